Context: an optimization exercise on an open-source flow, tuned for small area, a short achievable clock period and few clock cycles per item. The choices shown serve that exercise and are no tape-out recipe. RTL that was checked went through simulation tests only; none was proved equivalent to the original. The runs stand in the order in which they began. Some may have run side by side, so a run need not build on the results above it, and the first need not be the original design. Some runs may be left out. An edit can pass the tests and still lose a function that they never use. The RTL of runs 2, 3 and 17 was laid out without a check of its function. Power figures rest on the tool's default switching activity, not on a simulated workload.

<file path="design.v">
package ln_pkg;
    typedef enum logic [1:0] {
        IDLE,
        SUM,    
        DIV,    
        OUT     
    } ln_state_e;
    typedef struct packed {
        logic [6:0] m;
        logic [4:0] e;
    } ln_div_t;
    typedef struct packed {
        logic [12-1:0]          channel_number;   
        logic [15:0]                  im_base;
        logic [15:0]                  om_base;
        logic [11:0]                  ifm_align;        
        logic [11:0]                  ofm_align;
        logic [11:0]                  block_count;
        logic [3:0]                   shift_out;
        logic [4*12-1:0]      div;              
    } ln_cfg_t;
    typedef struct packed {
        ln_state_e           state;
        logic [12-1:0] cnt;    
    } ln_phase_t;
    typedef struct packed {
        logic                  ren;
        logic [13-1:0] raddr;
        logic                  wen;
        logic [13-1:0] waddr;
    } ln_lbuf_req_t;
    typedef struct packed {
        logic                    ren;
        logic                    wen;
        logic [11-1:0] addr;    
    } ln_cache_req_t;
    typedef struct packed {
        logic clear;
        logic acc_en;
        logic mean_start;
        logic out_en;
    } ln_lane_ctl_t;
endpackage
`timescale 1ns/1ps
module ln_ctrl (
    input  logic              core_clk,
    input  logic              rst_n,
    input  logic              ln_start,
    input  ln_pkg::ln_cfg_t   cfg,
    output ln_pkg::ln_phase_t phase,
    output logic              block_done,
    output logic              ln_end
);
    ln_pkg::ln_state_e   state;
    ln_pkg::ln_state_e   state_nxt;
    logic [12-1:0] cnt;
    logic [12-1:0] cnt_nxt;
    logic [11:0]         blk_cnt;     
    logic                sum_last;
    logic                div_last;
    logic                out_last;
    logic                job_last;
    assign sum_last = (state == ln_pkg::SUM) &&
                      (cnt == cfg.channel_number + 12'(2 - 1));
    assign div_last = (state == ln_pkg::DIV) &&
                      (cnt == 12'(2 - 1));
    assign out_last = (state == ln_pkg::OUT) &&
                      (cnt == cfg.channel_number + 12'(2));
    assign job_last = out_last && (blk_cnt == cfg.block_count - 12'd1);
    always_comb begin
        state_nxt = state;
        cnt_nxt   = cnt + 12'(1);
        case (state)
            ln_pkg::IDLE: begin
                cnt_nxt = '0;
                if (ln_start) state_nxt = ln_pkg::SUM;
            end
            ln_pkg::SUM: begin
                if (sum_last) begin
                    state_nxt = ln_pkg::DIV;
                    cnt_nxt   = '0;
                end
            end
            ln_pkg::DIV: begin
                if (div_last) begin
                    state_nxt = ln_pkg::OUT;
                    cnt_nxt   = '0;
                end
            end
            ln_pkg::OUT: begin
                if (out_last) begin
                    state_nxt = job_last ? ln_pkg::IDLE : ln_pkg::SUM;
                    cnt_nxt   = '0;
                end
            end
            default: begin
                state_nxt = ln_pkg::IDLE;
                cnt_nxt   = '0;
            end
        endcase
    end
    always_ff @(posedge core_clk or negedge rst_n) begin
        if (!rst_n) begin
            state   <= ln_pkg::IDLE;
            cnt     <= '0;
            blk_cnt <= '0;
            ln_end  <= 1'b0;
        end else begin
            state  <= state_nxt;
            cnt    <= cnt_nxt;
            ln_end <= job_last;      
            if (state == ln_pkg::IDLE)
                blk_cnt <= '0;
            else if (out_last)
                blk_cnt <= blk_cnt + 12'd1;
        end
    end
    assign block_done  = out_last;
    assign phase.state = state;
    assign phase.cnt   = cnt;
endmodule
`timescale 1ns/1ps
module ln_mem_sched (
    input  logic                  core_clk,
    input  logic                  rst_n,
    input  ln_pkg::ln_cfg_t       cfg,
    input  ln_pkg::ln_phase_t     phase,
    input  logic                  ln_start,
    input  logic                  block_done,
    output ln_pkg::ln_lbuf_req_t  lbuf_req,
    output ln_pkg::ln_cache_req_t cache_req,
    output ln_pkg::ln_lane_ctl_t  lane_ctl
);
    logic [13-1:0] rd_base;
    logic [13-1:0] wr_base;
    logic [2-1:0]   lbuf_ren_sr;     
    logic [2-1:0]  cache_ren_sr;
    logic                  in_sum;
    logic                  in_out;
    logic                  lbuf_ren;
    logic                  cache_ren;
    logic [12-1:0]   cwr_idx;
    logic [12-1:0]   lwr_idx;
    assign in_sum = (phase.state == ln_pkg::SUM);
    assign in_out = (phase.state == ln_pkg::OUT);
    always_ff @(posedge core_clk or negedge rst_n) begin
        if (!rst_n) begin
            rd_base <= '0;
            wr_base <= '0;
        end else if (ln_start && phase.state == ln_pkg::IDLE) begin
            rd_base <= cfg.im_base[13-1:0];
            wr_base <= cfg.om_base[13-1:0];
        end else if (block_done) begin
            rd_base <= rd_base + 13'(cfg.ifm_align);
            wr_base <= wr_base + 13'(cfg.ofm_align);
        end
    end
    assign lbuf_ren  = in_sum && (phase.cnt < cfg.channel_number);
    assign cache_ren = in_out && (phase.cnt < cfg.channel_number);
    assign cwr_idx   = phase.cnt - 12'(2);
    assign lwr_idx   = phase.cnt - 12'(2 + 1);
    assign lbuf_req.ren   = lbuf_ren;
    assign lbuf_req.raddr = rd_base + 13'(phase.cnt);
    assign lbuf_req.wen   = in_out && (phase.cnt >= 12'(2 + 1)) &&
                            (phase.cnt < cfg.channel_number + 12'(2 + 1));
    assign lbuf_req.waddr = wr_base + 13'(lwr_idx);
    assign cache_req.ren  = cache_ren;
    assign cache_req.wen  = in_sum && (phase.cnt >= 12'(2)) &&
                            (phase.cnt < cfg.channel_number + 12'(2));
    assign cache_req.addr = cache_ren ? phase.cnt[11-1:0]
                                      : cwr_idx[11-1:0];
    always_ff @(posedge core_clk or negedge rst_n) begin
        if (!rst_n) begin
            lbuf_ren_sr  <= '0;
            cache_ren_sr <= '0;
        end else begin
            lbuf_ren_sr  <= {lbuf_ren_sr[2-2:0], lbuf_ren};
            cache_ren_sr <= {cache_ren_sr[2-2:0], cache_ren};
        end
    end
    assign lane_ctl.clear      = in_sum && (phase.cnt == '0);
    assign lane_ctl.acc_en     = lbuf_ren_sr[2-1];
    assign lane_ctl.mean_start = (phase.state == ln_pkg::DIV) && (phase.cnt == '0);
    assign lane_ctl.out_en     = cache_ren_sr[2-1];
endmodule
`timescale 1ns/1ps
module ln_lane (
    input  logic                               core_clk,
    input  logic                               rst_n,
    input  ln_pkg::ln_lane_ctl_t               lane_ctl,
    input  ln_pkg::ln_div_t                    div,
    input  logic [3:0]                         shift_out,
    input  logic [4*8-1:0]    din,
    output logic [4*8-1:0]    dout
);
    localparam int PROD_W = (8 + 11 + 1) + 8;      
    localparam int SHL_W  = PROD_W + 1 + 15;    
    localparam logic signed [SHL_W-1:0] SAT_MAX = 127;
    localparam logic signed [SHL_W-1:0] SAT_MIN = -128;
    logic mean_pend;    
    always_ff @(posedge core_clk or negedge rst_n) begin
        if (!rst_n)
            mean_pend <= 1'b0;
        else
            mean_pend <= lane_ctl.mean_start;
    end
    for (genvar s = 0; s < 4; s++) begin : g_slot
        logic signed [8-1:0] x;
        logic signed [(8 + 11 + 1)-1:0]  acc;
        logic signed [PROD_W-1:0]     prod;
        logic signed [PROD_W-1:0]     mean;
        logic signed [SHL_W-1:0]      diff_shl;
        logic signed [8-1:0] sat;
        logic        [8-1:0] q;
        assign x = din[s*8 +: 8];
        always_ff @(posedge core_clk) begin
            if (lane_ctl.clear)
                acc <= '0;
            else if (lane_ctl.acc_en)
                acc <= acc + x;
        end
        always_ff @(posedge core_clk) begin
            if (lane_ctl.mean_start)
                prod <= acc * $signed({1'b0, div.m});
            if (mean_pend)
                mean <= prod >>> div.e;      
        end
        assign diff_shl = (SHL_W'(x) - SHL_W'(mean)) <<< shift_out;
        always_comb begin
            if (diff_shl > SAT_MAX)
                sat = 8'h7f;
            else if (diff_shl < SAT_MIN)
                sat = 8'h80;
            else
                sat = diff_shl[8-1:0];
        end
        always_ff @(posedge core_clk) begin
            if (lane_ctl.out_en)
                q <= sat;
        end
        assign dout[s*8 +: 8] = q;
    end
endmodule
`timescale 1ns/1ps
module ln_top (
    input  logic                  core_clk,
    input  logic                  rst_n,
    input  logic                  ln_start,       
    input  ln_pkg::ln_cfg_t       cfg,            
    input  logic [(4 * 4 * 8)-1:0] lbuf_rdata,
    input  logic [(4 * 4 * 8)-1:0] cache_rdata,
    output logic                  ln_end,
    output ln_pkg::ln_lbuf_req_t  lbuf_req,
    output logic [(4 * 4 * 8)-1:0] lbuf_wdata,
    output ln_pkg::ln_cache_req_t cache_req,
    output logic [(4 * 4 * 8)-1:0] cache_wdata
);
    localparam int LANE_W = 4 * 8;
    ln_pkg::ln_phase_t    phase;
    ln_pkg::ln_lane_ctl_t lane_ctl;
    logic                 block_done;
    logic [(4 * 4 * 8)-1:0] lane_din;
    logic [4*12-1:0] div_flat;    
    assign div_flat = cfg.div;
    ln_ctrl u_ctrl (
        .core_clk   (core_clk),
        .rst_n      (rst_n),
        .ln_start   (ln_start),
        .cfg        (cfg),
        .phase      (phase),
        .block_done (block_done),
        .ln_end     (ln_end)
    );
    ln_mem_sched u_sched (
        .core_clk   (core_clk),
        .rst_n      (rst_n),
        .cfg        (cfg),
        .phase      (phase),
        .ln_start   (ln_start),
        .block_done (block_done),
        .lbuf_req   (lbuf_req),
        .cache_req  (cache_req),
        .lane_ctl   (lane_ctl)
    );
    assign lane_din    = (phase.state == ln_pkg::SUM) ? lbuf_rdata : cache_rdata;
    assign cache_wdata = lbuf_rdata;
    for (genvar i = 0; i < 4; i++) begin : g_lane
        ln_lane u_lane (
            .core_clk  (core_clk),
            .rst_n     (rst_n),
            .lane_ctl  (lane_ctl),
            .div       (div_flat[i*12 +: 12]),
            .shift_out (cfg.shift_out),
            .din       (lane_din[i*LANE_W +: LANE_W]),
            .dout      (lbuf_wdata[i*LANE_W +: LANE_W])
        );
    end
endmodule
</file>
<file path="run.sh">
#!/bin/bash
# synth_recipe.tcl (not shown) runs the flow's synth.tcl, then flattens the netlist and writes it again
# the make line also repeats each setting of config.mk as NAME=value (left out here)
make -C /OpenROAD-flow-scripts/flow DESIGN_CONFIG=/design/flow/config.mk WORK_HOME=/design/flow/orfs CLKGATE_MAP_FILE= SYNTH_SCRIPT=/design/flow/synth_recipe.tcl finish
</file>
<file path="config.mk">
export PLATFORM = sky130hd
export DESIGN_NAME = ln_top
export DESIGN_NICKNAME = ln_top
export VERILOG_FILES = /design/flow/design.v
export SDC_FILE = /design/flow/constraint.sdc
export NUM_CORES = 4
export LEC_CHECK = 0
export CAP_MARGIN = 20
export CORE_MARGIN = 2
export CORE_UTILIZATION = 25
export PLACE_DENSITY = 0.4
export SLEW_MARGIN = 20
</file>
<file path="constraint.sdc">
create_clock -name core_clock -period 9.0 [get_ports {core_clk}]
set_input_delay 1.8000 -clock core_clock [delete_from_list [all_inputs] [get_ports {core_clk}]]
set_output_delay 1.8000 -clock core_clock [all_outputs]
set_load 0.01 [all_outputs]
</file>
==> summary.md, run 1 <==
| Metric | Value |
|---|---|
| GR Util All Layers | 18.3% |
| Finish-stage setup viols | 0 |
| Metal2 WL | 413000 µm |
| M1 WL | about 380000 µm |
| CORE AREA | 913000 µm² |
| Outcome | finished clean |
| Synth Cell Area | 229000 µm² |
| Placed inst area | roughly 250000 µm² |
| Fin crit share | 86.7% |
| Worst-path clk slew | 0.06 ns |
| Async SR Flop Fraction | 4.14% |
| Die X | 960 µm |
| Pre-antenna DRT Iters | 8 |
| First-pass GRT wire length | between 1000000 and 1500000 µm |
| Synth unique cells | 108 |
| Critical path's top delay family | compound AO/OA/AOI/OAI gates |
| Die Ht | 960 µm |
| MaxCap Viol Count | 0 |
| Final setup margin | 1.19 ns |
| Startpoint Class | register |
| Count of input and output buffers | 682 |
| DR DRC count | 0 |
| Post-synth top flop | edfxtp_1 |
| Via/cell ratio | slightly above 5 |
| Critical-path cell list | inv_1 > ha_4 > buf_12 > buf_4 > mux2_2 > ha_1 > nor2b_1 > o31a_1 > o311a_1 > a2111oi_1 > buf_4 > nor2_1 > o311ai_1 > nor2_1 > a2111oi_0 > nand3_1 > a2111oi_0 > nand4_1 > nor4b_1 > a31oi_1 > o31ai_1 |
| Post-synth top area share | 15.2% |
| Post-synth top cells | inv_1 (2979), nand2_1 (2370), nor2_1 (1950) |
| Worst setup path class | reg2reg |
| Design Area, Final | 255000 µm² |
| Syn Nets | 31500 |
| GPL Wtd Cong | 0.897 |
| Slowest cell on the critical path | a2111oi_0 |
| Critical path required time | 9.79 ns |
| Antenna Violating Nets Remaining | 0 |
| Fmax | about 130 MHz |
| Post_cts resized | 0 |
| Fin crit period | 7.81 ns |
| Largest area contributor in the synthesized netlist | fa_1 |
| Site Rows | 351 |
| Critical Path Fanout Max | 21 |
| Vias in the first global route | 205000 |
| Die area | 922000 µm² |
| Slowest Stage Delay on Critical Path | between 0.7 and 0.8 ns |
| CTS tree | done |
| Post-Syn Instances | 27600 |
| Setup tns final | 0 ns |
| Routed wire length | 874000 µm |
| Most frequent cell after synthesis | inv_1 |
| Post-synth EDFFs | 1024 |
| Clock Sinks | between 1000 and 1500 |
| Biggest regs | g_lane.u_lane.g_slot.mean (448), g_lane.u_lane.g_slot.prod (448), g_lane.u_lane.g_slot.acc (320) |
| Worst-case clock skew | a little under 0.09 ns |
| RSZ-0062 raised after global routing | no |
| Least-Margin Pin Slew | 1.29 ns |
| Worst hold-check path type | reg2reg |
| Cts hold-fix bufs | 0 |
| Share of cells above drive strength 1 | 6.56% |
| Gr ovfl total | 0 |
| Seq/Total Area, Yosys | between 15 and 20% |
| Starting density of the core | 25.1% |
| # H-tree levels | 4 |
| Buf/Inv on CP | 4 |
| Yosys warns | 3 |
| Synthesis-to-layout area growth | 11.6% |
| CTS root buf | clkbuf_16 |
| Largest net degree at the start of global routing | 121 |
| Initial antenna violation count | 80 |
| CP Data Arrival Time | between 8 and 9 ns |
| Final HPWL DP | just under 700000 µm |
| WL/cell | ~22 µm |
| Max-slew violation count | 0 |
| Met3 Wirelength | 42900 µm |
| Avg Synthesized Cell Area | 8.27 µm² |
| Fin nets | about 31000 |
| CTS buffer count | 206 |
| Post-CTS setup buffers | 0 |
| Highest metal used | met5 |
| DR vias | 202000 |
| Clock Tree Buf Depth | 4 |
| Fin. Hold Viols | 0 |
| Synthesized flop and latch total | roughly 1400 |
| Pre-CTS WS | 0.550 ns |
| DR iter-0 viols | between 10000 and 15000 |
| Critical path capture point type | register |
| Worst skew pair latency | 1.03 ns |
| Slew margin rel. | 13.7% |
| Largest cells by area after synthesis | fa_1 (15%), edfxtp_1 (13%), ha_1 (9.7%) |
| Num ports | 689 |
-- placed cells by master, fill, tap and decap left out, drive strengths merged, types with 440 or more instances in the layout --
cell           synthesis  layout
nor2                1950    1950
ha                  1765    1765
a21oi               1637    1637
mux2                 440     440
mux2i                971     971
nor3                 560     560
nand2               2371    2371
nand3                492     492
edfxtp              1024    1024
o21ai               1463    1463
fa                  1732    1732
inv                 2989    3006
clkdlybuf4s50          0     629
xnor2                802     802
and2                1876    1876
buf                  444     513
-- metrics by stage --
stage | hold slack (ns) | utilization (%) | std cells
after detailed placement | 0.336 | 27.2 | 39300
after global placement | 0.339 | 27.2 | 39300
final | 0.349 | 28.0 | 39700
after CTS | 0.354 | 28.0 | 39700
after global routing | 0.374 | 28.0 | 39700
after floorplan | 0.331 | - | 27600
-- logic make-up (layout without fill, tap and decap cells) --
group	after synthesis	count (layout)	synth area share (%)
AND/OR/NAND/NOR	8808	8808	19.1
AO/OA/AOI/OAI	6663	6663	19.2
buffers and inverters	4637	4524	7.87
adder cells (fa/ha/maj)	3497	3497	24.8
multiplexers	1581	1581	8.09
flip-flops	1402	1402	16.9
XOR/XNOR	1051	1051	4.03
other	0	37	0
-- per-layer routing --
layer,track usage (%),vias to the layer above
met5,0,-
met4,6.06,32
met3,2.34,1174
met2,31.4,5091
met1,23.8,99200
li1,-,96500
-- final cells by class --
type	count	area (µm²)
Antenna cell	37	92.6
Clock buffer	226	5330
Clock inverter	153	1620
Fill cell	98700	657000
Inverter	3002	11300
Multi-Input combinational cell	21600	172000
Sequential cell	1402	38600
Tap cell	12200	15200
Timing Repair Buffer	1143	10700
-- final timing paths --
| kind | from | slack, ns | endpoint | cells past startpoint |
|---|---|---|---|---|
| max in group asynchronous | rst_n | 7.14 | u_sched.lbuf_ren_sr[1]$_DFF_PN0_ | 2 |
| hold / removal | u_sched.lbuf_ren_sr[0]$_DFF_PN0_ | 0.35 | u_sched.lbuf_ren_sr[1]$_DFF_PN0_ | 0 |
| setup / recovery | u_ctrl.state[1]$_DFFE_PN0P_ | 1.19 | g_lane[0].u_lane.g_slot[0].q[0]$_SDFFCE_PN1P_ | 21 |
| min in group asynchronous | rst_n | 0.74 | g_lane[3].u_lane.mean_pend$_DFF_PN0_ | 1 |
| hold reg to reg | u_sched.lbuf_ren_sr[0]$_DFF_PN0_ | 0.35 | u_sched.lbuf_ren_sr[1]$_DFF_PN0_ | 0 |
| setup reg to reg | u_ctrl.state[1]$_DFFE_PN0P_ | 1.19 | g_lane[0].u_lane.g_slot[0].q[0]$_SDFFCE_PN1P_ | 21 |
Testbench counts, summed over its fixed seeds: cycles 82,868, items 40,736.
Power of run 1 is not shown: the default activity estimate is doubtful for this run.
==> run 2, diff against run 1 <==
==> design.v (replaced) <==
package ln_pkg;
    typedef enum logic [1:0] {
        IDLE,
        SUM,    
        DIV,    
        OUT     
    } ln_state_e;
    typedef struct packed {
        logic [6:0] m;
        logic [4:0] e;
    } ln_div_t;
    typedef struct packed {
        logic [12-1:0]          channel_number;   
        logic [15:0]                  im_base;
        logic [15:0]                  om_base;
        logic [11:0]                  ifm_align;        
        logic [11:0]                  ofm_align;
        logic [11:0]                  block_count;
        logic [3:0]                   shift_out;
        logic [4*12-1:0]      div;              
    } ln_cfg_t;
    typedef struct packed {
        ln_state_e           state;
        logic [12-1:0] cnt;    
    } ln_phase_t;
    typedef struct packed {
        logic                  ren;
        logic [13-1:0] raddr;
        logic                  wen;
        logic [13-1:0] waddr;
    } ln_lbuf_req_t;
    typedef struct packed {
        logic                    ren;
        logic                    wen;
        logic [11-1:0] addr;    
    } ln_cache_req_t;
    typedef struct packed {
        logic clear;
        logic acc_en;
        logic mean_start;
        logic out_en;
    } ln_lane_ctl_t;
endpackage
`timescale 1ns/1ps
module ln_top (
    input  logic                  core_clk,
    input  logic                  rst_n,
    input  logic                  ln_start,       
    input  ln_pkg::ln_cfg_t       cfg,            
    input  logic [(4 * 4 * 8)-1:0] lbuf_rdata,
    input  logic [(4 * 4 * 8)-1:0] cache_rdata,
    output logic                  ln_end,
    output ln_pkg::ln_lbuf_req_t  lbuf_req,
    output logic [(4 * 4 * 8)-1:0] lbuf_wdata,
    output ln_pkg::ln_cache_req_t cache_req,
    output logic [(4 * 4 * 8)-1:0] cache_wdata
);
    localparam int ROWS  = 4 * 4;
    localparam int ACC_W = 19;                    
    localparam int P_W   = 26;                    
    localparam logic [1:0] PT_SUMC = 2'd0;
    localparam logic [1:0] PT_SUMX = 2'd1;
    localparam logic [1:0] PT_OUTL = 2'd2;
    localparam logic [4:0] GAP     = 5'd17;       
    logic [3:0]            sh_q;
    logic [13-1:0] ia_q, oa_q;
    always_ff @(posedge core_clk) begin
        sh_q <= cfg.shift_out;
        ia_q <= 13'(cfg.ifm_align);
        oa_q <= 13'(cfg.ofm_align);
    end
    logic                  busy;
    logic                  act;         
    logic                  first;       
    logic [1:0]            pt;          
    logic [1:0]            pend;        
    logic [12-1:0]   cnt;         
    logic [4:0]            gap;
    logic                  gap_on;
    logic [11:0]           sl;          
    logic                  cren;
    logic [13-1:0] raddr, rbase, rnext;
    logic                  last_req;
    assign last_req = act && (cnt == 12'(1));
    always_ff @(posedge core_clk) begin
        rnext <= rbase + ia_q;
    end
    always_ff @(posedge core_clk or negedge rst_n) begin
        if (!rst_n) begin
            busy   <= 1'b0;
            act    <= 1'b0;
            first  <= 1'b0;
            pt     <= PT_SUMC;
            pend   <= PT_SUMC;
            cnt    <= '0;
            gap    <= '0;
            gap_on <= 1'b0;
            sl     <= '0;
            cren   <= 1'b0;
            raddr  <= '0;
            rbase  <= '0;
        end else begin
            first <= 1'b0;
            if (!busy) begin
                if (ln_start) begin
                    busy  <= 1'b1;
                    act   <= 1'b1;
                    first <= 1'b1;
                    pt    <= PT_SUMC;
                    cnt   <= cfg.channel_number;
                    raddr <= cfg.im_base[13-1:0];
                    rbase <= cfg.im_base[13-1:0];
                    sl    <= cfg.block_count - 12'd1;
                end
            end else if (act && !last_req) begin
                cnt   <= cnt - 12'(1);
                raddr <= raddr + 13'(1);
            end else if (act) begin
                if (pt == PT_OUTL) begin
                    if (sl == '0) begin
                        busy <= 1'b0;
                        act  <= 1'b0;
                    end else begin
                        first <= 1'b1;
                        pt    <= PT_SUMC;
                        cnt   <= cfg.channel_number;
                        raddr <= rnext;
                        rbase <= rnext;
                        sl    <= sl - 12'd1;
                    end
                end else begin
                    act    <= 1'b0;
                    cren   <= 1'b0;
                    gap_on <= 1'b1;
                    gap    <= GAP;
                    pend   <= (pt == PT_SUMX || sl == '0) ? PT_OUTL : PT_SUMX;
                end
            end else if (gap_on) begin
                gap <= gap - 5'd1;
                if (gap == 5'd1) begin
                    gap_on <= 1'b0;
                    act    <= 1'b1;
                    first  <= 1'b1;
                    pt     <= pend;
                    cnt    <= cfg.channel_number;
                    if (pend == PT_SUMX) begin
                        cren  <= 1'b1;
                        raddr <= rnext;
                        rbase <= rnext;
                        sl    <= sl - 12'd1;
                    end else begin
                        raddr <= rbase;
                    end
                end
            end
        end
    end
    logic p0_sum, p0_cwr, p0_out, p0_srcc, p0_jlast;
    logic p1_sum, p1_cwr, p1_out, p1_srcc, p1_first, p1_last, p1_jlast;
    logic p2_sum, p2_cwr, p2_out, p2_srcc, p2_first, p2_last, p2_jlast;
    logic p3_sum, p3_cwr, p3_out, p3_first, p3_last, p3_jlast;
    logic p4_last, p4_jlast;
    logic lwen;
    logic [13-1:0]   waddr, wbase, wnext;
    logic [11-1:0] caddr;
    assign p0_sum   = act && (pt != PT_OUTL);
    assign p0_cwr   = act && (pt == PT_SUMC);
    assign p0_out   = act && (pt != PT_SUMC);
    assign p0_srcc  = (pt == PT_SUMX);
    assign p0_jlast = (pt == PT_OUTL) && (sl == '0);
    always_ff @(posedge core_clk or negedge rst_n) begin
        if (!rst_n) begin
            {p1_sum, p1_cwr, p1_out, p1_srcc, p1_first, p1_last, p1_jlast} <= '0;
            {p2_sum, p2_cwr, p2_out, p2_srcc, p2_first, p2_last, p2_jlast} <= '0;
            {p3_sum, p3_cwr, p3_out, p3_first, p3_last, p3_jlast}          <= '0;
            {p4_last, p4_jlast}                                            <= '0;
            lwen   <= 1'b0;
            ln_end <= 1'b0;
            waddr  <= '0;
            wbase  <= '0;
            caddr  <= '0;
        end else begin
            {p1_sum, p1_cwr, p1_out, p1_srcc, p1_first, p1_last, p1_jlast} <=
                {p0_sum, p0_cwr, p0_out, p0_srcc, first, last_req, p0_jlast};
            {p2_sum, p2_cwr, p2_out, p2_srcc, p2_first, p2_last, p2_jlast} <=
                {p1_sum, p1_cwr, p1_out, p1_srcc, p1_first, p1_last, p1_jlast};
            {p3_sum, p3_cwr, p3_out, p3_first, p3_last, p3_jlast} <=
                {p2_sum, p2_cwr, p2_out, p2_first, p2_last, p2_jlast};
            {p4_last, p4_jlast} <= {p3_last, p3_jlast};
            lwen   <= p3_out;
            ln_end <= lwen && p4_last && p4_jlast;
            if (!busy && ln_start) begin
                waddr <= cfg.om_base[13-1:0];
                wbase <= cfg.om_base[13-1:0];
            end else if (lwen) begin
                waddr <= p4_last ? wnext : waddr + 13'(1);
                if (p4_last) wbase <= wnext;
            end
            if (busy && gap_on && gap == 5'd1 && pend == PT_SUMX)
                caddr <= '0;
            else if (cren)
                caddr <= caddr + 11'(1);
            else if (p2_cwr)
                caddr <= p2_first ? '0 : caddr + 11'(1);
        end
    end
    always_ff @(posedge core_clk) begin
        wnext <= wbase + oa_q;
    end
    assign lbuf_req.ren   = act;
    assign lbuf_req.raddr = raddr;
    assign lbuf_req.wen   = lwen;
    assign lbuf_req.waddr = waddr;
    assign cache_req.ren  = cren;
    assign cache_req.wen  = p3_cwr;
    assign cache_req.addr = caddr;
    logic [(4 * 4 * 8)-1:0] r_l;    
    logic [(4 * 4 * 8)-1:0] r_o;    
    always_ff @(posedge core_clk) begin
        r_l <= p2_sum ? lbuf_rdata : '0;
        r_o <= p2_srcc ? cache_rdata : lbuf_rdata;
    end
    assign cache_wdata = r_l;
    logic                    ex_on;
    logic [3:0]              ek;
    logic [3:0]              ek_n;
    logic [6:0]              m_reg;
    logic [4:0]              e_reg, e_d;
    logic                    pv;
    logic signed [P_W-1:0]   prod;
    logic signed [P_W-1:0]   quo;
    logic signed [8:0]       mean_new;
    logic signed [ACC_W-1:0] acc  [ROWS];
    logic signed [8:0]       mean [ROWS];
    logic [11:0]             div_sel;
    assign ek_n    = ex_on ? ek + 4'd1 : 4'd0;
    assign div_sel = cfg.div[ek_n[3:2]*12 +: 12];
    always_ff @(posedge core_clk or negedge rst_n) begin
        if (!rst_n) begin
            ex_on <= 1'b0;
            ek    <= '0;
            pv    <= 1'b0;
        end else begin
            pv <= ex_on;
            if (p3_sum && p3_last) begin
                ex_on <= 1'b1;
                ek    <= '0;
            end else if (ex_on) begin
                ek <= ek + 4'd1;
                if (ek == 4'd15) ex_on <= 1'b0;
            end
        end
    end
    always_ff @(posedge core_clk) begin
        m_reg <= div_sel[11:5];
        e_reg <= div_sel[4:0];
        if (ex_on) begin
            prod <= P_W'(acc[0]) * P_W'($signed({1'b0, m_reg}));
            e_d  <= e_reg;
        end
    end
    assign quo = prod >>> e_d;
    always_comb begin
        if (quo > 26'sd255)
            mean_new = 9'sd255;
        else if (quo < -26'sd256)
            mean_new = -9'sd256;
        else
            mean_new = quo[8:0];
    end
    for (genvar r = 0; r < ROWS; r++) begin : g_row
        logic signed [7:0]       x_in;
        logic signed [ACC_W-1:0] base;
        logic signed [ACC_W-1:0] nxt;
        logic signed [9:0]       d;
        logic signed [17:0]      w;
        logic [3:0]              s;
        logic [7:0]              y;
        assign x_in = r_l[r*8 +: 8];
        if (r == ROWS - 1) begin : g_tail
            assign nxt = '0;
        end else begin : g_link
            assign nxt = acc[r+1];
        end
        assign base = ex_on ? nxt : ((p3_sum && p3_first) ? '0 : acc[r]);
        always_ff @(posedge core_clk) begin
            acc[r] <= base + ACC_W'(x_in);
        end
        always_ff @(posedge core_clk) begin
            if (pv) mean[r] <= (r == ROWS - 1) ? mean_new : mean[(r + 1) % ROWS];
        end
        assign d = 10'(signed'(r_o[r*8 +: 8])) - 10'(mean[r]);
        assign s = (sh_q > 4'd8) ? 4'd8 : sh_q;
        assign w = 18'(d) <<< s;
        always_comb begin
            if (w > 18'sd127)
                y = 8'h7f;
            else if (w < -18'sd128)
                y = 8'h80;
            else
                y = w[7:0];
        end
        always_ff @(posedge core_clk) begin
            lbuf_wdata[r*8 +: 8] <= y;
        end
    end
endmodule
==> summary.md, run 2 <==
| Metric | Value |
|---|---|
| Crit path top cell by count | fa_1 |
| DR iter-0 viols | 3931 |
| Post_cts resized | 0 |
| Routed wire length | a little under 300000 µm |
| Initial antenna violation count | 22 |
| CP Data Arrival Time | 6.32 ns |
| GR Util All Layers | 20.2% |
| MaxCap Viol Count | 0 |
| Post-synth EDFFs | between 150 and 200 |
| Largest cells by area after synthesis | dfxtp_1 (22%), ha_1 (9.3%), edfxtp_1 (7.5%) |
| Num ports | 689 |
| Post-layout util | 30.8% |
| Site Rows | ~190 |
| Gr ovfl total | 0 |
| Worst setup path class | reg2reg |
| Post-Syn Instances | slightly below 8000 |
| Die X | 532 µm |
| Fin crit period | 5.77 ns |
| Most common cell after layout, fill and taps aside | dfxtp_1 |
| Startpoint Class | register |
| Fmax | 173 MHz |
| Post-synth top cells | dfxtp_1 (754), nor2_1 (680), nand2_1 (536) |
| Area of the multi-input gates | 43200 µm² |
| GPL Wtd Cong | 0.907 |
| Max-slew violation count | 0 |
| WL/cell | between 20 and 25 µm |
| Post-synth top area share | 21.6% |
| Most frequent cell after synthesis | dfxtp_1 |
| Cts hold-fix bufs | 0 |
| Worst-path clk slew | 0.06 ns |
| CTS root buf | clkbuf_16 |
| Critical path capture point type | register |
| Count of input and output buffers | 682 |
| Fin crit share | 64.1% |
| Pre-antenna DRT Iters | 7 |
| RSZ-0062 raised after global routing | no |
| Largest register FFs | 304 |
| Share of cells above drive strength 1 | under 10% |
| Fin nets | 9380 |
| Fin. Hold Viols | 0 |
| Register area | approximately 24000 µm² |
| Cell Count, Final, Fillers Out | 12200 |
| Biggest regs | acc (304), mean (144) |
| Slew margin rel. | approximately a quarter |
| Vias in the first global route | 62700 |
| Fillers | 29100 |
| DR vias | 62000 |
| CORE AREA | 277000 µm² |
| Worst-case clock skew | 0.0452 ns |
| CTS tree | done |
| Setup tns final | 0 ns |
| Critical Path Fanout Max | 19 |
| Critical-path cell list | nand2_1 > fa_1 > fa_1 > inv_1 > fa_1 > inv_1 > fa_1 > inv_1 > ha_1 > o21ai_0 > nand2_1 > a31o_2 > a41o_1 > a311oi_1 > nor3_1 > o31a_1 > nor2_1 > xnor2_1 |
| Async SR Flop Fraction | 12.4% |
| Via/cell ratio | 5.09 |
| Largest area contributor in the synthesized netlist | dfxtp_1 |
| DR DRC count | 0 |
| Antenna Violating Nets Remaining | 0 |
| CTS buffer count | 145 |
| Yosys warns | 3 |
| Synthesized flop and latch total | 1060 |
| Synth Cell Area | 69800 µm² |
| Most frequent cells in the layout | dfxtp_1 (751), clkdlybuf4s50_1 (681), nor2_1 (675) |
| Dpl cells | 11900 |
| Slowest Stage Delay on Critical Path | ~0.88 ns |
| Finish-stage setup viols | 0 |
| Clock Sinks | 1060 |
| Synthesis-to-layout area growth | 22.2% |
| First-pass GRT wire length | 430000 µm |
| Synth unique cells | 119 |
| Syn Nets | around 8800 |
| Post-CTS setup buffers | 0 |
| Seq/Total Area, Yosys | 33.9% |
| Worst skew pair latency | 0.84 ns |
| Die Ht | 532 µm |
| # H-tree levels | 4 |
| Clock Tree Buf Depth | 4 |
| Largest net degree at the start of global routing | between 100 and 150 |
| Biggest register | acc |
| Slowest cell on the critical path | dfxtp_1 |
| Post-synth top flop | dfxtp_1 |
| Die area | 283000 µm² |
| Least-Margin Pin Slew | roughly 1.1 ns |
| Final HPWL DP | 227000 µm |
| Worst hold-check path type | reg2reg |
| Outcome | finished clean |
| Starting density of the core | between 20% and 30% |
| Avg Synthesized Cell Area | about 9 µm² |
| Critical path required time | 9.55 ns |
==> run 2: worst max-delay path, delay by kind of cell, from the launching register on <==
family                   cells  cell delay (ns)
flip-flops                   1             0.88
AND/OR/NAND/NOR              4             0.53
XOR/XNOR                     1             0.07
adder cells (fa/ha/maj)      5             2.34
AO/OA/AOI/OAI                5             1.56
buffers and inverters        3             0.15
==> run 2: area by class of cell <==
cell class / count / area share, %
well taps: 3705 / 5.44
multi-input cells: 5973 / 50.6
inverters: 403 / 1.78
repair buffers: 756 / 8.70
diodes: 8 / 0.0235
clock inverters: 57 / 0.716
clock buffers: 203 / 4.98
flip-flops and latches: 1060 / 27.7
==> run 2: cell families (layout without fill, tap and decap cells) <==
logic type | count (synthesis) | after routing | share of synthesized area (%)
flip-flops | 1060 | 1060 | 33.9
XOR/XNOR | 401 | 401 | 5.06
AO/OA/AOI/OAI | 2250 | 2250 | 22.2
multiplexers | 275 | 275 | 4.67
adder cells (fa/ha/maj) | 651 | 651 | 13.1
other | 0 | 8 | 0
AND/OR/NAND/NOR | 2396 | 2396 | 16.7
buffers and inverters | 763 | 1419 | 4.42
==> run 2: worst paths after layout <==
kind	end	slack (ns)	cells after the start	startpoint
max	prod[24]$_DFFE_PP_	3.23	18	m_reg[3]$_DFF_P_
min	p2_cwr$_DFF_PN0_	0.35	0	p1_cwr$_DFF_PN0_
max reg2reg	prod[24]$_DFFE_PP_	3.23	18	m_reg[3]$_DFF_P_
min reg2reg	p2_cwr$_DFF_PN0_	0.35	0	p1_cwr$_DFF_PN0_
max in group asynchronous	ex_on$_DFF_PN0_	6.99	2	rst_n
min in group asynchronous	raddr[6]$_DFFE_PN0P_	0.91	1	rst_n
==> run 2: metal layers <==
metal  global-route usage, %  wire length, µm  part of all wire (%)
met5                       0               54                 0.018
met4                    6.59             9470                   3.2
met3                    2.79            14000                   4.7
met2                    35.7           146000                    49
met1                    24.9           126000                    43
==> run 2: through the flow <==
| step | hold WS [ns] | setup WS, ns | instance area [µm²] |
|---|---|---|---|
| 2_1_floorplan | 0.331 | 4.02 | 69800 |
| 3_3_place_gp | 0.334 | 3.17 | 80400 |
| 3_5_place_dp | 0.337 | 3.26 | 80400 |
| 4_1_cts | 0.349 | 3.24 | 85300 |
| 5_1_grt | 0.358 | 2.87 | 85300 |
| 6_report | 0.349 | 3.23 | 85300 |
Power of run 2 is not shown: the default activity estimate is doubtful for this run.
==> run 3, diff against run 2 <==
--- a/design.v
+++ b/design.v
@@ -63,9 +63,11 @@
     localparam logic [1:0] PT_OUTL = 2'd2;
-    localparam logic [4:0] GAP     = 5'd17;       
-    logic [3:0]            sh_q;
-    logic [13-1:0] ia_q, oa_q;
+    localparam logic [4:0] GAP     = 5'd18;       
+    logic [2:0] sh_s3;       
+    logic [6:0] sh_mask;     
+    logic       sh_s8;       
     always_ff @(posedge core_clk) begin
-        sh_q <= cfg.shift_out;
-        ia_q <= 13'(cfg.ifm_align);
-        oa_q <= 13'(cfg.ofm_align);
+        sh_s8 <= cfg.shift_out[3];
+        sh_s3 <= cfg.shift_out[3] ? 3'd0 : cfg.shift_out[2:0];
+        for (int j = 0; j < 7; j++)
+            sh_mask[j] <= cfg.shift_out[3] || (cfg.shift_out[2:0] >= 3'(7 - j));
     end
@@ -83,6 +85,6 @@
     logic                  last_req;
+    logic                  go;          
     assign last_req = act && (cnt == 12'(1));
-    always_ff @(posedge core_clk) begin
-        rnext <= rbase + ia_q;
-    end
+    assign rnext    = rbase + 13'(cfg.ifm_align);
+    assign go       = gap_on && (gap == 5'd1);
     always_ff @(posedge core_clk or negedge rst_n) begin
@@ -92,11 +94,4 @@
             first  <= 1'b0;
-            pt     <= PT_SUMC;
-            pend   <= PT_SUMC;
-            cnt    <= '0;
-            gap    <= '0;
             gap_on <= 1'b0;
-            sl     <= '0;
             cren   <= 1'b0;
-            raddr  <= '0;
-            rbase  <= '0;
         end else begin
@@ -108,12 +103,4 @@
                     first <= 1'b1;
-                    pt    <= PT_SUMC;
-                    cnt   <= cfg.channel_number;
-                    raddr <= cfg.im_base[13-1:0];
-                    rbase <= cfg.im_base[13-1:0];
-                    sl    <= cfg.block_count - 12'd1;
                 end
-            end else if (act && !last_req) begin
-                cnt   <= cnt - 12'(1);
-                raddr <= raddr + 13'(1);
-            end else if (act) begin
+            end else if (last_req) begin
                 if (pt == PT_OUTL) begin
@@ -124,7 +111,2 @@
                         first <= 1'b1;
-                        pt    <= PT_SUMC;
-                        cnt   <= cfg.channel_number;
-                        raddr <= rnext;
-                        rbase <= rnext;
-                        sl    <= sl - 12'd1;
                     end
@@ -134,21 +116,42 @@
                     gap_on <= 1'b1;
-                    gap    <= GAP;
-                    pend   <= (pt == PT_SUMX || sl == '0) ? PT_OUTL : PT_SUMX;
                 end
-            end else if (gap_on) begin
-                gap <= gap - 5'd1;
-                if (gap == 5'd1) begin
-                    gap_on <= 1'b0;
-                    act    <= 1'b1;
-                    first  <= 1'b1;
-                    pt     <= pend;
-                    cnt    <= cfg.channel_number;
-                    if (pend == PT_SUMX) begin
-                        cren  <= 1'b1;
-                        raddr <= rnext;
-                        rbase <= rnext;
-                        sl    <= sl - 12'd1;
-                    end else begin
-                        raddr <= rbase;
-                    end
+            end else if (go) begin
+                gap_on <= 1'b0;
+                act    <= 1'b1;
+                first  <= 1'b1;
+                cren   <= (pend == PT_SUMX);
+            end
+        end
+    end
+    always_ff @(posedge core_clk) begin
+        if (!busy) begin
+            pt    <= PT_SUMC;
+            cnt   <= cfg.channel_number;
+            raddr <= cfg.im_base[13-1:0];
+            rbase <= cfg.im_base[13-1:0];
+            sl    <= cfg.block_count - 12'd1;
+        end else if (act && !last_req) begin
+            cnt   <= cnt - 12'(1);
+            raddr <= raddr + 13'(1);
+        end else if (last_req) begin
+            gap  <= GAP;
+            pend <= (pt == PT_SUMX || sl == '0) ? PT_OUTL : PT_SUMX;
+            if (pt == PT_OUTL) begin
+                pt    <= PT_SUMC;
+                cnt   <= cfg.channel_number;
+                raddr <= rnext;
+                rbase <= rnext;
+                sl    <= sl - 12'd1;
+            end
+        end else if (gap_on) begin
+            gap <= gap - 5'd1;
+            if (go) begin
+                pt  <= pend;
+                cnt <= cfg.channel_number;
+                if (pend == PT_SUMX) begin
+                    raddr <= rnext;
+                    rbase <= rnext;
+                    sl    <= sl - 12'd1;
+                end else begin
+                    raddr <= rbase;
                 end
@@ -160,3 +163,3 @@
     logic p2_sum, p2_cwr, p2_out, p2_srcc, p2_first, p2_last, p2_jlast;
-    logic p3_sum, p3_cwr, p3_out, p3_first, p3_last, p3_jlast;
+    logic p3_sum, p3_cwr, p3_out, p3_last, p3_jlast;
     logic p4_last, p4_jlast;
@@ -170,2 +173,3 @@
     assign p0_jlast = (pt == PT_OUTL) && (sl == '0);
+    assign wnext    = wbase + 13'(cfg.ofm_align);
     always_ff @(posedge core_clk or negedge rst_n) begin
@@ -174,3 +178,3 @@
             {p2_sum, p2_cwr, p2_out, p2_srcc, p2_first, p2_last, p2_jlast} <= '0;
-            {p3_sum, p3_cwr, p3_out, p3_first, p3_last, p3_jlast}          <= '0;
+            {p3_sum, p3_cwr, p3_out, p3_last, p3_jlast}                    <= '0;
             {p4_last, p4_jlast}                                            <= '0;
@@ -178,5 +182,2 @@
             ln_end <= 1'b0;
-            waddr  <= '0;
-            wbase  <= '0;
-            caddr  <= '0;
         end else begin
@@ -186,4 +187,4 @@
                 {p1_sum, p1_cwr, p1_out, p1_srcc, p1_first, p1_last, p1_jlast};
-            {p3_sum, p3_cwr, p3_out, p3_first, p3_last, p3_jlast} <=
-                {p2_sum, p2_cwr, p2_out, p2_first, p2_last, p2_jlast};
+            {p3_sum, p3_cwr, p3_out, p3_last, p3_jlast} <=
+                {p2_sum, p2_cwr, p2_out, p2_last, p2_jlast};
             {p4_last, p4_jlast} <= {p3_last, p3_jlast};
@@ -191,15 +192,2 @@
             ln_end <= lwen && p4_last && p4_jlast;
-            if (!busy && ln_start) begin
-                waddr <= cfg.om_base[13-1:0];
-                wbase <= cfg.om_base[13-1:0];
-            end else if (lwen) begin
-                waddr <= p4_last ? wnext : waddr + 13'(1);
-                if (p4_last) wbase <= wnext;
-            end
-            if (busy && gap_on && gap == 5'd1 && pend == PT_SUMX)
-                caddr <= '0;
-            else if (cren)
-                caddr <= caddr + 11'(1);
-            else if (p2_cwr)
-                caddr <= p2_first ? '0 : caddr + 11'(1);
         end
@@ -207,3 +195,15 @@
     always_ff @(posedge core_clk) begin
-        wnext <= wbase + oa_q;
+        if (!busy && ln_start) begin
+            waddr <= cfg.om_base[13-1:0];
+            wbase <= cfg.om_base[13-1:0];
+        end else if (lwen) begin
+            waddr <= p4_last ? wnext : waddr + 13'(1);
+            if (p4_last) wbase <= wnext;
+        end
+        if (go)
+            caddr <= '0;
+        else if (cren)
+            caddr <= caddr + 11'(1);
+        else if (p2_cwr)
+            caddr <= p2_first ? '0 : caddr + 11'(1);
     end
@@ -226,5 +226,6 @@
     logic [3:0]              ek_n;
-    logic [6:0]              m_reg;
-    logic [4:0]              e_reg, e_d;
-    logic                    pv;
+    logic [6:0]              m_reg, m_d;
+    logic [4:0]              e_reg, e_d, e_d2;
+    logic                    sv, pv;
+    logic signed [ACC_W-1:0] s_reg;
     logic signed [P_W-1:0]   prod;
@@ -232,3 +233,3 @@
     logic signed [8:0]       mean_new;
-    logic signed [ACC_W-1:0] acc  [ROWS];
+    logic [ACC_W-1:0]        acc  [ROWS];
     logic signed [8:0]       mean [ROWS];
@@ -241,5 +242,7 @@
             ek    <= '0;
+            sv    <= 1'b0;
             pv    <= 1'b0;
         end else begin
-            pv <= ex_on;
+            sv <= ex_on;
+            pv <= sv;
             if (p3_sum && p3_last) begin
@@ -257,7 +260,12 @@
         if (ex_on) begin
-            prod <= P_W'(acc[0]) * P_W'($signed({1'b0, m_reg}));
-            e_d  <= e_reg;
+            s_reg <= signed'(acc[0] - {cfg.channel_number, 7'd0});
+            m_d   <= m_reg;
+            e_d   <= e_reg;
+        end
+        if (sv) begin
+            prod <= P_W'(s_reg) * P_W'($signed({1'b0, m_d}));
+            e_d2 <= e_d;
         end
     end
-    assign quo = prod >>> e_d;
+    assign quo = prod >>> e_d2;
     always_comb begin
@@ -271,10 +279,14 @@
     for (genvar r = 0; r < ROWS; r++) begin : g_row
-        logic signed [7:0]       x_in;
-        logic signed [ACC_W-1:0] base;
-        logic signed [ACC_W-1:0] nxt;
-        logic signed [9:0]       d;
-        logic signed [17:0]      w;
-        logic [3:0]              s;
-        logic [7:0]              y;
-        assign x_in = r_l[r*8 +: 8];
+        logic [7:0]       u;
+        logic [8:0]       lo;
+        logic [10:0]      hi;
+        logic [ACC_W-1:0] nxt;
+        logic [9:0]       d;
+        logic [9:0]       ne;
+        logic             nf;
+        logic             sg;
+        logic [7:0]       shl;
+        assign u  = {r_l[r*8+7] ^ p3_sum, r_l[r*8 +: 7]};
+        assign lo = {1'b0, acc[r][7:0]} + {1'b0, u};
+        assign hi = acc[r][18:8] + {10'd0, lo[8]};
         if (r == ROWS - 1) begin : g_tail
@@ -284,5 +296,7 @@
         end
-        assign base = ex_on ? nxt : ((p3_sum && p3_first) ? '0 : acc[r]);
-        always_ff @(posedge core_clk) begin
-            acc[r] <= base + ACC_W'(x_in);
+        always_ff @(posedge core_clk or negedge rst_n) begin
+            if (!rst_n)
+                acc[r] <= '0;
+            else
+                acc[r] <= ex_on ? nxt : {hi, lo[7:0]};
         end
@@ -291,15 +305,9 @@
         end
-        assign d = 10'(signed'(r_o[r*8 +: 8])) - 10'(mean[r]);
-        assign s = (sh_q > 4'd8) ? 4'd8 : sh_q;
-        assign w = 18'(d) <<< s;
-        always_comb begin
-            if (w > 18'sd127)
-                y = 8'h7f;
-            else if (w < -18'sd128)
-                y = 8'h80;
-            else
-                y = w[7:0];
-        end
+        assign d   = {{2{r_o[r*8+7]}}, r_o[r*8 +: 8]} - {mean[r][8], mean[r]};
+        assign sg  = d[9];
+        assign ne  = d ^ {10{sg}};
+        assign nf  = ne[8] | ne[7] | (|(ne[6:0] & sh_mask)) | (sh_s8 & sg);
+        assign shl = d[7:0] << sh_s3;
         always_ff @(posedge core_clk) begin
-            lbuf_wdata[r*8 +: 8] <= y;
+            lbuf_wdata[r*8 +: 8] <= nf ? {sg, {7{~sg}}} : shl;
         end
--- a/config.mk
+++ b/config.mk
@@ -9,4 +9,5 @@
 export CORE_MARGIN = 2
-export CORE_UTILIZATION = 25
-export PLACE_DENSITY = 0.4
+export CORE_UTILIZATION = 45
+export PLACE_DENSITY = 0.6
+export SETUP_SLACK_MARGIN = 5
 export SLEW_MARGIN = 20
==> summary.md, run 3 <==
| Metric | Value |
|---|---|
| Outcome | finished clean |
| RSZ-0062 raised after global routing | yes |
| Post-synth top area share | 13.9% |
| Starting density of the core | a little under half |
| Routing usage on met3 | under 10% |
| Die area | 142000 µm² |
| Async SR Flop Fraction | 32.3% |
| Post-synth top flop | dfxtp_1 |
| First-pass GRT wire length | 296000 µm |
| GR Util All Layers | 27.5% |
| Met2 Usage GRT | 46.3% |
| DR iter-0 viols | 3471 |
| Post-synth EDFFs | just under 300 |
| Critical path capture point type | register |
| Gr ovfl total | 0 |
| VDD IR-drop max | 0.000185 V |
| Worst-path clk slew | 0.06 ns |
| Via/cell ratio | 5.44 |
| Initial antenna violation count | 25 |
| Pre-antenna DRT Iters | 8 |
| Slowest Stage Delay on Critical Path | 0.55 ns |
| Critical Path Fanout Max | 11 |
| Worst skew pair latency | between 0.7 and 0.8 ns |
| Worst Hold Launch | p1_last$_DFF_PN0_ |
| Biggest regs | acc (304), mean (144) |
| Yosys warns | 3 |
| Syn Nets | 7334 |
| Fin nets | 7972 |
| Post-synth top cells | nand2_1 (629), o21ai_0 (525), inv_1 (475) |
| Final HPWL DP | roughly 150000 µm |
| CORE AREA | 138000 µm² |
| Crit path launch | m_d[2]$_DFFE_PP_ |
| Pleak | 31.8 nW |
| DR vias | about 49000 |
| Fin crit period | 4.74 ns |
| Crit path top cell by count | fa_1 |
| CTS tree | done |
| Worst setup path class | reg2reg |
| Synthesis-to-layout area growth | 21.3% |
| Placed inst area | 71300 µm² |
| Pwr Density | 208 nW/µm² |
| Largest net degree at the start of global routing | 249 |
| Seq/Total Area, Yosys | 40.8% |
| Least-Margin Pin Slew | 1.13 ns |
| Critical path's top delay family | adder cells |
| Most frequent cells in the layout | clkdlybuf4s50_1 (679), nand2_1 (624), o21ai_0 (513) |
| Most frequent cell after synthesis | nand2_1 |
| Die Ht | around 380 µm |
| Max-slew violation count | 0 |
| Count of input and output buffers | 682 |
| Finish-stage setup viols | 0 |
| Reg2Reg Setup Slack | about 4.3 ns |
| Routed wire length | slightly below 200000 µm |
| CTS buffer count | 117 |
| Post-layout util | about 55% |
| Avg Synthesized Cell Area | just under 10 µm² |
| GRT met1 Usage | 34.8% |
| Worst hold-check path type | reg2reg |
| Critical-path cell list | buf_12 > and2_4 > fa_1 > fa_1 > fa_1 > inv_1 > fa_1 > inv_1 > ha_4 > a21oi_2 > o21ai_2 > a41o_1 > o31ai_4 > o31ai_4 > a211o_1 > a31o_2 > a21oi_2 > xnor2_1 |
| Vias in the first global route | roughly 48000 |
| Largest area contributor in the synthesized netlist | edfxtp_1 |
| Critical path required time | 9.48 ns |
| Setup tns final | 0 ns |
| Synth Cell Area | 62600 µm² |
| Biggest register | acc |
| Startpoint Class | register |
| Num ports | 689 |
| Buf/Inv on CP | 3 |
| Gr busiest metal | met2 |
| MaxCap Viol Count | 0 |
| Die X | about 380 µm |
| Critical R2R Launch | m_d[2]$_DFFE_PP_ |
| Slowest cell on the critical path | fa_1 |
| Fillers | approximately 12000 |
| Fin crit share | 52.7% |
| Worst-case clock skew | between 0.02 and 0.025 ns |
| Clock Sinks | 1048 |
| Site Rows | 136 |
| GPL Wtd Cong | 1.03 |
| Synthesized flop and latch total | 1048 |
| CP Data Arrival Time | 5.22 ns |
| CTS root buf | clkbuf_16 |
| Most common cell after layout, fill and taps aside | clkdlybuf4s50_1 |
| Post-Syn Instances | 6409 |
| Largest cells by area after synthesis | edfxtp_1 (14%), dfrtp_1 (14%), dfxtp_1 (13%) |
| Design Area, Final | 76000 µm² |
| Largest register FFs | 304 |
| # H-tree levels | 3 |
| WL/cell | 22.2 µm |
| Share of cells above drive strength 1 | between 10% and 20% |
| DR DRC count | 0 |
| Slew margin rel. | 24.6% |
| Fin. Hold Viols | 0 |
| Fmax | 211 MHz |
| Synth unique cells | 92 |
| Antenna Violating Nets Remaining | 0 |
| Clock Tree Buf Depth | 3 |
[run 3: layout make-up]
| cell class | instances | area, µm² | area share (%) |
|---|---|---|---|
| tap | 1794 | 2240 | 2.96 |
| clock inverter | 52 | 564 | 0.743 |
| clock buffer | 171 | 3500 | 4.61 |
| multi-input combinational | 4629 | 34700 | 45.6 |
| timing repair buffer | 770 | 7570 | 9.97 |
| sequential | 1048 | 25600 | 33.7 |
| inverter | 481 | 1810 | 2.38 |
| antenna | 1 | 2.50 | 0.00329 |
[run 3: final timing paths]
path,to,depth (start not counted)
min in group asynchronous,acc[15][0]$_DFF_PN0_,1
hold reg to reg,p2_last$_DFF_PN0_,0
max in group asynchronous,ex_on$_DFF_PN0_,2
setup reg to reg,prod[24]$_DFFE_PP_,18
setup / recovery,prod[24]$_DFFE_PP_,18
hold / removal,p2_last$_DFF_PN0_,0
[run 3: repair_timing]
| action | 4_1_cts | 5_1_grt |
|---|---|---|
| hold buffers | 0 | 0 |
| pin swaps | 8 | 11 |
| resized for setup | 11 | 31 |
| endpoints found under the setup margin | 22 | 67 |
| setup buffers | 32 | 15 |
[run 3: metrics by stage]
step,cells,hold slack [ns],power (mW),setup slack (ns)
finish,8946,0.347,15.8,4.26
CTS,8930,0.349,15.9,4.25
floorplan,6409,0.331,9.26,4.54
global route,8945,0.355,16.7,4.10
detailed placement,8675,0.336,10.8,3.90
global placement,8674,0.332,10.7,3.95
[run 3: kinds of logic after synthesis]
| family | share of synthesized area [%] |
|---|---|
| compound gates | 12.2 |
| flops | 40.8 |
| fa+ha+maj | 12.3 |
| simple gates | 14.0 |
| buf+inv | 4.47 |
| xor+xnor | 6.71 |
| mux | 9.46 |
[run 3: power breakdown]
part           total (mW)  leakage [nW]  internal [mW]  switching, mW
sequential           6.37          10.4           5.67          0.697
clock                5.02          2.00           2.90           2.12
combinational        4.42          19.4           2.16           2.26
total                15.8          31.8           10.7           5.08
[run 3: layer usage]
layer / wire [µm] / vias up
met1: 84000 / 23500
met4: 8610 / 30
met5: 184 / -
li1: - / 23400
met2: 94500 / 1408
met3: 11500 / 334
==> run 4, diff against run 3 <==
--- a/design.v
+++ b/design.v
@@ -64,2 +64,4 @@
     localparam logic [4:0] GAP     = 5'd18;       
+    logic [13-1:0] ia_q, oa_q;
+    logic [12-1:0]   n_q;
     logic [2:0] sh_s3;       
@@ -68,2 +70,5 @@
     always_ff @(posedge core_clk) begin
+        ia_q  <= 13'(cfg.ifm_align);
+        oa_q  <= 13'(cfg.ofm_align);
+        n_q   <= cfg.channel_number;
         sh_s8 <= cfg.shift_out[3];
@@ -86,4 +91,5 @@
     logic                  go;          
-    assign last_req = act && (cnt == 12'(1));
-    assign rnext    = rbase + 13'(cfg.ifm_align);
+    logic                  lastn;       
+    assign last_req = act && lastn;
+    assign rnext    = rbase + ia_q;
     assign go       = gap_on && (gap == 5'd1);
@@ -106,3 +112,3 @@
                 if (pt == PT_OUTL) begin
-                    if (sl == '0) begin
+                    if (sl == 12'd1) begin
                         busy <= 1'b0;
@@ -129,7 +135,9 @@
             cnt   <= cfg.channel_number;
+            lastn <= (cfg.channel_number == 12'(1));
             raddr <= cfg.im_base[13-1:0];
             rbase <= cfg.im_base[13-1:0];
-            sl    <= cfg.block_count - 12'd1;
+            sl    <= cfg.block_count;
         end else if (act && !last_req) begin
             cnt   <= cnt - 12'(1);
+            lastn <= (cnt == 12'(2));
             raddr <= raddr + 13'(1);
@@ -137,6 +145,7 @@
             gap  <= GAP;
-            pend <= (pt == PT_SUMX || sl == '0) ? PT_OUTL : PT_SUMX;
+            pend <= (pt == PT_SUMX || sl == 12'd1) ? PT_OUTL : PT_SUMX;
             if (pt == PT_OUTL) begin
                 pt    <= PT_SUMC;
-                cnt   <= cfg.channel_number;
+                cnt   <= n_q;
+                lastn <= (n_q == 12'(1));
                 raddr <= rnext;
@@ -148,4 +157,5 @@
             if (go) begin
-                pt  <= pend;
-                cnt <= cfg.channel_number;
+                pt    <= pend;
+                cnt   <= n_q;
+                lastn <= (n_q == 12'(1));
                 if (pend == PT_SUMX) begin
@@ -172,4 +182,4 @@
     assign p0_srcc  = (pt == PT_SUMX);
-    assign p0_jlast = (pt == PT_OUTL) && (sl == '0);
-    assign wnext    = wbase + 13'(cfg.ofm_align);
+    assign p0_jlast = (pt == PT_OUTL) && (sl == 12'd1);
+    assign wnext    = wbase + oa_q;
     always_ff @(posedge core_clk or negedge rst_n) begin
@@ -230,4 +240,8 @@
     logic signed [ACC_W-1:0] s_reg;
+    logic signed [22:0]      pa;        
+    logic signed [21:0]      pb;        
     logic signed [P_W-1:0]   prod;
     logic signed [P_W-1:0]   quo;
+    logic [P_W-1:0]          hmask;     
+    logic                    ovf;
     logic signed [8:0]       mean_new;
@@ -259,18 +273,18 @@
         e_reg <= div_sel[4:0];
-        if (ex_on) begin
-            s_reg <= signed'(acc[0] - {cfg.channel_number, 7'd0});
-            m_d   <= m_reg;
-            e_d   <= e_reg;
-        end
-        if (sv) begin
-            prod <= P_W'(s_reg) * P_W'($signed({1'b0, m_d}));
-            e_d2 <= e_d;
-        end
+        s_reg <= signed'(acc[0] - {n_q, 7'd0});
+        m_d   <= m_reg;
+        e_d   <= e_reg;
+        pa    <= 23'(s_reg) * 23'($signed({1'b0, m_d[3:0]}));
+        pb    <= 22'(s_reg) * 22'($signed({1'b0, m_d[6:4]}));
+        e_d2  <= e_d;
+    end
+    assign prod = P_W'(pa) + (P_W'(pb) <<< 4);
+    assign quo  = prod >>> e_d2;
+    for (genvar j = 0; j < P_W; j++) begin : g_hmask
+        assign hmask[j] = (j >= 8) && (6'(j) >= 6'(e_d2) + 6'd8);
     end
-    assign quo = prod >>> e_d2;
+    assign ovf = |((prod ^ {P_W{prod[P_W-1]}}) & hmask);
     always_comb begin
-        if (quo > 26'sd255)
-            mean_new = 9'sd255;
-        else if (quo < -26'sd256)
-            mean_new = -9'sd256;
+        if (ovf)
+            mean_new = prod[P_W-1] ? -9'sd256 : 9'sd255;
         else
==> summary.md, run 4 <==
| Metric | Value |
|---|---|
| GR Util All Layers | 27.5% |
| Most frequent cell after synthesis | nand2_1 |
| GPL Wtd Cong | 0.941 |
| Seq/Total Area, Yosys | 40.7% |
| DR vias | 50700 |
| Least-Margin Pin Slew | just over 1 ns |
| First-pass GRT wire length | just over 300000 µm |
| Site Rows | 138 |
| Worst-path clk slew | about 0.060 ns |
| Synth unique cells | 113 |
| Startpoint Class | register |
| Final HPWL DP | 155000 µm |
| Critical path capture point type | register |
| Largest net degree at the start of global routing | roughly 200 |
| Die area | 145000 µm² |
| Hold EP | m_d[0]$_DFF_P_ |
| Gr ovfl total | 0 |
| Slowest Stage Delay on Critical Path | 0.49 ns |
| Routed wire length | 204000 µm |
| CTS root buf | clkbuf_16 |
| Worst reg2reg path depth | 16 |
| Initial antenna violation count | 27 |
| Finish-stage setup viols | 0 |
| Synth Cell Area | 64000 µm² |
| Cts hold-fix bufs | 0 |
| Synthesized flop and latch total | about 1100 |
| Outcome | finished clean |
| Reg2Reg Setup Slack | 4.71 ns |
| Via/cell ratio | 5.41 |
| Worst Hold Depth | 0 |
| Starting density of the core | between 40% and 50% |
| Biggest register | acc |
| Worst hold-check path type | reg2reg |
| Worst-case clock skew | roughly 0.031 ns |
| Worst skew pair latency | 0.77 ns |
| Critical path required time | 9.68 ns |
| # H-tree levels | 4 |
| DR DRC count | 0 |
| Worst setup path class | reg2reg |
| MaxCap Viol Count | 0 |
| Largest area contributor in the synthesized netlist | dfxtp_1 |
| Antenna Violating Nets Remaining | 0 |
| Setup tns final | 0 ns |
| Critical Path Fanout Max | 8 |
| Fin. Hold Viols | 0 |
| Post-synth top cells | nand2_1 (663), inv_1 (561), dfxtp_1 (537) |
| Post-synth top flop | dfxtp_1 |
| CORE AREA | 141000 µm² |
| Largest register FFs | 304 |
| Slew margin rel. | 30.9% |
| Slowest cell on the critical path | fa_1 |
| Fin crit share | 47.6% |
| Largest cells by area after synthesis | dfxtp_1 (17%), dfrtp_1 (13%), edfxtp_1 (11%) |
| CTS buffer count | 131 |
| Die Ht | 381 µm |
| Count of input and output buffers | 682 |
| Post-Syn Instances | 6726 |
| Critical-path cell list | and2_1 > ha_1 > ha_4 > fa_1 > fa_1 > a21o_1 > a21oi_4 > o21ai_4 > o41ai_4 > o21ai_2 > o41a_1 > a41o_1 > o41ai_4 > o21bai_1 > a21oi_2 > xnor2_1 |
| Most common cell after layout, fill and taps aside | clkdlybuf4s50_1 |
| Num ports | 689 |
| Yosys warns | 3 |
| Vias in the first global route | approximately 50000 |
| Die X | between 300 and 400 µm |
| Worst Hold Launch | m_reg[0]$_DFF_P_ |
| Async SR Flop Fraction | 30.7% |
| CTS tree | done |
| Pre-antenna DRT Iters | 6 |
| Fmax | 233 MHz |
| CP Data Arrival Time | just under 5 ns |
| Biggest regs | acc (304), mean (144) |
| Synthesis-to-layout area growth | 21.5% |
| RSZ-0062 raised after global routing | yes |
| Most frequent cells in the layout | clkdlybuf4s50_1 (680), nand2_1 (662), inv_1 (556) |
| Fin crit period | between 4 and 5 ns |
| Fin nets | 8305 |
| Critical R2R Launch | m_d[3]$_DFF_P_ |
| Max-slew violation count | 0 |
| Share of cells above drive strength 1 | 9.84% |
| Avg Synthesized Cell Area | 9.52 µm² |
| Syn Nets | roughly 7700 |
| WL/cell | 21.7 µm |
| Clock Sinks | 1104 |
| Post-synth EDFFs | roughly 230 |
| Worst R2R End | pa[22]$_DFF_P_ |
| Post-synth top area share | 16.8% |
| Clock Tree Buf Depth | 3 |
| DR iter-0 viols | 3746 |
run 4: changes by cell type after synthesis, moves of 36 or more:
| cell | change |
|---|---|
| mux2i_1 | -79 |
| a21oi_1 | +46 |
| inv_1 | +86 |
| ha_1 | +58 |
| fa_1 | -41 |
| mux2_2 | -36 |
| dfxtp_1 | +117 |
| xnor2_1 | +62 |
| edfxtp_1 | -61 |
run 4: timing repair:
item                       CTS  global route
cloned                       0             1
pin swaps                   25            18
setup buffers               25            14
gates resized for setup     52            42
setup endpoints to repair   31            75
run 4: per-stage QoR:
stage / instance area (µm²) / worst slack (ns) / hold slack (ns) / instances / util (%)
floorplan: 64100 / 4.80 / 0.310 / 6726 / -
global placement: 72600 / 4.17 / 0.314 / 9080 / 51.3
detailed placement: 72600 / 4.15 / 0.312 / 9080 / 51.3
CTS: 77500 / 4.73 / 0.329 / 9348 / 54.8
global route: 77800 / 4.51 / 0.330 / 9368 / 55.0
finish: 77800 / 4.71 / 0.330 / 9370 / 55.0
run 4: cell type report:
type,instances,area (µm²)
Antenna cell,7,17.5
Clock buffer,185,3810
Clock inverter,58,672
Fill cell,12600,63600
Inverter,567,2130
Multi-Input combinational cell,4796,35200
Sequential cell,1104,26100
Tap cell,1890,2360
Timing Repair Buffer,763,7490
run 4: worst max-delay path by stage:
| stage | cells past startpoint | start | to |
|---|---|---|---|
| after floorplan | 18 | m_d[2]$_DFF_P_ | pa[22]$_DFF_P_ |
| after global placement | 16 | m_d[1]$_DFF_P_ | pa[22]$_DFF_P_ |
| after detailed placement | 16 | m_d[1]$_DFF_P_ | pa[22]$_DFF_P_ |
| after CTS | 18 | m_d[3]$_DFF_P_ | pa[22]$_DFF_P_ |
| after global routing | 18 | m_d[3]$_DFF_P_ | pa[22]$_DFF_P_ |
| final | 16 | m_d[3]$_DFF_P_ | pa[22]$_DFF_P_ |
run 4: cell families (layout without fill, tap and decap cells):
kind of cell	Yosys count	count (layout)	share of synthesized area (%)
adder cells (fa/ha/maj)	551	551	11.9
XOR/XNOR	548	548	7.49
buffers and inverters	827	1573	5.08
AND/OR/NAND/NOR	1868	1868	13.8
flip-flops	1104	1104	40.7
AO/OA/AOI/OAI	1454	1455	14.2
other	0	7	0
multiplexers	374	374	6.90
run 4: worst max-delay path: cells and delay by family, from the launching register on:
| family | cells | cell delay [ns] |
|---|---|---|
| compound gates | 10 | 1.96 |
| xor+xnor | 1 | 0.12 |
| fa+ha+maj | 4 | 1.55 |
| flops | 1 | 0.38 |
| simple gates | 1 | 0.17 |
run 4: metal layers:
metal	part of all wire, %	vias up	global-route usage, %
li1	-	24400	-
met1	44	24400	36.6
met2	47	1465	45.2
met3	5.7	305	4.42
met4	3.5	16	9.78
met5	0.051	-	0
Testbench counts for the RTL of run 4, summed over its fixed seeds: cycles 69,512, items 40,736.
Power of run 4 is not shown: the default activity estimate is doubtful for this run.
==> run 5, diff against run 4 <==
--- a/design.v
+++ b/design.v
@@ -63,3 +63,3 @@
     localparam logic [1:0] PT_OUTL = 2'd2;
-    localparam logic [4:0] GAP     = 5'd18;       
+    localparam logic [4:0] GAP     = 5'd17;       
     logic [13-1:0] ia_q, oa_q;
@@ -226,9 +226,7 @@
     assign cache_req.addr = caddr;
-    logic [(4 * 4 * 8)-1:0] r_l;    
-    logic [(4 * 4 * 8)-1:0] r_o;    
+    logic [(4 * 4 * 8)-1:0] r_o;
     always_ff @(posedge core_clk) begin
-        r_l <= p2_sum ? lbuf_rdata : '0;
         r_o <= p2_srcc ? cache_rdata : lbuf_rdata;
     end
-    assign cache_wdata = r_l;
+    assign cache_wdata = r_o;
     logic                    ex_on;
@@ -240,2 +238,4 @@
     logic signed [ACC_W-1:0] s_reg;
+    logic signed [ACC_W+1:0] s3_reg;    
+    logic signed [ACC_W+1:0] ms0, ms1, ms2;
     logic signed [22:0]      pa;        
@@ -261,3 +261,3 @@
             pv <= sv;
-            if (p3_sum && p3_last) begin
+            if (p2_sum && p2_last) begin
                 ex_on <= 1'b1;
@@ -273,9 +273,23 @@
         e_reg <= div_sel[4:0];
-        s_reg <= signed'(acc[0] - {n_q, 7'd0});
-        m_d   <= m_reg;
-        e_d   <= e_reg;
-        pa    <= 23'(s_reg) * 23'($signed({1'b0, m_d[3:0]}));
-        pb    <= 22'(s_reg) * 22'($signed({1'b0, m_d[6:4]}));
+        s_reg  <= signed'(acc[0] - {n_q, 7'd0});
+        s3_reg <= 21'(signed'(acc[0] - {n_q, 7'd0})) * 21'sd3;
+        m_d    <= m_reg;
+        e_d    <= e_reg;
+        pa     <= 23'(ms0) + (23'(ms1) <<< 2);
+        pb     <= 22'(ms2) + (22'(m_d[6] ? 21'(s_reg) : 21'sd0) <<< 2);
         e_d2  <= e_d;
     end
+    function automatic logic signed [ACC_W+1:0] mul2(input logic [1:0] dg,
+                                                     input logic signed [ACC_W-1:0] a,
+                                                     input logic signed [ACC_W+1:0] a3);
+        case (dg)
+            2'd0:    mul2 = '0;
+            2'd1:    mul2 = 21'(a);
+            2'd2:    mul2 = 21'(a) <<< 1;
+            default: mul2 = a3;
+        endcase
+    endfunction
+    assign ms0 = mul2(m_d[1:0], s_reg, s3_reg);
+    assign ms1 = mul2(m_d[3:2], s_reg, s3_reg);
+    assign ms2 = mul2(m_d[5:4], s_reg, s3_reg);
     assign prod = P_W'(pa) + (P_W'(pb) <<< 4);
@@ -302,3 +316,3 @@
         logic [7:0]       shl;
-        assign u  = {r_l[r*8+7] ^ p3_sum, r_l[r*8 +: 7]};
+        assign u  = p2_sum ? {~lbuf_rdata[r*8+7], lbuf_rdata[r*8 +: 7]} : 8'd0;
         assign lo = {1'b0, acc[r][7:0]} + {1'b0, u};
--- a/config.mk
+++ b/config.mk
@@ -10,2 +10,4 @@
 export CORE_UTILIZATION = 45
+export CTS_CLUSTER_DIAMETER = 60
+export CTS_CLUSTER_SIZE = 20
 export PLACE_DENSITY = 0.6
==> summary.md, run 5 <==
| Metric | Value |
|---|---|
| Outcome | finished clean |
| Worst-path clk slew | 0.07 ns |
| # H-tree levels | 3 |
| Fillers | 11900 |
| Share of cells above drive strength 1 | 14.9% |
| MaxCap Viol Count | 0 |
| Count of input and output buffers | approximately 680 |
| Cell Count, Final, Fillers Out | 9012 |
| Xor and xnor fraction of the mapped netlist area | around 7.3% |
| Initial antenna violation count | 32 |
| DR vias | around 50000 |
| WL/cell | around 22 µm |
| Area of the multi-input gates | 35900 µm² |
| Finish-stage setup viols | 0 |
| Async SR Flop Fraction | about a third |
| Via/cell ratio | 5.54 |
| CORE AREA | 134000 µm² |
| Avg Synthesized Cell Area | 9.35 µm² |
| Synthesized flop and latch total | slightly below 1000 |
| Biggest regs | acc (304), mean (144) |
| Dpl cells | slightly below 9000 |
| Post-synth top cells | nand2_1 (621), o21ai_0 (563), nor2_1 (458) |
| CTS root buf | clkbuf_16 |
| Slowest cell on the critical path | clkdlybuf4s50_1 |
| CTS buffer count | 107 |
| Psw | 8.03 mW |
| Simple-Gate Fraction of Synth Area | between 10% and 20% |
| P_int | about 13 mW |
| Post-synthesis compound-gate area fraction | 15.8% |
| Critical path required time | just over 7 ns |
| Antenna Violating Nets Remaining | 0 |
| Starting density of the core | roughly 45% |
| Critical Path Fanout Max | 2 |
| Critical path capture point type | output pin |
| Fin crit share | 44.1% |
| VDD IR-drop max | 0.000166 V |
| Cts hold-fix bufs | 0 |
| Site Rows | between 100 and 150 |
| Slowest Stage Delay on Critical Path | about 0.8 ns |
| Die Ht | 372 µm |
| Worst skew pair latency | roughly 0.75 ns |
| Mux cell area share after synthesis | under 10% |
| RSZ-0062 raised after global routing | yes |
| Pwr Density | 274 nW/µm² |
| Fin crit period | 3.97 ns |
| Clock Sinks | slightly below 1000 |
| Reg2Reg Setup Slack | 5.09 ns |
| Adder-Cell Fraction of Synth Area | 10.5% |
| DR DRC count | 0 |
| Num ports | 689 |
| Pleak | between 30 and 40 nW |
| Yosys warns | 3 |
| Fin nets | between 8000 and 9000 |
| Largest net degree at the start of global routing | 240 |
| Synth unique cells | 111 |
| Post-synth EDFFs | 228 |
| Synthesis-to-layout area growth | 24.0% |
| GPL Wtd Cong | about 0.94 |
| Pre-antenna DRT Iters | 6 |
| Most frequent cells in the layout | clkdlybuf4s50_1 (623), nand2_1 (610), o21ai_0 (467) |
| Most common cell after layout, fill and taps aside | clkdlybuf4s50_1 |
| Sequential share of power | approximately 32% |
| Switching share of total power | 38.8% |
| Most frequent cell after synthesis | nand2_1 |
| Die area | 138000 µm² |
| CP Data Arrival Time | between 2 and 2.5 ns |
| Largest area contributor in the synthesized netlist | dfxtp_1 |
| Gr ovfl total | 0 |
| Largest register FFs | 304 |
| Least-Margin Pin Slew | 1.11 ns |
| CTS tree | done |
| First-pass GRT wire length | 298000 µm |
| Comb power frac | 44.9% |
| Seq/Total Area, Yosys | 39.3% |
| DR iter-0 viols | 4000 |
| Critical-path cell list | clkdlybuf4s50_1 |
| Fmax | 252 MHz |
| Largest cells by area after synthesis | dfxtp_1 (14%), dfrtp_1 (14%), edfxtp_1 (11%) |
| Post-synth top area share | 14.1% |
| Register area | roughly 24000 µm² |
| Worst hold-check path type | reg2reg |
| Clock share of power | a little under a quarter |
| Buf/Inv on CP | 1 |
| Slew margin rel. | 25.8% |
| Post-synth top flop | dfxtp_1 |
| Critical path's top delay family | buffers and inverters |
| Fin. Hold Viols | 0 |
| Worst-case clock skew | 0.0412 ns |
| GR Util All Layers | 28.5% |
| Startpoint Class | register |
| Syn Nets | between 7000 and 8000 |
| Worst setup path class | reg2out |
| Synth Cell Area | between 60000 and 70000 µm² |
| Max-slew violation count | 0 |
| Routed wire length | 203000 µm |
| Biggest register | acc |
| Vias in the first global route | between 40000 and 50000 |
| Clock Tree Buf Depth | 3 |
| Die X | 372 µm |
| Final HPWL DP | 157000 µm |
| Post-Syn Instances | 6506 |
| Setup tns final | 0 ns |
| Combinational family with the most area after synthesis | compound AO/OA/AOI/OAI gates |
run 5: repair_timing:
item | CTS | global route
pin swaps | 20 | 59
setup buffers | 22 | 39
endpoints found under the setup margin | 251 | 251
cloned | 2 | 0
resized for setup | 106 | 239
run 5: final cells by class:
class | instances | area share [%]
Multi-Input combinational cell | 4785 | 47.6
Sequential cell | 995 | 31.7
Timing Repair Buffer | 793 | 10.3
Clock buffer | 123 | 3.74
Tap cell | 1768 | 2.93
Inverter | 461 | 2.30
Clock inverter | 80 | 1.28
Antenna cell | 7 | 0.0232
run 5: per-layer routing:
layer	GRT usage, %	share of wire, %	up-vias
li1	-	-	24100
met1	41.3	46	23900
met2	43.4	44	1650
met3	5.46	8.0	261
met4	7.71	2.6	20
met5	0	0.066	-
run 5: worst paths after layout:
check	start	endpoint	cells past startpoint
worst max-delay path	r_o[44]$_DFF_P_	cache_wdata[44]	1
worst max register to register	pa[10]$_DFF_P_	mean[15][0]$_DFFE_PP_	14
min in group asynchronous	rst_n	acc[7][1]$_DFF_PN0_	1
worst min register to register	m_reg[3]$_DFF_P_	m_d[3]$_DFF_P_	0
worst min-delay path	m_reg[3]$_DFF_P_	m_d[3]$_DFF_P_	0
max in group asynchronous	rst_n	pv$_DFF_PN0_	2
run 5: power by group through the flow:
stage | clock (mW) | sequential [mW] | combinational, mW
after global placement | 0 | 6.71 | 8.42
after floorplan | 0 | 6.39 | 6.65
after CTS | 4.85 | 6.65 | 8.78
after detailed placement | 0 | 6.73 | 8.56
final | 4.75 | 6.66 | 9.29
after global routing | 5.01 | 6.79 | 10.4
run 5: through the flow:
stage | worst slack (ns) | power (mW) | cell area, µm² | hold WS, ns | utilization [%]
2_1_floorplan | 4.90 | 13.0 | 61700 | 0.310 | -
5_1_grt | 4.86 | 22.2 | 75400 | 0.320 | 56.4
6_report | 5.03 | 20.7 | 75400 | 0.320 | 56.4
3_3_place_gp | 3.75 | 15.1 | 70100 | 0.311 | 52.4
3_5_place_dp | 3.76 | 15.3 | 70100 | 0.312 | 52.4
4_1_cts | 4.88 | 20.3 | 74400 | 0.321 | 55.6
run 5: cells by family after synthesis:
kind of cell               count (synthesis)
and+or+nand+nor                         1780
buffers and inverters                    727
DFF                                      995
adders and majority gates                488
AOI/OAI and AO/OA                       1558
xor gates and xnor gates                 508
muxes                                    450
Testbench counts for the RTL of run 5, summed over its fixed seeds: cycles 69,324, items 40,736.
==> run 6, diff against run 5 <==
==> flow/run.sh (new file) <==
#!/bin/bash
set -euo pipefail
export BUFFER_PORTS_ARGS="-buffer_cell sky130_fd_sc_hd__buf_2"
export SETUP_SLACK_MARGIN=5.8
bash standard.sh > flow_make.log 2>&1
==> standard.sh (new file) <==
#!/bin/bash
# synth_recipe.tcl (not shown) runs the flow's synth.tcl, then flattens the netlist and writes it again
# the make line also repeats each setting of config.mk as NAME=value (left out here)
make -C /OpenROAD-flow-scripts/flow DESIGN_CONFIG=/design/flow/config.mk WORK_HOME=/design/flow/orfs CLKGATE_MAP_FILE= SYNTH_SCRIPT=/design/flow/synth_recipe.tcl "${@:-finish}"
--- a/config.mk
+++ b/config.mk
@@ -13,3 +13,2 @@
 export PLACE_DENSITY = 0.6
-export SETUP_SLACK_MARGIN = 5
 export SLEW_MARGIN = 20
removed: run.sh
==> summary.md, run 6 <==
| Metric | Value |
|---|---|
| GR Util All Layers | approximately 30% |
| Die X | between 300 and 400 µm |
| Post-synthesis compound-gate area fraction | 15.8% |
| Worst Hold Depth | 0 |
| Critical path required time | 9.48 ns |
| Syn Nets | 7385 |
| Synth Cell Area | 60800 µm² |
| Critical R2R Launch | pb[0]$_DFF_P_ |
| First-pass GRT wire length | 308000 µm |
| CTS tree | done |
| DR vias | roughly 53000 |
| Finish-stage setup viols | 0 |
| Simple-Gate Fraction of Synth Area | ~14% |
| Post-synth EDFFs | 228 |
| Synthesized flop and latch total | 995 |
| Worst reg2reg path depth | 16 |
| Biggest regs | acc (304), mean (144) |
| Starting density of the core | a little under half |
| Crit path launch | pb[0]$_DFF_P_ |
| GPL Wtd Cong | 0.972 |
| Reg2Reg Setup Slack | 5.26 ns |
| Count of input and output buffers | 682 |
| Antenna Violating Nets Remaining | 0 |
| Critical path capture point type | register |
| Adder-Cell Fraction of Synth Area | 10.5% |
| DR iter-0 viols | ~4200 |
| Die Ht | 372 µm |
| Via/cell ratio | about 5.5 |
| Worst Hold Launch | m_reg[2]$_DFF_P_ |
| VDD IR-drop max | 0.000274 V |
| Fmax | 267 MHz |
| Gr ovfl total | 0 |
| Post-synth top area share | 14.1% |
| Design Power | 24.3 mW |
| Largest cells by area after synthesis | dfxtp_1 (14%), dfrtp_1 (14%), edfxtp_1 (11%) |
| Share of cells above drive strength 1 | 39.8% |
| Most frequent cell after synthesis | nand2_1 |
| Worst hold-check path type | reg2reg |
| Worst-case clock skew | 0.0429 ns |
| Synth unique cells | 111 |
| Mux cell area share after synthesis | under 10% |
| Least-Margin Pin Slew | 1.08 ns |
| Yosys warns | 3 |
| MaxCap Viol Count | 0 |
| Worst R2R End | mean[15][3]$_DFFE_PP_ |
| Setup tns final | 0 ns |
| Max-slew violation count | 0 |
| Avg Synthesized Cell Area | a little over 9 µm² |
| Startpoint Class | register |
| RSZ-0062 raised after global routing | yes |
| Site Rows | between 100 and 150 |
| WL/cell | roughly 22 µm |
| DR DRC count | 0 |
| Combinational family with the most area after synthesis | compound AO/OA/AOI/OAI gates |
| Worst setup path class | reg2reg |
| Seq/Total Area, Yosys | between 30% and 40% |
| Most common cell after layout, fill and taps aside | buf_2 |
| Worst Setup EP | mean[15][3]$_DFFE_PP_ |
| CTS root buf | clkbuf_16 |
| Async SR Flop Fraction | 34.0% |
| Pwr Density | 295 nW/µm² |
| Pre-antenna DRT Iters | 7 |
| Biggest register | acc |
| CTS buffer count | 106 |
| Outcome | finished clean |
| Clock Sinks | a little under 1000 |
| Post-Syn Instances | ~6500 |
| Largest register FFs | 304 |
| Synthesis-to-layout area growth | 35.6% |
| CP Data Arrival Time | ~4.2 ns |
| Pleak | 34.9 nW |
| Clock Tree Buf Depth | 3 |
| Worst skew pair latency | 0.76 ns |
| Largest net degree at the start of global routing | roughly 180 |
| Die area | 138000 µm² |
| Num ports | ~700 |
| Xor and xnor fraction of the mapped netlist area | about 7.3% |
| Post-synth top flop | dfxtp_1 |
| Fillers | 11100 |
| Fin crit period | roughly 3.7 ns |
| Fin. Hold Viols | 0 |
| Most frequent cells in the layout | buf_2 (633), nand2_1 (591), buf_4 (483) |
| Vias in the first global route | roughly 51000 |
| Slew margin rel. | 28.0% |
| Initial antenna violation count | 28 |
| # H-tree levels | 3 |
| Worst-path clk slew | roughly 0.070 ns |
| Routed wire length | 213000 µm |
| Largest area contributor in the synthesized netlist | dfxtp_1 |
| Fin crit share | between 40% and 50% |
| CORE AREA | 134000 µm² |
| Fin nets | 8581 |
| Post-synth top cells | nand2_1 (621), o21ai_0 (563), nor2_1 (458) |
| Critical Path Fanout Max | 5 |
| Final HPWL DP | 154000 µm |
-- run 6: cell families after synthesis --
| group | count (synthesis) |
|---|---|
| compound gates | 1558 |
| xor+xnor | 508 |
| mux | 450 |
| fa+ha+maj | 488 |
| buf+inv | 727 |
| simple gates | 1780 |
| flops | 995 |
-- run 6: critical path, cell delays in order (launching register included) --
cell and delay (ns):
dfxtp_2 0.35, ha_4 0.14, inv_2 0.03, fa_2 0.37, nor2b_4 0.14, o211ai_1 0.17
a21oi_2 0.24, o31ai_2 0.10, xnor2_2 0.18, nor2b_2 0.17, or4_4 0.50, nor4b_4 0.25
mux2i_2 0.13, nor4_4 0.32, buf_4 0.16, buf_6 0.12, a31oi_2 0.10
-- run 6: how the worst min path moves through the flow --
stage | slack, ns | to
2_1_floorplan | 0.31 | m_d[5]$_DFF_P_
3_3_place_gp | 0.31 | m_d[4]$_DFF_P_
3_5_place_dp | 0.31 | e_d[3]$_DFF_P_
4_1_cts | 0.32 | m_d[4]$_DFF_P_
5_1_grt | 0.33 | m_d[4]$_DFF_P_
6_report | 0.33 | m_d[2]$_DFF_P_
-- run 6: per-stage QoR --
step                hold WS (ns)  setup WS, ns  std cells  util [%]  instance area, µm²
finish                     0.327          5.26       9571      61.7               82500
global route               0.325          5.13       9563      61.7               82500
CTS                        0.324          5.27       9425      59.0               78900
detailed placement         0.313          4.31       8736      51.0               68300
global placement           0.311          4.30       8736      51.0               68300
floorplan                  0.310          4.90       6506         -               63400
-- run 6: area by class of cell --
type	count	area, µm²	area share [%]
Multi-Input combinational cell	4785	40700	49.3
Sequential cell	995	24100	29.2
Timing Repair Buffer	1353	9800	11.9
Clock buffer	113	2740	3.32
Tap cell	1768	2210	2.68
Inverter	461	1750	2.12
Clock inverter	87	1140	1.38
Antenna cell	9	22.5	0.0273
-- run 6: what timing repair did --
item                       in CTS  in global routing
hold buffers                    0                  0
pin swaps                     453                471
resized for setup             778                568
setup buffers                 483                136
cloned                          6                  1
setup endpoints to repair     468                385
-- run 6: where the power goes --
| group | internal (mW) | switching (mW) | total [mW] |
|---|---|---|---|
| combinational | 6.62 | 6.06 | 12.7 |
| sequential | 5.67 | 1.16 | 6.83 |
| clock | 2.51 | 2.30 | 4.82 |
-- run 6: layer usage --
| layer | vias to the layer above | wire (µm) | global-route usage, % |
|---|---|---|---|
| li1 | 25200 | - | - |
| met1 | 25700 | 95800 | 41.8 |
| met2 | 1851 | 93600 | 44.9 |
| met3 | 368 | 16000 | 5.54 |
| met4 | 26 | 7110 | 8.29 |
| met5 | - | 163 | 0 |
==> run 7, diff against run 6 <==
==> flow/run.sh (replaced) <==
#!/bin/bash
set -euo pipefail
export BUFFER_PORTS_ARGS="-buffer_cell sky130_fd_sc_hd__buf_2"
export SETUP_SLACK_MARGIN=5.0
bash standard.sh > flow_make.log 2>&1
==> summary.md, run 7 <==
| Metric | Value |
|---|---|
| Outcome | finished clean |
| Synth unique cells | 111 |
| Placed inst area | about 67000 µm² |
| DR iter-0 viols | 4058 |
| Antenna Violating Nets Remaining | 0 |
| WL/cell | 22.2 µm |
| Most common cell after layout, fill and taps aside | buf_2 |
| # H-tree levels | 3 |
| Largest register FFs | just over 300 |
| Gr ovfl total | 0 |
| Least-Margin Pin Slew | 1.10 ns |
| Share of cells above drive strength 1 | approximately a quarter |
| Worst setup path class | in2reg |
| Worst hold-check path type | reg2reg |
| Area of the multi-input gates | 35600 µm² |
| Clock Tree Buf Depth | 3 |
| Synthesized flop and latch total | 995 |
| Die X | between 300 and 400 µm |
| Largest net degree at the start of global routing | approximately 140 |
| Yosys warns | 3 |
| Die Ht | around 370 µm |
| Startpoint Class | primary input |
| Vias in the first global route | 47100 |
| Worst-path clk slew | roughly 0.060 ns |
| Design Power | 20.3 mW |
| Synthesis-to-layout area growth | 17.9% |
| Via/cell ratio | 5.53 |
| Num ports | between 600 and 700 |
| Fillers | 12200 |
| Critical-path cell list | buf_2 > and2_4 > ha_4 > inv_2 > fa_2 > inv_1 > a21oi_1 > o21ai_1 > and2_4 > o21ai_1 > nand2b_1 > a21o_1 > a21o_1 > ha_4 > ha_4 > nand3_2 > nor2_4 > xnor2_1 > o21ai_1 |
| Finish-stage setup viols | 0 |
| Pwr Density | 283 nW/µm² |
| Clock Sinks | around 1000 |
| Dpl cells | 8741 |
| Count of input and output buffers | a little under 700 |
| CP Data Arrival Time | around 4.5 ns |
| Hold WS | around 0.32 ns |
| Fin crit share | between 40% and 50% |
| DR DRC count | 0 |
| Pre-CTS WS | 4.30 ns |
| CORE AREA | around 130000 µm² |
| RSZ-0062 raised after global routing | yes |
| Largest cells by area after synthesis | dfxtp_1 (14%), dfrtp_1 (14%), edfxtp_1 (11%) |
| Post-synth EDFFs | 228 |
| Final HPWL DP | roughly 150000 µm |
| Design Area, Final | 71700 µm² |
| Worst skew pair latency | 0.74 ns |
| Final setup margin | slightly above 5 ns |
| Die area | 138000 µm² |
| Largest area contributor in the synthesized netlist | dfxtp_1 |
| Starting density of the core | ~45% |
| CTS tree | done |
| Setup tns final | 0 ns |
| GPL Wtd Cong | roughly 0.97 |
| Pre-antenna DRT Iters | 6 |
| Avg Synthesized Cell Area | 9.35 µm² |
| Biggest regs | acc (304), mean (144) |
| Critical path required time | 9.59 ns |
| VDD IR-drop max | 0.000176 V |
| Routed wire length | 199000 µm |
| Syn Nets | 7385 |
| Register area | 23900 µm² |
| Post-layout util | between 50% and 60% |
| Post-Syn Instances | 6506 |
| CTS root buf | clkbuf_16 |
| First-pass GRT wire length | 293000 µm |
| Critical Path Fanout Max | 5 |
| CTS buffer count | around 110 |
| Pleak | 30.5 nW |
| Most frequent cells in the layout | buf_2 (679), nand2_1 (615), o21ai_0 (465) |
| Post-synth top cells | nand2_1 (621), o21ai_0 (563), nor2_1 (458) |
| Seq/Total Area, Yosys | between 30% and 40% |
| Slew margin rel. | 26.4% |
| Post-synth top area share | between 10% and 20% |
| Worst-case clock skew | between 0.03 and 0.04 ns |
| GR Util All Layers | 28.0% |
| Async SR Flop Fraction | 34.0% |
| Slowest Stage Delay on Critical Path | 0.39 ns |
| Most frequent cell after synthesis | nand2_1 |
| Slowest cell on the critical path | fa_2 |
| Synth Cell Area | 60800 µm² |
| Fin. Hold Viols | 0 |
| Fmax | 257 MHz |
| Post-synth top flop | dfxtp_1 |
| Site Rows | 134 |
| Biggest register | acc |
| MaxCap Viol Count | 0 |
| DR vias | 49800 |
| Fin nets | around 8000 |
| Critical path capture point type | register |
| Cell Count, Final, Fillers Out | 9001 |
| Max-slew violation count | 0 |
| Fin crit period | 3.89 ns |
| Initial antenna violation count | 45 |
==> run 7: path summary, 6_finish.rpt <==
| kind | from | end | slack [ns] | cells after the start |
|---|---|---|---|---|
| max in group asynchronous | rst_n | acc[13][10]$_DFF_PN0_ | 6.52 | 2 |
| setup reg to reg | r_o[40]$_DFF_P_ | lbuf_wdata[46]$_DFF_P_ | 5.15 | 17 |
| hold reg to reg | e_reg[0]$_DFF_P_ | e_d[0]$_DFF_P_ | 0.32 | 0 |
| min in group asynchronous | rst_n | acc[7][0]$_DFF_PN0_ | 1.04 | 1 |
| hold / removal | e_reg[0]$_DFF_P_ | e_d[0]$_DFF_P_ | 0.32 | 0 |
| setup / recovery | lbuf_rdata[16] | acc[2][18]$_DFF_PN0_ | 5.11 | 19 |
==> run 7: kinds of logic (layout without fill, tap and decap cells) <==
kind of cell               after synthesis  in the layout  synth area share (%)
and+or+nand+nor                       1780           1781                  13.8
DFF                                    995            995                  39.3
adders and majority gates              488            488                  10.5
other                                    0             10                     0
buffers and inverters                  727           1443                  4.66
xor gates and xnor gates               508            508                  7.31
AOI/OAI and AO/OA                     1558           1558                  15.8
muxes                                  450            450                  8.63
==> run 7: cell type report <==
type,instances,share of cell area [%]
inverters,461,2.42
clock buffers,131,4.25
flip-flops and latches,995,33.4
multi-input cells,4785,49.6
diodes,10,0.0349
well taps,1768,3.08
clock inverters,73,1.18
repair buffers,778,6.05
==> run 7: per-layer routing <==
metal  GRT usage [%]  vias up  part of all wire (%)
met1            40.2    23700                    46
met2            42.5     1746                    43
met5           0.769        -                  0.14
li1                -    24100                     -
met3            5.88      289                   8.3
met4            7.54       24                   3.0
==> run 7: where the power goes <==
| part | internal (mW) | switching [mW] | total (mW) |
|---|---|---|---|
| Clock | 2.66 | 2.14 | 4.80 |
| Combinational | 4.16 | 4.74 | 8.90 |
| Sequential | 5.66 | 0.978 | 6.64 |
| Total | 12.5 | 7.85 | 20.3 |
==> run 7: repair_timing <==
item / 4_1_cts / 5_1_grt
cloned: 2 / 0
hold buffers: 0 / 0
gates resized for setup: 33 / 132
setup buffers: 24 / 20
setup endpoints to repair: 193 / 219
pin swaps: 12 / 39
==> run 7: worst max-delay path, delay by kind of cell <==
family | cells | cell delay, ns
AOI/OAI and AO/OA | 6 | 0.73
xor gates and xnor gates | 1 | 0.12
adders and majority gates | 4 | 0.89
buffers and inverters | 3 | 0.24
and+or+nand+nor | 5 | 0.68
==> run 8, diff against run 7 <==
--- a/config.mk
+++ b/config.mk
@@ -10,4 +10,5 @@
 export CORE_UTILIZATION = 45
-export CTS_CLUSTER_DIAMETER = 60
-export CTS_CLUSTER_SIZE = 20
+export CTS_BUF_LIST = sky130_fd_sc_hd__clkbuf_8
+export CTS_CLUSTER_DIAMETER = 50
+export CTS_CLUSTER_SIZE = 12
 export PLACE_DENSITY = 0.6
==> summary.md, run 8 <==
| Metric | Value |
|---|---|
| Fin nets | 8036 |
| Biggest register | acc |
| Reg2Reg Setup Slack | 5.11 ns |
| Pre-antenna DRT Iters | 5 |
| Critical path capture point type | register |
| Fmax | 257 MHz |
| Outcome | finished clean |
| Antenna Violating Nets Remaining | 0 |
| Register area | 23900 µm² |
| Critical R2R Launch | mean[5][1]$_DFFE_PP_ |
| Largest register FFs | 304 |
| First-pass GRT wire length | approximately 290000 µm |
| Synthesis-to-layout area growth | 16.5% |
| # H-tree levels | 4 |
| Worst-case clock skew | approximately 0.054 ns |
| DR iter-0 viols | 4001 |
| Max-slew violation count | 0 |
| Worst R2R End | lbuf_wdata[46]$_DFF_P_ |
| Die area | 138000 µm² |
| Critical Path Fanout Max | 8 |
| Biggest regs | acc (304), mean (144) |
| Most frequent cells in the layout | buf_2 (681), nand2_1 (614), o21ai_0 (463) |
| Die Ht | 372 µm |
| Critical path required time | 9.75 ns |
| Post-synth EDFFs | 228 |
| Worst Hold Depth | 0 |
| CP Data Arrival Time | 4.64 ns |
| Most common cell after layout, fill and taps aside | buf_2 |
| Worst reg2reg path depth | 15 |
| Setup tns final | 0 ns |
| Die X | 372 µm |
| Area of the multi-input gates | 35500 µm² |
| Slew margin rel. | 25.2% |
| Routed wire length | 200000 µm |
| Pwr Density | 275 nW/µm² |
| Async SR Flop Fraction | 34.0% |
| DR vias | 49900 |
| Worst hold-check path type | reg2reg |
| Num ports | around 690 |
| Least-Margin Pin Slew | 1.12 ns |
| Clock Sinks | about 1000 |
| Most frequent cell after synthesis | nand2_1 |
| Largest cells by area after synthesis | dfxtp_1 (14%), dfrtp_1 (14%), edfxtp_1 (11%) |
| Post-synth top area share | 14.1% |
| MaxCap Viol Count | 0 |
| Synth unique cells | approximately 110 |
| Synth Cell Area | 60800 µm² |
| Initial antenna violation count | 48 |
| CTS root buf | clkbuf_8 |
| Seq/Total Area, Yosys | 39.3% |
| CTS buffer count | 138 |
| Largest area contributor in the synthesized netlist | dfxtp_1 |
| Worst setup path class | reg2reg |
| Post-synth top cells | nand2_1 (621), o21ai_0 (563), nor2_1 (458) |
| WL/cell | 22.1 µm |
| RSZ-0062 raised after global routing | yes |
| Finish-stage setup viols | 0 |
| Pleak | 30.2 nW |
| Via/cell ratio | 5.51 |
| Largest net degree at the start of global routing | 141 |
| Final HPWL DP | approximately 150000 µm |
| Fin crit share | 43.2% |
| Gr ovfl total | 0 |
| Hold EP | m_d[6]$_DFF_P_ |
| GPL Wtd Cong | 0.970 |
| Post-Syn Instances | 6506 |
| GR Util All Layers | ~28% |
| Share of cells above drive strength 1 | 23.5% |
| Synthesized flop and latch total | approximately 1000 |
| Fin. Hold Viols | 0 |
| Yosys warns | 3 |
| Fillers | 12300 |
| CTS tree | done |
| Avg Synthesized Cell Area | 9.35 µm² |
| CORE AREA | approximately 130000 µm² |
| VDD IR-drop max | 0.000177 V |
| Post-synth top flop | dfxtp_1 |
| Count of input and output buffers | 682 |
| Worst-path clk slew | roughly 0.080 ns |
| Syn Nets | 7385 |
| DR DRC count | 0 |
| Site Rows | 134 |
| Clock Tree Buf Depth | 3 |
| Worst skew pair latency | 0.91 ns |
| Fin crit period | 3.89 ns |
| Startpoint Class | register |
| Starting density of the core | 45.5% |
| Post-layout util | 53.0% |
| Worst Hold Launch | m_reg[6]$_DFF_P_ |
| Vias in the first global route | 47300 |
run 8: cell counts after synthesis:
Identical to the previous run, type by type.
run 8: cell families (layout without fill, tap and decap cells):
group	Yosys count	in the layout	share of synthesized area, %
AOI/OAI and AO/OA	1558	1558	15.8
xor gates and xnor gates	508	508	7.31
adders and majority gates	488	488	10.5
buffers and inverters	727	1486	4.66
DFF	995	995	39.3
muxes	450	450	8.63
other	0	16	0
and+or+nand+nor	1780	1781	13.8
run 8: cell type report:
cell class | count | area share, %
diodes | 16 | 0.0565
clock buffers | 151 | 2.93
clock inverters | 98 | 1.40
inverters | 461 | 2.45
multi-input cells | 4785 | 50.2
flip-flops and latches | 995 | 33.8
well taps | 1768 | 3.12
repair buffers | 776 | 6.10
run 8: worst max path at each step:
stage | cells after the start | from | endpoint
5_1_grt | 20 | acc[0][7]$_DFF_PN0_ | s3_reg[20]$_DFF_P_
3_3_place_gp | 19 | lbuf_rdata[0] | acc[0][18]$_DFF_PN0_
2_1_floorplan | 18 | lbuf_rdata[16] | acc[2][18]$_DFF_PN0_
4_1_cts | 16 | r_o[120]$_DFF_P_ | lbuf_wdata[120]$_DFF_P_
3_5_place_dp | 19 | lbuf_rdata[0] | acc[0][18]$_DFF_PN0_
6_report | 15 | mean[5][1]$_DFFE_PP_ | lbuf_wdata[46]$_DFF_P_
run 8: timing repair:
| item | CTS | global route |
|---|---|---|
| setup buffers | 23 | 19 |
| cloned | 2 | 0 |
| setup endpoints to repair | 193 | 187 |
| resized for setup | 34 | 117 |
| pin swaps | 13 | 33 |
| hold buffers | 0 | 0 |
run 8: report_power, final:
group | internal, mW | total [mW] | switching [mW] | leakage, nW
logic | 4.14 | 8.86 | 4.72 | 19.1
clock network | 1.98 | 3.98 | 2.00 | 1.61
registers | 5.66 | 6.63 | 0.975 | 9.58
total | 11.8 | 19.5 | 7.69 | 30.2
run 8: metrics by stage:
stage | setup slack [ns] | std cells | instance area, µm² | total power, mW | hold WS [ns]
after floorplan | 4.90 | 6506 | 61700 | 13.0 | 0.310
after global placement | 4.29 | 8741 | 66700 | 15.0 | 0.311
after detailed placement | 4.30 | 8741 | 66700 | 15.1 | 0.312
after CTS | 5.00 | 9015 | 70200 | 19.3 | 0.312
after global routing | 4.90 | 9039 | 70800 | 21.0 | 0.322
final | 5.11 | 9050 | 70900 | 19.5 | 0.317
run 8: metal layers:
layer	track usage (%)	vias to the layer above	part of all wire (%)
met5	0.420	-	0.12
met4	9.05	26	3.2
met3	7.50	328	8.9
met2	41.9	1832	43
met1	39.6	23600	45
li1	-	24100	-
run 8: worst max-delay path, cell delays in order, from the launching register on:
cell and delay [ns]:
edfxtp_1 0.45, inv_1 0.13, ha_1 0.23, nor2b_1 0.13
o21ai_1 0.19, a21boi_1 0.15, o21ai_0 0.29, a21boi_1 0.12
o21a_1 0.23, o211ai_2 0.29, nand2_2 0.21, xnor2_1 0.20
o2111ai_1 0.17, nor4_4 0.29, buf_4 0.22, mux2i_1 0.43
==> run 9, diff against run 8 <==
--- a/config.mk
+++ b/config.mk
@@ -9,3 +9,3 @@
 export CORE_MARGIN = 2
-export CORE_UTILIZATION = 45
+export CORE_UTILIZATION = 60
 export CTS_BUF_LIST = sky130_fd_sc_hd__clkbuf_8
@@ -13,3 +13,3 @@
 export CTS_CLUSTER_SIZE = 12
-export PLACE_DENSITY = 0.6
+export PLACE_DENSITY = 0.75
 export SLEW_MARGIN = 20
==> summary.md, run 9 <==
| Metric | Value |
|---|---|
| Fin. Hold Viols | 0 |
| Biggest register | acc |
| Starting density of the core | 60.7% |
| Setup tns final | 0 ns |
| Final HPWL DP | 140000 µm |
| DR vias | 50700 |
| Die area | 104000 µm² |
| First-pass GRT wire length | about 270000 µm |
| Pleak | 30.0 nW |
| Most frequent cell after synthesis | nand2_1 |
| Syn Nets | around 7400 |
| Most common cell after layout, fill and taps aside | buf_2 |
| Least-Margin Pin Slew | 1.15 ns |
| Synthesized flop and latch total | 995 |
| Comb power frac | between 40% and 50% |
| Die X | 322 µm |
| CP Data Arrival Time | 4.63 ns |
| Async SR Flop Fraction | 34.0% |
| Startpoint Class | register |
| Largest register FFs | approximately 300 |
| Num ports | 689 |
| Via/cell ratio | 5.88 |
| Vias in the first global route | between 40000 and 50000 |
| CTS tree | done |
| Share of cells above drive strength 1 | 23.2% |
| Fillers | 7827 |
| P_int | 11.4 mW |
| Synth Cell Area | 60800 µm² |
| Worst setup path class | reg2reg |
| Biggest regs | acc (304), mean (144) |
| Largest area contributor in the synthesized netlist | dfxtp_1 |
| Worst hold-check path type | reg2reg |
| Largest net degree at the start of global routing | between 200 and 250 |
| Pwr Density | 273 nW/µm² |
| Fin nets | approximately 8000 |
| # H-tree levels | 3 |
| Fmax | 253 MHz |
| Area of the multi-input gates | ~36000 µm² |
| GPL Wtd Cong | 1.03 |
| Design Power | 19.1 mW |
| DR iter-0 viols | roughly 5000 |
| Gr ovfl total | 0 |
| Avg Synthesized Cell Area | 9.35 µm² |
| Outcome | finished clean |
| Slew margin rel. | 23.3% |
| Slowest cell on the critical path | dfxtp_4 |
| Clock Tree Buf Depth | 3 |
| WL/cell | ~21 µm |
| Seq/Total Area, Yosys | 39.3% |
| Site Rows | ~120 |
| CTS buffer count | 118 |
| Critical-path cell list | nor2b_1 > buf_4 > a22o_1 > ha_1 > fa_1 > a21o_1 > a21oi_2 > o21bai_1 > a21oi_2 > o21bai_1 > a21oi_2 > o2111ai_2 > a31oi_2 > nor2b_1 > o21a_1 > o41a_1 > xor2_1 |
| Fin crit period | 3.95 ns |
| Post-synth top flop | dfxtp_1 |
| Worst-case clock skew | around 0.048 ns |
| DR DRC count | 0 |
| Synthesis-to-layout area growth | 14.8% |
| Routed wire length | 184000 µm |
| Fin crit share | 43.9% |
| Yosys warns | 3 |
| Switching share of total power | 40.1% |
| Count of input and output buffers | 682 |
| MaxCap Viol Count | 0 |
| Post-synth top area share | 14.1% |
| Post-synth top cells | nand2_1 (621), o21ai_0 (563), nor2_1 (458) |
| Critical path capture point type | register |
| Max-slew violation count | 0 |
| Post-synth EDFFs | between 200 and 250 |
| Critical path required time | 9.68 ns |
| Critical Path Fanout Max | 19 |
| Worst-path clk slew | 0.09 ns |
| Worst skew pair latency | around 0.83 ns |
| Register area | 23900 µm² |
| Clock share of power | 17.9% |
| Post-Syn Instances | 6506 |
| RSZ-0062 raised after global routing | yes |
| Most frequent cells in the layout | buf_2 (683), nand2_1 (614), inv_1 (471) |
| CTS root buf | clkbuf_8 |
| GR Util All Layers | about a third |
| Sequential share of power | 34.9% |
| Psw | 7.64 mW |
| Pre-antenna DRT Iters | 8 |
| Slowest Stage Delay on Critical Path | 0.43 ns |
| Clock Sinks | 995 |
| Crit path top cell by count | a21oi_2 |
| Largest cells by area after synthesis | dfxtp_1 (14%), dfrtp_1 (14%), edfxtp_1 (11%) |
| Reg2Reg Setup Slack | 5.05 ns |
| VDD IR-drop max | 0.000203 V |
| Die Ht | 322 µm |
| Synth unique cells | roughly 110 |
| CORE AREA | 100000 µm² |
| Antenna Violating Nets Remaining | 0 |
| Initial antenna violation count | 40 |
| Finish-stage setup viols | 0 |
run 9: changes by cell type in the layout (fill, tap and decap cells not counted), sizes merged:
cell,previous run,this run
bufinv,12,8
bufbuf,1,0
diode,16,21
buf,775,776
clkinv,21,22
clkbuf,151,126
inv,511,517
clkinvlp,15,6
nor2b,84,83
run 9: power by group through the flow:
stage / clock network [mW] / registers (mW) / logic, mW
final: 3.41 / 6.66 / 9.01
after global routing: 3.63 / 6.78 / 10.0
after CTS: 3.46 / 6.63 / 8.47
after detailed placement: 0 / 6.72 / 8.31
after global placement: 0 / 6.69 / 8.05
after floorplan: 0 / 6.39 / 6.65
run 9: worst paths after layout:
kind / start / cells past startpoint / to
max in group asynchronous: rst_n / 3 / pv$_DFF_PN0_
max: m_d[5]$_DFF_P_ / 17 / pb[20]$_DFF_P_
min reg2reg: m_reg[3]$_DFF_P_ / 0 / m_d[3]$_DFF_P_
min in group asynchronous: rst_n / 1 / acc[11][1]$_DFF_PN0_
min: m_reg[3]$_DFF_P_ / 0 / m_d[3]$_DFF_P_
max reg2reg: m_d[5]$_DFF_P_ / 17 / pb[20]$_DFF_P_
run 9: cell type report:
| cell class | count | share of cell area, % |
|---|---|---|
| multi-input cells | 4784 | 51.0 |
| flip-flops and latches | 995 | 34.3 |
| repair buffers | 776 | 6.16 |
| clock buffers | 126 | 2.48 |
| inverters | 461 | 2.48 |
| well taps | 1357 | 2.43 |
| clock inverters | 92 | 1.08 |
| diodes | 21 | 0.0752 |
run 9: repair_timing:
action,4_1_cts,5_1_grt
hold buffers,0,0
cloned,0,2
pin swaps,10,41
setup buffers,19,33
endpoints found under the setup margin,178,207
gates resized for setup,30,132
run 9: worst max-delay path, delay by kind of cell, from the launching register on:
family	cells	cell delay, ns
fa+ha+maj	2	0.63
flops	1	0.43
buf+inv	1	0.21
xor+xnor	1	0.14
compound gates	11	2.19
simple gates	2	0.23
run 9: layer usage:
metal	vias to the layer above	track usage, %	wire length (µm)
met5	-	0	86
met4	14	13.3	7050
met3	382	7.68	17800
met2	2182	51.4	80200
met1	24000	47.9	79000
li1	24100	-	-
run 9: stage by stage:
stage / instances / utilization, % / setup slack, ns / area [µm²] / hold slack [ns]
after floorplan: 6506 / - / 4.90 / 61700 / 0.310
after global placement: 8317 / 65.9 / 4.29 / 66100 / 0.313
after detailed placement: 8317 / 65.9 / 4.23 / 66100 / 0.313
after CTS: 8554 / 68.7 / 4.81 / 68900 / 0.325
after global routing: 8602 / 69.6 / 4.84 / 69800 / 0.328
final: 8612 / 69.6 / 5.05 / 69800 / 0.322
run 9: cell families (layout without fill, tap and decap cells):
group	Yosys count	after routing	share of synthesized area [%]
AND/OR/NAND/NOR	1780	1780	13.8
XOR/XNOR	508	508	7.31
AO/OA/AOI/OAI	1558	1558	15.8
buffers and inverters	727	1455	4.66
adder cells (fa/ha/maj)	488	488	10.5
multiplexers	450	450	8.63
flip-flops	995	995	39.3
other	0	21	0
==> run 10, diff against run 9 <==
==> flow/run.sh (replaced) <==
#!/bin/bash
set -euo pipefail
export BUFFER_PORTS_ARGS="-buffer_cell sky130_fd_sc_hd__buf_2"
export SETUP_SLACK_MARGIN=5.5
bash standard.sh > flow_make.log 2>&1
--- a/config.mk
+++ b/config.mk
@@ -9,3 +9,3 @@
 export CORE_MARGIN = 2
-export CORE_UTILIZATION = 60
+export CORE_UTILIZATION = 45
 export CTS_BUF_LIST = sky130_fd_sc_hd__clkbuf_8
@@ -13,3 +13,3 @@
 export CTS_CLUSTER_SIZE = 12
-export PLACE_DENSITY = 0.75
+export PLACE_DENSITY = 0.6
 export SLEW_MARGIN = 20
==> summary.md, run 10 <==
| Metric | Value |
|---|---|
| Yosys warns | 3 |
| Pre-antenna DRT Iters | 8 |
| Die X | 372 µm |
| Final setup margin | 5.27 ns |
| Fmax | 268 MHz |
| CTS tree | done |
| CORE AREA | 134000 µm² |
| Slowest Stage Delay on Critical Path | between 0.3 and 0.4 ns |
| Largest register FFs | 304 |
| Critical Path Fanout Max | 6 |
| Starting density of the core | 45.5% |
| Clock share of power | 19.1% |
| Dpl cells | 8740 |
| Num ports | 689 |
| Post-layout util | 57.3% |
| Sequential share of power | 30.7% |
| Antenna Violating Nets Remaining | 0 |
| Post-synth top area share | roughly 14% |
| Die area | 138000 µm² |
| Worst-path clk slew | 0.08 ns |
| Least-Margin Pin Slew | 1.08 ns |
| Critical path capture point type | register |
| Comb power frac | 50.2% |
| Most frequent cell after synthesis | nand2_1 |
| Fin crit share | 41.4% |
| RSZ-0062 raised after global routing | yes |
| Via/cell ratio | 5.55 |
| Finish-stage setup viols | 0 |
| Fin crit period | 3.73 ns |
| VDD IR-drop max | 0.000210 V |
| Count of input and output buffers | 682 |
| GPL Wtd Cong | 0.972 |
| Critical path required time | 9.65 ns |
| Switching share of total power | between 30% and 40% |
| Largest area contributor in the synthesized netlist | dfxtp_1 |
| Syn Nets | 7385 |
| Largest net degree at the start of global routing | 162 |
| Clock Tree Buf Depth | 3 |
| Die Ht | roughly 370 µm |
| Pre-CTS WS | 4.34 ns |
| Worst setup path class | reg2reg |
| Post-synth top cells | nand2_1 (621), o21ai_0 (563), nor2_1 (458) |
| Fin. Hold Viols | 0 |
| Synth unique cells | 111 |
| CP Data Arrival Time | 4.38 ns |
| Synthesis-to-layout area growth | 26.0% |
| Site Rows | 134 |
| Slew margin rel. | 27.8% |
| MaxCap Viol Count | 0 |
| Synthesized flop and latch total | between 900 and 1000 |
| DR DRC count | 0 |
| Worst skew pair latency | 0.93 ns |
| Async SR Flop Fraction | about a third |
| CTS buffer count | ~140 |
| Biggest regs | acc (304), mean (144) |
| Pwr Density | 286 nW/µm² |
| DR iter-0 viols | 4292 |
| Clock Sinks | 995 |
| Initial antenna violation count | 56 |
| Outcome | finished clean |
| Cell Count, Final, Fillers Out | 9326 |
| First-pass GRT wire length | 298000 µm |
| Setup tns final | 0 ns |
| Post-Syn Instances | 6506 |
| Post-synth EDFFs | around 230 |
| Share of cells above drive strength 1 | about a third |
| # H-tree levels | 4 |
| Worst-case clock skew | 0.0533 ns |
| Max-slew violation count | 0 |
| Synth Cell Area | 60800 µm² |
| Gr ovfl total | 0 |
| Routed wire length | 205000 µm |
| Most common cell after layout, fill and taps aside | buf_2 |
| DR vias | slightly above 50000 |
| Post-synth top flop | dfxtp_1 |
| CTS root buf | clkbuf_8 |
| Fin nets | 8311 |
| Slowest cell on the critical path | fa_2 |
| Final HPWL DP | 152000 µm |
| Biggest register | acc |
| Startpoint Class | register |
| Largest cells by area after synthesis | dfxtp_1 (14%), dfrtp_1 (14%), edfxtp_1 (11%) |
| Pleak | 32.5 nW |
| WL/cell | 22.0 µm |
| Seq/Total Area, Yosys | between 30% and 40% |
| Worst hold-check path type | reg2reg |
| Most frequent cells in the layout | buf_2 (665), nand2_1 (608), inv_1 (414) |
| GR Util All Layers | about 28% |
| Avg Synthesized Cell Area | ~9.3 µm² |
| Critical-path cell list | ha_4 > inv_2 > fa_2 > nor2b_4 > o211ai_1 > a21oi_2 > nor3_4 > a21oi_2 > a41oi_2 > mux2i_2 > a221o_1 > mux2_4 > nor4_4 > buf_6 > a21oi_2 > a21o_1 |
| Psw | 8.64 mW |
| P_int | 13.3 mW |
| Crit path top cell by count | a21oi_2 |
| Vias in the first global route | 48800 |
run 10: changes by cell type in the layout (fill, tap and decap cells not counted), sizes merged, moves of 3 or more:
| cell | delta |
|---|---|
| diode | -6 |
| inv | -10 |
| bufinv | +11 |
| buf | +274 |
| bufbuf | +4 |
| clkbuf | +21 |
| clkinvlp | +3 |
| clkinv | +5 |
run 10: cells by family after synthesis:
group / Yosys count / share of synthesized area [%]
and+or+nand+nor: 1780 / 13.8
AOI/OAI and AO/OA: 1558 / 15.8
DFF: 995 / 39.3
buffers and inverters: 727 / 4.66
xor gates and xnor gates: 508 / 7.31
adders and majority gates: 488 / 10.5
muxes: 450 / 8.63
run 10: path summary, 6_finish.rpt:
check                                 startpoint               endpoint  slack (ns)  depth (start not counted)
worst max-delay path               pb[0]$_DFF_P_  mean[15][7]$_DFFE_PP_        5.27                         16
worst min-delay path            m_reg[4]$_DFF_P_         m_d[4]$_DFF_P_        0.33                          0
worst max register to register     pb[0]$_DFF_P_  mean[15][7]$_DFFE_PP_        5.27                         16
worst min register to register  m_reg[4]$_DFF_P_         m_d[4]$_DFF_P_        0.33                          0
max in group asynchronous                  rst_n        ex_on$_DFF_PN0_        6.82                          2
min in group asynchronous                  rst_n    acc[7][0]$_DFF_PN0_        0.83                          1
run 10: layer usage:
metal | GRT usage (%) | share of wire (%) | vias up
met5 | 0 | 0.14 | -
met4 | 8.46 | 2.9 | 38
met3 | 6.18 | 8.2 | 349
met2 | 43.1 | 44 | 1835
met1 | 40.3 | 45 | 24900
li1 | - | - | 24600
run 10: what timing repair did:
item	4_1_cts	5_1_grt
pin swaps	157	418
gates cloned	6	0
resized for setup	347	567
setup buffers	179	137
hold buffers	0	0
endpoints found under the setup margin	371	273
run 10: metrics by stage:
stage,hold WS [ns],total power [mW],area [µm²]
finish,0.328,21.9,76600
global route,0.335,23.4,76600
CTS,0.328,20.7,73200
detailed placement,0.312,15.4,67100
global placement,0.311,15.2,67100
floorplan,0.310,13.3,62200
run 10: final cells by class:
type                       count  area, µm²
fill                       11800      57200
multi-input combinational   4785      38500
sequential                   995      24000
timing repair buffer        1054       6840
tap                         1768       2210
clock buffer                 147       2020
inverter                     461       1740
clock inverter               101       1230
antenna                       15       37.5
run 10: worst max-delay path: cells and delay by family, from the launching register on:
kind,cells,cell delay (ns)
flops,1,0.34
mux,2,0.53
buf+inv,2,0.21
compound gates,7,1.34
simple gates,3,0.54
fa+ha+maj,2,0.50
run 10: power by group through the flow:
stage	Clock [mW]	Combinational (mW)	Sequential, mW
after floorplan	0	6.85	6.43
after global placement	0	8.45	6.76
after detailed placement	0	8.63	6.78
after CTS	4.29	9.68	6.70
after global routing	4.47	12.1	6.86
final	4.19	11.0	6.73
==> run 11, diff against run 10 <==
==> flow/run.sh (replaced) <==
#!/bin/bash
set -euo pipefail
export BUFFER_PORTS_ARGS="-buffer_cell sky130_fd_sc_hd__buf_2"
export SETUP_SLACK_MARGIN=5.3
bash standard.sh > flow_make.log 2>&1
==> summary.md, run 11 <==
| Metric | Value |
|---|---|
| Critical-path cell list | ha_4 > a21o_1 > o21bai_2 > buf_4 > a211oi_2 > nor2_2 > a31oi_1 > nand3_1 > or4_4 > nor4b_4 > mux2i_2 > nor4_4 > buf_4 > buf_8 > a31oi_4 |
| Most frequent cells in the layout | buf_2 (675), nand2_1 (610), inv_1 (456) |
| Most frequent cell after synthesis | nand2_1 |
| Post-Syn Instances | 6506 |
| Worst Hold Depth | 0 |
| Count of input and output buffers | 682 |
| Cell Count, Final, Fillers Out | 9176 |
| Max-slew violation count | 0 |
| Most common cell after layout, fill and taps aside | buf_2 |
| Syn Nets | 7385 |
| Post-synth top cells | nand2_1 (621), o21ai_0 (563), nor2_1 (458) |
| Biggest register | acc |
| Via/cell ratio | 5.56 |
| MaxCap Viol Count | 0 |
| Async SR Flop Fraction | 34.0% |
| Critical R2R Launch | pa[8]$_DFF_P_ |
| Fin nets | 8168 |
| Fmax | 268 MHz |
| Final HPWL DP | 153000 µm |
| Synthesis-to-layout area growth | 20.9% |
| Clock Tree Buf Depth | 3 |
| Pwr Density | 286 nW/µm² |
| Synth Cell Area | 60800 µm² |
| Largest register FFs | 304 |
| Pre-antenna DRT Iters | 5 |
| Hold EP | e_d[3]$_DFF_P_ |
| Post-layout util | 55.0% |
| Clock Sinks | 995 |
| Fin crit share | roughly two fifths |
| CP Data Arrival Time | 4.33 ns |
| VDD IR-drop max | 0.000209 V |
| Slew margin rel. | 26.5% |
| Routed wire length | 202000 µm |
| Worst hold-check path type | reg2reg |
| Largest net degree at the start of global routing | 233 |
| Critical Path Fanout Max | 5 |
| CORE AREA | 134000 µm² |
| Initial antenna violation count | 37 |
| GR Util All Layers | 28.3% |
| RSZ-0062 raised after global routing | yes |
| First-pass GRT wire length | 297000 µm |
| CTS buffer count | 134 |
| Starting density of the core | 45.5% |
| Synth unique cells | 111 |
| Critical path required time | between 9 and 10 ns |
| DR iter-0 viols | just under 5000 |
| Site Rows | around 130 |
| Fin crit period | 3.73 ns |
| # H-tree levels | 4 |
| Avg Synthesized Cell Area | 9.35 µm² |
| Largest area contributor in the synthesized netlist | dfxtp_1 |
| Synthesized flop and latch total | 995 |
| Pleak | roughly 31 nW |
| Die area | between 100000 and 150000 µm² |
| Biggest regs | acc (304), mean (144) |
| Critical path capture point type | register |
| CTS root buf | clkbuf_8 |
| Placed inst area | 67100 µm² |
| Outcome | finished clean |
| Setup tns final | 0 ns |
| Num ports | slightly below 700 |
| Share of cells above drive strength 1 | 27.8% |
| Worst Hold Launch | e_reg[3]$_DFF_P_ |
| Post-synth EDFFs | 228 |
| Least-Margin Pin Slew | 1.10 ns |
| Gr ovfl total | 0 |
| Worst-case clock skew | 0.0429 ns |
| Post-synth top area share | ~14% |
| Slowest cell on the critical path | or4_4 |
| Largest cells by area after synthesis | dfxtp_1 (14%), dfrtp_1 (14%), edfxtp_1 (11%) |
| Post-synth top flop | dfxtp_1 |
| Crit path top cell by count | buf_4 |
| CTS tree | done |
| Worst setup path class | reg2reg |
| Worst R2R End | mean[15][4]$_DFFE_PP_ |
| Vias in the first global route | 48000 |
| DR vias | 51100 |
| Fin. Hold Viols | 0 |
| Fillers | 12300 |
| Die X | 372 µm |
| Reg2Reg Setup Slack | 5.27 ns |
| Worst reg2reg path depth | 15 |
| Design Area, Final | 73500 µm² |
| Worst-path clk slew | 0.08 ns |
| Finish-stage setup viols | 0 |
| Dpl cells | roughly 8700 |
| Startpoint Class | register |
| GPL Wtd Cong | 0.971 |
| Worst skew pair latency | 0.89 ns |
| Hold WS | 0.315 ns |
| Seq/Total Area, Yosys | 39.3% |
| Die Ht | 372 µm |
| Antenna Violating Nets Remaining | 0 |
| Slowest Stage Delay on Critical Path | 0.51 ns |
| DR DRC count | 0 |
| Yosys warns | 3 |
| WL/cell | between 20 and 25 µm |
==> run 11: cell counts after synthesis <==
Identical to the previous run, type by type.
==> run 11: worst max-delay path, delay by kind of cell, from the launching register on <==
family | cells | cell delay, ns
fa+ha+maj | 1 | 0.26
simple gates | 5 | 1.31
flops | 1 | 0.33
buf+inv | 3 | 0.47
compound gates | 5 | 0.94
mux | 1 | 0.15
==> run 11: worst max path at each step <==
stage	start	to	slack [ns]
2_1_floorplan	lbuf_rdata[16]	acc[2][18]$_DFF_PN0_	4.90
3_3_place_gp	lbuf_rdata[0]	acc[0][18]$_DFF_PN0_	4.30
3_5_place_dp	lbuf_rdata[0]	acc[0][18]$_DFF_PN0_	4.29
4_1_cts	m_d[5]$_DFF_P_	pb[21]$_DFF_P_	5.18
5_1_grt	acc[0][7]$_DFF_PN0_	s3_reg[20]$_DFF_P_	5.10
6_report	pa[8]$_DFF_P_	mean[15][4]$_DFFE_PP_	5.27
==> run 11: logic make-up after synthesis <==
family / after synthesis / synth area share [%]
compound gates: 1558 / 15.8
xor+xnor: 508 / 7.31
fa+ha+maj: 488 / 10.5
buf+inv: 727 / 4.66
flops: 995 / 39.3
mux: 450 / 8.63
simple gates: 1780 / 13.8
==> run 11: metrics by stage <==
step | setup WS, ns | total power, mW
floorplan | 4.90 | 13.2
CTS | 5.18 | 20.3
finish | 5.27 | 21.0
detailed placement | 4.29 | 15.3
global placement | 4.30 | 15.1
global route | 5.10 | 22.6
==> run 11: power by group <==
group	leakage, nW	switching [mW]	internal (mW)
sequential	9.58	1.03	5.66
combinational	20.0	5.32	5.19
clock	1.56	1.94	1.89
==> run 11: what timing repair did <==
item,CTS,global route
hold buffers,0,0
setup buffers,79,99
endpoints found under the setup margin,288,188
resized for setup,202,263
pin swaps,72,186
cloned,3,1
==> run 11: layer usage <==
metal | wire length, µm | global-route usage (%) | vias to the layer above
li1 | - | - | 24400
met1 | 92000 | 40.7 | 24500
met2 | 86800 | 42.4 | 1873
met3 | 17000 | 6.11 | 314
met4 | 5900 | 8.38 | 14
met5 | 84 | 0 | -
==> run 11: final cells by class <==
type	count	area, µm²	share of cell area (%)
inverter	461	1740	2.36
timing repair buffer	912	5520	7.50
antenna	12	30.0	0.0408
clock buffer	151	2080	2.83
multi-input combinational	4785	37200	50.5
sequential	995	24000	32.6
tap	1768	2210	3.01
clock inverter	92	838	1.14
==> run 12, diff against run 11 <==
--- a/config.mk
+++ b/config.mk
@@ -15 +15,2 @@
 export SLEW_MARGIN = 20
+export TNS_END_PERCENT = 0
==> summary.md, run 12 <==
| Metric | Value |
|---|---|
| Outcome | finished clean |
| Post-layout util | 53.1% |
| Most frequent cells in the layout | buf_2 (680), nand2_1 (612), o21ai_0 (506) |
| Gr ovfl total | 0 |
| Setup tns final | 0 ns |
| Routed wire length | 198000 µm |
| Die X | approximately 370 µm |
| Worst Setup EP | mean[15][7]$_DFFE_PP_ |
| Site Rows | about 130 |
| Most frequent cell after synthesis | nand2_1 |
| Post-synth top cells | nand2_1 (621), o21ai_0 (563), nor2_1 (458) |
| Largest net degree at the start of global routing | 236 |
| MaxCap Viol Count | 0 |
| Biggest register | acc |
| Clock share of power | 19.9% |
| Post-synth top area share | ~14% |
| WL/cell | approximately 22 µm |
| DR vias | 50400 |
| Dpl cells | 8740 |
| Yosys warns | 3 |
| CP Data Arrival Time | between 4 and 5 ns |
| Crit path launch | pa[15]$_DFF_P_ |
| Post-synth top flop | dfxtp_1 |
| Post-Syn Instances | ~6500 |
| Largest cells by area after synthesis | dfxtp_1 (14%), dfrtp_1 (14%), edfxtp_1 (11%) |
| Antenna Violating Nets Remaining | 0 |
| Reg2Reg Setup Slack | 5.21 ns |
| Cts hold-fix bufs | 0 |
| Critical Path Fanout Max | 8 |
| Synthesized flop and latch total | roughly 1000 |
| Initial antenna violation count | 56 |
| Biggest regs | acc (304), mean (144) |
| Most common cell after layout, fill and taps aside | buf_2 |
| Avg Synthesized Cell Area | 9.35 µm² |
| Pwr Density | between 200 and 300 nW/µm² |
| Sequential share of power | 33.4% |
| Worst reg2reg path depth | 13 |
| Seq/Total Area, Yosys | a little under 40% |
| Finish-stage setup viols | 0 |
| Startpoint Class | register |
| Critical R2R Launch | pa[15]$_DFF_P_ |
| Worst R2R End | mean[15][7]$_DFFE_PP_ |
| Largest register FFs | 304 |
| Fin crit period | 3.79 ns |
| Synth Cell Area | 60800 µm² |
| Starting density of the core | 45.5% |
| VDD IR-drop max | 0.000187 V |
| Num ports | 689 |
| GPL Wtd Cong | roughly 1 |
| GR Util All Layers | 27.7% |
| Vias in the first global route | around 47000 |
| Critical path required time | 9.60 ns |
| RSZ-0062 raised after global routing | yes |
| Fillers | 12400 |
| Post-synth EDFFs | 228 |
| Fin nets | 8058 |
| Clock Sinks | about 1000 |
| CTS root buf | clkbuf_8 |
| # H-tree levels | 4 |
| Slew margin rel. | 30.5% |
| Switching share of total power | roughly two fifths |
| CTS tree | done |
| Comb power frac | a little under half |
| Syn Nets | between 7000 and 8000 |
| CTS buffer count | 135 |
| Die Ht | approximately 370 µm |
| Count of input and output buffers | 682 |
| DR DRC count | 0 |
| Largest area contributor in the synthesized netlist | dfxtp_1 |
| P_int | about 12 mW |
| Design Power | 19.8 mW |
| Clock Tree Buf Depth | 3 |
| Worst-case clock skew | about 0.046 ns |
| Via/cell ratio | roughly 5.6 |
| Final HPWL DP | roughly 150000 µm |
| Share of cells above drive strength 1 | 23.7% |
| Least-Margin Pin Slew | 1.04 ns |
| Worst-path clk slew | 0.08 ns |
| DR iter-0 viols | 4327 |
| Synthesis-to-layout area growth | 16.9% |
| Psw | 7.75 mW |
| CORE AREA | 134000 µm² |
| Critical path capture point type | register |
| Worst hold-check path type | reg2reg |
| Max-slew violation count | 0 |
| Fin crit share | 42.1% |
| First-pass GRT wire length | 290000 µm |
| Synth unique cells | between 100 and 150 |
| Hold WS | 0.319 ns |
| Worst setup path class | reg2reg |
| Pre-antenna DRT Iters | 8 |
| Cell Count, Final, Fillers Out | between 9000 and 10000 |
| Fin. Hold Viols | 0 |
| Die area | 138000 µm² |
| Worst skew pair latency | roughly 0.88 ns |
| Fmax | around 260 MHz |
| Pleak | 30.4 nW |
| Async SR Flop Fraction | 34.0% |
-- run 12: cell counts after synthesis --
Identical to the previous run, type by type.
-- run 12: logic make-up after synthesis --
family,synth area share [%]
buf+inv,4.66
mux,8.63
flops,39.3
xor+xnor,7.31
compound gates,15.8
simple gates,13.8
fa+ha+maj,10.5
-- run 12: what timing repair did --
| item | CTS | global route |
|---|---|---|
| cloned | 1 | 2 |
| pin swaps | 10 | 70 |
| setup endpoints to repair | 296 | 323 |
| gates resized for setup | 24 | 254 |
| setup buffers | 18 | 47 |
-- run 12: final cells by class --
type	instances	area [µm²]	area share [%]
Antenna cell	18	45.0	0.0633
Sequential cell	995	23900	33.7
Timing Repair Buffer	801	4540	6.38
Clock buffer	150	2060	2.90
Tap cell	1768	2210	3.11
Inverter	461	1730	2.44
Multi-Input combinational cell	4785	35600	50.1
Clock inverter	96	951	1.34
-- run 12: how the worst min path moves through the flow --
stage	depth (start not counted)	startpoint	endpoint
floorplan	0	e_d[0]$_DFF_P_	e_d2[0]$_DFF_P_
finish	0	m_reg[0]$_DFF_P_	m_d[0]$_DFF_P_
CTS	0	m_reg[0]$_DFF_P_	m_d[0]$_DFF_P_
global route	0	m_reg[0]$_DFF_P_	m_d[0]$_DFF_P_
global placement	0	m_reg[4]$_DFF_P_	m_d[4]$_DFF_P_
detailed placement	0	m_reg[4]$_DFF_P_	m_d[4]$_DFF_P_
-- run 12: layer usage --
| layer | GRT usage (%) | wire length (µm) | vias to the layer above |
|---|---|---|---|
| li1 | - | - | 24100 |
| met1 | 39.5 | 90000 | 24000 |
| met2 | 41.6 | 84900 | 1834 |
| met3 | 6.62 | 17600 | 359 |
| met4 | 7.75 | 5710 | 34 |
| met5 | 0 | 211 | - |
-- run 12: critical path, cell delays in order, from the launching register on --
cell      delay [ns]
dfxtp_1         0.30
ha_1            0.38
a21o_2          0.29
a21o_1          0.19
a21o_1          0.20
nor3_4          0.25
a211oi_1        0.11
o21a_1          0.18
o31a_1          0.29
mux2_2          0.33
mux4_2          0.47
mux2i_2         0.21
o22ai_1         0.11
a21o_1          0.20
-- run 12: power groups by stage --
stage	Sequential, mW	Combinational (mW)	Clock (mW)
6_report	6.62	9.22	3.94
5_1_grt	6.75	10.3	4.20
4_1_cts	6.59	8.41	4.03
3_5_place_dp	6.68	8.29	0
3_3_place_gp	6.65	8.14	0
2_1_floorplan	6.35	6.56	0
-- run 12: stage by stage --
| step | area [µm²] | setup slack, ns |
|---|---|---|
| 6_report | 71100 | 5.21 |
| 5_1_grt | 71100 | 5.05 |
| 4_1_cts | 69500 | 4.94 |
| 3_5_place_dp | 66200 | 4.24 |
| 3_3_place_gp | 66200 | 4.25 |
| 2_1_floorplan | 61200 | 4.90 |
==> run 13, diff against run 12 <==
==> flow/run.sh (replaced) <==
#!/bin/bash
set -euo pipefail
export BUFFER_PORTS_ARGS="-buffer_cell sky130_fd_sc_hd__buf_1"
export SETUP_SLACK_MARGIN=5.3
bash standard.sh > flow_make.log 2>&1
--- a/config.mk
+++ b/config.mk
@@ -15,2 +15 @@
 export SLEW_MARGIN = 20
-export TNS_END_PERCENT = 0
==> summary.md, run 13 <==
| Metric | Value |
|---|---|
| Critical path required time | 9.67 ns |
| DR DRC count | 0 |
| Post-synth EDFFs | 228 |
| Worst hold-check path type | reg2reg |
| Startpoint Class | register |
| Sequential share of power | 32.6% |
| VDD IR-drop max | 0.000205 V |
| Die Ht | 372 µm |
| Num ports | 689 |
| Fin nets | 8147 |
| # H-tree levels | 4 |
| Fmax | between 200 and 300 MHz |
| Routed wire length | 201000 µm |
| Via/cell ratio | between 5 and 6 |
| Cell Count, Final, Fillers Out | approximately 9200 |
| Worst-case clock skew | just over 0.06 ns |
| CORE AREA | 134000 µm² |
| Mux cell area share after synthesis | 8.63% |
| Die X | 372 µm |
| Pleak | 29.3 nW |
| Largest register FFs | just over 300 |
| Seq/Total Area, Yosys | between 30% and 40% |
| Xor and xnor fraction of the mapped netlist area | 7.31% |
| MaxCap Viol Count | 0 |
| P_int | 12.3 mW |
| CTS tree | done |
| Syn Nets | 7385 |
| Hold EP | e_d[3]$_DFF_P_ |
| Least-Margin Pin Slew | 1.16 ns |
| Critical Path Fanout Max | 8 |
| Fin. Hold Viols | 0 |
| CTS root buf | clkbuf_8 |
| CP Data Arrival Time | 4.44 ns |
| Fin crit period | 3.77 ns |
| DR iter-0 viols | 4341 |
| Async SR Flop Fraction | 34.0% |
| Largest area contributor in the synthesized netlist | dfxtp_1 |
| Switching share of total power | 40.1% |
| Worst Hold Depth | 0 |
| Fin crit share | 41.9% |
| Avg Synthesized Cell Area | 9.35 µm² |
| Setup tns final | 0 ns |
| RSZ-0062 raised after global routing | yes |
| Simple-Gate Fraction of Synth Area | roughly 14% |
| Antenna Violating Nets Remaining | 0 |
| Worst Hold Launch | e_reg[3]$_DFF_P_ |
| Initial antenna violation count | 40 |
| Synthesized flop and latch total | approximately 1000 |
| Placed inst area | 66200 µm² |
| Vias in the first global route | ~48000 |
| Site Rows | 134 |
| Outcome | finished clean |
| Combinational family with the most area after synthesis | compound AO/OA/AOI/OAI gates |
| Critical-path cell list | ha_4 > inv_2 > fa_2 > nor2b_2 > o211ai_1 > a21oi_2 > o31ai_4 > xnor2_2 > nor2b_2 > or4_4 > nor4b_4 > mux2i_2 > nor4_4 > buf_6 > a21oi_2 > a21o_1 |
| Fillers | 12300 |
| Post-Syn Instances | around 6500 |
| Slew margin rel. | 22.5% |
| Clock Tree Buf Depth | 3 |
| Worst reg2reg path depth | 16 |
| DR vias | 50900 |
| Share of cells above drive strength 1 | 18.6% |
| Count of input and output buffers | 682 |
| Most frequent cell after synthesis | nand2_1 |
| Starting density of the core | 45.5% |
| Slowest Stage Delay on Critical Path | 0.53 ns |
| Reg2Reg Setup Slack | 5.23 ns |
| First-pass GRT wire length | 293000 µm |
| Comb power frac | 48.5% |
| Max-slew violation count | 0 |
| Hold WS | ~0.31 ns |
| Pre-antenna DRT Iters | 9 |
| Die area | 138000 µm² |
| Cts hold-fix bufs | 0 |
| Worst setup path class | reg2reg |
| Pwr Density | 284 nW/µm² |
| Post-synthesis compound-gate area fraction | 15.8% |
| Synth unique cells | 111 |
| Slowest cell on the critical path | or4_4 |
| Worst skew pair latency | between 0.9 and 1 ns |
| Post-synth top flop | dfxtp_1 |
| Worst-path clk slew | around 0.08 ns |
| CTS buffer count | ~140 |
| Psw | approximately 8.3 mW |
| Most frequent cells in the layout | buf_1 (653), nand2_1 (611), inv_1 (455) |
| GPL Wtd Cong | approximately 0.95 |
| Gr ovfl total | 0 |
| Clock Sinks | ~1000 |
| Post-synth top area share | 14.1% |
| Final HPWL DP | ~150000 µm |
| Clock share of power | a little under a fifth |
| Synth Cell Area | 60800 µm² |
| Area of the multi-input gates | 37100 µm² |
| Largest net degree at the start of global routing | between 200 and 250 |
| Finish-stage setup viols | 0 |
| Most common cell after layout, fill and taps aside | buf_1 |
| Adder-Cell Fraction of Synth Area | between 10% and 20% |
| Critical path capture point type | register |
| Largest cells by area after synthesis | dfxtp_1 (14%), dfrtp_1 (14%), edfxtp_1 (11%) |
| Synthesis-to-layout area growth | 19.2% |
| Register area | approximately 24000 µm² |
| Biggest regs | acc (304), mean (144) |
| Biggest register | acc |
| Design Area, Final | 72500 µm² |
| GR Util All Layers | roughly 28% |
| WL/cell | 21.9 µm |
| Critical R2R Launch | pb[0]$_DFF_P_ |
| Worst R2R End | mean[15][7]$_DFFE_PP_ |
| Dpl cells | approximately 8700 |
| Post-synth top cells | nand2_1 (621), o21ai_0 (563), nor2_1 (458) |
| Yosys warns | 3 |
==> run 13: cell counts after synthesis <==
Identical to the previous run, type by type.
==> run 13: what timing repair did <==
action                                 CTS  global route
cloned                                   2             1
pin swaps                               58           149
endpoints found under the hold margin    0             0
setup buffers                           67            90
gates resized for setup                201           277
setup endpoints to repair              285           225
==> run 13: area by class of cell <==
cell class                 count  area share [%]
multi-input combinational   4785            51.2
sequential                   995            33.1
timing repair buffer         889            6.16
tap                         1768            3.05
clock buffer                 145            2.75
inverter                     461            2.39
clock inverter               104            1.38
antenna                       12          0.0414
==> run 13: worst max path at each step <==
stage	from	to	slack [ns]	depth (start not counted)
2_1_floorplan	lbuf_rdata[16]	acc[2][18]$_DFF_PN0_	4.90	18
4_1_cts	m_d[2]$_DFF_P_	pa[22]$_DFF_P_	5.11	18
5_1_grt	pb[0]$_DFF_P_	mean[15][7]$_DFFE_PP_	5.08	16
3_5_place_dp	lbuf_rdata[104]	acc[13][18]$_DFF_PN0_	4.23	19
3_3_place_gp	lbuf_rdata[0]	acc[0][18]$_DFF_PN0_	4.24	19
6_report	pb[0]$_DFF_P_	mean[15][7]$_DFFE_PP_	5.23	16
==> run 13: power by group through the flow <==
stage	logic (mW)	clock network, mW	registers [mW]
floorplan	6.81	0	6.43
global placement	8.34	0	6.76
detailed placement	8.50	0	6.78
CTS	9.23	4.00	6.70
global route	11.1	4.17	6.84
finish	10.0	3.89	6.71
==> run 13: routing by layer <==
metal	track usage (%)	share of wire, %
met1	39.7	45
met2	42.2	43
met3	6.76	8.3
met4	7.90	2.9
met5	0	0.067
==> run 13: kinds of logic after synthesis <==
| family | count (synthesis) |
|---|---|
| DFF | 995 |
| muxes | 450 |
| AOI/OAI and AO/OA | 1558 |
| buffers and inverters | 727 |
| and+or+nand+nor | 1780 |
| xor gates and xnor gates | 508 |
| adders and majority gates | 488 |
==> run 13: worst max-delay path, delay by kind of cell (launching register included) <==
kind	cells	cell delay (ns)
flip-flops	1	0.35
adder cells (fa/ha/maj)	2	0.50
multiplexers	1	0.13
AO/OA/AOI/OAI	5	0.76
buffers and inverters	2	0.23
XOR/XNOR	1	0.17
AND/OR/NAND/NOR	5	1.44
==> run 13: per-stage QoR <==
step	power, mW	utilization (%)	setup WS (ns)
after floorplan	13.2	-	4.90
after global placement	15.1	49.5	4.24
after detailed placement	15.3	49.5	4.23
after CTS	19.9	52.8	5.11
after global routing	22.1	54.2	5.08
final	20.6	54.2	5.23
==> run 14, diff against run 13 <==
--- a/design.v
+++ b/design.v
@@ -63,3 +63,3 @@
     localparam logic [1:0] PT_OUTL = 2'd2;
-    localparam logic [4:0] GAP     = 5'd17;       
+    localparam logic [4:0] GAP     = 5'd18;       
     logic [13-1:0] ia_q, oa_q;
@@ -226,7 +226,9 @@
     assign cache_req.addr = caddr;
-    logic [(4 * 4 * 8)-1:0] r_o;
+    logic [(4 * 4 * 8)-1:0] r_l;    
+    logic [(4 * 4 * 8)-1:0] r_o;    
     always_ff @(posedge core_clk) begin
+        r_l <= p2_sum ? lbuf_rdata : '0;
         r_o <= p2_srcc ? cache_rdata : lbuf_rdata;
     end
-    assign cache_wdata = r_o;
+    assign cache_wdata = r_l;
     logic                    ex_on;
@@ -261,3 +263,3 @@
             pv <= sv;
-            if (p2_sum && p2_last) begin
+            if (p3_sum && p3_last) begin
                 ex_on <= 1'b1;
@@ -316,3 +318,3 @@
         logic [7:0]       shl;
-        assign u  = p2_sum ? {~lbuf_rdata[r*8+7], lbuf_rdata[r*8 +: 7]} : 8'd0;
+        assign u  = {r_l[r*8+7] ^ p3_sum, r_l[r*8 +: 7]};
         assign lo = {1'b0, acc[r][7:0]} + {1'b0, u};
==> flow/run.sh (replaced) <==
#!/bin/bash
set -euo pipefail
export BUFFER_PORTS_ARGS="-buffer_cell sky130_fd_sc_hd__buf_2"
export SETUP_SLACK_MARGIN=5.3
bash standard.sh > flow_make.log 2>&1
==> summary.md, run 14 <==
| Metric | Value |
|---|---|
| Slew margin rel. | between 20% and 30% |
| Clock Tree Buf Depth | 3 |
| Worst-case clock skew | 0.0589 ns |
| WL/cell | 21.7 µm |
| Largest cells by area after synthesis | dfxtp_1 (18%), dfrtp_1 (13%), edfxtp_1 (11%) |
| Setup tns final | 0 ns |
| Crit path launch | acc[0][8]$_DFF_PN0_ |
| Worst Hold Launch | m_reg[5]$_DFF_P_ |
| Least-Margin Pin Slew | 1.08 ns |
| Synthesis-to-layout area growth | 16.6% |
| Die area | 144000 µm² |
| Worst setup path class | reg2reg |
| DR DRC count | 0 |
| Slowest cell on the critical path | dfrtp_2 |
| Most common cell after layout, fill and taps aside | buf_2 |
| Synthesized flop and latch total | 1124 |
| CP Data Arrival Time | 4.49 ns |
| Crit. path cell count | 17 |
| Vias in the first global route | 50800 |
| Worst skew pair latency | 0.91 ns |
| Buf/Inv on CP | 0 |
| Placed inst area | 68800 µm² |
| Pre-antenna DRT Iters | 6 |
| Fillers | 13100 |
| Worst Hold Depth | 0 |
| Finish-stage setup viols | 0 |
| RSZ-0062 raised after global routing | yes |
| Seq/Total Area, Yosys | 41.6% |
| Post-Syn Instances | 6676 |
| Biggest regs | acc (304), mean (144) |
| # H-tree levels | 4 |
| Area of the multi-input gates | 35400 µm² |
| CTS tree | done |
| Outcome | finished clean |
| Worst reg2reg path depth | 17 |
| Critical path required time | 9.81 ns |
| Most frequent cells in the layout | buf_2 (683), nand2_1 (645), o21ai_0 (563) |
| Max-slew violation count | 0 |
| Antenna Violating Nets Remaining | 0 |
| Worst-path clk slew | approximately 0.08 ns |
| Synth unique cells | 98 |
| Post-layout util | 52.7% |
| Critical path capture point type | register |
| Async SR Flop Fraction | 30.2% |
| MaxCap Viol Count | 0 |
| Register area | 26500 µm² |
| Fin. Hold Viols | 0 |
| Fin crit share | 40.9% |
| DR iter-0 viols | roughly 3900 |
| Yosys warns | 3 |
| Post-synth top cells | nand2_1 (647), o21ai_0 (584), dfxtp_1 (557) |
| First-pass GRT wire length | 304000 µm |
| Largest area contributor in the synthesized netlist | dfxtp_1 |
| Avg Synthesized Cell Area | 9.53 µm² |
| Routed wire length | around 200000 µm |
| Initial antenna violation count | 29 |
| CTS buffer count | 149 |
| Via/cell ratio | 5.49 |
| Critical path's top delay family | compound AO/OA/AOI/OAI gates |
| Post-synth EDFFs | 228 |
| Syn Nets | around 7600 |
| Critical-path cell list | ha_4 > nor2b_1 > o21ai_1 > nand2b_1 > a21oi_2 > nor2b_2 > o21ai_1 > nand2_1 > a41oi_1 > nor2b_1 > xnor2_1 > ha_1 > ha_1 > nand3_1 > nand3_1 > o41ai_1 > xnor2_1 |
| Die Ht | 380 µm |
| Num ports | 689 |
| Most frequent cell after synthesis | nand2_1 |
| CORE AREA | approximately 140000 µm² |
| Largest net degree at the start of global routing | 217 |
| Largest register FFs | slightly above 300 |
| Cts hold-fix bufs | 0 |
| Post-synth top area share | 17.5% |
| Count of input and output buffers | a little under 700 |
| Design Area, Final | 74200 µm² |
| Fin nets | 8271 |
| Gr ovfl total | 0 |
| Fin crit period | 3.68 ns |
| Starting density of the core | 45.2% |
| GPL Wtd Cong | approximately 0.95 |
| Synth Cell Area | 63600 µm² |
| Fmax | 271 MHz |
| Share of cells above drive strength 1 | 21.8% |
| Critical R2R Launch | acc[0][8]$_DFF_PN0_ |
| Clock Sinks | 1124 |
| Critical Path Fanout Max | 5 |
| Biggest register | acc |
| Startpoint Class | register |
| Die X | 380 µm |
| Worst hold-check path type | reg2reg |
| CTS root buf | clkbuf_8 |
| DR vias | slightly above 50000 |
| Site Rows | 138 |
| GR Util All Layers | 27.5% |
| Slowest Stage Delay on Critical Path | ~0.46 ns |
| Final HPWL DP | 156000 µm |
| Post-synth top flop | dfxtp_1 |
run 14: path summary, 6_finish.rpt:
path / slack, ns / to
setup / recovery: 5.32 / s3_reg[19]$_DFF_P_
hold / removal: 0.30 / m_d[5]$_DFF_P_
setup reg to reg: 5.32 / s3_reg[19]$_DFF_P_
hold reg to reg: 0.30 / m_d[5]$_DFF_P_
max in group asynchronous: 6.70 / ex_on$_DFF_PN0_
min in group asynchronous: 0.85 / acc[15][0]$_DFF_PN0_
run 14: area by class of cell:
| cell class | count | area share, % |
|---|---|---|
| diodes | 12 | 0.0405 |
| clock buffers | 167 | 3.10 |
| clock inverters | 107 | 1.33 |
| inverters | 448 | 2.29 |
| multi-input cells | 4828 | 47.7 |
| flip-flops and latches | 1124 | 35.8 |
| well taps | 1890 | 3.19 |
| repair buffers | 841 | 6.57 |
run 14: worst register-to-register path: cells and delay by family (launching register included):
family                   cells  cell delay [ns]
AO/OA/AOI/OAI                5             1.04
adder cells (fa/ha/maj)      3             0.91
AND/OR/NAND/NOR              7             0.82
flip-flops                   1             0.46
XOR/XNOR                     2             0.38
run 14: kinds of logic after synthesis:
group / share of synthesized area [%]
AOI/OAI and AO/OA: 15.5
xor gates and xnor gates: 7.63
adders and majority gates: 10.1
buffers and inverters: 4.39
DFF: 41.6
muxes: 7.78
and+or+nand+nor: 13.0
run 14: what timing repair did:
item,4_1_cts,5_1_grt
pin swaps,54,69
cloned,2,4
resized for setup,136,122
setup endpoints to repair,103,133
setup buffers,47,49
run 14: per-layer routing:
layer	vias up	part of all wire, %	wire, µm	global-route usage, %
met5	-	0.048	98	0
met4	16	4.4	8980	11.8
met3	383	6.8	14000	6.11
met1	24900	42	86400	34.9
li1	24800	-	-	-
met2	1594	47	95300	45.0
run 14: per-stage QoR:
stage | std cells | hold WS, ns | setup WS, ns
floorplan | 6676 | 0.310 | 5.34
detailed placement | 9028 | 0.312 | 4.41
global placement | 9027 | 0.314 | 4.54
finish | 9417 | 0.295 | 5.32
global route | 9410 | 0.329 | 5.05
CTS | 9351 | 0.311 | 5.28
Testbench counts for the RTL of run 14, summed over its fixed seeds: cycles 69,512, items 40,736.
Power of run 14 is not shown: the default activity estimate is doubtful for this run.
==> run 15, diff against run 14 <==
--- a/design.v
+++ b/design.v
@@ -63,3 +63,3 @@
     localparam logic [1:0] PT_OUTL = 2'd2;
-    localparam logic [4:0] GAP     = 5'd18;       
+    localparam logic [4:0] GAP     = 5'd17;       
     logic [13-1:0] ia_q, oa_q;
@@ -226,9 +226,7 @@
     assign cache_req.addr = caddr;
-    logic [(4 * 4 * 8)-1:0] r_l;    
-    logic [(4 * 4 * 8)-1:0] r_o;    
+    logic [(4 * 4 * 8)-1:0] r_o;
     always_ff @(posedge core_clk) begin
-        r_l <= p2_sum ? lbuf_rdata : '0;
         r_o <= p2_srcc ? cache_rdata : lbuf_rdata;
     end
-    assign cache_wdata = r_l;
+    assign cache_wdata = r_o;
     logic                    ex_on;
@@ -263,3 +261,3 @@
             pv <= sv;
-            if (p3_sum && p3_last) begin
+            if (p2_sum && p2_last) begin
                 ex_on <= 1'b1;
@@ -318,3 +316,3 @@
         logic [7:0]       shl;
-        assign u  = {r_l[r*8+7] ^ p3_sum, r_l[r*8 +: 7]};
+        assign u  = p2_sum ? {~lbuf_rdata[r*8+7], lbuf_rdata[r*8 +: 7]} : 8'd0;
         assign lo = {1'b0, acc[r][7:0]} + {1'b0, u};
--- a/config.mk
+++ b/config.mk
@@ -7,2 +7,3 @@
 export LEC_CHECK = 0
+export ABC_AREA = 1
 export CAP_MARGIN = 20
==> summary.md, run 15 <==
| Metric | Value |
|---|---|
| Outcome | finished clean |
| Count of input and output buffers | 682 |
| Synth Cell Area | 62700 µm² |
| Worst skew pair latency | 0.91 ns |
| Clock Sinks | 995 |
| Syn Nets | just over 9000 |
| RSZ-0062 raised after global routing | yes |
| Vias in the first global route | between 50000 and 60000 |
| Largest cells by area after synthesis | dfxtp_1 (14%), dfrtp_1 (13%), nand2_1 (12%) |
| Initial antenna violation count | 30 |
| DR DRC count | 0 |
| Worst-case clock skew | 0.0489 ns |
| Most common cell after layout, fill and taps aside | nand2_1 |
| Hold WS | ~0.33 ns |
| Worst hold-check path type | reg2reg |
| Area of the multi-input gates | 35900 µm² |
| Worst-path clk slew | 0.08 ns |
| GR Util All Layers | roughly 29% |
| MaxCap Viol Count | 0 |
| # H-tree levels | 4 |
| Buf/Inv on CP | 19 |
| Final HPWL DP | 163000 µm |
| Seq/Total Area, Yosys | 38.1% |
| Pre-antenna DRT Iters | 6 |
| Post-synth top cells | nand2_1 (2042), inv_1 (1198), nor2_1 (679) |
| Finish-stage setup viols | 0 |
| Post-synth top flop | dfxtp_1 |
| Biggest register | acc |
| GPL Wtd Cong | a little under 1 |
| Largest register FFs | 304 |
| Slowest cell on the critical path | ha_4 |
| CTS buffer count | 132 |
| Slew margin rel. | 26.5% |
| Critical path capture point type | register |
| Fillers | 12900 |
| DR vias | approximately 60000 |
| Fin crit period | 4.42 ns |
| Antenna Violating Nets Remaining | 0 |
| Startpoint Class | primary input |
| Starting density of the core | 45.5% |
| Setup tns final | 0 ns |
| Fin nets | 10200 |
| Least-Margin Pin Slew | 1.10 ns |
| Crit path top cell by count | buf_4 |
| Synthesis-to-layout area growth | 23.4% |
| Synthesized flop and latch total | 995 |
| Biggest regs | acc (304), mean (144) |
| Avg Synthesized Cell Area | 7.52 µm² |
| CP Data Arrival Time | 5.16 ns |
| Yosys warns | 3 |
| CTS tree | done |
| Site Rows | 136 |
| WL/cell | ~19 µm |
| DR iter-0 viols | 5548 |
| Max-slew violation count | 0 |
| Die Ht | 377 µm |
| Critical path required time | 9.74 ns |
| Post-synth EDFFs | 228 |
| Share of cells above drive strength 1 | 22.6% |
| Die X | around 380 µm |
| Critical Path Fanout Max | 4 |
| Largest net degree at the start of global routing | 216 |
| Most frequent cell after synthesis | nand2_1 |
| Post-Syn Instances | 8334 |
| Post-synth top area share | 13.7% |
| Critical path's top delay family | buffers and inverters |
| CTS root buf | clkbuf_8 |
| First-pass GRT wire length | 321000 µm |
| Fin crit share | around half |
| Gr ovfl total | 0 |
| Num ports | roughly 690 |
| Async SR Flop Fraction | between 30% and 40% |
| Register area | 23900 µm² |
| Die area | 142000 µm² |
| Fmax | about 230 MHz |
| Routed wire length | 217000 µm |
| Fin. Hold Viols | 0 |
| Worst setup path class | in2reg |
| CORE AREA | ~140000 µm² |
| Slowest Stage Delay on Critical Path | 0.23 ns |
| Most frequent cells in the layout | nand2_1 (1974), inv_1 (1123), buf_2 (663) |
| Largest area contributor in the synthesized netlist | dfxtp_1 |
| Synth unique cells | 72 |
| Via/cell ratio | 5.31 |
| Clock Tree Buf Depth | 3 |
-- run 15: cell count changes in the layout (fill, tap and decap cells not counted), sizes merged, moves of 103 or more --
cell | before | now
mux2 | 300 | 128
dfxtp | 557 | 429
and2 | 180 | 27
nand2 | 647 | 2084
nor2 | 426 | 700
nand3 | 140 | 597
buf | 837 | 1092
xnor2 | 330 | 51
inv | 493 | 1254
a21o | 119 | 16
-- run 15: area by class of cell --
class | instances | share of cell area (%)
multi-input cells | 5879 | 46.4
clock buffers | 148 | 2.63
flip-flops and latches | 995 | 30.9
well taps | 1794 | 2.90
inverters | 1217 | 5.98
clock inverters | 90 | 1.29
diodes | 11 | 0.0356
repair buffers | 1096 | 9.84
-- run 15: layer usage --
metal  track usage (%)  part of all wire [%]  vias to the layer above
met2              43.3                    42                     2148
met5                 0                 0.062                        -
met1              43.2                    47                    27800
met3              5.52                   7.8                      354
li1                  -                     -                    29300
met4              9.09                   3.1                       20
-- run 15: worst reg2reg max path, delay by kind of cell, from the launching register on --
kind	cells	cell delay (ns)
AND/OR/NAND/NOR	4	0.40
AO/OA/AOI/OAI	3	0.24
flip-flops	1	0.51
adder cells (fa/ha/maj)	2	0.34
buffers and inverters	22	2.63
-- run 15: path summary, 6_finish.rpt --
kind / cells past startpoint / slack [ns] / start / end
min in group asynchronous: 1 / 0.95 / rst_n / acc[15][14]$_DFF_PN0_
setup / recovery: 28 / 4.58 / lbuf_rdata[3] / acc[0][6]$_DFF_PN0_
hold / removal: 0 / 0.33 / m_reg[5]$_DFF_P_ / m_d[5]$_DFF_P_
hold reg to reg: 0 / 0.33 / m_reg[5]$_DFF_P_ / m_d[5]$_DFF_P_
max in group asynchronous: 3 / 6.12 / rst_n / acc[0][7]$_DFF_PN0_
setup reg to reg: 31 / 4.71 / p2_sum$_DFF_PN0_ / acc[0][6]$_DFF_PN0_
-- run 15: kinds of logic after synthesis --
kind of cell	share of synthesized area, %
AOI/OAI and AO/OA	12.4
and+or+nand+nor	24.5
adders and majority gates	10.2
DFF	38.1
muxes	2.64
buffers and inverters	8.83
xor gates and xnor gates	3.25
-- run 15: repair_timing --
| item | in CTS | in global routing |
|---|---|---|
| resized for setup | 326 | 364 |
| setup buffers | 293 | 78 |
| hold buffers | 0 | 0 |
| endpoints found under the hold margin | 0 | 0 |
| pin swaps | 118 | 139 |
| setup endpoints to repair | 157 | 155 |
| cloned | 7 | 1 |
-- run 15: metrics by stage --
stage	instances	worst slack (ns)	util (%)	area (µm²)
after floorplan	8334	4.23	-	63500
after global placement	10600	3.52	49.7	68500
after detailed placement	10600	3.52	49.7	68500
after CTS	11100	4.76	54.7	75400
after global routing	11200	4.47	56.1	77300
final	11200	4.58	56.1	77300
Testbench counts for the RTL of run 15, summed over its fixed seeds: cycles 69,324, items 40,736.
Power of run 15 is not shown: the default activity estimate is doubtful for this run.
==> run 16, diff against run 15 <==
--- a/flow/run.sh
+++ b/flow/run.sh
@@ -4,2 +4,4 @@
 export SETUP_SLACK_MARGIN=5.3
+# clock tree: same settings as config.mk, without dummy balancing loads
+export CTS_ARGS="-sink_clustering_enable -repair_clock_nets -dont_use_dummy_load -buf_list sky130_fd_sc_hd__clkbuf_8 -sink_clustering_size 12 -sink_clustering_max_diameter 50"
 bash standard.sh > flow_make.log 2>&1
--- a/config.mk
+++ b/config.mk
@@ -7,3 +7,2 @@
 export LEC_CHECK = 0
-export ABC_AREA = 1
 export CAP_MARGIN = 20
==> summary.md, run 16 <==
| Metric | Value |
|---|---|
| GPL Wtd Cong | 0.971 |
| Post-synth top flop | dfxtp_1 |
| Area of the multi-input gates | 37300 µm² |
| Least-Margin Pin Slew | 1.09 ns |
| Post-synth EDFFs | approximately 230 |
| Pwr Density | 279 nW/µm² |
| Final setup margin | ~5.2 ns |
| Crit path top cell by count | a21oi_2 |
| Setup tns final | 0 ns |
| Max-slew violation count | 0 |
| Die X | 372 µm |
| # H-tree levels | 4 |
| Via/cell ratio | 5.58 |
| Fin. Hold Viols | 0 |
| Pleak | 30.6 nW |
| Clock Tree Buf Depth | 3 |
| Seq/Total Area, Yosys | 39.3% |
| Largest area contributor in the synthesized netlist | dfxtp_1 |
| Buf/Inv on CP | 3 |
| CTS tree | done |
| Num ports | 689 |
| Critical path required time | 9.56 ns |
| Worst hold-check path type | reg2reg |
| Critical Path Fanout Max | 4 |
| Antenna Violating Nets Remaining | 0 |
| Critical path capture point type | register |
| DR vias | 50700 |
| Pre-CTS WS | about 4.3 ns |
| Finish-stage setup viols | 0 |
| Worst setup path class | reg2reg |
| Worst-case clock skew | 0.0891 ns |
| Die Ht | between 300 and 400 µm |
| Fmax | 266 MHz |
| Count of input and output buffers | just under 700 |
| Outcome | finished clean |
| Site Rows | 134 |
| Post-synth top area share | 14.1% |
| CORE AREA | around 130000 µm² |
| Post-synth top cells | nand2_1 (621), o21ai_0 (563), nor2_1 (458) |
| Synthesized flop and latch total | just under 1000 |
| CTS root buf | clkbuf_8 |
| CTS buffer count | between 100 and 150 |
| Clock Sinks | 995 |
| Fin crit period | 3.76 ns |
| Die area | 138000 µm² |
| Critical path's top delay family | simple AND/OR/NAND/NOR gates |
| GR Util All Layers | between 20 and 30% |
| Synthesis-to-layout area growth | 19.4% |
| DR DRC count | 0 |
| Biggest register | acc |
| VDD IR-drop max | 0.000230 V |
| Slowest cell on the critical path | or4_4 |
| Fin nets | between 8000 and 9000 |
| WL/cell | 22.2 µm |
| MaxCap Viol Count | 0 |
| Worst-path clk slew | 0.08 ns |
| DR iter-0 viols | 4680 |
| Post-Syn Instances | 6506 |
| Syn Nets | 7385 |
| Initial antenna violation count | 40 |
| Biggest regs | acc (304), mean (144) |
| Fillers | 12300 |
| Largest register FFs | 304 |
| Final HPWL DP | roughly 150000 µm |
| Synth Cell Area | 60800 µm² |
| Vias in the first global route | 47700 |
| Yosys warns | 3 |
| Slowest Stage Delay on Critical Path | 0.43 ns |
| First-pass GRT wire length | about 300000 µm |
| Worst skew pair latency | 0.87 ns |
| Gr ovfl total | 0 |
| Most frequent cells in the layout | buf_2 (674), nand2_1 (610), inv_1 (432) |
| Starting density of the core | around 45% |
| Slew margin rel. | 27.2% |
| Pre-antenna DRT Iters | 6 |
| Fin crit share | 41.8% |
| Largest net degree at the start of global routing | about 230 |
| Most frequent cell after synthesis | nand2_1 |
| Async SR Flop Fraction | 34.0% |
| CP Data Arrival Time | about 4.3 ns |
| Avg Synthesized Cell Area | 9.35 µm² |
| RSZ-0062 raised after global routing | yes |
| Routed wire length | approximately 200000 µm |
| Largest cells by area after synthesis | dfxtp_1 (14%), dfrtp_1 (14%), edfxtp_1 (11%) |
| Critical-path cell list | ha_4 > inv_2 > fa_2 > nor2b_2 > o211ai_1 > a21oi_2 > buf_4 > o31ai_4 > xnor2_2 > nor2b_1 > or4_4 > nor4b_4 > mux2i_2 > nor4_4 > buf_6 > a21oi_2 > a21o_1 |
| Share of cells above drive strength 1 | between 20 and 30% |
| Register area | 24000 µm² |
| Most common cell after layout, fill and taps aside | buf_2 |
| Startpoint Class | register |
| Synth unique cells | ~110 |
[run 16: cell count changes after synthesis, moves of 191 or more]
cell	delta
nand2_1	-1421
inv_1	-742
nand3_1	-426
xnor2_1	+257
nor2_1	-221
mux2_2	+191
[run 16: worst paths after layout]
check,from,endpoint,slack [ns],depth (start not counted)
hold reg to reg,e_reg[3]$_DFF_P_,e_d[3]$_DFF_P_,0.29,0
hold / removal,e_reg[3]$_DFF_P_,e_d[3]$_DFF_P_,0.29,0
max in group asynchronous,rst_n,acc[12][15]$_DFF_PN0_,6.21,3
setup / recovery,pb[0]$_DFF_P_,mean[15][7]$_DFFE_PP_,5.24,17
setup reg to reg,pb[0]$_DFF_P_,mean[15][7]$_DFFE_PP_,5.24,17
min in group asynchronous,rst_n,acc[8][0]$_DFF_PN0_,0.96,1
[run 16: where the power goes]
part / internal, mW / switching, mW
Clock: 1.31 / 1.62
Combinational: 5.28 / 5.36
Sequential: 5.67 / 1.03
[run 16: cell type report]
cell class	count	share of cell area [%]
antenna	14	0.0482
clock buffer	134	2.54
inverter	461	2.38
multi-input combinational	4785	51.3
sequential	995	33.0
tap	1768	3.05
timing repair buffer	915	7.67
[run 16: metal layers]
layer | GRT usage (%) | part of all wire [%] | vias to the layer above
met3 | 6.16 | 8.7 | 327
met5 | 0 | 0.064 | -
met2 | 42.3 | 43 | 1815
li1 | - | - | 24200
met1 | 40.6 | 45 | 24200
met4 | 7.92 | 2.9 | 22
[run 16: metrics by stage]
stage	cell area [µm²]	total power, mW	utilization, %	hold WS [ns]	std cells
2_1_floorplan	62100	13.2	-	0.310	6506
3_3_place_gp	67100	15.1	50.1	0.313	8739
3_5_place_dp	67100	15.3	50.1	0.312	8739
4_1_cts	70700	19.4	52.8	0.294	8963
5_1_grt	72600	21.8	54.2	0.299	9060
6_report	72600	20.3	54.3	0.290	9072
[run 16: timing repair]
action | 4_1_cts | 5_1_grt
pin swaps | 77 | 189
endpoints found under the hold margin | 0 | 0
gates resized for setup | 199 | 284
setup endpoints to repair | 287 | 200
hold buffers | 0 | 0
setup buffers | 87 | 94
cloned | 3 | 1
[run 16: cell families after synthesis]
logic type | share of synthesized area, %
compound gates | 15.8
xor+xnor | 7.31
fa+ha+maj | 10.5
buf+inv | 4.66
flops | 39.3
mux | 8.63
simple gates | 13.8
==> run 17, diff against run 16 <==
--- a/design.v
+++ b/design.v
@@ -63,3 +63,3 @@
     localparam logic [1:0] PT_OUTL = 2'd2;
-    localparam logic [4:0] GAP     = 5'd17;       
+    localparam logic [4:0] GAP     = 5'd18;       
     logic [13-1:0] ia_q, oa_q;
@@ -174,3 +174,2 @@
     logic p3_sum, p3_cwr, p3_out, p3_last, p3_jlast;
-    logic p4_last, p4_jlast;
     logic lwen;
@@ -189,3 +188,2 @@
             {p3_sum, p3_cwr, p3_out, p3_last, p3_jlast}                    <= '0;
-            {p4_last, p4_jlast}                                            <= '0;
             lwen   <= 1'b0;
@@ -199,5 +197,4 @@
                 {p2_sum, p2_cwr, p2_out, p2_last, p2_jlast};
-            {p4_last, p4_jlast} <= {p3_last, p3_jlast};
-            lwen   <= p3_out;
-            ln_end <= lwen && p4_last && p4_jlast;
+            lwen   <= p2_out;
+            ln_end <= lwen && p3_last && p3_jlast;
         end
@@ -209,4 +206,4 @@
         end else if (lwen) begin
-            waddr <= p4_last ? wnext : waddr + 13'(1);
-            if (p4_last) wbase <= wnext;
+            waddr <= p3_last ? wnext : waddr + 13'(1);
+            if (p3_last) wbase <= wnext;
         end
@@ -226,7 +223,7 @@
     assign cache_req.addr = caddr;
-    logic [(4 * 4 * 8)-1:0] r_o;
-    always_ff @(posedge core_clk) begin
-        r_o <= p2_srcc ? cache_rdata : lbuf_rdata;
-    end
-    assign cache_wdata = r_o;
+    logic [(4 * 4 * 8)-1:0] x_o;    
+    logic [(4 * 4 * 8)-1:0] q;
+    assign x_o         = p2_srcc ? cache_rdata : lbuf_rdata;
+    assign lbuf_wdata  = q;
+    assign cache_wdata = q;
     logic                    ex_on;
@@ -333,3 +330,3 @@
         end
-        assign d   = {{2{r_o[r*8+7]}}, r_o[r*8 +: 8]} - {mean[r][8], mean[r]};
+        assign d   = {{2{x_o[r*8+7]}}, x_o[r*8 +: 8]} - {mean[r][8], mean[r]};
         assign sg  = d[9];
@@ -339,3 +336,3 @@
         always_ff @(posedge core_clk) begin
-            lbuf_wdata[r*8 +: 8] <= nf ? {sg, {7{~sg}}} : shl;
+            q[r*8 +: 8] <= p2_cwr ? lbuf_rdata[r*8 +: 8] : (nf ? {sg, {7{~sg}}} : shl);
         end
==> summary.md, run 17 <==
| Metric | Value |
|---|---|
| Outcome | finished clean |
| Seq/Total Area, Yosys | 35.6% |
| Biggest regs | acc (304), mean (144), q (128) |
| MaxCap Viol Count | 0 |
| Cts hold-fix bufs | 0 |
| Die area | 136000 µm² |
| Crit path launch | cache_rdata[120] |
| First-pass GRT wire length | 316000 µm |
| Largest register FFs | 304 |
| Share of cells above drive strength 1 | 31.7% |
| Slowest cell on the critical path | a2111o_1 |
| Syn Nets | 7506 |
| CP Data Arrival Time | 5.13 ns |
| DR iter-0 viols | 5245 |
| Count of input and output buffers | 682 |
| Gr ovfl total | 0 |
| Avg Synthesized Cell Area | 9.01 µm² |
| Worst setup path class | in2reg |
| Final HPWL DP | ~150000 µm |
| Routed wire length | 217000 µm |
| Critical Path Fanout Max | 7 |
| Post-synth EDFFs | 228 |
| Most frequent cells in the layout | nand2_1 (725), buf_2 (640), inv_1 (367) |
| Post-synth top area share | between 10% and 20% |
| CTS root buf | clkbuf_8 |
| Site Rows | 133 |
| Clock Sinks | 864 |
| Setup tns final | 0 ns |
| Worst-case clock skew | 0.116 ns |
| Vias in the first global route | 51200 |
| Fin crit period | 4.37 ns |
| Most common cell after layout, fill and taps aside | nand2_1 |
| Fmax | between 200 and 250 MHz |
| GR Util All Layers | a little under a third |
| Synth Cell Area | 59700 µm² |
| Initial antenna violation count | 38 |
| Pre-antenna DRT Iters | 8 |
| Via/cell ratio | 5.82 |
| Biggest register | acc |
| Critical-path cell list | buf_12 > mux2i_1 > ha_2 > inv_2 > fa_2 > a21o_1 > a21oi_2 > buf_4 > buf_6 > xnor2_4 > a221o_1 > a2111o_1 > nor3_4 > o41ai_4 > buf_6 > nor3b_4 > o22a_1 |
| Slew margin rel. | about 17% |
| Synthesized flop and latch total | 864 |
| Starting density of the core | 45.4% |
| Num ports | 689 |
| Largest area contributor in the synthesized netlist | dfrtp_1 |
| Startpoint Class | primary input |
| Max-slew violation count | 0 |
| Yosys warns | 3 |
| DR DRC count | 0 |
| Critical path capture point type | register |
| Worst-path clk slew | roughly 0.08 ns |
| Crit path top cell by count | buf_6 |
| Fin crit share | between 40% and 50% |
| Worst Hold Launch | e_reg[1]$_DFF_P_ |
| CTS tree | done |
| Largest net degree at the start of global routing | approximately 210 |
| Finish-stage setup viols | 0 |
| Post-synth top flop | dfrtp_1 |
| Clock Tree Buf Depth | 3 |
| Slowest Stage Delay on Critical Path | 0.49 ns |
| Critical path required time | 9.76 ns |
| Antenna Violating Nets Remaining | 0 |
| Post-Syn Instances | approximately 6600 |
| WL/cell | 23.5 µm |
| Worst skew pair latency | between 0.8 and 0.9 ns |
| Least-Margin Pin Slew | 1.25 ns |
| Die Ht | 368 µm |
| Critical R2R Launch | p2_srcc$_DFF_PN0_ |
| RSZ-0062 raised after global routing | yes |
| Async SR Flop Fraction | 38.8% |
| Most frequent cell after synthesis | nand2_1 |
| CORE AREA | 132000 µm² |
| Fillers | between 10000 and 15000 |
| CTS buffer count | 118 |
| Post-synth top cells | nand2_1 (740), o21ai_0 (536), ha_1 (449) |
| Synth unique cells | 112 |
| Synthesis-to-layout area growth | 25.4% |
| # H-tree levels | 3 |
| Die X | between 300 and 400 µm |
| Largest cells by area after synthesis | dfrtp_1 (14%), edfxtp_1 (11%), dfxtp_1 (10%) |
| Fin nets | ~8300 |
| GPL Wtd Cong | between 0.9 and 1 |
| DR vias | 53700 |
| Worst hold-check path type | reg2reg |
| Fin. Hold Viols | 0 |
-- run 17: path summary, 6_finish.rpt --
check / cells past startpoint / end / slack (ns)
hold reg to reg: 0 / e_d[1]$_DFF_P_ / 0.28
min in group asynchronous: 1 / acc[10][0]$_DFF_PN0_ / 1.01
max in group asynchronous: 2 / ex_on$_DFF_PN0_ / 6.40
setup reg to reg: 23 / q[43]$_DFF_P_ / 4.79
setup / recovery: 17 / q[122]$_DFF_P_ / 4.63
hold / removal: 0 / e_d[1]$_DFF_P_ / 0.28
-- run 17: through the flow --
| step | setup WS, ns | utilization, % | hold slack, ns | instance area, µm² | cells |
|---|---|---|---|---|---|
| 2_1_floorplan | 4.12 | - | 0.310 | 61700 | 6627 |
| 3_3_place_gp | 3.45 | 49.8 | 0.312 | 65600 | 8702 |
| 3_5_place_dp | 3.37 | 49.8 | 0.315 | 65600 | 8703 |
| 4_1_cts | 4.74 | 54.3 | 0.291 | 71500 | 9057 |
| 5_1_grt | 4.60 | 56.9 | 0.284 | 74900 | 9218 |
| 6_report | 4.63 | 56.9 | 0.279 | 74900 | 9228 |
-- run 17: layer usage --
| layer | wire (µm) | up-vias | GRT usage, % |
|---|---|---|---|
| met3 | 18700 | 525 | 5.75 |
| met4 | 10300 | 18 | 12.0 |
| li1 | - | 24900 | - |
| met2 | 94200 | 2281 | 46.4 |
| met5 | 119 | - | 0 |
| met1 | 93700 | 26000 | 42.7 |
-- run 17: layout make-up --
class	count	area, µm²	share of cell area (%)
multi-input cells	4942	40300	53.9
flip-flops and latches	864	21300	28.5
repair buffers	1122	7830	10.5
well taps	1755	2200	2.93
clock buffers	118	1620	2.17
inverters	413	1560	2.08
diodes	14	35.0	0.0468
-- run 17: repair_timing --
action	in CTS	in global routing
pin swaps	212	373
setup buffers	221	151
endpoints found under the setup margin	239	238
cloned	15	4
resized for setup	493	388
-- run 17: kinds of logic (layout without fill, tap and decap cells) --
kind of cell,after synthesis,after routing,synth area share [%]
simple gates,1915,1919,14.9
compound gates,1640,1643,17.8
flops,864,864,35.6
buf+inv,828,1653,6.14
xor+xnor,521,521,7.72
fa+ha+maj,488,488,10.7
mux,371,371,7.17
other cells,0,14,0
-- run 17: worst max-delay path: cells and delay by family --
kind | cells | cell delay (ns)
adders and majority gates | 2 | 0.56
and+or+nand+nor | 2 | 0.54
AOI/OAI and AO/OA | 6 | 1.43
buffers and inverters | 5 | 0.56
xor gates and xnor gates | 1 | 0.06
muxes | 1 | 0.15
Power of run 17 is not shown: the default activity estimate is doubtful for this run.
==> run 18, diff against run 17 <==
--- a/design.v
+++ b/design.v
@@ -63,3 +63,3 @@
     localparam logic [1:0] PT_OUTL = 2'd2;
-    localparam logic [4:0] GAP     = 5'd18;       
+    localparam logic [4:0] GAP     = 5'd17;       
     logic [13-1:0] ia_q, oa_q;
@@ -174,2 +174,3 @@
     logic p3_sum, p3_cwr, p3_out, p3_last, p3_jlast;
+    logic p4_last, p4_jlast;
     logic lwen;
@@ -188,2 +189,3 @@
             {p3_sum, p3_cwr, p3_out, p3_last, p3_jlast}                    <= '0;
+            {p4_last, p4_jlast}                                            <= '0;
             lwen   <= 1'b0;
@@ -197,4 +199,5 @@
                 {p2_sum, p2_cwr, p2_out, p2_last, p2_jlast};
-            lwen   <= p2_out;
-            ln_end <= lwen && p3_last && p3_jlast;
+            {p4_last, p4_jlast} <= {p3_last, p3_jlast};
+            lwen   <= p3_out;
+            ln_end <= lwen && p4_last && p4_jlast;
         end
@@ -206,4 +209,4 @@
         end else if (lwen) begin
-            waddr <= p3_last ? wnext : waddr + 13'(1);
-            if (p3_last) wbase <= wnext;
+            waddr <= p4_last ? wnext : waddr + 13'(1);
+            if (p4_last) wbase <= wnext;
         end
@@ -223,7 +226,7 @@
     assign cache_req.addr = caddr;
-    logic [(4 * 4 * 8)-1:0] x_o;    
-    logic [(4 * 4 * 8)-1:0] q;
-    assign x_o         = p2_srcc ? cache_rdata : lbuf_rdata;
-    assign lbuf_wdata  = q;
-    assign cache_wdata = q;
+    logic [(4 * 4 * 8)-1:0] r_o;
+    always_ff @(posedge core_clk) begin
+        r_o <= p2_srcc ? cache_rdata : lbuf_rdata;
+    end
+    assign cache_wdata = r_o;
     logic                    ex_on;
@@ -330,3 +333,3 @@
         end
-        assign d   = {{2{x_o[r*8+7]}}, x_o[r*8 +: 8]} - {mean[r][8], mean[r]};
+        assign d   = {{2{r_o[r*8+7]}}, r_o[r*8 +: 8]} - {mean[r][8], mean[r]};
         assign sg  = d[9];
@@ -336,3 +339,3 @@
         always_ff @(posedge core_clk) begin
-            q[r*8 +: 8] <= p2_cwr ? lbuf_rdata[r*8 +: 8] : (nf ? {sg, {7{~sg}}} : shl);
+            lbuf_wdata[r*8 +: 8] <= nf ? {sg, {7{~sg}}} : shl;
         end
==> flow/run.sh (replaced) <==
#!/bin/bash
set -euo pipefail
export BUFFER_PORTS_ARGS="-buffer_cell sky130_fd_sc_hd__buf_2"
export SETUP_SLACK_MARGIN=5.3
# clock tree: same settings as config.mk, without dummy balancing loads
export CTS_ARGS="-sink_clustering_enable -repair_clock_nets -dont_use_dummy_load -buf_list sky130_fd_sc_hd__clkbuf_8 -sink_clustering_size 16 -sink_clustering_max_diameter 70"
bash standard.sh > flow_make.log 2>&1
--- a/config.mk
+++ b/config.mk
@@ -11,4 +11,4 @@
 export CTS_BUF_LIST = sky130_fd_sc_hd__clkbuf_8
-export CTS_CLUSTER_DIAMETER = 50
-export CTS_CLUSTER_SIZE = 12
+export CTS_CLUSTER_DIAMETER = 70
+export CTS_CLUSTER_SIZE = 16
 export PLACE_DENSITY = 0.6
==> summary.md, run 18 <==
| Metric | Value |
|---|---|
| Die area | 138000 µm² |
| Avg Synthesized Cell Area | 9.35 µm² |
| Post-synth EDFFs | 228 |
| Final HPWL DP | 153000 µm |
| Final setup margin | 5.22 ns |
| Clock Sinks | 995 |
| Design Power | ~20 mW |
| First-pass GRT wire length | a little under 300000 µm |
| Setup tns final | 0 ns |
| Finish-stage setup viols | 0 |
| VDD IR-drop max | about 0.00023 V |
| CTS tree | done |
| CTS root buf | clkbuf_8 |
| Biggest regs | acc (304), mean (144) |
| Slowest cell on the critical path | or4_4 |
| Post-synth top flop | dfxtp_1 |
| Critical Path Fanout Max | 5 |
| Slowest Stage Delay on Critical Path | 0.43 ns |
| Antenna Violating Nets Remaining | 0 |
| DR vias | 50600 |
| RSZ-0062 raised after global routing | yes |
| Most common cell after layout, fill and taps aside | buf_2 |
| WL/cell | roughly 22 µm |
| Critical R2R Launch | pa[4]$_DFF_P_ |
| GR Util All Layers | between 20 and 30% |
| DR DRC count | 0 |
| CP Data Arrival Time | 4.29 ns |
| GPL Wtd Cong | ~0.97 |
| Worst reg2reg path depth | 17 |
| Pwr Density | 274 nW/µm² |
| Fin crit period | 3.78 ns |
| Critical path capture point type | register |
| Pleak | 30.5 nW |
| Critical path's top delay family | simple AND/OR/NAND/NOR gates |
| Routed wire length | 201000 µm |
| Sequential share of power | 33.8% |
| Crit path top cell by count | buf_4 |
| Pre-antenna DRT Iters | 6 |
| Cell Count, Final, Fillers Out | 9070 |
| Worst hold-check path type | reg2reg |
| Die Ht | approximately 370 µm |
| Pre-CTS WS | 4.29 ns |
| Initial antenna violation count | 42 |
| Fillers | 12300 |
| # H-tree levels | 3 |
| Outcome | finished clean |
| Least-Margin Pin Slew | 1.11 ns |
| Clock Tree Buf Depth | 3 |
| Seq/Total Area, Yosys | slightly below 40% |
| Async SR Flop Fraction | 34.0% |
| Yosys warns | 3 |
| Synth unique cells | 111 |
| Clock share of power | approximately an eighth |
| Max-slew violation count | 0 |
| Critical-path cell list | ha_4 > inv_2 > fa_2 > nor2b_2 > o211ai_1 > a21oi_2 > buf_4 > o31ai_4 > xnor2_2 > nor2b_1 > or4_4 > nor4b_4 > mux2i_2 > nor4_4 > buf_4 > buf_8 > a31oi_4 |
| Startpoint Class | register |
| Fmax | 265 MHz |
| Synthesis-to-layout area growth | 18.9% |
| Worst-path clk slew | 0.10 ns |
| Count of input and output buffers | 682 |
| Worst-case clock skew | slightly above 0.07 ns |
| Synthesized flop and latch total | between 900 and 1000 |
| Site Rows | 134 |
| Largest register FFs | 304 |
| Starting density of the core | a little under half |
| Fin. Hold Viols | 0 |
| Num ports | 689 |
| Worst Setup EP | mean[15][6]$_DFFE_PP_ |
| Fin nets | about 8200 |
| CTS buffer count | just over 90 |
| Most frequent cells in the layout | buf_2 (673), nand2_1 (610), inv_1 (431) |
| Worst R2R End | mean[15][6]$_DFFE_PP_ |
| Syn Nets | 7385 |
| MaxCap Viol Count | 0 |
| Psw | 7.93 mW |
| Die X | 372 µm |
| P_int | between 10 and 15 mW |
| Largest area contributor in the synthesized netlist | dfxtp_1 |
| Via/cell ratio | around 5.6 |
| Worst skew pair latency | 0.81 ns |
| Buf/Inv on CP | 4 |
| Cts hold-fix bufs | 0 |
| Post-synth top area share | between 10% and 20% |
| Most frequent cell after synthesis | nand2_1 |
| Post-synth top cells | nand2_1 (621), o21ai_0 (563), nor2_1 (458) |
| Critical path required time | 9.50 ns |
| Largest net degree at the start of global routing | 233 |
| Gr ovfl total | 0 |
| Share of cells above drive strength 1 | 27.4% |
| Vias in the first global route | 47500 |
| Fin crit share | between 40% and 50% |
| CORE AREA | 134000 µm² |
| DR iter-0 viols | 4584 |
| Crit. path cell count | 17 |
| Dpl cells | 8739 |
| Biggest register | acc |
| Synth Cell Area | about 61000 µm² |
| Slew margin rel. | 26.3% |
| Largest cells by area after synthesis | dfxtp_1 (14%), dfrtp_1 (14%), edfxtp_1 (11%) |
| Worst setup path class | reg2reg |
| Switching share of total power | between 40% and 50% |
| Crit path launch | pa[4]$_DFF_P_ |
| Post-Syn Instances | 6506 |
| Comb power frac | a little over half |
| Reg2Reg Setup Slack | 5.22 ns |
run 18: changes by cell type after synthesis, sizes merged, moves of 56 or more:
cell / previous run / this run
buf: 183 / 54
dfxtp: 301 / 429
mux2: 254 / 321
nand2: 740 / 621
nor2: 398 / 461
o311ai: 62 / 6
run 18: worst min-delay path by stage:
| stage | startpoint | to | cells after the start |
|---|---|---|---|
| finish | m_reg[6]$_DFF_P_ | m_d[6]$_DFF_P_ | 0 |
| global route | m_reg[1]$_DFF_P_ | m_d[1]$_DFF_P_ | 0 |
| CTS | m_reg[6]$_DFF_P_ | m_d[6]$_DFF_P_ | 0 |
| detailed placement | m_reg[4]$_DFF_P_ | m_d[4]$_DFF_P_ | 0 |
| global placement | e_reg[3]$_DFF_P_ | e_d[3]$_DFF_P_ | 0 |
| floorplan | e_d[0]$_DFF_P_ | e_d2[0]$_DFF_P_ | 0 |
run 18: final cells by class:
class | instances | area (µm²) | share of cell area (%)
Antenna cell | 16 | 40.0 | 0.0554
Clock buffer | 92 | 1270 | 1.75
Inverter | 461 | 1730 | 2.40
Multi-Input combinational cell | 4785 | 37200 | 51.5
Sequential cell | 995 | 24000 | 33.1
Tap cell | 1768 | 2210 | 3.06
Timing Repair Buffer | 953 | 5850 | 8.09
run 18: what timing repair did:
action | in CTS | in global routing
endpoints found under the hold margin | 0 | 0
cloned | 3 | 1
gates resized for setup | 200 | 298
setup buffers | 99 | 120
setup endpoints to repair | 287 | 215
pin swaps | 82 | 212
run 18: power by group through the flow:
| stage | sequential, mW | combinational, mW | clock (mW) |
|---|---|---|---|
| after floorplan | 6.43 | 6.81 | 0 |
| after global placement | 6.74 | 8.40 | 0 |
| after detailed placement | 6.76 | 8.55 | 0 |
| after CTS | 6.68 | 9.67 | 2.52 |
| after global routing | 6.83 | 11.8 | 2.66 |
| final | 6.70 | 10.7 | 2.42 |
run 18: worst reg2reg max path: cells and delay by family (launching register included):
kind | cells | cell delay (ns)
AOI/OAI and AO/OA | 4 | 0.50
xor gates and xnor gates | 1 | 0.15
adders and majority gates | 2 | 0.48
buffers and inverters | 4 | 0.52
DFF | 1 | 0.36
muxes | 1 | 0.15
and+or+nand+nor | 5 | 1.33
run 18: per-stage QoR:
step | utilization, % | hold slack (ns) | cell area, µm²
final | 54.0 | 0.329 | 72300
after global routing | 54.0 | 0.337 | 72300
after CTS | 52.4 | 0.331 | 70100
after detailed placement | 50.1 | 0.312 | 67100
after global placement | 50.1 | 0.313 | 67100
after floorplan | - | 0.310 | 62100
run 18: logic make-up (layout without fill, tap and decap cells):
group	Yosys count	count (layout)	share of synthesized area, %
other	0	16	0
buffers and inverters	727	1506	4.66
multiplexers	450	450	8.63
AO/OA/AOI/OAI	1558	1558	15.8
XOR/XNOR	508	508	7.31
adder cells (fa/ha/maj)	488	488	10.5
flip-flops	995	995	39.3
AND/OR/NAND/NOR	1780	1781	13.8
run 18: metal layers:
| layer | wire length [µm] | track usage, % |
|---|---|---|
| met2 | 87000 | 42.5 |
| met5 | 111 | 0 |
| met4 | 5620 | 7.41 |
| met3 | 16100 | 6.02 |
| met1 | 92300 | 40.5 |
Testbench counts for the RTL of run 18, summed over its fixed seeds: cycles 69,324, items 40,736.
==> run 19, diff against run 18 <==
--- a/design.v
+++ b/design.v
@@ -63,3 +63,3 @@
     localparam logic [1:0] PT_OUTL = 2'd2;
-    localparam logic [4:0] GAP     = 5'd17;       
+    localparam logic [4:0] GAP     = 5'd18;       
     logic [13-1:0] ia_q, oa_q;
@@ -226,7 +226,9 @@
     assign cache_req.addr = caddr;
-    logic [(4 * 4 * 8)-1:0] r_o;
+    logic [(4 * 4 * 8)-1:0] r_l;    
+    logic [(4 * 4 * 8)-1:0] r_o;    
     always_ff @(posedge core_clk) begin
+        r_l <= p2_sum ? lbuf_rdata : '0;
         r_o <= p2_srcc ? cache_rdata : lbuf_rdata;
     end
-    assign cache_wdata = r_o;
+    assign cache_wdata = r_l;
     logic                    ex_on;
@@ -261,3 +263,3 @@
             pv <= sv;
-            if (p2_sum && p2_last) begin
+            if (p3_sum && p3_last) begin
                 ex_on <= 1'b1;
@@ -316,3 +318,3 @@
         logic [7:0]       shl;
-        assign u  = p2_sum ? {~lbuf_rdata[r*8+7], lbuf_rdata[r*8 +: 7]} : 8'd0;
+        assign u  = {r_l[r*8+7] ^ p3_sum, r_l[r*8 +: 7]};
         assign lo = {1'b0, acc[r][7:0]} + {1'b0, u};
==> flow/run.sh (replaced) <==
#!/bin/bash
set -euo pipefail
export BUFFER_PORTS_ARGS="-buffer_cell sky130_fd_sc_hd__buf_2"
export SETUP_SLACK_MARGIN=5.3
# clock tree: same settings as config.mk, without dummy balancing loads
export CTS_ARGS="-sink_clustering_enable -repair_clock_nets -dont_use_dummy_load -buf_list sky130_fd_sc_hd__clkbuf_8 -sink_clustering_size 12 -sink_clustering_max_diameter 50"
bash standard.sh > flow_make.log 2>&1
--- a/config.mk
+++ b/config.mk
@@ -11,4 +11,4 @@
 export CTS_BUF_LIST = sky130_fd_sc_hd__clkbuf_8
-export CTS_CLUSTER_DIAMETER = 70
-export CTS_CLUSTER_SIZE = 16
+export CTS_CLUSTER_DIAMETER = 50
+export CTS_CLUSTER_SIZE = 12
 export PLACE_DENSITY = 0.6
==> summary.md, run 19 <==
| Metric | Value |
|---|---|
| Worst hold-check path type | reg2reg |
| Seq/Total Area, Yosys | 41.6% |
| Vias in the first global route | between 50000 and 60000 |
| DR vias | 51400 |
| Largest area contributor in the synthesized netlist | dfxtp_1 |
| Antenna Violating Nets Remaining | 0 |
| Largest net degree at the start of global routing | 217 |
| Post-synth top area share | 17.5% |
| Adder-Cell Fraction of Synth Area | 10.1% |
| Biggest register | acc |
| Pre-antenna DRT Iters | 6 |
| Clock Sinks | 1124 |
| CORE AREA | 141000 µm² |
| CTS buffer count | 149 |
| Via/cell ratio | ~5.5 |
| Clock Tree Buf Depth | 3 |
| Post-synth top flop | dfxtp_1 |
| Worst-path clk slew | 0.07 ns |
| Site Rows | around 140 |
| Synth Cell Area | 63600 µm² |
| Num ports | a little under 700 |
| Critical path required time | 9.60 ns |
| # H-tree levels | 4 |
| Fin nets | 8258 |
| Post-synth top cells | nand2_1 (647), o21ai_0 (584), dfxtp_1 (557) |
| Synthesized flop and latch total | 1124 |
| Avg Synthesized Cell Area | 9.53 µm² |
| Most frequent cell after synthesis | nand2_1 |
| Least-Margin Pin Slew | 1.07 ns |
| Most common cell after layout, fill and taps aside | buf_2 |
| Max-slew violation count | 0 |
| Slew margin rel. | 28.3% |
| Mux cell area share after synthesis | 7.78% |
| GPL Wtd Cong | 0.951 |
| Fin crit period | 3.70 ns |
| Setup tns final | 0 ns |
| Largest register FFs | 304 |
| Cts hold-fix bufs | 0 |
| Worst setup path class | reg2reg |
| Async SR Flop Fraction | 30.2% |
| Syn Nets | 7555 |
| Share of cells above drive strength 1 | 20.7% |
| Post-synth EDFFs | roughly 230 |
| First-pass GRT wire length | 303000 µm |
| Xor and xnor fraction of the mapped netlist area | 7.63% |
| Gr ovfl total | 0 |
| Synthesis-to-layout area growth | 14.5% |
| Startpoint Class | register |
| Fmax | ~270 MHz |
| Critical Path Fanout Max | 4 |
| Post-synthesis compound-gate area fraction | 15.5% |
| Worst-case clock skew | 0.0888 ns |
| CP Data Arrival Time | 4.30 ns |
| Fin crit share | 41.1% |
| Outcome | finished clean |
| Initial antenna violation count | 29 |
| CTS root buf | clkbuf_8 |
| Largest cells by area after synthesis | dfxtp_1 (18%), dfrtp_1 (13%), edfxtp_1 (11%) |
| Starting density of the core | 45.2% |
| CTS tree | done |
| MaxCap Viol Count | 0 |
| Synth unique cells | 98 |
| Die area | about 140000 µm² |
| DR iter-0 viols | 3802 |
| Count of input and output buffers | 682 |
| Critical path capture point type | register |
| Combinational family with the most area after synthesis | compound AO/OA/AOI/OAI gates |
| GR Util All Layers | 27.4% |
| Post-Syn Instances | 6676 |
| Yosys warns | 3 |
| Simple-Gate Fraction of Synth Area | between 10% and 20% |
| Worst skew pair latency | about 0.90 ns |
| Final HPWL DP | 156000 µm |
| RSZ-0062 raised after global routing | yes |
| WL/cell | 22.0 µm |
| Fin. Hold Viols | 0 |
| Routed wire length | 204000 µm |
| Die X | 380 µm |
| Die Ht | roughly 380 µm |
| Post-layout util | between 50% and 60% |
| DR DRC count | 0 |
| Biggest regs | acc (304), mean (144) |
| Finish-stage setup viols | 0 |
| Most frequent cells in the layout | buf_2 (683), nand2_1 (644), o21ai_0 (563) |
==> run 19: final timing paths <==
check                                 startpoint  slack [ns]  depth (start not counted)                    end
worst min register to register  m_reg[5]$_DFF_P_        0.26                          0         m_d[5]$_DFF_P_
worst max register to register     pb[0]$_DFF_P_        5.30                         15  mean[15][8]$_DFFE_PP_
worst max-delay path               pb[0]$_DFF_P_        5.30                         15  mean[15][8]$_DFFE_PP_
max in group asynchronous                  rst_n        6.66                          2        ex_on$_DFF_PN0_
worst min-delay path            m_reg[5]$_DFF_P_        0.26                          0         m_d[5]$_DFF_P_
min in group asynchronous                  rst_n        0.86                          1   acc[15][5]$_DFF_PN0_
==> run 19: cell families after synthesis <==
group	count (synthesis)
AOI/OAI and AO/OA	1587
xor gates and xnor gates	553
adders and majority gates	488
buffers and inverters	724
DFF	1124
muxes	427
and+or+nand+nor	1773
==> run 19: critical path, stage by stage (launching register included) <==
cell	delay [ns]
dfxtp_2	0.35
ha_4	0.14
inv_2	0.03
fa_2	0.33
nand2b_4	0.16
a21oi_4	0.18
o2111a_2	0.25
mux2i_1	0.08
or4_1	0.52
o2111a_1	0.28
mux2_4	0.30
o221ai_4	0.19
nor3_4	0.08
buf_6	0.13
or2_4	0.24
o221a_1	0.13
==> run 19: area by class of cell <==
class	instances	area [µm²]
Clock buffer	149	2050
Tap cell	1890	2360
Timing Repair Buffer	828	4750
Sequential cell	1124	26500
Multi-Input combinational cell	4828	35500
Antenna cell	7	17.5
Fill cell	13200	68000
Inverter	448	1690
==> run 19: metrics by stage <==
| stage | hold WS, ns | setup slack, ns | std cells | area (µm²) |
|---|---|---|---|---|
| floorplan | 0.310 | 5.34 | 6676 | 63700 |
| global placement | 0.314 | 4.54 | 9027 | 68800 |
| detailed placement | 0.312 | 4.41 | 9028 | 68800 |
| CTS | 0.280 | 5.23 | 9225 | 71900 |
| global route | 0.294 | 5.17 | 9270 | 72900 |
| finish | 0.263 | 5.30 | 9274 | 72900 |
==> run 19: repair_timing <==
item / 4_1_cts / 5_1_grt
pin swaps: 54 / 77
setup endpoints to repair: 95 / 129
setup buffers: 46 / 38
gates resized for setup: 136 / 123
cloned: 2 / 3
==> run 19: layer usage <==
metal	routed length, µm	up-vias	global-route usage [%]
met3	13700	392	5.99
met1	86200	24800	34.8
met5	126	-	0
met4	8940	22	11.5
met2	95000	1517	45.0
li1	-	24600	-
Testbench counts for the RTL of run 19, summed over its fixed seeds: cycles 69,512, items 40,736.
Power of run 19 is not shown: the default activity estimate is doubtful for this run.
==> run 20, diff against run 19 <==
--- a/flow/run.sh
+++ b/flow/run.sh
@@ -3,3 +3,3 @@
 export BUFFER_PORTS_ARGS="-buffer_cell sky130_fd_sc_hd__buf_2"
-export SETUP_SLACK_MARGIN=5.3
+export SETUP_SLACK_MARGIN=5.6
 # clock tree: same settings as config.mk, without dummy balancing loads
==> summary.md, run 20 <==
| Metric | Value |
|---|---|
| Worst-case clock skew | between 0.08 and 0.09 ns |
| Share of cells above drive strength 1 | 24.7% |
| Largest register FFs | 304 |
| RSZ-0062 raised after global routing | yes |
| Post-synth top cells | nand2_1 (647), o21ai_0 (584), dfxtp_1 (557) |
| Via/cell ratio | 5.53 |
| Synthesis-to-layout area growth | 17.7% |
| Post-Syn Instances | 6676 |
| CORE AREA | 141000 µm² |
| Xor and xnor fraction of the mapped netlist area | 7.63% |
| Largest area contributor in the synthesized netlist | dfxtp_1 |
| Routed wire length | 210000 µm |
| Max-slew violation count | 0 |
| CP Data Arrival Time | 4.46 ns |
| Setup tns final | 0 ns |
| Most frequent cells in the layout | buf_2 (674), nand2_1 (641), o21ai_0 (521) |
| Synth Cell Area | 63600 µm² |
| Largest cells by area after synthesis | dfxtp_1 (18%), dfrtp_1 (13%), edfxtp_1 (11%) |
| Seq/Total Area, Yosys | 41.6% |
| Yosys warns | 3 |
| Worst hold-check path type | reg2reg |
| GR Util All Layers | between 20% and 30% |
| Most common cell after layout, fill and taps aside | buf_2 |
| Num ports | 689 |
| Vias in the first global route | 51200 |
| Simple-Gate Fraction of Synth Area | 13.0% |
| Gr ovfl total | 0 |
| Critical Path Fanout Max | 5 |
| DR iter-0 viols | 3991 |
| Starting density of the core | 45.2% |
| # H-tree levels | 4 |
| Least-Margin Pin Slew | approximately 1.2 ns |
| Largest net degree at the start of global routing | ~220 |
| Die X | 380 µm |
| First-pass GRT wire length | 312000 µm |
| CTS buffer count | approximately 150 |
| Adder-Cell Fraction of Synth Area | 10.1% |
| Clock Tree Buf Depth | 3 |
| Critical path capture point type | register |
| Biggest register | acc |
| Antenna Violating Nets Remaining | 0 |
| Pre-antenna DRT Iters | 5 |
| Met2 Usage GRT | 45.4% |
| Biggest regs | acc (304), mean (144) |
| Initial antenna violation count | 30 |
| Worst setup path class | reg2reg |
| MaxCap Viol Count | 0 |
| Critical path's top delay family | compound AO/OA/AOI/OAI gates |
| CTS root buf | clkbuf_8 |
| Final HPWL DP | roughly 160000 µm |
| Slowest cell on the critical path | or4_4 |
| CTS tree | done |
| Post-synth top area share | 17.5% |
| GPL Wtd Cong | 0.977 |
| Critical-path cell list | ha_4 > inv_2 > fa_2 > nand2b_4 > a21oi_4 > o2111a_2 > mux2i_1 > or4_4 > o2111a_1 > mux2_4 > o221ai_4 > nor3_4 > buf_6 > buf_12 > or2_4 > o221a_1 |
| Count of input and output buffers | 682 |
| DR DRC count | 0 |
| Most frequent cell after synthesis | nand2_1 |
| Die Ht | 380 µm |
| Mux cell area share after synthesis | 7.78% |
| Avg Synthesized Cell Area | 9.53 µm² |
| Startpoint Class | register |
| Site Rows | 138 |
| Critical path required time | 9.61 ns |
| Fin crit period | between 3 and 4 ns |
| Buf/Inv on CP | 3 |
| Async SR Flop Fraction | 30.2% |
| Post-synth top flop | dfxtp_1 |
| Finish-stage setup viols | 0 |
| Slew margin rel. | approximately 22% |
| Routing usage on met3 | ~6% |
| Clock Sinks | 1124 |
| Fmax | 260 MHz |
| Worst skew pair latency | 0.91 ns |
| Post-synthesis compound-gate area fraction | 15.5% |
| Fin nets | 8366 |
| WL/cell | between 20 and 25 µm |
| Fin. Hold Viols | 0 |
| Synth unique cells | 98 |
| Cts hold-fix bufs | 0 |
| Outcome | finished clean |
| Fin crit share | 42.8% |
| Worst-path clk slew | 0.08 ns |
| Gr busiest metal | met2 |
| Slowest Stage Delay on Critical Path | 0.49 ns |
| DR vias | 51900 |
| GRT met1 Usage | 36.1% |
| Syn Nets | around 7600 |
| Combinational family with the most area after synthesis | compound AO/OA/AOI/OAI gates |
| Synthesized flop and latch total | ~1100 |
| Die area | ~140000 µm² |
| Post-synth EDFFs | 228 |
| Reg2Reg Setup Slack | 5.15 ns |
## run 20: layout make-up
class / count / area (µm²)
flip-flops and latches: 1124 / 26600
repair buffers: 939 / 5820
multi-input cells: 4828 / 36400
well taps: 1890 / 2360
diodes: 15 / 37.5
clock buffers: 146 / 2010
inverters: 448 / 1690
fillers: 13000 / 66000
## run 20: worst paths after layout
| check | from | to | cells after the start |
|---|---|---|---|
| max reg2reg | pb[0]$_DFF_P_ | mean[15][8]$_DFFE_PP_ | 16 |
| max | pb[0]$_DFF_P_ | mean[15][8]$_DFFE_PP_ | 16 |
| max in group asynchronous | rst_n | pv$_DFF_PN0_ | 2 |
| min | m_reg[5]$_DFF_P_ | m_d[5]$_DFF_P_ | 0 |
| min reg2reg | m_reg[5]$_DFF_P_ | m_d[5]$_DFF_P_ | 0 |
| min in group asynchronous | rst_n | acc[14][2]$_DFF_PN0_ | 1 |
## run 20: worst reg2reg max path, cell delays in order (launching register included)
cell      delay, ns
dfxtp_2        0.34
ha_4           0.14
inv_2          0.04
fa_2           0.35
nand2b_4       0.16
a21oi_4        0.20
o2111a_2       0.29
mux2i_1        0.09
or4_4          0.49
o2111a_1       0.25
mux2_4         0.30
o221ai_4       0.22
nor3_4         0.08
buf_6          0.13
buf_12         0.12
or2_4          0.24
o221a_1        0.13
## run 20: per-layer routing
layer | share of wire (%) | wire length, µm
met5 | 0.057 | 120
met4 | 5.1 | 10700
met3 | 6.8 | 14300
met2 | 46 | 96400
met1 | 42 | 88400
## run 20: stage by stage
| stage | std cells | hold WS, ns | setup slack [ns] | instance area (µm²) | utilization (%) |
|---|---|---|---|---|---|
| 2_1_floorplan | 6676 | 0.310 | 5.48 | 63800 | - |
| 3_3_place_gp | 9024 | 0.314 | 4.35 | 68900 | 48.9 |
| 3_5_place_dp | 9024 | 0.314 | 4.34 | 68900 | 48.9 |
| 4_1_cts | 9293 | 0.313 | 5.29 | 73200 | 52.0 |
| 5_1_grt | 9379 | 0.313 | 5.07 | 74900 | 53.2 |
| 6_report | 9390 | 0.306 | 5.15 | 74900 | 53.2 |
## run 20: repair_timing
action	CTS	global route
cloned	7	1
endpoints found under the setup margin	227	182
pin swaps	112	145
setup buffers	116	80
resized for setup	319	265
## run 20: cell families after synthesis
kind of cell | Yosys count
AND/OR/NAND/NOR | 1773
AO/OA/AOI/OAI | 1587
flip-flops | 1124
buffers and inverters | 724
XOR/XNOR | 553
adder cells (fa/ha/maj) | 488
multiplexers | 427
Power of run 20 is not shown: the default activity estimate is doubtful for this run.

## separate check: timing with driven ports
Ports are ideal in the flow. The routed layouts listed here were re-timed in OpenROAD. Step 1 assumes that a clkbuf_16 drives the clock port and a buf_2 every other input. Step 2 times the ports against the registers' clock, not the clock port: input delays grow and output delays shrink by t, the midpoint of the rising clock arrivals with the driver on. Three values: ideal ports, drivers, drivers and shift; two values: the first two.
| run | t, ns | setup slack, ns | hold WS [ns] |
|---|---|---|---|
| run 1 | 1.143 | 1.193 / 1.192 / 0.512 | 0.349 / 0.349 / 0.349 |
| run 2 | 0.911 | 3.231 / 3.231 / 3.231 | 0.349 / 0.349 / 0.349 |
| run 3 | 0.814 | 4.257 / 4.257 / 4.257 | 0.347 / 0.347 / 0.347 |
| run 4 | 0.852 | 4.712 / 4.712 / 4.712 | 0.330 / 0.330 / 0.330 |
| run 5 | 0.809 | 5.028 / 4.945 / 4.316 | 0.320 / 0.320 / 0.320 |
| run 6 | 0.814 | 5.258 / 5.258 / 4.467 | 0.327 / 0.327 / 0.327 |
| run 7 | 0.802 | 5.113 / 5.150 / 4.357 | 0.319 / 0.319 / 0.319 |
| run 8 | 0.962 | 5.115 / 5.115 / 4.216 | 0.317 / 0.317 / 0.317 |
| run 9 | 0.877 | 5.048 / 5.048 / 4.257 | 0.322 / 0.322 / 0.322 |
| run 10 | 0.978 | 5.270 / 5.270 / 4.398 | 0.328 / 0.328 / 0.328 |
| run 11 | 0.938 | 5.270 / 5.267 / 4.339 | 0.315 / 0.315 / 0.315 |
| run 12 | 0.940 | 5.208 / 5.175 / 4.235 | 0.319 / 0.319 / 0.319 |
| run 13 | 0.960 | 5.230 / 5.230 / 4.416 | 0.314 / 0.314 / 0.314 |
| run 14 | 0.958 | 5.315 / 5.315 / 5.315 | 0.295 / 0.295 / 0.295 |
| run 15 | 0.977 | 4.577 / 4.630 / 3.653 | 0.331 / 0.331 / 0.331 |
| run 16 | 0.905 | 5.242 / 5.227 / 4.322 | 0.290 / 0.290 / 0.290 |
| run 17 | 0.901 | 4.633 / 4.557 / 3.655 | 0.279 / 0.279 / 0.279 |
| run 18 | 0.868 | 5.219 / 5.215 / 4.347 | 0.329 / 0.329 / 0.329 |
| run 19 | 0.936 | 5.301 / 5.301 / 5.301 | 0.263 / 0.263 / 0.263 |
| run 20 | 0.941 | 5.152 / 5.152 / 5.152 | 0.306 / 0.306 / 0.306 |
After both steps setup and hold are still met in every run listed. For run 17, which loses most, drivers alone change the setup slack by -0.076 ns; drivers and shift together by -0.978 ns.
